Source: an optimization exercise on an open RTL-to-GDS flow (aim: small area, a short achievable clock period and few clock cycles). Production flows keep margins and buffers that such runs may drop.
At most, simulation tests tie the RTL to the original design; equivalence was not proved.
Runs are listed by start time; runs that overlapped did not see each other's results, and the first one shown may already differ from the original design.
Some runs may be left out. An edit can pass the tests and still lose a function that they never use.
No functional check of the RTL was part of runs 7 and 8.
In runs 12 to 15 the design's own scripts or RTL, not TritonCTS, make the clock network.
The clock input has no modelled driver; a real chip could not lean on it and would need a root buffer or a full tree.
No activity file was given, so power comes from the tool's default toggle rates.

$ cat flow/run.sh
#!/bin/bash
# synth_recipe.tcl (not shown) runs the flow's synth.tcl, then flattens the netlist and writes it again
# the make line also repeats each setting of config.mk as NAME=value (left out here)
make -C /OpenROAD-flow-scripts/flow DESIGN_CONFIG=/design/flow/config.mk WORK_HOME=/design/flow/orfs CLKGATE_MAP_FILE= SYNTH_SCRIPT=/design/flow/synth_recipe.tcl finish
$ cat flow/config.mk
export PLATFORM = sky130hd
export DESIGN_NAME = bnn_conv_engine
export DESIGN_NICKNAME = bnn_conv_engine
export VERILOG_FILES = /design/flow/design.v
export SDC_FILE = /design/flow/constraint.sdc
export NUM_CORES = 4
export LEC_CHECK = 0
export CAP_MARGIN = 20
export CORE_MARGIN = 2
export CORE_UTILIZATION = 40
export SLEW_MARGIN = 20
$ cat flow/constraint.sdc
create_clock -name core_clock -period 6.0 [get_ports {clk}]
set_input_delay 1.2000 -clock core_clock [delete_from_list [all_inputs] [get_ports {clk}]]
set_output_delay 1.2000 -clock core_clock [all_outputs]
set_load 0.01 [all_outputs]
$ cat flow/design.v
package bnn_pkg;
    localparam logic [2:0] ST_IDLE  = 3'd0;
    localparam logic [2:0] ST_WLOAD = 3'd1;
    localparam logic [2:0] ST_HDR   = 3'd2;
    localparam logic [2:0] ST_FILL  = 3'd3;
    localparam logic [2:0] ST_CONV  = 3'd4;
    localparam logic [2:0] ST_DONE  = 3'd5;
    localparam int MIN_N = 3;
    localparam int POP_W = 4;
    localparam int WIN_W = 9;
    localparam logic [15:0] END_MARK_DEF = 16'h00FF;
endpackage
import bnn_pkg::*;
module bnn_row_conv
#(
    parameter int DATA_W = 16
) (
    input  logic [DATA_W-1:0] row_n2,
    input  logic [DATA_W-1:0] row_n1,
    input  logic [DATA_W-1:0] row_n,
    input  logic [WIN_W-1:0]  weight,
    input  logic [POP_W-1:0]  thresh,
    output logic [DATA_W-1:0] out_row
);
    logic [DATA_W+1:0] pad_n2;
    logic [DATA_W+1:0] pad_n1;
    logic [DATA_W+1:0] pad_n;
    logic [WIN_W-1:0]  win;
    logic [POP_W-1:0]  pop;
    assign pad_n2 = {2'b00, row_n2};
    assign pad_n1 = {2'b00, row_n1};
    assign pad_n  = {2'b00, row_n};
    always_comb begin
        out_row = '0;
        win     = '0;
        pop     = '0;
        for (int j = 0; j < DATA_W; j++) begin
            win = {pad_n[j +: 3], pad_n1[j +: 3], pad_n2[j +: 3]} ~^ weight;
            pop = '0;
            for (int i = 0; i < WIN_W; i++) begin
                pop = pop + POP_W'(win[i]);
            end
            out_row[j] = (pop > thresh);
        end
    end
endmodule
import bnn_pkg::*;
module bnn_conv_engine
#(
    parameter int                DATA_W   = 16,
    parameter int                ADDR_W   = 12,
    parameter int                NUM_FILT = 4,
    parameter logic [DATA_W-1:0] END_MARK = DATA_W'(END_MARK_DEF)
) (
    input  logic              clk,
    input  logic              reset,
    input  logic              run,
    input  logic [3:0]        cfg_thresh,
    output logic              busy,
    output logic              done,
    output logic              err,
    output logic [ADDR_W-1:0] dut_sram_read_address,
    input  logic [DATA_W-1:0] sram_dut_read_data,
    output logic [ADDR_W-1:0] dut_sram_write_address,
    output logic [DATA_W-1:0] dut_sram_write_data,
    output logic              wr_enable,
    output logic [ADDR_W-1:0] dut_wmem_read_address,
    input  logic [DATA_W-1:0] wmem_dut_read_data
);
    localparam int CNT_W = 4;
    localparam int N_W   = $clog2(DATA_W + 1);
    logic [2:0]         state_q, state_d;
    logic [CNT_W-1:0]   cnt_q, cnt_d;
    logic [1:0]         fill_left_q, fill_left_d;
    logic [N_W-1:0]     rows_left_q, rows_left_d;
    logic [N_W-1:0]     n_q, n_d;
    logic [POP_W-1:0]   thresh_q, thresh_d;
    logic               busy_q, busy_d;
    logic               done_q, done_d;
    logic               err_q, err_d;
    logic [ADDR_W-1:0]  rd_addr_q, rd_addr_d;
    logic               rd_fresh_q, rd_fresh_d;
    logic [ADDR_W-1:0]  wm_addr_q, wm_addr_d;
    logic [ADDR_W-1:0]  out_cnt_q, out_cnt_d;
    logic               wr_en_q, wr_en_d;
    logic [ADDR_W-1:0]  wr_addr_q, wr_addr_d;
    logic [DATA_W-1:0]  wr_data_q, wr_data_d;
    logic [DATA_W-1:0]  row_n2_q, row_n2_d;
    logic [DATA_W-1:0]  row_n1_q, row_n1_d;
    logic [DATA_W-1:0]  row_n_q, row_n_d;
    logic [WIN_W-1:0]   wreg_q [0:NUM_FILT-1];
    logic [WIN_W-1:0]   wreg_d [0:NUM_FILT-1];
    logic [DATA_W-1:0]  filt_row [0:NUM_FILT-1];
    logic [DATA_W-1:0]  sel_row;
    logic [DATA_W-1:0]  col_mask;
    logic [DATA_W-1:0]  hdr;
    logic               hdr_bad;
    logic               unused_wbits;
    assign hdr          = sram_dut_read_data;
    assign hdr_bad      = (hdr < DATA_W'(MIN_N)) || (hdr > DATA_W'(DATA_W));
    assign unused_wbits = ^wmem_dut_read_data[DATA_W-1:WIN_W];
    for (genvar gf = 0; gf < NUM_FILT; gf++) begin : g_filt
        bnn_row_conv #(.DATA_W(DATA_W)) u_row_conv (
            .row_n2  (row_n2_q),
            .row_n1  (row_n1_q),
            .row_n   (row_n_q),
            .weight  (wreg_q[gf]),
            .thresh  (thresh_q),
            .out_row (filt_row[gf])
        );
    end
    always_comb begin
        sel_row = '0;
        for (int f = 0; f < NUM_FILT; f++) begin
            if (cnt_q == CNT_W'(f)) sel_row = filt_row[f];
        end
    end
    always_comb begin
        col_mask = '0;
        for (int j = 0; j < DATA_W; j++) begin
            if (j < int'(n_q) - 2) col_mask[j] = 1'b1;
        end
    end
    always_comb begin
        state_d     = state_q;
        cnt_d       = cnt_q;
        fill_left_d = fill_left_q;
        rows_left_d = rows_left_q;
        n_d         = n_q;
        thresh_d    = thresh_q;
        busy_d      = busy_q;
        err_d       = err_q;
        rd_addr_d   = rd_addr_q;
        wm_addr_d   = wm_addr_q;
        out_cnt_d   = out_cnt_q;
        wr_addr_d   = wr_addr_q;
        wr_data_d   = wr_data_q;
        row_n2_d    = row_n2_q;
        row_n1_d    = row_n1_q;
        row_n_d     = row_n_q;
        for (int f = 0; f < NUM_FILT; f++) wreg_d[f] = wreg_q[f];
        done_d      = 1'b0;
        wr_en_d     = 1'b0;
        rd_fresh_d  = 1'b0;
        case (state_q)
            ST_IDLE: begin
                if (run) begin
                    thresh_d   = cfg_thresh;
                    err_d      = 1'b0;
                    busy_d     = 1'b1;
                    rd_addr_d  = '0;
                    rd_fresh_d = 1'b1;
                    wm_addr_d  = '0;
                    out_cnt_d  = '0;
                    cnt_d      = '0;
                    state_d    = ST_WLOAD;
                end
            end
            ST_WLOAD: begin
                wm_addr_d = wm_addr_q + ADDR_W'(1);
                for (int f = 0; f < NUM_FILT; f++) begin
                    if (cnt_q == CNT_W'(f + 1)) wreg_d[f] = wmem_dut_read_data[WIN_W-1:0];
                end
                if (cnt_q == CNT_W'(NUM_FILT)) begin
                    state_d = ST_HDR;
                end else begin
                    cnt_d = cnt_q + CNT_W'(1);
                end
            end
            ST_HDR: begin
                if (!rd_fresh_q) begin
                    if (hdr == END_MARK) begin
                        done_d  = 1'b1;
                        state_d = ST_DONE;
                    end else if (hdr_bad) begin
                        err_d   = 1'b1;
                        done_d  = 1'b1;
                        state_d = ST_DONE;
                    end else begin
                        n_d         = N_W'(hdr);
                        rows_left_d = N_W'(hdr);
                        fill_left_d = 2'd3;
                        rd_addr_d   = rd_addr_q + ADDR_W'(1);
                        rd_fresh_d  = 1'b1;
                        state_d     = ST_FILL;
                    end
                end
            end
            ST_FILL: begin
                if (!rd_fresh_q) begin
                    row_n2_d    = row_n1_q;
                    row_n1_d    = row_n_q;
                    row_n_d     = sram_dut_read_data;
                    rows_left_d = rows_left_q - N_W'(1);
                    if (fill_left_q == 2'd1) begin
                        cnt_d   = '0;
                        state_d = ST_CONV;
                    end else begin
                        fill_left_d = fill_left_q - 2'd1;
                        rd_addr_d   = rd_addr_q + ADDR_W'(1);
                        rd_fresh_d  = 1'b1;
                    end
                end
            end
            ST_CONV: begin
                wr_en_d   = 1'b1;
                wr_addr_d = out_cnt_q;
                wr_data_d = sel_row & col_mask;
                out_cnt_d = out_cnt_q + ADDR_W'(1);
                if (cnt_q == '0) begin
                    rd_addr_d  = rd_addr_q + ADDR_W'(1);
                    rd_fresh_d = 1'b1;
                end
                if (cnt_q == CNT_W'(NUM_FILT - 1)) begin
                    if (rows_left_q != '0) begin
                        fill_left_d = 2'd1;
                        state_d     = ST_FILL;
                    end else begin
                        state_d = ST_HDR;
                    end
                end else begin
                    cnt_d = cnt_q + CNT_W'(1);
                end
            end
            ST_DONE: begin
                busy_d  = 1'b0;
                state_d = ST_IDLE;
            end
            default: state_d = ST_IDLE;
        endcase
    end
    always_ff @(posedge clk) begin
        if (reset) begin
            state_q     <= ST_IDLE;
            cnt_q       <= '0;
            fill_left_q <= '0;
            rows_left_q <= '0;
            n_q         <= '0;
            thresh_q    <= '0;
            busy_q      <= 1'b0;
            done_q      <= 1'b0;
            err_q       <= 1'b0;
            rd_addr_q   <= '0;
            rd_fresh_q  <= 1'b0;
            wm_addr_q   <= '0;
            out_cnt_q   <= '0;
            wr_en_q     <= 1'b0;
            wr_addr_q   <= '0;
            wr_data_q   <= '0;
            row_n2_q    <= '0;
            row_n1_q    <= '0;
            row_n_q     <= '0;
            for (int f = 0; f < NUM_FILT; f++) wreg_q[f] <= '0;
        end else begin
            state_q     <= state_d;
            cnt_q       <= cnt_d;
            fill_left_q <= fill_left_d;
            rows_left_q <= rows_left_d;
            n_q         <= n_d;
            thresh_q    <= thresh_d;
            busy_q      <= busy_d;
            done_q      <= done_d;
            err_q       <= err_d;
            rd_addr_q   <= rd_addr_d;
            rd_fresh_q  <= rd_fresh_d;
            wm_addr_q   <= wm_addr_d;
            out_cnt_q   <= out_cnt_d;
            wr_en_q     <= wr_en_d;
            wr_addr_q   <= wr_addr_d;
            wr_data_q   <= wr_data_d;
            row_n2_q    <= row_n2_d;
            row_n1_q    <= row_n1_d;
            row_n_q     <= row_n_d;
            for (int f = 0; f < NUM_FILT; f++) wreg_q[f] <= wreg_d[f];
        end
    end
    assign busy                   = busy_q;
    assign done                   = done_q;
    assign err                    = err_q;
    assign dut_sram_read_address  = rd_addr_q;
    assign dut_wmem_read_address  = wm_addr_q;
    assign dut_sram_write_address = wr_addr_q;
    assign dut_sram_write_data    = wr_data_q;
    assign wr_enable              = wr_en_q;
endmodule
==> results of run 1 <==
per-layer routing:
metal / up-vias / global-route usage (%) / part of all wire, %
met2: 790 / 40.9 / 46
met5: - / 0 / 0
met3: 198 / 3.76 / 6.4
met4: 0 / 9.34 / 4.1
met1: 12600 / 31.5 / 43
li1: 12100 / - / -
state kept, by name, indices dropped and copies added, names as in the netlist, 2 cells and up:
register	cells
wm_addr_q	12
row_n_q	16
thresh_q	4
state_q	3
wr_addr_q	12
cnt_q	4
n_q	5
wr_data_q	16
wreg_q	36
row_n1_q	16
fill_left_q	2
rows_left_q	5
rd_addr_q	12
out_cnt_q	12
row_n2_q	16
cell usage after synthesis (22+ instances only):
cell      instances  share of area [%]
dfxtp_1         176                 11
nand3_1          36               0.55
nand2b_1         22               0.42
nor2_1           70               0.80
nand4_1          55                1.0
xnor2_1         270                7.2
inv_1           608                6.9
a21oi_1         303                4.6
ha_1            651                 25
buf_1            56               0.64
nand2_1         280                3.2
o21bai_1         64                1.5
o211ai_1         28               0.64
fa_1            320                 19
xor2_1          339                9.0
clkbuf_1        159                1.8
nor2b_1          39               0.74
o21ai_0          75                1.1
cell type report:
| type | instances | area, um^2 | area share, % |
|---|---|---|---|
| clock inverters | 15 | 215 | 0.596 |
| well taps | 1070 | 1340 | 3.71 |
| flip-flops and latches | 176 | 3530 | 9.77 |
| diodes | 1 | 2.50 | 0.00693 |
| repair buffers | 218 | 1880 | 5.20 |
| clock buffers | 17 | 425 | 1.18 |
| multi-input cells | 2766 | 26400 | 73.2 |
| inverters | 608 | 2290 | 6.33 |
power breakdown:
| group | switching [mW] | leakage (nW) | internal, mW |
|---|---|---|---|
| logic | 2.49 | 16.0 | 1.75 |
| clock network | 0.672 | 0.311 | 0.620 |
| registers | 0.123 | 1.42 | 1.22 |
| total | 3.28 | 17.8 | 3.59 |
path summary, 6_finish.rpt:
path                              startpoint  slack [ns]            to  depth (start not counted)
worst max-delay path             row_n2_q[3]        0.48  wr_data_q[2]                         17
worst min-delay path            wr_addr_q[9]        0.45  wr_addr_q[9]                          2
worst min register to register  wr_addr_q[9]        0.45  wr_addr_q[9]                          2
worst max register to register   row_n2_q[3]        0.48  wr_data_q[2]                         17
metrics by stage:
stage | util (%) | power [mW] | instances
after floorplan | - | 4.34 | 3770
after global placement | 43.3 | 5.49 | 4838
after detailed placement | 43.3 | 5.59 | 4838
after CTS | 44.1 | 6.90 | 4870
after global routing | 44.1 | 7.62 | 4870
final | 44.1 | 6.87 | 4871
worst min-delay path: cells and delay by family (launching register included):
kind	cells	cell delay, ns
and+or+nand+nor	1	0.05
AOI/OAI and AO/OA	1	0.05
DFF	1	0.31
kinds of logic (layout without fill, tap and decap cells):
family | count (synthesis) | count (layout)
xor+xnor | 609 | 609
fa+ha+maj | 971 | 971
mux | 23 | 23
compound gates | 571 | 571
buf+inv | 828 | 858
flops | 176 | 176
other cells | 0 | 1
simple gates | 592 | 592
==> results list, run 1 <==
* Crit-path max cell delay: 0.54 ns
* Number of core rows: 105
- Total of endpoints with negative setup slack in the final report: 0
* Relative slew slack: 19.8%
- In the final timing run, aggregate negative setup slack is 0 ns.
- Cell with the largest stage delay on the worst path: fa_1
* Floorplan die area: 84900 um^2
- Non-Filler Cell Area, Final: 36100 um^2
- In this run the static leakage power is 17.8 nW.
- Critical path required time: 6.40 ns
* Gate Count Post-Synth: 3770
- Hold-fix buffers, CTS: 0
- Number of nets in the layout: 4797
- After clock tree synthesis, the setup repair step added 0 buffers.
* Post-synthesis sequential area ratio: 10.7%
* Total track usage: 24.4%
* Status: complete, no violations
* Family with the most delay on the worst path: adder cells
- Clock root cell: clkbuf_16
- The min-delay analysis places its worst path in the category reg -> reg.
- After synthesis the cells add up to 33000 um^2.
* Unrepaired setup endpoints after global routing: false
- Timing would allow up to 181 MHz.
* CP Cell Sequence: buf_4 > xnor2_1 > ha_1 > inv_1 > fa_1 > fa_1 > fa_1 > inv_1 > ha_1 > fa_1 > ha_1 > nor2b_1 > o211ai_1 > a21oi_1 > a311oi_1 > o22ai_1 > a32o_1
* Number of antenna violations at the first check in global routing: 0
- Synthesized-area fraction occupied by xor and xnor cells: 16.1%
* Number of routed nets with antenna violations: 0
- Together, buffers and inverters on the worst path number 3.
- Final setup skew: 0.0202 ns
- Dividing the detail-routed wire length by the instance count gives 20.8 um.
- Actual transition at the worst max-transition pin: 1.19 ns
- Areal power density over the cells: 190 nW/um^2
* PostCTS Resize Cnt: 0
* Total grt overflow: 0
- Share of cell area taken by muxes after synthesis: 0.716%
- In this run the worst path has a maximum fanout of 8.
* Total CTS buffers: 17
- The worst path uses 91.9% of the clock period.
- Number of remaining DRC errors: 0
- Clock-pin slew on the worst setup and hold paths: 0.09 ns
- Number of buffers added on ports: 87
* Area added between synthesis and finish: 9.35%
* Num ports: 95
* Sinks on Clock Net: 176
* Drt via density: 5.27
- Number of synthesized flops with an enable pin: 0
- After filler insertion, the fill cell instance count of the layout stands at 8111.
- The worst setup path is of the reg -> reg kind.
- Clock latency on the worst-skew pair, taken at its later pin, is 0.52 ns.
- Via count of the first global-routing pass: 26100
* Share of synthesized registers carrying an async set or reset: 0%
- STA classifies the critical path endpoint as a flip-flop.
- Leaving out fill and tap cells, the most frequent cell in the layout is ha_1.
- Hold Worst Slack: 0.455 ns
- Cell mode on critical path: fa_1
* Fraction of layout instances using a drive strength above 1: 5.24%
- Die Height: 291 um
* Final count of pins violating max slew: 0
- Yosys printed 7 warnings.
- The first routing iteration left 1604 violations.
- The die is 291 um wide.
- Synthesis inferred 176 register bits.
- The H-tree generated during clock tree synthesis spans 4 levels.
- The synthesized netlist devotes 10.3% of its cell area to compound gates.
- Total length of routed wires: 101000 um
- Adder and majority gate portion of the synthesized area: 44.0%
- Setup slack closes at 0.484 ns.
- Mean cell area of the mapped netlist: 8.76 um^2
* Initial Util: 40.3%
* Sort of element at the start of the critical path: flip-flop
- Clock tree buffer depth: 2
* Number of distinct library cell variants in the gate-level netlist after synthesis: 72
- Pin count of the biggest net entering global routing: 63
- Final number of hold-violating endpoints: 0
* Placeable core region: 82000 um^2
- Number of max-cap violations: 0
- Total cell area at the placement stage: 35500 um^2
* Wire length of the first global-routing pass: 157000 um
- Setup slack after placement: 0.571 ns
* Worst endpoint data arrival time: 5.92 ns
- The congestion estimate from routability-driven global placement came to 0.890.
- Summing the areas of all and, or, nand and nor instances in the mapped netlist gives 8.64% of the synthesized area.
* Min Tclk post-route: 5.52 ns
- Summed over all nets, the half-perimeter wirelength after detailed placement is 77000 um.
* Highest-count cells in the layout ignoring fill and taps: ha_1 (651), inv_1 (605), xor2_1 (339), fa_1 (320), a21oi_1 (303)
- Initial DRT Pass Iterations: 6
* Main synth FF type: dfxtp_1
- TritonCTS built the clock tree.
- Via Count: 25700
* Combinational family with the most area after synthesis: adder cells
* Worst vdd ir: 0.341 mV
Testbench counts, summed over its fixed seeds: cycles 11,834.
==> inputs of run 2 (changes only) <==
==> flow/design.v (replaced) <==
package bnn_pkg;
    localparam logic [2:0] ST_IDLE  = 3'd0;
    localparam logic [2:0] ST_HDR   = 3'd1;
    localparam logic [2:0] ST_FILL1 = 3'd2;
    localparam logic [2:0] ST_FILL2 = 3'd3;
    localparam logic [2:0] ST_CONV  = 3'd4;
    localparam int MIN_N = 3;
    localparam int POP_W = 4;
    localparam int WIN_W = 9;
    localparam int OUT_W = 14;    
    localparam logic [15:0] END_MARK_DEF = 16'h00FF;
endpackage
import bnn_pkg::*;
module bnn_row_conv
#(
    parameter int DATA_W = 16
) (
    input  logic [DATA_W-1:0] row_n2,
    input  logic [DATA_W-1:0] row_n1,
    input  logic [DATA_W-1:0] row_n,
    input  logic [WIN_W-1:0]  weight,
    input  logic [POP_W-1:0]  thresh,
    output logic [OUT_W-1:0]  out_row
);
    always_comb begin
        logic [WIN_W-1:0] win;
        logic [1:0]       s0, s1, s2;
        logic [POP_W-1:0] pop;
        for (int j = 0; j < OUT_W; j++) begin
            win = {row_n[j +: 3], row_n1[j +: 3], row_n2[j +: 3]} ~^ weight;
            s0  = 2'(win[0]) + 2'(win[1]) + 2'(win[2]);
            s1  = 2'(win[3]) + 2'(win[4]) + 2'(win[5]);
            s2  = 2'(win[6]) + 2'(win[7]) + 2'(win[8]);
            pop = POP_W'(s0) + POP_W'(s1) + POP_W'(s2);
            out_row[j] = (pop > thresh);
        end
    end
endmodule
import bnn_pkg::*;
module bnn_conv_engine
#(
    parameter int                DATA_W   = 16,
    parameter int                ADDR_W   = 12,
    parameter int                NUM_FILT = 4,
    parameter logic [DATA_W-1:0] END_MARK = DATA_W'(END_MARK_DEF)
) (
    input  logic              clk,
    input  logic              reset,
    input  logic              run,
    input  logic [3:0]        cfg_thresh,
    output logic              busy,
    output logic              done,
    output logic              err,
    output logic [ADDR_W-1:0] dut_sram_read_address,
    input  logic [DATA_W-1:0] sram_dut_read_data,
    output logic [ADDR_W-1:0] dut_sram_write_address,
    output logic [DATA_W-1:0] dut_sram_write_data,
    output logic              wr_enable,
    output logic [ADDR_W-1:0] dut_wmem_read_address,
    input  logic [DATA_W-1:0] wmem_dut_read_data
);
    logic [2:0]         state_q;
    logic               busy_q, done_q, err_q;
    logic [ADDR_W-1:0]  rd_addr_q;
    logic [1:0]         wm_addr_q;       
    logic [3:0]         rows_left_q;     
    logic [3:0]         ncol_q;          
    logic [POP_W-1:0]   thresh_q;
    logic [DATA_W-1:0]  row_n2_q, row_n1_q;
    logic               wr_en_q;
    logic [ADDR_W-1:0]  wr_addr_q;
    logic [OUT_W-1:0]   wr_data_q;
    logic [DATA_W-1:0]  rdata;
    logic               hdr_end, hdr_bad;
    logic [OUT_W-1:0]   conv_row;
    logic [OUT_W-1:0]   col_mask;
    logic               unused_wbits;
    assign rdata        = sram_dut_read_data;
    assign hdr_end      = (rdata == END_MARK);
    assign hdr_bad      = (rdata < DATA_W'(MIN_N)) || (rdata > DATA_W'(DATA_W));
    assign unused_wbits = ^wmem_dut_read_data[DATA_W-1:WIN_W];
    bnn_row_conv #(.DATA_W(DATA_W)) u_row_conv (
        .row_n2  (row_n2_q),
        .row_n1  (row_n1_q),
        .row_n   (rdata),
        .weight  (wmem_dut_read_data[WIN_W-1:0]),
        .thresh  (thresh_q),
        .out_row (conv_row)
    );
    always_comb begin
        for (int j = 0; j < OUT_W; j++) col_mask[j] = (4'(j) < ncol_q);
    end
    always_ff @(posedge clk) begin
        if (reset) begin
            state_q   <= ST_IDLE;
            busy_q    <= 1'b0;
            done_q    <= 1'b0;
            err_q     <= 1'b0;
            rd_addr_q <= '0;
            wm_addr_q <= '0;
            wr_en_q   <= 1'b0;
        end else begin
            done_q  <= 1'b0;
            wr_en_q <= 1'b0;
            case (state_q)
                ST_IDLE: begin
                    busy_q    <= 1'b0;
                    rd_addr_q <= '0;
                    wm_addr_q <= '0;
                    if (run) begin
                        busy_q    <= 1'b1;
                        err_q     <= 1'b0;
                        rd_addr_q <= ADDR_W'(1);
                        state_q   <= ST_HDR;
                    end
                end
                ST_HDR: begin
                    wm_addr_q <= '0;
                    if (hdr_end || hdr_bad) begin
                        err_q   <= !hdr_end;
                        done_q  <= 1'b1;
                        state_q <= ST_IDLE;
                    end else begin
                        rd_addr_q <= rd_addr_q + ADDR_W'(1);
                        state_q   <= ST_FILL1;
                    end
                end
                ST_FILL1: begin
                    rd_addr_q <= rd_addr_q + ADDR_W'(1);
                    state_q   <= ST_FILL2;
                end
                ST_FILL2: begin
                    wm_addr_q <= 2'd1;
                    state_q   <= ST_CONV;
                end
                ST_CONV: begin
                    wr_en_q   <= 1'b1;
                    wm_addr_q <= wm_addr_q + 2'd1;
                    if (wm_addr_q == 2'd3) rd_addr_q <= rd_addr_q + ADDR_W'(1);
                    if (wm_addr_q == 2'd0 && rows_left_q == 4'd1) begin
                        rd_addr_q <= rd_addr_q + ADDR_W'(1);
                        state_q   <= ST_HDR;
                    end
                end
                default: state_q <= ST_IDLE;
            endcase
        end
    end
    always_ff @(posedge clk) begin
        if (state_q == ST_IDLE && run) thresh_q <= cfg_thresh;
        if (state_q == ST_HDR) begin
            ncol_q      <= 4'(rdata - DATA_W'(2));
            rows_left_q <= 4'(rdata - DATA_W'(2));
        end
        if (state_q == ST_FILL1 || state_q == ST_FILL2 ||
            (state_q == ST_CONV && wm_addr_q == 2'd0)) begin
            row_n2_q <= row_n1_q;
            row_n1_q <= rdata;
        end
        if (state_q == ST_CONV && wm_addr_q == 2'd0) rows_left_q <= rows_left_q - 4'd1;
        wr_data_q <= conv_row & col_mask;
        if (state_q == ST_IDLE) wr_addr_q <= '0;
        else if (wr_en_q) wr_addr_q <= wr_addr_q + ADDR_W'(1);
    end
    assign busy                   = busy_q;
    assign done                   = done_q;
    assign err                    = err_q;
    assign dut_sram_read_address  = rd_addr_q;
    assign dut_wmem_read_address  = ADDR_W'(wm_addr_q);
    assign dut_sram_write_address = wr_addr_q;
    assign dut_sram_write_data    = DATA_W'(wr_data_q);
    assign wr_enable              = wr_en_q;
endmodule
==> run 2 against run 1 <==
Effect of this change:
- non-clock buffer count decreased by 134
- global-route usage shrank 6.3 points
- final cell count shrank 75%
- critical path depth unchanged
- utilization is 3.0 points higher
- largest cell class unchanged
==> results list, run 2 <==
- Cell types occupying the most area after synthesis: fa_1 (16%), edfxtp_1 (15%), ha_1 (15%)
* #FFs+latches synth: 91
- The H-tree was split into 3 levels.
- Summed over all nets, the switching power comes to 990 uW.
- Number of buffers added on ports: 75
* Floorplan die area: 22800 um^2
- Once detail routing completed, the nets flagged for antenna violations numbered 0.
- Of the total power, registers draw 27.0%.
- Setup violations remaining at the end of the flow were counted as 0.
- Status: complete, no violations
* Proportion of power drawn by the clock network: 21.5%
- Post-synth top area cell: fa_1
- Fraction of layout instances using a drive strength above 1: 3.66%
- The initial utilization of the core area, before any placement, comes to 41.0%.
- Crit Reg-Reg Endpoint: wr_data_q[4]
- Count of warnings emitted by yosys: 2
- First-iteration detailed-routing DRC count: 235
- For this run, the total global-route usage over all layers was measured as 18.1%.
* Highest-count cells in the layout ignoring fill and taps: inv_1 (126), xnor2_1 (116), ha_1 (105), clkdlybuf4s50_1 (74), fa_1 (70)
* Pleak: 4.16 nW
* Start point of the critical path: wmem_dut_read_data[1]
- By startpoint and endpoint, the worst setup path is classified as in -> reg.
- Global routing finished with a remaining overflow of 0.
* Worst vdd ir: 0.141 mV
- Among all cell types in the netlist, the one instantiated most often is inv_1.
- Number of antenna violations at the first check in global routing: 0
- Main synth FF type: dfxtp_1
* Wire length of the first global-routing pass: 31700 um
- Relative slew slack: 34.1%
- Pin count of the biggest net entering global routing: 33
- The tree is rooted in a clkbuf_16.
- Share of synthesized registers carrying an async set or reset: 0%
- Number of synthesized flops with an enable pin: 44
- Unrepaired setup endpoints after global routing: false
* Cell depth of the worst flop-to-flop path: 15
- Yosys top cell area share: 16.2%
- The worst setup path is launched from an input pin.
- Antenna Diode Count: 0
- Highest Clock Rate: 188 MHz
- In this run the worst setup path terminates at wr_data_q[4].
* Num ports: 95
* Critical path capture point type: flip-flop
- The min-delay analysis places its worst path in the category reg -> reg.
- TritonCTS built the clock tree.
- For the pin with the worst max-slew slack, the measured transition is 0.983 ns.
- Post-CTS timing repair inserted 0 buffers for setup.
* Beginning of the worst register-to-register path: row_n2_q[5]
- The detailed router placed 5873 vias in this run.
* Detailed placement HPWL: 13500 um
- Critical Path Fanout Max: 14
* Wire per inst: 15.8 um
- Hold-fix buffers, CTS: 0
- Across the run, the number of max-cap violations was 0.
- After floorplanning, the core was divided into 53 placement rows.
- Clock tree buffer depth: 2
- Placeable core region: 21100 um^2
- Largest registers: row_n1_q: 16 flops, row_n2_q: 16 flops, wr_data_q: 14 flops
- Number of remaining DRC errors: 0
- The via count of the first global-routing pass was 6082.
- Worst endpoint data arrival time: 5.54 ns
- Horizontal die dimension: 151 um
- Each instance of the synthesized netlist takes up on average 9.96 um^2.
- Final setup skew: 0.00697 ns
- Switching part of the total: 37.5%
* Worst-case register-to-register setup slack: 1.70 ns
* Sum of negative setup slack: 0 ns
- Ranked by instance count, the synthesized netlist is headed by inv_1 (126), xnor2_1 (116), ha_1 (105).
* Gate Count Post-Synth: 867
- For this design, the sink count on the clock tree is 91.
- Post-synth design cell area: 8640 um^2
- Most common library cell in the layout ignoring fill and taps: inv_1
- For this run, the detailed router's first-pass iteration total came to 4.
* Number of distinct library cell variants in the gate-level netlist after synthesis: 54
* Critical path required time: 6.23 ns
- Min Tclk post-route: 5.31 ns
- Routability Congestion: 0.768
* Final count of pins violating max slew: 0
* Total length of routed wires: 19000 um
- At the later pin of the worst-skew pair, clock insertion delay measures 0.35 ns.
* Area added between synthesis and finish: 14.8%
- Areal power density over the cells: 266 nW/um^2
- Clock tree synthesis inserted a total of 9 buffers.
- Design internal power: 1.65 mW
- Drt via density: 4.88
- For this run, the post-layout net count is 1138.
- Post-synthesis sequential area ratio: 26.2%
* Final number of hold-violating endpoints: 0
- Final period utilization: 88.5%
* Combinational fraction of design power: 51.4%
* Die Height: 151 um
- Clock-pin slew was measured on the worst setup and hold paths at 0.07 ns.
* PostCTS Resize Cnt: 0
- Cells fill 47.0% of the core in the end.
## run 2: how the worst min path moves through the flow
stage | from | to | slack, ns | cells past startpoint
after floorplan | row_n1_q[0] | row_n2_q[0] | 0.45 | 0
after detailed placement | row_n1_q[15] | row_n2_q[15] | 0.46 | 0
after global placement | row_n1_q[15] | row_n2_q[15] | 0.45 | 0
after CTS | row_n1_q[15] | row_n2_q[15] | 0.48 | 0
final | row_n1_q[0] | row_n2_q[0] | 0.47 | 0
after global routing | row_n1_q[0] | row_n2_q[0] | 0.49 | 0
## run 2: layer usage
metal  up-vias  part of all wire, %  global-route usage [%]
li1       2939                    -                       -
met1      2823                   48                    25.1
met2        98                   46                    29.5
met3        13                  3.8                    2.59
met4         0                  1.3                    5.14
met5         -                    0                       0
## run 2: per-stage QoR
stage / instance area [um^2] / power (mW) / instances / setup slack (ns) / hold WS (ns)
after CTS: 9920 / 2.68 / 1204 / 0.677 / 0.478
after global routing: 9910 / 2.94 / 1204 / 0.464 / 0.486
after detailed placement: 9630 / 2.09 / 1188 / 0.322 / 0.461
after global placement: 9630 / 2.06 / 1188 / 0.381 / 0.455
final: 9910 / 2.64 / 1204 / 0.689 / 0.474
after floorplan: 8680 / 1.74 / 878 / 0.498 / 0.449
## run 2: cells by family after synthesis
group	share of synthesized area, %
flip-flops	26.2
AO/OA/AOI/OAI	7.37
AND/OR/NAND/NOR	10.4
XOR/XNOR	15.6
other	0.0434
adder cells (fa/ha/maj)	31.5
multiplexers	0.478
buffers and inverters	8.39
## run 2: critical path, stage by stage
cell and delay, ns:
clkdlybuf4s50_1 0.51, buf_12 0.18, xnor2_1 0.16, fa_1 0.47, fa_1 0.51, ha_1 0.29, inv_1 0.05, fa_1 0.54
inv_1 0.05, ha_1 0.22, fa_1 0.46, ha_1 0.30, nor2b_1 0.13, o21ai_0 0.15, nand2b_1 0.07, a21oi_1 0.15
nor2_1 0.09
## run 2: final cells by class
type	count	area (um^2)
Fill cell	2029	11200
Tap cell	275	344
Clock inverter	4	30.0
Multi-Input combinational cell	612	5700
Sequential cell	91	2260
Inverter	126	473
Timing Repair Buffer	84	851
Clock buffer	12	256
## run 2: power groups by stage
stage / logic, mW / registers [mW] / clock network [mW]
finish: 1.36 / 0.713 / 0.568
global route: 1.61 / 0.717 / 0.613
CTS: 1.38 / 0.714 / 0.587
detailed placement: 1.36 / 0.727 / 0
global placement: 1.33 / 0.728 / 0
floorplan: 1.01 / 0.733 / 0
Testbench counts for the RTL of run 2, summed over its fixed seeds: cycles 8,806.
==> inputs of run 3 (changes only) <==
--- a/flow/design.v
+++ b/flow/design.v
@@ -26,11 +26,22 @@
         logic [WIN_W-1:0] win;
-        logic [1:0]       s0, s1, s2;
-        logic [POP_W-1:0] pop;
+        logic [2:0]       s, c;
+        logic             s0, c1a, s1b, c2;
+        logic [POP_W-1:0] pop, gt, eq;
         for (int j = 0; j < OUT_W; j++) begin
             win = {row_n[j +: 3], row_n1[j +: 3], row_n2[j +: 3]} ~^ weight;
-            s0  = 2'(win[0]) + 2'(win[1]) + 2'(win[2]);
-            s1  = 2'(win[3]) + 2'(win[4]) + 2'(win[5]);
-            s2  = 2'(win[6]) + 2'(win[7]) + 2'(win[8]);
-            pop = POP_W'(s0) + POP_W'(s1) + POP_W'(s2);
-            out_row[j] = (pop > thresh);
+            for (int r = 0; r < 3; r++) begin
+                s[r] = win[3*r] ^ win[3*r+1] ^ win[3*r+2];
+                c[r] = (win[3*r] & win[3*r+1]) | (win[3*r] & win[3*r+2]) | (win[3*r+1] & win[3*r+2]);
+            end
+            s0  = s[0] ^ s[1] ^ s[2];
+            c1a = (s[0] & s[1]) | (s[0] & s[2]) | (s[1] & s[2]);
+            s1b = c[0] ^ c[1] ^ c[2];
+            c2  = (c[0] & c[1]) | (c[0] & c[2]) | (c[1] & c[2]);
+            pop[0] = s0;
+            pop[1] = c1a ^ s1b;
+            pop[2] = c2 ^ (c1a & s1b);
+            pop[3] = c2 & c1a & s1b;
+            gt = pop & ~thresh;
+            eq = pop ~^ thresh;
+            out_row[j] = gt[3] | (eq[3] & (gt[2] | (eq[2] & (gt[1] | (eq[1] & gt[0])))));
         end
==> run 3 against run 2 <==
Effect of this change:
- largest power group unchanged
- wire length shrank 16%
- maximum frequency grew 20%
- worst setup slack improved by 0.90 ns
- global-route usage is 1.6 points lower
- largest cell class unchanged
==> results list, run 3 <==
- The flow ran to the end and the layout has no timing, DRC or antenna violations.
* Beginning of the worst register-to-register path: row_n2_q[13]
- Mean cell area of the mapped netlist: 10.4 um^2
- The critical path goes through clkdlybuf4s50_1 > xnor2_1 > fa_1 > fa_1 > ha_1 > ha_1 > and3b_1 > o21ai_0 > nand2b_1 > a21oi_1 > nor3b_1.
* Most common library cell in the layout ignoring fill and taps: xnor2_1
* Drt via density: 4.64
- Setup repair after global routing left no endpoint under its margin.
- The number of clock buffers added by TritonCTS is 9.
- Clock tree synthesis found a total of 91 sinks.
* Routability Congestion: 0.787
- Num ports: 95
* Area occupied by multi-input gates: 5070 um^2
- Main synth FF type: dfxtp_1
- Share of synthesized registers carrying an async set or reset: 0%
- For this run, the top clock speed supported by timing is 227 MHz.
* Total track usage: 16.5%
- For this run, design rule violations remaining after detail routing come to 0.
- STA classifies the critical path endpoint as a flip-flop.
- In this run the vertical extent of the chip is 144 um.
- Across all hold checks on the routed design, the worst slack comes to 0.477 ns.
- STA puts the critical path data required time at 6.24 ns.
- Worst-case register-to-register setup slack: 3.06 ns
- For hold timing, the worst endpoint is busy_q.
- The post-route netlist has 3.10% of its cells at a drive strength greater than 1.
- Along the worst path, the maximum fanout reaches 14.
- The H-tree was split into 3 levels.
- Across the routed clock network, the largest skew measured is 0.00757 ns.
* Sort of element at the start of the critical path: input pin
- The first routing iteration left 140 violations.
- The count of nets left with antenna violations once routing finished came out at 0.
- Via count of the first global-routing pass: 4927
* Final count of pins violating max slew: 0
- The startpoint identified for the worst hold timing path is busy_q.
- Post-synthesis sequential area ratio: 29.0%
- Relative slew slack: 39.8%
- Wire per inst: 14.8 um
- The tool flagged a number of max-cap violations equal to 0.
* Wire length of the first global-routing pass: 26200 um
- In this run the critical register-to-register path is captured at wr_data_q[13].
- Clock root cell: clkbuf_16
* Number of nets in the layout: 974
- Fill cells in the final layout number 1832.
- The min-delay analysis places its worst path in the category reg -> reg.
* Source-to-sink clock delay at the later pin of the worst-skew pair: 0.35 ns
* Number of synthesized flops with an enable pin: 44
- Count of warnings emitted by yosys: 2
* Largest registers: row_n1_q: 16 flops, row_n2_q: 16 flops, wr_data_q: 14 flops
* Gate Count Post-Synth: 752
- The critical path in this run is classified as in -> reg.
- Final period utilization: 73.5%
- The worst hold path was traced through 2 stages.
* Sum of negative setup slack: 0 ns
- The number of setup buffers added after CTS is 0.
* Horizontal die dimension: 144 um
- Yosys top cell area share: 18.0%
- The worst-case IR drop observed on VDD is 0.150 mV.
- The number of antenna violations at the first check in global routing came to 0.
* #FFs+latches synth: 91
* Final number of hold-violating endpoints: 0
* Family with the most delay on the worst path: adder cells
- The analysis attributes to cell leakage a power of 3.46 nW.
- The number of antenna diodes in the final layout is 0.
- In this run the tool buffered the top-level ports with 75 buffer cells.
- For this design, the CTS-stage hold fixing added 0 buffers.
- The initial utilization of the core area, before any placement, comes to 40.5%.
- Pin count of the biggest net entering global routing: 33
- Most instantiated cells after synthesis: xnor2_1 (142), inv_1 (72), fa_1 (70)
- Cell depth of the worst flop-to-flop path: 10
* Clock-pin slew on the worst setup and hold paths: 0.07 ns
- The die covers 20600 um^2.
* Total length of routed wires: 15900 um
- In this run the standard cell core region covers 19300 um^2.
* Post-synth design cell area: 7800 um^2
- Areal power density over the cells: 232 nW/um^2
* Cell types occupying the most area after synthesis: fa_1 (18%), edfxtp_1 (17%), xnor2_1 (16%)
- For this run, the detailed router's first-pass iteration total came to 4.
- Number of distinct library cell variants in the gate-level netlist after synthesis: 48
* Start point of the critical path: wmem_dut_read_data[7]
- For the finished layout, the period the worst path requires is 4.41 ns.
- Number of core rows: 51
- Cell with the largest stage delay on the worst path: clkdlybuf4s50_1
* Total grt overflow: 0
- Crit-path max cell delay: 0.86 ns
- Via Count: 4969
* Detailed placement HPWL: 12700 um
* Combined flip-flop and latch cell area: 2260 um^2
- Worst endpoint data arrival time: 4.65 ns
* Actual transition at the worst max-transition pin: 0.900 ns
- Buffering stage count on the worst path with inverters included: 1
- Post-synth top area cell: fa_1
- Setup violations remaining at the end of the flow were counted as 0.
* Cell with the most instances after synthesis: xnor2_1
* Highest-count cells in the layout ignoring fill and taps: xnor2_1 (142), clkdlybuf4s50_1 (75), inv_1 (72), fa_1 (70), ha_1 (63)
- Area added between synthesis and finish: 15.0%
* PostCTS Resize Cnt: 0
- TritonCTS built the clock tree.
- Counting along the longest clock path gives a buffer depth of 2.
-- run 3: kinds of logic (layout without fill, tap and decap cells) --
| kind of cell | count (synthesis) | after routing | share of synthesized area (%) |
|---|---|---|---|
| xor gates and xnor gates | 153 | 153 | 17.2 |
| buffers and inverters | 121 | 165 | 6.58 |
| muxes | 14 | 14 | 1.83 |
| and+or+nand+nor | 150 | 150 | 9.93 |
| other | 1 | 12 | 0.0481 |
| AOI/OAI and AO/OA | 89 | 89 | 7.35 |
| DFF | 91 | 91 | 29.0 |
| adders and majority gates | 133 | 133 | 28.1 |
-- run 3: routing by layer --
| layer | global-route usage, % | routed length [um] |
|---|---|---|
| met5 | 0 | 0 |
| met4 | 4.08 | 229 |
| met3 | 4.33 | 809 |
| met2 | 26.0 | 7220 |
| met1 | 22.6 | 7630 |
-- run 3: worst max path at each step --
| stage | end | cells after the start |
|---|---|---|
| floorplan | wr_data_q[13] | 12 |
| finish | wr_data_q[13] | 11 |
| detailed placement | wr_data_q[13] | 11 |
| CTS | wr_data_q[13] | 11 |
| global route | wr_data_q[13] | 13 |
| global placement | wr_data_q[13] | 11 |
-- run 3: through the flow --
step	instances	instance area [um^2]	util [%]	power (mW)	setup WS (ns)
floorplan	763	7840	-	1.33	1.81
global placement	1056	8700	45.1	1.53	1.22
detailed placement	1056	8700	45.1	1.55	1.21
CTS	1072	8970	46.5	2.11	1.58
global route	1072	8970	46.5	2.26	1.34
finish	1072	8970	46.5	2.08	1.59
-- run 3: cell type report --
| class | instances | share of cell area, % |
|---|---|---|
| Timing Repair Buffer | 77 | 8.54 |
| Tap cell | 265 | 3.70 |
| Clock buffer | 11 | 2.59 |
| Inverter | 72 | 3.01 |
| Clock inverter | 5 | 0.418 |
| Sequential cell | 91 | 25.2 |
| Multi-Input combinational cell | 551 | 56.5 |
-- run 3: worst reg2reg max path, cell delays in order, from the launching register on --
cell	delay (ns)
edfxtp_1	0.45
xnor2_1	0.18
fa_1	0.53
fa_1	0.46
ha_1	0.31
ha_1	0.26
and3b_1	0.16
o21ai_0	0.16
nand2b_1	0.09
a21oi_1	0.16
nor3b_1	0.07
-- run 3: power by group --
group	total [mW]	switching, mW	internal, mW
combinational	0.842	0.420	0.422
clock	0.541	0.257	0.284
sequential	0.695	0.0154	0.680
Testbench counts for the RTL of run 3, summed over its fixed seeds: cycles 8,806.
==> inputs of run 4 (changes only) <==
--- a/flow/design.v
+++ b/flow/design.v
@@ -1,7 +1,12 @@
 package bnn_pkg;
-    localparam logic [2:0] ST_IDLE  = 3'd0;
-    localparam logic [2:0] ST_HDR   = 3'd1;
-    localparam logic [2:0] ST_FILL1 = 3'd2;
-    localparam logic [2:0] ST_FILL2 = 3'd3;
-    localparam logic [2:0] ST_CONV  = 3'd4;
+    localparam logic [2:0] ST_IDLE = 3'd0;
+    localparam logic [2:0] ST_HDR  = 3'd1;
+    localparam logic [2:0] ST_F0   = 3'd2;
+    localparam logic [2:0] ST_F1   = 3'd3;
+    localparam logic [2:0] ST_F2   = 3'd4;
+    localparam logic [2:0] ST_CONV = 3'd5;
+    localparam logic [2:0] ST_FIN  = 3'd6;
+    localparam logic [1:0] NX_ROW = 2'd0;    
+    localparam logic [1:0] NX_IMG = 2'd1;    
+    localparam logic [1:0] NX_END = 2'd2;    
     localparam int MIN_N = 3;
@@ -73,2 +78,3 @@
     logic [2:0]         state_q;
+    logic [1:0]         next_q;          
     logic               busy_q, done_q, err_q;
@@ -79,3 +85,4 @@
     logic [POP_W-1:0]   thresh_q;
-    logic [DATA_W-1:0]  row_n2_q, row_n1_q;
+    logic [DATA_W-1:0]  row_n2_q, row_n1_q, row_n_q;
+    logic [WIN_W-1:0]   weight_q;
     logic               wr_en_q;
@@ -85,2 +92,3 @@
     logic               hdr_end, hdr_bad;
+    logic               conv, ph2, ph3, last_row, shift;
     logic [OUT_W-1:0]   conv_row;
@@ -92,2 +100,7 @@
     assign unused_wbits = ^wmem_dut_read_data[DATA_W-1:WIN_W];
+    assign conv     = (state_q == ST_CONV);
+    assign ph2      = conv && (wm_addr_q == 2'd0);
+    assign ph3      = conv && (wm_addr_q == 2'd1);
+    assign last_row = (rows_left_q == 4'd1);
+    assign shift    = (state_q == ST_F0) || (state_q == ST_F1) || (state_q == ST_F2) || ph3;
     bnn_row_conv #(.DATA_W(DATA_W)) u_row_conv (
@@ -95,4 +108,4 @@
         .row_n1  (row_n1_q),
-        .row_n   (rdata),
-        .weight  (wmem_dut_read_data[WIN_W-1:0]),
+        .row_n   (row_n_q),
+        .weight  (weight_q),
         .thresh  (thresh_q),
@@ -113,4 +126,5 @@
         end else begin
-            done_q  <= 1'b0;
-            wr_en_q <= 1'b0;
+            done_q    <= 1'b0;
+            wr_en_q   <= conv;
+            wm_addr_q <= '0;
             case (state_q)
@@ -119,3 +133,2 @@
                     rd_addr_q <= '0;
-                    wm_addr_q <= '0;
                     if (run) begin
@@ -128,3 +141,2 @@
                 ST_HDR: begin
-                    wm_addr_q <= '0;
                     if (hdr_end || hdr_bad) begin
@@ -135,11 +147,16 @@
                         rd_addr_q <= rd_addr_q + ADDR_W'(1);
-                        state_q   <= ST_FILL1;
+                        state_q   <= ST_F0;
                     end
                 end
-                ST_FILL1: begin
+                ST_F0: begin
                     rd_addr_q <= rd_addr_q + ADDR_W'(1);
-                    state_q   <= ST_FILL2;
-                end
-                ST_FILL2: begin
+                    state_q   <= ST_F1;
+                end
+                ST_F1: begin
+                    rd_addr_q <= rd_addr_q + ADDR_W'(1);
                     wm_addr_q <= 2'd1;
+                    state_q   <= ST_F2;
+                end
+                ST_F2: begin
+                    wm_addr_q <= 2'd2;
                     state_q   <= ST_CONV;
@@ -147,9 +164,20 @@
                 ST_CONV: begin
-                    wr_en_q   <= 1'b1;
                     wm_addr_q <= wm_addr_q + 2'd1;
-                    if (wm_addr_q == 2'd3) rd_addr_q <= rd_addr_q + ADDR_W'(1);
-                    if (wm_addr_q == 2'd0 && rows_left_q == 4'd1) begin
+                    if (last_row ? (wm_addr_q != 2'd2) : ph3)
                         rd_addr_q <= rd_addr_q + ADDR_W'(1);
-                        state_q   <= ST_HDR;
+                    if (ph2) err_q <= hdr_bad && !hdr_end;
+                    if (ph3) begin
+                        case (next_q)
+                            NX_IMG: begin
+                                wm_addr_q <= 2'd0;
+                                state_q   <= ST_F1;
+                            end
+                            NX_END:  state_q <= ST_FIN;
+                            default: ;
+                        endcase
                     end
+                end
+                ST_FIN: begin
+                    done_q  <= 1'b1;
+                    state_q <= ST_IDLE;
                 end
@@ -161,12 +189,16 @@
         if (state_q == ST_IDLE && run) thresh_q <= cfg_thresh;
-        if (state_q == ST_HDR) begin
-            ncol_q      <= 4'(rdata - DATA_W'(2));
-            rows_left_q <= 4'(rdata - DATA_W'(2));
-        end
-        if (state_q == ST_FILL1 || state_q == ST_FILL2 ||
-            (state_q == ST_CONV && wm_addr_q == 2'd0)) begin
+        if (ph2) begin
+            if (!last_row)              next_q <= NX_ROW;
+            else if (hdr_end || hdr_bad) next_q <= NX_END;
+            else                        next_q <= NX_IMG;
+        end
+        if (state_q == ST_HDR || (ph2 && last_row)) rows_left_q <= 4'(rdata - DATA_W'(2));
+        else if (ph2)                               rows_left_q <= rows_left_q - 4'd1;
+        if (state_q == ST_F1) ncol_q <= rows_left_q;
+        if (shift) begin
             row_n2_q <= row_n1_q;
-            row_n1_q <= rdata;
-        end
-        if (state_q == ST_CONV && wm_addr_q == 2'd0) rows_left_q <= rows_left_q - 4'd1;
+            row_n1_q <= row_n_q;
+            row_n_q  <= rdata;
+        end
+        weight_q  <= wmem_dut_read_data[WIN_W-1:0];
         wr_data_q <= conv_row & col_mask;
==> run 4 against run 3 <==
Effect of this change:
- clock-buffer cell count grew 8
- wire length rose by 14%
- synthesized cell count is 3.6% higher
- via count increased by 10%
- area after synthesis increased by 9.3%
- die area rose by 9.1%
==> results list, run 4 <==
- Register share of total power: 34.8%
* Final count of pins violating max slew: 0
* Total grt overflow: 0
- The worst register-to-register path begins at weight_q[1].
- The final critical path takes up 59.0% of the cycle.
- Most instantiated cells after synthesis: xnor2_1 (146), inv_1 (73), fa_1 (70)
- Number of remaining DRC errors: 0
* Source-to-sink clock delay at the later pin of the worst-skew pair: 0.42 ns
- The netlist uses 52 different library cells.
- Combinational fraction of design power: 23.8%
* Fraction of layout instances using a drive strength above 1: 4.78%
- On the final layout, the worst clock skew is 0.00821 ns.
- Highest Clock Rate: 283 MHz
- The endpoint identified for the worst register-to-register timing path is wr_data_q[0].
- Post-CTS repair changed the size of 0 cells.
* Initial Util: 40.7%
* Clock root cell: clkbuf_16
* Cell depth of the worst flop-to-flop path: 10
- Via count of the first global-routing pass: 5794
- Total CTS buffers: 17
- Placeable core region: 21000 um^2
- Worst setup path endpoint: wr_data_q[0]
- Wire length the detailed router placed on met1: 8300 um
- After clock tree synthesis, the clock-pin slew on the worst setup and hold paths is 0.06 ns.
- The first routing iteration left 231 violations.
- In this run the horizontal extent of the chip is 150 um.
* Sinks on Clock Net: 118
- The clock tree synthesis step divided the H-tree into 4 levels.
* Routability Congestion: 0.780
* Number of routed nets with antenna violations: 0
- STA classifies the critical path endpoint as a flip-flop.
- Entering global routing, the biggest net connects 49 pins.
* Die Height: 150 um
- Sort of element at the start of the critical path: flip-flop
- Max-cap violations in this run came to 0.
- In this run the biggest area consumer among cell types represents 21.8% of the synthesized area.
* Wire length of the first global-routing pass: 30300 um
- For the pin with the worst max-slew slack, the measured transition is 1.03 ns.
- For this run, the number of Yosys warnings is 2.
- Post-synth top area cell: edfxtp_1
- Switching part of the total: 27.4%
* Min-delay worst type: reg -> reg
- Setup violations remaining at the end of the flow were counted as 0.
- Across all register-to-register paths, the minimum setup slack is 2.46 ns.
- Final number of hold-violating endpoints: 0
* Highest routed layer: met4
* Unrepaired setup endpoints after global routing: false
- #FFs+latches synth: 118
- Worst vdd ir: 0.210 mV
- Tracing the worst setup path back leads to its startpoint at weight_q[1].
* Number of antenna violations at the first check in global routing: 0
- Detailed placement ended at an HPWL of 12900 um.
- The internal power of the cells totals 1.90 mW.
* Clock tree buffer depth: 2
* Via Count: 5488
- Share of synthesized registers carrying an async set or reset: 0%
- Areal power density over the cells: 259 nW/um^2
- Summing every instance area after synthesis gives 8530 um^2.
- TritonCTS built the clock tree.
- Proportion of power drawn by the clock network: 41.4%
* Floorplan die area: 22500 um^2
* Critical path required time: 6.28 ns
- Leaving out fill and tap cells, the most frequent cells in the layout are xnor2_1 (146), clkdlybuf4s50_1 (75), inv_1 (73), fa_1 (70), ha_1 (64).
- In this run the worst path has a maximum fanout of 14.
* Post-synthesis sequential area ratio: 35.0%
* Total track usage: 17.7%
- With fillers left out, the area of the finished cells amounts to 10100 um^2.
- Number of nets in the layout: 1018
- Sum of negative setup slack: 0 ns
- Wire per inst: 16.0 um
* Relative slew slack: 31.1%
* Power dissipated by switching net loads: 718 uW
- Wire segments on met2 add up to 8930 um in the final route.
* Routed met3 length: 724 um
- Hold-fix buffers, CTS: 0
- 95 I/O pins were placed.
* Main synth FF type: edfxtp_1
* Cell with the most instances after synthesis: xnor2_1
- For this block, the routed nets add up to 18200 um of wire.
- Number of synthesized flops with an enable pin: 62
- Total cell area at the placement stage: 9500 um^2
- Largest registers: row_n1_q: 16 flops, row_n2_q: 16 flops, row_n_q: 16 flops
- Area added between synthesis and finish: 18.7%
- The first detailed-routing pass ran for 4 iterations.
* Cell types occupying the most area after synthesis: edfxtp_1 (22%), fa_1 (16%), xnor2_1 (15%)
* Critical setup path kind: reg -> reg
- Status: complete, no violations
* Setup Buffers After CTS: 0
* Gate Count Post-Synth: 779
* Min Tclk post-route: 3.54 ns
- Dividing the synthesized area by the synthesized cell count gives 10.9 um^2.
* Drt via density: 4.84
- Data arrives at the worst endpoint at 3.81 ns.
- Summed over all cells, the static leakage comes to 3.86 nW.
- Number of core rows: 53
* Antenna Diode Count: 0
- Number of buffers added on ports: 75
- Most common library cell in the layout ignoring fill and taps: xnor2_1
run 4: how the worst min path moves through the flow:
stage                     startpoint           to  slack, ns  depth (start not counted)
final                          err_q        err_q       0.46                          2
after global placement         err_q        err_q       0.45                          2
after detailed placement       err_q        err_q       0.45                          2
after CTS                      err_q        err_q       0.46                          2
after global routing           err_q        err_q       0.48                          2
after floorplan           row_n_q[0]  row_n1_q[0]       0.45                          0
run 4: power by group through the flow:
stage / clock network, mW / registers [mW] / logic [mW]
3_3_place_gp: 0 / 0.928 / 0.612
4_1_cts: 1.10 / 0.912 / 0.632
6_report: 1.08 / 0.911 / 0.623
3_5_place_dp: 0 / 0.928 / 0.626
2_1_floorplan: 0 / 0.908 / 0.470
5_1_grt: 1.14 / 0.914 / 0.743
run 4: area by class of cell:
class	count	area, um^2
clock inverters	13	179
flip-flops and latches	118	2980
well taps	275	344
repair buffers	78	773
multi-input cells	557	5120
clock buffers	19	443
inverters	73	274
fillers	1943	10800
run 4: routing by layer:
| metal | global-route usage [%] | vias to the layer above |
|---|---|---|
| met1 | 22.6 | 2655 |
| met5 | 0 | - |
| met2 | 30.2 | 112 |
| met3 | 4.05 | 19 |
| li1 | - | 2702 |
| met4 | 4.53 | 0 |
run 4: cell families (layout without fill, tap and decap cells):
kind of cell    Yosys count  count (layout)  synth area share (%)
compound gates           93              93                  7.09
other cells               1              12                0.0440
simple gates            157             157                  9.82
xor+xnor                155             155                  15.9
fa+ha+maj               134             134                  25.8
mux                       6               6                 0.704
flops                   118             118                  35.0
buf+inv                 115             183                  5.61
run 4: worst max-delay path: stages (launching register included):
cell and delay [ns]:
dfxtp_1 0.96, xnor2_1 0.23, fa_1 0.55, fa_1 0.46, ha_1 0.31, ha_1 0.27, nand2_1 0.07, o21bai_1 0.06
a21o_1 0.20, a21oi_1 0.22, a21oi_1 0.07
run 4: stage by stage:
| stage | instances | utilization [%] | power (mW) | setup slack (ns) | hold WS [ns] |
|---|---|---|---|---|---|
| final | 1133 | 48.3 | 2.62 | 2.46 | 0.459 |
| after global routing | 1133 | 48.3 | 2.80 | 2.20 | 0.477 |
| after CTS | 1133 | 48.3 | 2.65 | 2.41 | 0.463 |
| after detailed placement | 1101 | 45.3 | 1.55 | 2.25 | 0.450 |
| after global placement | 1101 | 45.3 | 1.54 | 2.26 | 0.446 |
| after floorplan | 790 | - | 1.38 | 1.33 | 0.449 |
Testbench counts for the RTL of run 4, summed over its fixed seeds: cycles 8,812.
==> inputs of run 5 (changes only) <==
--- a/flow/design.v
+++ b/flow/design.v
@@ -7,3 +7,4 @@
     localparam logic [2:0] ST_CONV = 3'd5;
-    localparam logic [2:0] ST_FIN  = 3'd6;
+    localparam logic [2:0] ST_FIN1 = 3'd6;
+    localparam logic [2:0] ST_FIN  = 3'd7;
     localparam logic [1:0] NX_ROW = 2'd0;    
@@ -18,3 +19,3 @@
 import bnn_pkg::*;
-module bnn_row_conv
+module bnn_row_pop
 #(
@@ -26,4 +27,6 @@
     input  logic [WIN_W-1:0]  weight,
-    input  logic [POP_W-1:0]  thresh,
-    output logic [OUT_W-1:0]  out_row
+    output logic [OUT_W-1:0]  pop_s0,     
+    output logic [OUT_W-1:0]  pop_c1a,    
+    output logic [OUT_W-1:0]  pop_s1b,    
+    output logic [OUT_W-1:0]  pop_c2      
 );
@@ -32,4 +35,2 @@
         logic [2:0]       s, c;
-        logic             s0, c1a, s1b, c2;
-        logic [POP_W-1:0] pop, gt, eq;
         for (int j = 0; j < OUT_W; j++) begin
@@ -40,10 +41,24 @@
             end
-            s0  = s[0] ^ s[1] ^ s[2];
-            c1a = (s[0] & s[1]) | (s[0] & s[2]) | (s[1] & s[2]);
-            s1b = c[0] ^ c[1] ^ c[2];
-            c2  = (c[0] & c[1]) | (c[0] & c[2]) | (c[1] & c[2]);
-            pop[0] = s0;
-            pop[1] = c1a ^ s1b;
-            pop[2] = c2 ^ (c1a & s1b);
-            pop[3] = c2 & c1a & s1b;
+            pop_s0[j]  = s[0] ^ s[1] ^ s[2];
+            pop_c1a[j] = (s[0] & s[1]) | (s[0] & s[2]) | (s[1] & s[2]);
+            pop_s1b[j] = c[0] ^ c[1] ^ c[2];
+            pop_c2[j]  = (c[0] & c[1]) | (c[0] & c[2]) | (c[1] & c[2]);
+        end
+    end
+endmodule
+module bnn_row_conv (
+    input  logic [OUT_W-1:0]  pop_s0,
+    input  logic [OUT_W-1:0]  pop_c1a,
+    input  logic [OUT_W-1:0]  pop_s1b,
+    input  logic [OUT_W-1:0]  pop_c2,
+    input  logic [POP_W-1:0]  thresh,
+    output logic [OUT_W-1:0]  out_row
+);
+    always_comb begin
+        logic [POP_W-1:0] pop, gt, eq;
+        for (int j = 0; j < OUT_W; j++) begin
+            pop[0] = pop_s0[j];
+            pop[1] = pop_c1a[j] ^ pop_s1b[j];
+            pop[2] = pop_c2[j] ^ (pop_c1a[j] & pop_s1b[j]);
+            pop[3] = pop_c2[j] & pop_c1a[j] & pop_s1b[j];
             gt = pop & ~thresh;
@@ -87,2 +102,4 @@
     logic [WIN_W-1:0]   weight_q;
+    logic               pop_vld_q;       
+    logic [OUT_W-1:0]   pop_s0_q, pop_c1a_q, pop_s1b_q, pop_c2_q;
     logic               wr_en_q;
@@ -93,2 +110,3 @@
     logic               conv, ph2, ph3, last_row, shift;
+    logic [OUT_W-1:0]   pop_s0, pop_c1a, pop_s1b, pop_c2;
     logic [OUT_W-1:0]   conv_row;
@@ -105,3 +123,3 @@
     assign shift    = (state_q == ST_F0) || (state_q == ST_F1) || (state_q == ST_F2) || ph3;
-    bnn_row_conv #(.DATA_W(DATA_W)) u_row_conv (
+    bnn_row_pop #(.DATA_W(DATA_W)) u_row_pop (
         .row_n2  (row_n2_q),
@@ -110,2 +128,12 @@
         .weight  (weight_q),
+        .pop_s0  (pop_s0),
+        .pop_c1a (pop_c1a),
+        .pop_s1b (pop_s1b),
+        .pop_c2  (pop_c2)
+    );
+    bnn_row_conv u_row_conv (
+        .pop_s0  (pop_s0_q),
+        .pop_c1a (pop_c1a_q),
+        .pop_s1b (pop_s1b_q),
+        .pop_c2  (pop_c2_q),
         .thresh  (thresh_q),
@@ -124,2 +152,3 @@
             wm_addr_q <= '0;
+            pop_vld_q <= 1'b0;
             wr_en_q   <= 1'b0;
@@ -127,3 +156,4 @@
             done_q    <= 1'b0;
-            wr_en_q   <= conv;
+            pop_vld_q <= conv;
+            wr_en_q   <= pop_vld_q;
             wm_addr_q <= '0;
@@ -174,3 +204,3 @@
                             end
-                            NX_END:  state_q <= ST_FIN;
+                            NX_END:  state_q <= ST_FIN1;
                             default: ;
@@ -179,2 +209,3 @@
                 end
+                ST_FIN1: state_q <= ST_FIN;
                 ST_FIN: begin
@@ -203,2 +234,6 @@
         weight_q  <= wmem_dut_read_data[WIN_W-1:0];
+        pop_s0_q  <= pop_s0;
+        pop_c1a_q <= pop_c1a;
+        pop_s1b_q <= pop_s1b;
+        pop_c2_q  <= pop_c2;
         wr_data_q <= conv_row & col_mask;
==> run 5 against run 4 <==
Effect of this change:
- largest cell class unchanged
- via count grew 1.6%
- critical path type is now in -> reg
- largest power group is now registers
- final cell count grew 9.4%
- clock-buffer cell count rose by 5
- utilization fell by 1.5 points
- clock power is essentially flat
- area after synthesis up 14%
==> results list, run 5 <==
- The endpoint identified for the worst register-to-register timing path is pop_s0_q[2].
- Fraction of layout instances using a drive strength above 1: 5.24%
- In this run the vertical extent of the chip is 160 um.
- CP Cell Sequence: clkdlybuf4s50_1 > nor4_1 > and3_2 > nand3_2 > a21oi_1 > mux2_2
* Number of antenna violations at the first check in global routing: 0
* Total CTS buffers: 17
- Design internal power: 2.26 mW
- Number of nets in the layout: 1077
- Pin count of the biggest net entering global routing: 49
* Status: complete, no violations
* Total track usage: 14.6%
* Cell types occupying the most area after synthesis: dfxtp_1 (23%), edfxtp_1 (19%), fa_1 (14%)
* Number of buffers added on ports: 75
- STA classifies the critical path endpoint as a flip-flop.
- Setup Buffers After CTS: 0
- Initial DRT Pass Iterations: 4
- At the worst endpoint, the required time is 6.32 ns.
* Hold path startpoint: pop_vld_q
* Yosys top cell area share: 23.2%
- Number of core rows: 57
- Count of warnings emitted by yosys: 3
* Proportion of power drawn by the clock network: 35.0%
* Placeable core region: 24100 um^2
- Unrepaired setup endpoints after global routing: false
- Once placement completed, the tool counted placed cells totaling 1209.
- The worst-case IR drop observed on VDD is 0.149 mV.
- Hold-fix buffers, CTS: 0
* Source-to-sink clock delay at the later pin of the worst-skew pair: 0.43 ns
* Buffering stage count on the worst path with inverters included: 1
* Number of max-cap violations: 0
- Total length of routed wires: 17700 um
* Via count of the first global-routing pass: 5794
- Post-synth top area cell: dfxtp_1
- 0 antenna diodes ended up in the layout.
- Gate Count Post-Synth: 841
- Clock skew on the completed layout was measured at 0.00971 ns.
- Routability-driven placement finished with a final weighted congestion of 0.795.
- The worst hold path belongs to the class reg -> reg.
- Using the TritonRoute via totals, the vias-per-cell ratio works out to 4.50.
- Power dissipated by switching net loads: 802 uW
- Main synth FF type: dfxtp_1
* Clock tree buffer depth: 2
- Switching part of the total: 26.2%
* Worst-case hold path end point: wr_en_q
- Critical setup path kind: in -> reg
- Highest Clock Rate: 316 MHz
* Clock tree from TritonCTS: built
- Number of standard cells in the final layout excluding fillers: 1240
- In this run, synthesis produced a sequential element count of 175.
- Combinational fraction of design power: 18.4%
- Dividing total power by cell area gives a power density of 272 nW/um^2.
- 95 I/O pins were placed.
- Relative slew slack: 42.1%
- By count the netlist is led by dfxtp_1 (113), xor2_1 (108), inv_1 (71).
* Initial Util: 40.4%
- In this run the register-to-register setup slack is 3.70 ns.
- Cell with the most instances after synthesis: dfxtp_1
- After legalization and detailed placement, the total HPWL measured 13600 um.
* Crit-path max cell delay: 0.61 ns
- Sort of element at the start of the critical path: input pin
* Worst endpoint data arrival time: 3.49 ns
* Wire length of the first global-routing pass: 29700 um
* Share of synthesized registers carrying an async set or reset: 0%
- Critical Path Fanout Max: 12
- In the finished design, the share of the clock period the worst path needs comes to 52.8%.
- The average instance in the mapped netlist occupies 11.6 um^2.
* Cell with the largest stage delay on the worst path: nor4_1
* Via Count: 5577
* Highest-count cells in the layout ignoring fill and taps: dfxtp_1 (113), xor2_1 (108), clkdlybuf4s50_1 (75), inv_1 (71), fa_1 (70)
- The worst register-to-register path has a depth of 4.
- The worst path needs 3.17 ns of the cycle, external delays included.
- The die covers 25600 um^2.
- Sinks on Clock Net: 175
* Clock root cell: clkbuf_16
* Beginning of the worst register-to-register path: weight_q[3]
- First-iteration detailed-routing DRC count: 226
* Worst Hold Path Cells: 1
- After detailed routing, the average wire length per cell comes to 14.3 um.
- After synthesis the cells add up to 9750 um^2.
- Sequential cells account for 46.6% of the total power.
* Number of synthesized flops with an enable pin: 62
- Pleak: 4.58 nW
* Number of distinct library cell variants in the gate-level netlist after synthesis: 55
- Clock-pin slew on the worst setup and hold paths: 0.07 ns
- Number of routed nets with antenna violations: 0
* PostCTS Resize Cnt: 0
- The hold violation total from the final report came to 0.
- Total grt overflow: 0
- Largest registers: row_n1_q: 16 flops, row_n2_q: 16 flops, row_n_q: 16 flops
- Sum of negative setup slack: 0 ns
- Post-synthesis sequential area ratio: 42.3%
* H-tree depth: 4
* Horizontal die dimension: 160 um
- Grouping stages by cell kind, the critical path spends the most delay in simple AND/OR/NAND/NOR gates.
* Total of endpoints with negative setup slack in the final report: 0
* Actual transition at the worst max-transition pin: 0.867 ns
- Number of remaining DRC errors: 0
* Final count of pins violating max slew: 0
- Most common library cell in the layout ignoring fill and taps: dfxtp_1
- Area added between synthesis and finish: 15.6%
==> run 5: changes by cell type in the layout (fill, tap and decap cells not counted), moves of 7 or more <==
cell     previous run  this run
nor3b_1            16         1
a21oi_2             0         8
or4_1               8         0
xnor2_1           146        46
xor2_1              9       108
and3_1             10        19
o31ai_1             8         1
dfxtp_1            56       113
or3_1               3        12
==> run 5: area by class of cell <==
class,instances,area (um^2)
clock buffers,24,494
clock inverters,7,75.1
fillers,2258,12800
inverters,71,267
multi-input cells,561,5130
flip-flops and latches,175,4120
well taps,324,405
repair buffers,78,773
==> run 5: power groups by stage <==
stage	sequential, mW	clock, mW	combinational [mW]
after floorplan	1.43	0	0.418
after global placement	1.45	0	0.544
after detailed placement	1.46	0	0.567
after CTS	1.43	1.10	0.577
after global routing	1.44	1.15	0.668
final	1.43	1.07	0.564
==> run 5: how the worst max path moves through the flow <==
stage	start	to	slack [ns]	cells past startpoint
after floorplan	state_q[1]	row_n1_q[0]	1.37	3
after global placement	sram_dut_read_data[15]	err_q	2.30	6
after detailed placement	sram_dut_read_data[15]	err_q	2.28	6
after CTS	sram_dut_read_data[15]	err_q	2.75	6
after global routing	sram_dut_read_data[15]	err_q	2.73	6
final	sram_dut_read_data[15]	err_q	2.83	6
==> run 5: layer usage <==
metal | vias to the layer above | GRT usage (%) | part of all wire (%)
met4 | 0 | 4.18 | 1.2
met1 | 2604 | 19.8 | 49
met3 | 19 | 3.84 | 4.4
met5 | - | 0 | 0
met2 | 91 | 23.1 | 45
li1 | 2863 | - | -
==> run 5: per-stage QoR <==
step / hold WS (ns) / worst slack [ns] / cell area, um^2 / power [mW] / util [%]
2_1_floorplan: 0.414 / 1.37 / 9790 / 1.85 / -
3_3_place_gp: 0.421 / 2.30 / 10700 / 2.00 / 44.4
3_5_place_dp: 0.429 / 2.28 / 10700 / 2.02 / 44.4
4_1_cts: 0.446 / 2.75 / 11300 / 3.11 / 46.7
5_1_grt: 0.473 / 2.73 / 11300 / 3.26 / 46.7
6_report: 0.443 / 2.83 / 11300 / 3.06 / 46.7
==> run 5: kinds of logic (layout without fill, tap and decap cells) <==
kind of cell | after synthesis | after routing | synth area share, %
buffers and inverters | 116 | 180 | 5.60
DFF | 175 | 175 | 42.3
AOI/OAI and AO/OA | 88 | 88 | 5.82
muxes | 13 | 13 | 1.35
adders and majority gates | 134 | 134 | 22.6
xor gates and xnor gates | 154 | 154 | 13.8
other | 1 | 12 | 0.0385
and+or+nand+nor | 160 | 160 | 8.45
Testbench counts for the RTL of run 5, summed over its fixed seeds: cycles 8,908.
==> inputs of run 6 (changes only) <==
==> flow/design.v: back to that of run 4 <==
--- a/flow/config.mk
+++ b/flow/config.mk
@@ -10,2 +10,3 @@
 export CORE_UTILIZATION = 40
+export SETUP_SLACK_MARGIN = 3.0
 export SLEW_MARGIN = 20
==> run 6 against run 5 <==
Effect of this change:
- die area fell by 12%
- synthesized cell count fell by 7.4%
- critical path depth did not move
- hold slack improved by 0.016 ns
- clock-buffer cell count did not move
- clock skew rose by 0.0018 ns
- sequential power fell by 37%
- wire length rose by 9.9%
- via count rose by 3.4%
- cell area fell by 2.5%
- first-iteration DRC count rose by 2.2%
- largest cell class unchanged
- largest power group is now the clock network
==> results list, run 6 <==
* Status: complete, no violations
* Total length of routed wires: 19500 um
- Areal power density over the cells: 239 nW/um^2
- Of all nets on the critical path, the largest fanout is 8.
* Post-synthesis sequential area ratio: 35.0%
* Initial DRT Pass Iterations: 4
- Number of buffers added on ports: 75
* Num ports: 95
* Via count of the first global-routing pass: 5785
- Setup violations remaining at the end of the flow were counted as 0.
* Largest registers: row_n1_q: 16 flops, row_n2_q: 16 flops, row_n_q: 16 flops
* Final count of pins violating max slew: 0
* Most common library cell in the layout ignoring fill and taps: xnor2_1
* Worst endpoint data arrival time: 3.37 ns
- Clock-pin slew was measured on the worst setup and hold paths at 0.06 ns.
- Final period utilization: 50.1%
- Area added between synthesis and finish: 28.9%
* Number of remaining DRC errors: 0
- Measured along the x axis, the die boundary spans 150 um.
- Min Tclk post-route: 3.01 ns
* Final setup skew: 0.0115 ns
- Among all flip-flop cells after synthesis, the most frequent one is edfxtp_1.
* Number of nets in the layout: 1057
- xnor2_1 is the most common cell in the netlist.
- Derived from the worst setup path, the maximum achievable clock frequency is 333 MHz.
- Fraction of layout instances using a drive strength above 1: 17.9%
- The tool flagged a number of max-cap violations equal to 0.
- Pleak: 4.34 nW
- Inst Count DP: 1100
- Yosys mapped a number of flops with a built-in enable equal to 62.
* Clock tree buffer depth: 2
* H-tree depth: 4
- In this design, the critical path's most frequently occurring cell is or3_4.
- Number of standard cells in the final layout excluding fillers: 1172
- Entering global routing, the biggest net connects 49 pins.
- STA classifies the critical path startpoint as an input pin.
- Hold-fix buffers, CTS: 0
- Wire length of the first global-routing pass: 30500 um
- Dividing the synthesized area by the synthesized cell count gives 10.9 um^2.
* Clock root cell: clkbuf_16
- Walking the worst path, the cells encountered are clkdlybuf4s50_1 > or3_4 > or3_4 > o21a_4 > or4_4 > a21oi_2.
- The commonest cells after synthesis are xnor2_1 (146), inv_1 (73), fa_1 (70).
- The worst setup path is captured at a flip-flop.
- For this configuration, the core starts out at a cell density of 40.7%.
* Non-Filler Cell Area, Final: 11000 um^2
* Clock tree from TritonCTS: built
- For the worst setup path, the data required time is 6.36 ns.
- Register share of total power: 34.2%
* Worst Slack Setup Final: 2.99 ns
* Total track usage: 17.9%
- Post-synth design cell area: 8530 um^2
- Share of synthesized registers carrying an async set or reset: 0%
- In the layout the commonest cells are xnor2_1 (106), inv_1 (68), clkdlybuf4s50_1 (67), ha_1 (63), edfxtp_1 (62).
- Hold is met by 0.459 ns.
- Die Height: 150 um
* Routability Congestion: 0.786
- Buffers inserted during clock tree synthesis total 17.
- Critical setup path kind: in -> reg
- After legalization and detailed placement, the total HPWL measured 13200 um.
* #FFs+latches synth: 118
- Final number of hold-violating endpoints: 0
* Source-to-sink clock delay at the later pin of the worst-skew pair: 0.42 ns
* Setup slack after placement: 2.37 ns
- Antenna Diode Count: 0
- The analysis attributes to net switching a power of 750 uW.
- Dividing the detail-routed wire length by the instance count gives 16.6 um.
* First-iteration detailed-routing DRC count: 231
- Across all layers, the routed design uses 5764 vias.
- Total grt overflow: 0
* Number of antenna violations at the first check in global routing: 0
* Crit-path max cell delay: 0.48 ns
- Number of core rows: 53
* Post-synth top area cell: edfxtp_1
* Count of warnings emitted by yosys: 2
- Yosys top cell area share: 21.8%
- Switching part of the total: 28.5%
- The tightest min-delay check is of the reg -> reg type.
* Sinks on Clock Net: 118
* Unrepaired setup endpoints after global routing: true
- The clock network accounts for 39.0% of the total power.
* Cell types occupying the most area after synthesis: edfxtp_1 (22%), fa_1 (16%), xnor2_1 (15%)
* Number of routed nets with antenna violations: 0
* Worst vdd ir: 0.171 mV
* Total cell area at the placement stage: 9490 um^2
- Design internal power: 1.88 mW
- Number of fill cells: 1862
- Sum of negative setup slack: 0 ns
- Combinational fraction of design power: 26.9%
* Relative slew slack: 46.6%
* Drt via density: 4.92
* Placeable core region: 21000 um^2
- For this design, the slowest cell found on the critical path is or4_4.
* Gate Count Post-Synth: 779
- The netlist uses 52 different library cells.
* Floorplan die area: 22500 um^2
* Actual transition at the worst max-transition pin: 0.800 ns
## run 6: cell types whose count changed after synthesis, sizes merged, moves of 13 or more
cell	before	now
nor3b	1	16
xor2	108	9
xnor2	46	146
dfxtp	113	56
and3	23	10
## run 6: final timing paths
path	start	end	slack, ns	depth (start not counted)
hold reg to reg	err_q	err_q	0.46	2
setup / recovery	sram_dut_read_data[5]	rd_addr_q[11]	2.99	6
hold / removal	err_q	err_q	0.46	2
setup reg to reg	weight_q[1]	wr_data_q[6]	3.08	12
## run 6: metal layers
layer | track usage, % | wire (um) | vias to the layer above
met5 | 0 | 0 | -
met4 | 4.72 | 293 | 0
met3 | 3.99 | 913 | 20
met2 | 30.5 | 9690 | 118
met1 | 22.9 | 8580 | 2835
li1 | - | - | 2791
## run 6: layout make-up
type / count / area (um^2) / area share (%)
clock buffer: 24 / 547 / 4.98
multi-input combinational: 558 / 5560 / 50.6
timing repair buffer: 116 / 1190 / 10.8
sequential: 118 / 3020 / 27.5
clock inverter: 8 / 53.8 / 0.490
tap: 275 / 344 / 3.13
inverter: 73 / 274 / 2.49
## run 6: stage by stage
step	total power, mW	utilization (%)
3_5_place_dp	1.55	45.3
3_3_place_gp	1.54	45.3
2_1_floorplan	1.38	-
4_1_cts	2.58	48.5
6_report	2.63	52.4
5_1_grt	2.80	52.4
## run 6: cells by family after synthesis
family          Yosys count  synth area share [%]
compound gates           93                  7.09
fa+ha+maj               134                  25.8
other cells               1                0.0440
flops                   118                  35.0
simple gates            157                  9.82
buf+inv                 115                  5.61
xor+xnor                155                  15.9
mux                       6                 0.704
## run 6: power groups by stage
stage | clock (mW) | combinational [mW] | sequential (mW)
floorplan | 0 | 0.472 | 0.908
global placement | 0 | 0.608 | 0.931
detailed placement | 0 | 0.624 | 0.930
CTS | 1.04 | 0.631 | 0.913
global route | 1.08 | 0.820 | 0.902
finish | 1.03 | 0.707 | 0.899
## run 6: timing repair
| action | CTS | global route |
|---|---|---|
| cloned | 1 | 0 |
| resized for setup | 27 | 82 |
| setup buffers | 2 | 37 |
| endpoints found under the hold margin | 0 | 0 |
| setup endpoints to repair | 27 | 24 |
| pin swaps | 5 | 33 |
## run 6: worst max-delay path, delay by kind of cell
kind	cells	cell delay, ns
buffers and inverters	1	0.45
AO/OA/AOI/OAI	2	0.38
AND/OR/NAND/NOR	3	1.32
Testbench counts for the RTL of run 6, summed over its fixed seeds: cycles 8,812.
==> inputs of run 7 (changes only) <==
--- a/flow/design.v
+++ b/flow/design.v
@@ -7,3 +7,4 @@
     localparam logic [2:0] ST_CONV = 3'd5;
-    localparam logic [2:0] ST_FIN  = 3'd6;
+    localparam logic [2:0] ST_FIN1 = 3'd6;
+    localparam logic [2:0] ST_FIN  = 3'd7;
     localparam logic [1:0] NX_ROW = 2'd0;    
@@ -18,3 +19,3 @@
 import bnn_pkg::*;
-module bnn_row_conv
+module bnn_row_pop
 #(
@@ -26,4 +27,6 @@
     input  logic [WIN_W-1:0]  weight,
-    input  logic [POP_W-1:0]  thresh,
-    output logic [OUT_W-1:0]  out_row
+    output logic [OUT_W-1:0]  pop_s0,     
+    output logic [OUT_W-1:0]  pop_c1a,    
+    output logic [OUT_W-1:0]  pop_s1b,    
+    output logic [OUT_W-1:0]  pop_c2      
 );
@@ -32,4 +35,2 @@
         logic [2:0]       s, c;
-        logic             s0, c1a, s1b, c2;
-        logic [POP_W-1:0] pop, gt, eq;
         for (int j = 0; j < OUT_W; j++) begin
@@ -40,12 +41,26 @@
             end
-            s0  = s[0] ^ s[1] ^ s[2];
-            c1a = (s[0] & s[1]) | (s[0] & s[2]) | (s[1] & s[2]);
-            s1b = c[0] ^ c[1] ^ c[2];
-            c2  = (c[0] & c[1]) | (c[0] & c[2]) | (c[1] & c[2]);
-            pop[0] = s0;
-            pop[1] = c1a ^ s1b;
-            pop[2] = c2 ^ (c1a & s1b);
-            pop[3] = c2 & c1a & s1b;
+            pop_s0[j]  = s[0] ^ s[1] ^ s[2];
+            pop_c1a[j] = (s[0] & s[1]) | (s[0] & s[2]) | (s[1] & s[2]);
+            pop_s1b[j] = c[0] ^ c[1] ^ c[2];
+            pop_c2[j]  = (c[0] & c[1]) | (c[0] & c[2]) | (c[1] & c[2]);
+        end
+    end
+endmodule
+module bnn_row_conv (
+    input  logic [OUT_W-1:0]  pop_s0,
+    input  logic [OUT_W-1:0]  pop_c1a,
+    input  logic [OUT_W-1:0]  pop_s1b,
+    input  logic [OUT_W-1:0]  pop_c2,
+    input  logic [POP_W-1:0]  thresh,
+    output logic [OUT_W-1:0]  out_row
+);
+    always_comb begin
+        logic [POP_W-1:0] pop, gt, eq;
+        for (int j = 0; j < OUT_W; j++) begin
+            pop[0] = pop_s0[j];
+            pop[1] = pop_c1a[j] ^ pop_s1b[j];
+            pop[2] = pop_c2[j] ^ (pop_c1a[j] & pop_s1b[j]);
+            pop[3] = pop_c2[j] & pop_c1a[j] & pop_s1b[j];
             gt = pop & ~thresh;
-            eq = pop ~^ thresh;
+            eq = pop | ~thresh;
             out_row[j] = gt[3] | (eq[3] & (gt[2] | (eq[2] & (gt[1] | (eq[1] & gt[0])))));
@@ -87,2 +102,4 @@
     logic [WIN_W-1:0]   weight_q;
+    logic               pop_vld_q;       
+    logic [OUT_W-1:0]   pop_s0_q, pop_c1a_q, pop_s1b_q, pop_c2_q;
     logic               wr_en_q;
@@ -93,2 +110,3 @@
     logic               conv, ph2, ph3, last_row, shift;
+    logic [OUT_W-1:0]   pop_s0, pop_c1a, pop_s1b, pop_c2;
     logic [OUT_W-1:0]   conv_row;
@@ -105,3 +123,3 @@
     assign shift    = (state_q == ST_F0) || (state_q == ST_F1) || (state_q == ST_F2) || ph3;
-    bnn_row_conv #(.DATA_W(DATA_W)) u_row_conv (
+    bnn_row_pop #(.DATA_W(DATA_W)) u_row_pop (
         .row_n2  (row_n2_q),
@@ -110,2 +128,12 @@
         .weight  (weight_q),
+        .pop_s0  (pop_s0),
+        .pop_c1a (pop_c1a),
+        .pop_s1b (pop_s1b),
+        .pop_c2  (pop_c2)
+    );
+    bnn_row_conv u_row_conv (
+        .pop_s0  (pop_s0_q),
+        .pop_c1a (pop_c1a_q),
+        .pop_s1b (pop_s1b_q),
+        .pop_c2  (pop_c2_q),
         .thresh  (thresh_q),
@@ -124,2 +152,3 @@
             wm_addr_q <= '0;
+            pop_vld_q <= 1'b0;
             wr_en_q   <= 1'b0;
@@ -127,3 +156,4 @@
             done_q    <= 1'b0;
-            wr_en_q   <= conv;
+            pop_vld_q <= conv;
+            wr_en_q   <= pop_vld_q;
             wm_addr_q <= '0;
@@ -174,3 +204,3 @@
                             end
-                            NX_END:  state_q <= ST_FIN;
+                            NX_END:  state_q <= ST_FIN1;
                             default: ;
@@ -179,2 +209,3 @@
                 end
+                ST_FIN1: state_q <= ST_FIN;
                 ST_FIN: begin
@@ -203,2 +234,6 @@
         weight_q  <= wmem_dut_read_data[WIN_W-1:0];
+        pop_s0_q  <= pop_s0;
+        pop_c1a_q <= pop_c1a;
+        pop_s1b_q <= pop_s1b;
+        pop_c2_q  <= pop_c2;
         wr_data_q <= conv_row & col_mask;
--- a/flow/config.mk
+++ b/flow/config.mk
@@ -10,3 +10,3 @@
 export CORE_UTILIZATION = 40
-export SETUP_SLACK_MARGIN = 3.0
+export SETUP_SLACK_MARGIN = 4.0
 export SLEW_MARGIN = 20
==> run 7 against run 6 <==
Effect of this change:
- combinational power fell by 23%
- sequential share of layout area rose by 8.2 points
- sequential power rose by 59%
- critical endpoint is now rd_addr_q[6]
- final cell count rose by 9.9%
- highest routed layer unchanged
- via count rose by 6.6%
- non-clock buffer count rose by 7
- register-to-register slack improved by 0.62 ns
- worst setup slack improved by 0.53 ns
- largest cell class unchanged
- first-iteration DRC count rose by 26%
- area after synthesis rose by 12%
==> results list, run 7 <==
- Status: complete, no violations
* Highest-count cells in the layout ignoring fill and taps: xor2_1 (95), inv_1 (74), dfxtp_1 (71), fa_1 (70), edfxtp_1 (62)
* Beginning of the worst register-to-register path: rows_left_q[0]
- Horizontal die dimension: 158 um
- The H-tree was split into 4 levels.
* Min Tclk post-route: 2.47 ns
* Buffering stage count on the worst path with inverters included: 1
- Clock root cell: clkbuf_16
- After synthesis, the share of flip-flops with an asynchronous set or reset is 0%.
- Pin count of the biggest net entering global routing: 49
- #FFs+latches synth: 175
- The largest registers in the layout are row_n1_q: 16 flops, row_n2_q: 16 flops, row_n_q: 16 flops.
- After floorplanning, the core was divided into 56 placement rows.
- Most common library cell in the layout ignoring fill and taps: xor2_1
- On the critical path, the stage with the largest delay is an instance of or4b_4.
- Number of nets in the layout: 1086
- Final period utilization: 41.2%
- Post-synth top area cell: dfxtp_1
* Number of fill cells: 2123
- The critical path in this run is classified as in -> reg.
* Highest Clock Rate: 404 MHz
- Data on the critical path arrives at its endpoint at 2.79 ns.
- Sorting the synthesized cells by area gives the leading types as dfxtp_1 (24%), edfxtp_1 (20%), fa_1 (15%).
* Family with the most delay on the worst path: simple AND/OR/NAND/NOR gates
- Cells with a size suffix above 1 make up 23.5% of the layout.
- At the worst endpoint, the required time is 6.31 ns.
- In the routed design, unresolved DRC markers number 0.
- Area occupied by multi-input gates: 5200 um^2
- Post-synth design cell area: 9540 um^2
* Final number of hold-violating endpoints: 0
* Number of routed nets with antenna violations: 0
* Wire per inst: 15.4 um
* Clock-pin slew on the worst setup and hold paths: 0.07 ns
* Area added between synthesis and finish: 24.1%
* Sinks on Clock Net: 175
* Number of synthesized flops with an enable pin: 62
- First-iteration detailed-routing DRC count: 290
* Final setup skew: 0.00940 ns
* Initial Util: 40.6%
- Hold path startpoint: pop_vld_q
- The worst setup path is launched from an input pin.
* Floorplan die area: 25100 um^2
- The total area inside the core boundary comes to 23500 um^2.
- Using the TritonRoute via totals, the vias-per-cell ratio works out to 4.77.
- The average instance in the mapped netlist occupies 11.2 um^2.
- Initial DRT Pass Iterations: 4
- No sink is reached through more buffers than the 2 on the longest clock path.
- The most critical setup path has its startpoint at sram_dut_read_data[3].
- The die is 158 um tall.
- Detailed placement ended at an HPWL of 14100 um.
* Total length of routed wires: 19800 um
- Total track usage: 16.7%
- The clock reaches the later pin of the worst-skew pair after 0.43 ns.
- Critical Path Fanout Max: 5
- The detailed router placed 6144 vias in this run.
- The first global-routing pass estimated 32300 um of wire.
- Number of distinct library cell variants in the gate-level netlist after synthesis: 58
- The tightest min-delay check is of the reg -> reg type.
- For this run, the number of standard cells in the final layout without fillers is 1288.
- Relative slew slack: 56.1%
* Areal power density over the cells: 262 nW/um^2
- Final count of pins violating max slew: 0
- In the final layout, flip-flops and latches occupy 4220 um^2.
- At the pin with the least slew margin, the transition time is 0.658 ns.
* Total CTS buffers: 17
- The worst-case IR drop observed on VDD is 0.188 mV.
* Count of warnings emitted by yosys: 3
* Cell with the most instances after synthesis: dfxtp_1
- Via count of the first global-routing pass: 6238
* Routability Congestion: 0.783
* Post-synthesis sequential area ratio: 43.2%
- Sorting the synthesized cells by how often they occur yields dfxtp_1 (113), xor2_1 (95), inv_1 (75).
- Pleak: 4.73 nW
- Number of buffers added on ports: 75
- TritonCTS built the clock tree.
- After detailed placement, the design holds a cell count of 1209.
- The number of antenna violations at the first check in global routing came to 1.
- Main synth FF type: dfxtp_1
* Critical path capture point type: flip-flop
* Total of endpoints with negative setup slack in the final report: 0
- The setup check on the worst reg-to-reg path leaves a slack of 3.70 ns.
- 95 I/O pins were placed.
- Walking the worst path, the cells encountered are buf_8 > or4b_4 > o22ai_4 > a21boi_4 > or4_4 > mux2i_1.
- The share of synthesized area in the top cell type comes to 23.7%.
- The tool flagged a number of max-cap violations equal to 0.
* Unrepaired setup endpoints after global routing: true
- Adding up every negative setup slack in the final design gives 0 ns.
* Total grt overflow: 0
* Crit-path max cell delay: 0.55 ns
- Counting every instance in the synthesized netlist gives 851.
## run 7: changes by cell type in the layout (fill, tap and decap cells not counted), sizes merged, moves of 15 or more
cell and delta:
nor3b -15, clkdlybuf4s50 -54, buf +56, maj3 +19, xnor2 -101, o21ai +19, ha -42, dfxtp +57
xor2 +86
## run 7: cell families after synthesis
logic type | synth area share [%]
AND/OR/NAND/NOR | 8.95
multiplexers | 2.02
buffers and inverters | 5.40
AO/OA/AOI/OAI | 7.94
adder cells (fa/ha/maj) | 19.6
flip-flops | 43.2
XOR/XNOR | 12.9
other | 0.0393
## run 7: repair_timing
| action | CTS | global route |
|---|---|---|
| gates cloned | 1 | 0 |
| setup buffers | 32 | 13 |
| gates resized for setup | 330 | 36 |
| setup endpoints to repair | 175 | 77 |
| pin swaps | 16 | 18 |
| hold endpoints to repair | 0 | 0 |
| hold buffers | 0 | 0 |
## run 7: worst register-to-register path, stage by stage, from the launching register on
cell and delay, ns:
edfxtp_1 0.47, ha_1 0.25, nor3b_2 0.18, o211ai_1 0.48
nand2_1 0.40, a31o_2 0.34, a21oi_1 0.12
## run 7: cell type report
type	instances	share of cell area [%]
clock buffers	18	3.71
inverters	75	2.41
flip-flops and latches	175	35.7
diodes	1	0.0211
clock inverters	14	1.32
well taps	319	3.37
multi-input cells	563	43.9
repair buffers	123	9.57
## run 7: layer usage
metal,part of all wire [%],vias to the layer above,routed length [um],GRT usage [%]
met3,4.9,9,963,4.22
met1,47,2959,9350,22.6
met5,0,-,0,0
li1,-,3043,-,-
met4,0.70,0,138,3.56
met2,47,133,9360,27.2
## run 7: report_power, final
group          switching, mW  internal, mW  total [mW]
clock network          0.496         0.633        1.13
logic                  0.273         0.271       0.544
registers             0.0827          1.34        1.43
total                  0.852          2.25        3.10
## run 7: metrics by stage
step           util (%)  instance area, um^2  total power, mW  hold WS [ns]  worst slack, ns
6_report           50.5                11800             3.10         0.447             3.53
5_1_grt            50.5                11800             3.27         0.454             3.51
4_1_cts            49.5                11600             3.12         0.445             3.51
3_5_place_dp       44.9                10500             1.99         0.437             2.47
3_3_place_gp       44.9                10500             1.96         0.431             2.48
2_1_floorplan         -                 9670             1.82         0.414             3.28
## run 7: worst paths after layout
| path | depth (start not counted) | end |
|---|---|---|
| hold / removal | 1 | wr_en_q |
| hold reg to reg | 1 | wr_en_q |
| setup reg to reg | 6 | rd_addr_q[11] |
| setup / recovery | 6 | rd_addr_q[6] |
==> inputs of run 8 (changes only) <==
==> flow/flow/run.sh (new file) <==
#!/bin/bash
# Own layout flow: the standard ORFS flow (standard.sh, unchanged synthesis,
# floorplan, power grid and routing) with two changes: ports get plain buf_2
# buffers instead of the delay-cell buffers buffer_ports picks by default, and
# clock tree synthesis uses small clock buffers and inserts no dummy loads.
set -euo pipefail
export BUFFER_PORTS_ARGS="-buffer_cell sky130_fd_sc_hd__buf_2"
export CTS_ARGS="-sink_clustering_enable -repair_clock_nets -dont_use_dummy_load -buf_list {sky130_fd_sc_hd__clkbuf_4 sky130_fd_sc_hd__clkbuf_8}"
bash standard.sh > flow.log 2>&1
==> flow/standard.sh (new file) <==
#!/bin/bash
# synth_recipe.tcl (not shown) runs the flow's synth.tcl, then flattens the netlist and writes it again
# the make line also repeats each setting of config.mk as NAME=value (left out here)
make -C /OpenROAD-flow-scripts/flow DESIGN_CONFIG=/design/flow/config.mk WORK_HOME=/design/flow/orfs CLKGATE_MAP_FILE= SYNTH_SCRIPT=/design/flow/synth_recipe.tcl "${@:-finish}"
removed: flow/run.sh
==> run 8 against run 7 <==
Effect of this change:
- non-clock buffer count is 13 lower
- sequential share of layout area is 2.2 points higher
- largest power group unchanged
- critical path depth stayed put
- cell area is 6.0% lower
- synthesized cell count stayed put
- final cell count is 2.3% lower
- register-to-register slack better by 0.08 ns
- combinational power is 2% lower
- clock skew is 0.014 ns higher
- area after synthesis stayed put
- wire length is 1.2% lower
- critical endpoint is now rd_addr_q[8]
==> results list, run 8 <==
* Status: complete, no violations
- The multi-input combinational cells in the finished layout cover a total of 5110 um^2.
* Cell with the most instances after synthesis: dfxtp_1
- The number of antenna violations at the first check in global routing came to 0.
* Number of fill cells: 2158
- Number of distinct library cell variants in the gate-level netlist after synthesis: 58
- The synthesized design contains 62 enable-type register cells.
- Number of max-cap violations: 0
- The worst-case IR drop observed on VDD is 0.123 mV.
* Worst Hold Path Cells: 1
- Mean cell area of the mapped netlist: 11.2 um^2
- Of the post-synthesis cell area, the dominant cell type holds 23.7%.
- Final count of pins violating max slew: 0
- For the worst setup path, the data required time is 6.33 ns.
- After synthesis, flip-flops and latches occupy 43.2% of the total area.
- The pre-antenna-repair detailed-routing pass consisted of 4 iterations.
- Ranked by total cell area, the synthesized netlist is headed by dfxtp_1 (24%), edfxtp_1 (20%), fa_1 (15%).
- Headroom to the max-slew limit came out at 56.8%.
- Derived from the worst setup path, the maximum achievable clock frequency is 397 MHz.
* Horizontal die dimension: 158 um
* Detailed placement HPWL: 14100 um
- The core region is 23500 um^2.
* Initial Util: 40.6%
* Total of endpoints with negative setup slack in the final report: 0
* Drt via density: 4.78
- The endpoint identified for the worst register-to-register timing path is rd_addr_q[11].
- Largest registers: row_n1_q: 16 flops, row_n2_q: 16 flops, row_n_q: 16 flops
- Source-to-sink clock delay at the later pin of the worst-skew pair: 0.46 ns
* Num ports: 95
- Final setup skew: 0.0234 ns
* Pleak: 4.45 nW
- After clock tree synthesis, the clock-pin slew on the worst setup and hold paths is 0.07 ns.
* Main synth FF type: dfxtp_1
- Data arrives at the worst endpoint at 2.85 ns.
* Wire length of the first global-routing pass: 32200 um
- First-iteration detailed-routing DRC count: 227
* Areal power density over the cells: 232 nW/um^2
- Final number of hold-violating endpoints: 0
- Leaving out fill and tap cells, the most frequent cells in the layout are xor2_1 (95), inv_1 (74), dfxtp_1 (73), fa_1 (70), edfxtp_1 (62).
- In this run the most critical hold path is launched from pop_vld_q.
- Start point of the critical path: sram_dut_read_data[2]
- Beginning of the worst register-to-register path: rows_left_q[0]
- STA classifies the critical path endpoint as a flip-flop.
* Most common library cell in the layout ignoring fill and taps: xor2_1
- Critical Path Fanout Max: 5
- Global routing used 16.6% of the available tracks across all layers.
- Measured along the y axis, the die boundary spans 158 um.
- Via Count: 6021
- Min Tclk post-route: 2.52 ns
- Once layout is complete, the utilization of the core stands at 47.4%.
* Share of synthesized registers carrying an async set or reset: 0%
- Most instantiated cells after synthesis: dfxtp_1 (113), xor2_1 (95), inv_1 (75)
- At the pin with the least slew margin, the transition time is 0.647 ns.
- Summing all flip-flop and latch instances after layout gives 4210 um^2.
- Clock root cell: clkbuf_8
- The Yosys step of the flow raised 3 warnings.
* Pin count of the biggest net entering global routing: 49
- The H-tree generated during clock tree synthesis spans 4 levels.
* Number of remaining DRC errors: 0
* Post-synth design cell area: 9540 um^2
- Final period utilization: 42.0%
- Floorplan die area: 25100 um^2
* Fraction of layout instances using a drive strength above 1: 22.7%
- Routability Congestion: 0.789
- Number of core rows: 56
- The worst hold path belongs to the class reg -> reg.
- The net count of the finished layout is 1073.
* Worst-case register-to-register setup slack: 3.78 ns
- Clock tree buffer depth: 2
- Sinks on Clock Net: 175
* Total grt overflow: 0
* Sum of negative setup slack: 0 ns
- Worst-case hold path end point: wr_en_q
- Clock tree from TritonCTS: built
* #FFs+latches synth: 175
* Sort of element at the start of the critical path: input pin
- In this run the remaining antenna-violating nets after routing total 0.
* Critical setup path kind: in -> reg
* Wire per inst: 15.5 um
- Cell depth of the worst flop-to-flop path: 6
- Total length of routed wires: 19600 um
- The via count of the first global-routing pass is 6153.
* Antenna Diode Count: 0
- Post-synth top area cell: dfxtp_1
- After technology mapping, the gate count stands at 851.
- Total CTS buffers: 17
* Unrepaired setup endpoints after global routing: true
- Number of buffers added on ports: 75
- Area added between synthesis and finish: 16.7%
run 8: report_power, final:
part	total, mW	internal [mW]	switching [mW]
logic	0.534	0.264	0.271
clock network	0.622	0.251	0.372
registers	1.43	1.35	0.0826
total	2.59	1.86	0.725
run 8: repair_timing:
| item | CTS | global route |
|---|---|---|
| setup endpoints to repair | 175 | 81 |
| setup buffers | 22 | 10 |
| hold endpoints to repair | 0 | 0 |
| resized for setup | 95 | 27 |
| pin swaps | 11 | 9 |
| gates cloned | 1 | 0 |
| hold buffers | 0 | 0 |
run 8: how the worst max path moves through the flow:
stage	endpoint	slack (ns)	cells after the start
after floorplan	rd_addr_q[6]	3.28	5
after global placement	rd_addr_q[2]	2.76	6
after detailed placement	rd_addr_q[2]	2.73	6
after CTS	rd_addr_q[8]	3.54	6
after global routing	rd_addr_q[8]	3.50	6
final	rd_addr_q[8]	3.48	6
run 8: critical path, stage by stage:
cell and delay, ns:
buf_8 0.10, or4b_4 0.56, o22ai_4 0.26, a21boi_4 0.11, or4_4 0.49, mux2i_1 0.13
run 8: area by class of cell:
| cell class | instances | share of cell area, % |
|---|---|---|
| inverters | 75 | 2.56 |
| repair buffers | 110 | 7.95 |
| clock buffers | 17 | 2.10 |
| well taps | 319 | 3.59 |
| flip-flops and latches | 175 | 37.9 |
| multi-input cells | 563 | 45.9 |
run 8: cells by family (layout without fill, tap and decap cells):
family,Yosys count,after routing,synth area share [%]
AOI/OAI and AO/OA,117,117,7.94
buffers and inverters,124,202,5.40
xor gates and xnor gates,140,140,12.9
DFF,175,175,43.2
and+or+nand+nor,165,165,8.95
adders and majority gates,111,111,19.6
muxes,18,18,2.02
other,1,12,0.0393
run 8: metrics by stage:
| stage | std cells | worst slack [ns] | hold WS [ns] | instance area [um^2] | power [mW] |
|---|---|---|---|---|---|
| floorplan | 862 | 3.28 | 0.414 | 9670 | 1.82 |
| global placement | 1209 | 2.76 | 0.432 | 10200 | 1.94 |
| detailed placement | 1209 | 2.73 | 0.436 | 10200 | 1.97 |
| CTS | 1249 | 3.54 | 0.448 | 10900 | 2.61 |
| global route | 1259 | 3.50 | 0.473 | 11100 | 2.76 |
| finish | 1259 | 3.48 | 0.446 | 11100 | 2.59 |
run 8: metal layers:
layer,global-route usage (%),part of all wire [%],vias up
li1,-,-,2991
met3,4.44,4.9,8
met5,0,0,-
met2,25.8,46,121
met4,4.46,1.0,0
met1,23.2,48,2901
==> inputs of run 9 (changes only) <==
--- a/flow/design.v
+++ b/flow/design.v
@@ -57,3 +57,3 @@
     always_comb begin
-        logic [POP_W-1:0] pop, gt, eq;
+        logic [POP_W-1:0] pop, gt, ge;
         for (int j = 0; j < OUT_W; j++) begin
@@ -64,4 +64,4 @@
             gt = pop & ~thresh;
-            eq = pop | ~thresh;
-            out_row[j] = gt[3] | (eq[3] & (gt[2] | (eq[2] & (gt[1] | (eq[1] & gt[0])))));
+            ge = pop | ~thresh;
+            out_row[j] = gt[3] | (ge[3] & (gt[2] | (ge[2] & (gt[1] | (ge[1] & gt[0])))));
         end
@@ -95,2 +95,4 @@
     logic               busy_q, done_q, err_q;
+    logic               hdr_term_q;      
+    logic               hdr_bad_q;       
     logic [ADDR_W-1:0]  rd_addr_q;
@@ -98,3 +100,3 @@
     logic [3:0]         rows_left_q;     
-    logic [3:0]         ncol_q;          
+    logic [3:0]         n_q;             
     logic [POP_W-1:0]   thresh_q;
@@ -121,3 +123,3 @@
     assign ph3      = conv && (wm_addr_q == 2'd1);
-    assign last_row = (rows_left_q == 4'd1);
+    assign last_row = (rows_left_q == 4'd3);
     assign shift    = (state_q == ST_F0) || (state_q == ST_F1) || (state_q == ST_F2) || ph3;
@@ -142,3 +144,3 @@
     always_comb begin
-        for (int j = 0; j < OUT_W; j++) col_mask[j] = (4'(j) < ncol_q);
+        for (int j = 0; j < OUT_W; j++) col_mask[j] = (n_q == 4'd0) || (4'(j + 2) < n_q);
     end
@@ -171,4 +173,9 @@
                 ST_HDR: begin
-                    if (hdr_end || hdr_bad) begin
-                        err_q   <= !hdr_end;
+                    rd_addr_q <= rd_addr_q + ADDR_W'(1);
+                    state_q   <= ST_F0;
+                end
+                ST_F0: begin
+                    rd_addr_q <= rd_addr_q + ADDR_W'(1);
+                    if (hdr_term_q) begin
+                        err_q   <= hdr_bad_q;
                         done_q  <= 1'b1;
@@ -176,9 +183,4 @@
                     end else begin
-                        rd_addr_q <= rd_addr_q + ADDR_W'(1);
-                        state_q   <= ST_F0;
+                        state_q <= ST_F1;
                     end
-                end
-                ST_F0: begin
-                    rd_addr_q <= rd_addr_q + ADDR_W'(1);
-                    state_q   <= ST_F1;
                 end
@@ -197,3 +199,3 @@
                         rd_addr_q <= rd_addr_q + ADDR_W'(1);
-                    if (ph2) err_q <= hdr_bad && !hdr_end;
+                    if (ph2) err_q <= hdr_bad_q;
                     if (ph3) begin
@@ -219,11 +221,13 @@
     always_ff @(posedge clk) begin
+        hdr_term_q <= hdr_end || hdr_bad;
+        hdr_bad_q  <= hdr_bad && !hdr_end;
         if (state_q == ST_IDLE && run) thresh_q <= cfg_thresh;
         if (ph2) begin
-            if (!last_row)              next_q <= NX_ROW;
-            else if (hdr_end || hdr_bad) next_q <= NX_END;
-            else                        next_q <= NX_IMG;
-        end
-        if (state_q == ST_HDR || (ph2 && last_row)) rows_left_q <= 4'(rdata - DATA_W'(2));
+            if (!last_row)       next_q <= NX_ROW;
+            else if (hdr_term_q) next_q <= NX_END;
+            else                 next_q <= NX_IMG;
+        end
+        if (state_q == ST_HDR || (ph2 && last_row)) rows_left_q <= rdata[3:0];
         else if (ph2)                               rows_left_q <= rows_left_q - 4'd1;
-        if (state_q == ST_F1) ncol_q <= rows_left_q;
+        if (state_q == ST_F1) n_q <= rows_left_q;
         if (shift) begin
==> run 9 against run 8 <==
Effect of this change:
- still clean
- register-to-register slack improved by 0.28 ns
- sequential power increased by 8%
- die area grew 3.3%
- synthesized cell count increased by 6.3%
- critical endpoint is now dut_sram_read_address[10]
- largest power group unchanged
- highest routed layer is now met5
==> results list, run 9 <==
* Total of endpoints with negative setup slack in the final report: 0
- The tree built by TritonCTS fans out to 177 sinks.
- The largest registers in the layout are row_n1_q: 16 flops, row_n2_q: 16 flops, row_n_q: 16 flops.
* Number of core rows: 57
* Total length of routed wires: 20200 um
- Yosys top cell area share: 23.3%
* Horizontal die dimension: 161 um
- Share of synthesized registers carrying an async set or reset: 0%
- Sort of element at the start of the critical path: flip-flop
- The repair_antennas step left the layout with diodes totalling 0.
* Most instantiated cells after synthesis: dfxtp_1 (115), xor2_1 (94), inv_1 (82)
- Summing all multi-input logic gate instances after layout gives 5270 um^2.
- Setup repair after global routing could not meet its margin everywhere.
- Mean cell area of the mapped netlist: 10.9 um^2
* Cell types occupying the most area after synthesis: dfxtp_1 (23%), edfxtp_1 (19%), fa_1 (14%)
* Clock tree buffer depth: 2
- Sequential cells were found to cover 42.2% of the synthesized design area.
- Post-synth top area cell: dfxtp_1
- Critical setup path kind: reg -> out
- Total CTS buffers: 17
* Wire per inst: 15.3 um
- Count of warnings emitted by yosys: 3
* Final number of hold-violating endpoints: 0
- Min Tclk post-route: 2.15 ns
- Total grt overflow: 0
- The largest single stage delay on the critical path is 0.37 ns.
- The path class of the tightest hold or removal check is reg -> reg.
- Die Height: 161 um
- The worst path uses 35.9% of the clock period.
- On the critical path the largest part of the delay comes from flip-flops.
- Adding up every negative setup slack in the final design gives 0 ns.
- Number of synthesized flops with an enable pin: 62
- For this run, the share of the core covered by cells in the final layout is 47.2%.
- In the routed design, unresolved DRC markers number 0.
* Detailed placement HPWL: 14800 um
- In the synthesized netlist, the number of instances is 905.
* Areal power density over the cells: 259 nW/um^2
- After floorplanning, the core was sized to cover 24200 um^2.
- Clock tree from TritonCTS: built
* Critical Path Fanout Max: 4
- The library cell used most frequently in the layout, excluding fill and tap cells, is xor2_1.
- IR analysis of the VDD net gives a maximum drop of 0.109 mV.
- The number of pins with negative max-slew slack in the final report was 0.
- Post-synth design cell area: 9860 um^2
- The count of nets left with antenna violations once routing finished came out at 0.
* Main synth FF type: dfxtp_1
* Combined flip-flop and latch cell area: 4260 um^2
* Status: complete, no violations
- Cell with the largest stage delay on the worst path: dfxtp_4
- Number of fill cells: 2257
- Max-cap violations in this run came to 0.
- Total track usage: 16.3%
- Drt via density: 4.84
* Clock-pin slew on the worst setup and hold paths: 0.10 ns
- #FFs+latches synth: 177
- Worst endpoint data arrival time: 0.95 ns
- The initial utilization of the core area, before any placement, comes to 40.7%.
- Via count of the first global-routing pass: 6580
- Static timing analysis puts the maximum clock frequency at 465 MHz.
- Pin count of the biggest net entering global routing: 49
- Clock latency on the worst-skew pair, taken at its later pin, is 0.46 ns.
* Via Count: 6409
- Yosys mapped the design onto 65 distinct sky130hd cell types.
- Before antenna repair, the detailed router went through 4 iterations.
- Clock tree synthesis selected as its root buffer the cell clkbuf_8.
- In this run the tool buffered the top-level ports with 75 buffer cells.
* First-iteration detailed-routing DRC count: 179
- Relative slew slack: 62.5%
- Area added between synthesis and finish: 16.0%
- Critical path capture point type: output port
* Num ports: 95
- CTS built an H-tree with a depth of 4.
* Fraction of layout instances using a drive strength above 1: 21.5%
- The number of antenna violations at the first check in global routing came to 2.
- Together, buffers and inverters on the worst path number 1.
- Wire length of the first global-routing pass: 33600 um
- Critical path required time: 4.80 ns
* Floorplan die area: 25900 um^2
- Actual transition at the worst max-transition pin: 0.563 ns
- At the end of routability-driven placement, the weighted congestion stood at 0.816.
- Traced cell by cell, the critical path runs through buf_6.
- Leaving out fill and tap cells, the most frequent cells in the layout are xor2_1 (94), inv_1 (82), fa_1 (70), dfxtp_1 (70), edfxtp_1 (62).
* Final setup skew: 0.0343 ns
- For this run, the post-layout net count is 1131.
- Pleak: 4.59 nW
* Cell with the most instances after synthesis: dfxtp_1
[run 9: routing by layer]
metal / share of wire (%) / track usage (%)
met1: 46 / 21.8
met2: 47 / 26.4
met3: 4.1 / 3.31
met4: 2.1 / 5.88
met5: 0.12 / 0
[run 9: through the flow]
step           hold WS (ns)  power (mW)  area (um^2)  cells  setup WS, ns
2_1_floorplan         0.414        2.13         9950    916          3.98
3_3_place_gp          0.427        2.30        10500   1264          3.65
3_5_place_dp          0.428        2.34        10500   1264          3.62
4_1_cts               0.430        2.99        11200   1309          3.71
5_1_grt               0.449        3.19        11400   1323          3.81
6_report              0.430        2.96        11400   1323          3.85
[run 9: kinds of logic (layout without fill, tap and decap cells)]
logic type	after synthesis	after routing	synth area share (%)
AO/OA/AOI/OAI	152	152	10.5
XOR/XNOR	141	141	12.5
adder cells (fa/ha/maj)	99	99	17.7
buffers and inverters	138	221	5.85
flip-flops	177	177	42.2
multiplexers	6	6	0.634
other	1	12	0.0380
AND/OR/NAND/NOR	191	191	10.5
[run 9: layout make-up]
type	instances	area share (%)
Clock buffer	17	2.05
Tap cell	324	3.55
Multi-Input combinational cell	601	46.1
Timing Repair Buffer	120	8.24
Sequential cell	177	37.3
Inverter	84	2.77
[run 9: worst paths after layout]
| kind | from | endpoint | slack, ns | cells past startpoint |
|---|---|---|---|---|
| worst max-delay path | rd_addr_q[10] | dut_sram_read_address[10] | 3.85 | 1 |
| worst min-delay path | pop_vld_q | wr_en_q | 0.43 | 1 |
| worst max register to register | rows_left_q[1] | rd_addr_q[6] | 4.06 | 5 |
| worst min register to register | pop_vld_q | wr_en_q | 0.43 | 1 |
[run 9: repair_timing]
action,in CTS,in global routing
setup buffers,28,14
pin swaps,1,14
setup endpoints to repair,159,121
hold buffers,0,0
gates resized for setup,81,37
[run 9: power breakdown]
part           internal (mW)  total, mW  switching [mW]
combinational          0.367      0.791           0.424
clock                  0.251      0.627           0.376
sequential              1.42       1.54           0.119
[run 9: worst register-to-register path, delay by kind of cell, from the launching register on]
| family | cells | cell delay, ns |
|---|---|---|
| DFF | 1 | 0.39 |
| adders and majority gates | 1 | 0.20 |
| AOI/OAI and AO/OA | 3 | 0.83 |
| and+or+nand+nor | 1 | 0.43 |
Testbench counts for the RTL of run 9, summed over its fixed seeds: cycles 8,908.
==> inputs of run 10 (changes only) <==
==> flow/flow/run.sh (replaced) <==
#!/bin/bash
set -euo pipefail
export BUFFER_PORTS_ARGS="-buffer_cell sky130_fd_sc_hd__buf_2"
export CTS_ARGS="-sink_clustering_enable -repair_clock_nets -dont_use_dummy_load -buf_list {sky130_fd_sc_hd__clkbuf_16} -root_buf sky130_fd_sc_hd__clkbuf_16 -sink_clustering_size 50 -sink_clustering_max_diameter 400"
bash standard.sh > flow.log 2>&1
--- a/flow/config.mk
+++ b/flow/config.mk
@@ -10,3 +10,3 @@
 export CORE_UTILIZATION = 40
-export SETUP_SLACK_MARGIN = 4.0
+export SETUP_SLACK_MARGIN = 3.8
 export SLEW_MARGIN = 20
==> run 10 against run 9 <==
Effect of this change:
- first-iteration DRC count rose by 50%
- largest power group unchanged
- still clean
- clock skew fell by 0.012 ns
- utilization fell by 2.0 points
- clock-buffer cell count did not move
- critical path depth did not move
==> results list, run 10 <==
- The flow ran to the end and the layout has no timing, DRC or antenna violations.
- Hold-fix buffers, CTS: 0
* Total length of routed wires: 19500 um
- Entering global routing, the biggest net connects 49 pins.
- Crit-path max cell delay: 0.39 ns
- Crit Reg-Reg Endpoint: rd_addr_q[6]
- Setup slack on the worst reg-to-reg path comes out at 3.91 ns.
- Row generation in the floorplan step produced 57 rows.
- The floorplan step defined a core boundary enclosing 24200 um^2.
* Non-Filler Cell Area, Final: 10900 um^2
- The tool flagged a number of max-cap violations equal to 0.
- Cell types occupying the most area after synthesis: dfxtp_1 (23%), edfxtp_1 (19%), fa_1 (14%)
- Summed over all cells, the static leakage comes to 4.42 nW.
- Critical Path Fanout Max: 4
- For this block, the initial DRC count from the detailed router was 269.
* Drt via density: 4.87
* Total of endpoints with negative setup slack in the final report: 0
- Critical path required time: 4.80 ns
- The largest registers in the layout are row_n1_q: 16 flops, row_n2_q: 16 flops, row_n_q: 16 flops.
- For this run, design rule violations remaining after detail routing come to 0.
- Post-Route Utilization: 45.1%
- Sort of element at the start of the critical path: flip-flop
* Hold path startpoint: pop_vld_q
* Unrepaired setup endpoints after global routing: false
- Final period utilization: 35.9%
* Highest Clock Rate: 465 MHz
- In this run the power density over the cells is 294 nW/um^2.
* Setup slack after placement: 3.50 ns
* Worst-case hold path end point: wr_en_q
- Combined flip-flop and latch cell area: 4210 um^2
- During synthesis, Yosys emitted a total of 3 warnings.
* Mean cell area of the mapped netlist: 10.9 um^2
- Of the cells placed in the final design, the portion with a size suffix greater than 1 is 15.3%.
* Number of buffers added on ports: 75
- The most common cell in the synthesized netlist is dfxtp_1.
- Yosys top cell area share: 23.3%
- Min-delay worst type: reg -> reg
- Min Tclk post-route: 2.15 ns
- Buffering stage count on the worst path with inverters included: 1
* Routability Congestion: 0.807
* Number of antenna violations at the first check in global routing: 0
* Area added between synthesis and finish: 11.0%
- Sum of negative setup slack: 0 ns
* Total CTS buffers: 17
- In the synthesized netlist the dominant register cell turns out to be dfxtp_1.
- Post-synth top area cell: dfxtp_1
* Number of routed nets with antenna violations: 0
- Counting along the longest clock path gives a buffer depth of 2.
- Highest-count cells in the layout ignoring fill and taps: xor2_1 (94), dfxtp_1 (83), inv_1 (82), buf_2 (75), fa_1 (70)
* Clock-pin slew on the worst setup and hold paths: 0.08 ns
- Post-synth design cell area: 9860 um^2
* Relative slew slack: 59.2%
* Family with the most delay on the worst path: flip-flops
- Critical setup path kind: reg -> out
* Total grt overflow: 0
* Share of synthesized registers carrying an async set or reset: 0%
- Once routing completed, OpenROAD measured the worst setup slack at 3.85 ns.
* Final setup skew: 0.0227 ns
- The synthesized design contains 62 enable-type register cells.
- TritonCTS built the clock tree.
- Initial DRT Pass Iterations: 4
* Area occupied by multi-input gates: 5190 um^2
- Total cell area at the placement stage: 10500 um^2
- Cell depth of the worst flop-to-flop path: 5
- The routed layout has 6240 vias.
- #FFs+latches synth: 177
- The die covers 25900 um^2.
- CP Cell Sequence: buf_2
* Wire length of the first global-routing pass: 32600 um
- 95 I/O pins were placed.
- In this run the number of H-tree levels came out at 4.
- After the last flow step, the layout net total stands at 1090.
* Source-to-sink clock delay at the later pin of the worst-skew pair: 0.43 ns
- Most instantiated cells after synthesis: dfxtp_1 (115), xor2_1 (94), inv_1 (82)
- The via count of the first global-routing pass was 6282.
- After technology mapping, the gate count stands at 905.
- Start point of the critical path: wr_addr_q[4]
- Post-synthesis sequential area ratio: 42.2%
* Wire per inst: 15.2 um
- Initial Util: 40.7%
- The tree is rooted in a clkbuf_16.
* Number of fill cells: 2335
* Antenna Diode Count: 0
* Final count of pins violating max slew: 0
- Horizontal die dimension: 161 um
* Worst vdd ir: 0.168 mV
- The hold violation total from the final report came to 0.
* Detailed placement HPWL: 14900 um
- In the global route stage, overall resource usage came out at 15.9%.
* Actual transition at the worst max-transition pin: 0.596 ns
* Cell with the largest stage delay on the worst path: dfxtp_1
- Worst endpoint data arrival time: 0.95 ns
- Sinks on Clock Net: 177
- The worst setup path is captured at an output port.
- Number of distinct library cell variants in the gate-level netlist after synthesis: 65
* Die Height: 161 um
- The library cell used most frequently in the layout, excluding fill and tap cells, is xor2_1.
- The worst register-to-register path begins at rows_left_q[0].
* Worst Hold Path Cells: 1
-- run 10: cell counts after synthesis --
No cell type changed its count.
-- run 10: report_power, final --
| group | leakage, nW | total (mW) | switching, mW | internal (mW) |
|---|---|---|---|---|
| clock network | 0.209 | 0.891 | 0.398 | 0.493 |
| registers | 1.53 | 1.54 | 0.119 | 1.43 |
| logic | 2.68 | 0.782 | 0.426 | 0.356 |
| total | 4.42 | 3.22 | 0.943 | 2.27 |
-- run 10: routing by layer --
layer / track usage, % / vias up / part of all wire [%]
met4: 4.10 / 0 / 0.85
met1: 22.3 / 2984 / 49
met5: 0 / - / 0
met2: 25.4 / 109 / 47
met3: 2.98 / 11 / 3.7
li1: - / 3136 / -
-- run 10: cell type report --
cell class	instances	area share [%]
multi-input combinational	601	47.4
sequential	177	38.4
clock buffer	17	3.89
timing repair buffer	79	3.70
tap	324	3.70
inverter	84	2.88
-- run 10: how the worst max path moves through the flow --
stage                           endpoint  slack, ns  cells past startpoint
2_1_floorplan                pop_s0_q[0]       3.80                      6
3_3_place_gp                rd_addr_q[6]       3.52                      4
3_5_place_dp                rd_addr_q[6]       3.50                      4
4_1_cts                        wr_enable       3.81                      1
5_1_grt         dut_sram_read_address[0]       3.80                      1
6_report       dut_sram_write_address[4]       3.85                      1
-- run 10: stage by stage --
stage	instances	total power [mW]	hold slack [ns]
2_1_floorplan	916	2.12	0.414
3_3_place_gp	1264	2.31	0.428
3_5_place_dp	1264	2.35	0.431
4_1_cts	1281	3.25	0.466
5_1_grt	1282	3.45	0.474
6_report	1282	3.22	0.459
-- run 10: what timing repair did --
action,4_1_cts,5_1_grt
endpoints found under the hold margin,0,0
gates resized for setup,22,14
pin swaps,0,0
endpoints found under the setup margin,112,19
gates cloned,0,0
setup buffers,0,1
-- run 10: cells by family after synthesis --
kind of cell	count (synthesis)	share of synthesized area, %
AND/OR/NAND/NOR	191	10.5
flip-flops	177	42.2
AO/OA/AOI/OAI	152	10.5
XOR/XNOR	141	12.5
buffers and inverters	138	5.85
adder cells (fa/ha/maj)	99	17.7
multiplexers	6	0.634
other	1	0.0380
==> inputs of run 11 (changes only) <==
==> flow/flow/run.sh (replaced) <==
#!/bin/bash
# Own layout flow: the standard ORFS flow (standard.sh, unchanged synthesis,
# floorplan, power grid and routing) with two changes: ports get plain buf_2
# buffers instead of the delay-cell buffers buffer_ports picks by default, and
# clock tree synthesis uses small clock buffers and inserts no dummy loads.
set -euo pipefail
export BUFFER_PORTS_ARGS="-buffer_cell sky130_fd_sc_hd__buf_2"
export CTS_ARGS="-sink_clustering_enable -repair_clock_nets -dont_use_dummy_load -buf_list {sky130_fd_sc_hd__clkbuf_4 sky130_fd_sc_hd__clkbuf_8}"
bash standard.sh > flow.log 2>&1
--- a/flow/config.mk
+++ b/flow/config.mk
@@ -10,3 +10,3 @@
 export CORE_UTILIZATION = 40
-export SETUP_SLACK_MARGIN = 3.8
+export SETUP_SLACK_MARGIN = 3.7
 export SLEW_MARGIN = 20
==> run 11 against run 10 <==
Effect of this change:
- still clean on timing, DRC and antenna
- wire length is 1.4% lower
- non-clock buffer count decreased by 1
- synthesized cell count unchanged
- area after synthesis unchanged
- first-iteration DRC count is 12% higher
- power down 8.9%
- worst setup slack worse by 0.085 ns
- hold slack gained 0.0063 ns
- combinational power shrank 1%
- sequential power is essentially flat
- global-route usage is 0.47 points lower
- largest power group unchanged
- highest routed layer unchanged
==> results list, run 11 <==
- Number of core rows: 57
- Hold Worst Slack: 0.465 ns
- Main synth FF type: dfxtp_1
- The worst hold path belongs to the class reg -> reg.
- Number of standard cells in the final layout excluding fillers: 1281
- Of all nets on the critical path, the largest fanout is 14.
* Placeable core region: 24200 um^2
- The net count of the finished layout is 1089.
- Clock skew on the completed layout was measured at 0.0391 ns.
- Worst vdd ir: 0.119 mV
- Counting I/O delays and the setup requirement, the final critical path takes 2.24 ns.
- After global routing the overflow that remains totals 0.
* Sort of element at the start of the critical path: flip-flop
- Setup repair after global routing left no endpoint under its margin.
* Number of remaining DRC errors: 0
- Cell types occupying the most area after synthesis: dfxtp_1 (23%), edfxtp_1 (19%), fa_1 (14%)
* Initial DRT Pass Iterations: 4
* Highest Clock Rate: 447 MHz
* Count of warnings emitted by yosys: 3
* Final period utilization: 37.3%
- Entering global routing, the biggest net connects 49 pins.
- The clock tree synthesis step divided the H-tree into 4 levels.
- Cells with a size suffix above 1 make up 13.7% of the layout.
- Relative to the synthesized area, the layout overhead comes to 8.75%.
* Cell mode on critical path: fa_1
* Horizontal die dimension: 161 um
- Detailed placement HPWL: 14800 um
- Dividing the detail-routed via count by the number of cells gives 4.80.
- In this run the static leakage power is 4.32 nW.
* Most instantiated cells after synthesis: dfxtp_1 (115), xor2_1 (94), inv_1 (82)
* Worst-case register-to-register setup slack: 3.76 ns
* Total power: 2.93 mW
- Wire length of the first global-routing pass: 31800 um
- Yosys top cell area share: 23.3%
- Critical path required time: 6.31 ns
* Largest registers: row_n1_q: 16 flops, row_n2_q: 16 flops, row_n_q: 16 flops
* Critical setup path kind: reg -> reg
* Clock-pin slew on the worst setup and hold paths: 0.08 ns
- Once layout is complete, the utilization of the core stands at 44.2%.
- Among all stages on the critical path, the largest delay is contributed by dfxtp_1.
- In this run the tool buffered the top-level ports with 75 buffer cells.
- #FFs+latches synth: 177
- The worst setup path is captured at a flip-flop.
- The floorplan step defined a die boundary enclosing 25900 um^2.
* Total cell area at the placement stage: 10500 um^2
* Worst Slack Setup Final: 3.76 ns
* Hold-fix buffers, CTS: 0
- Once detail routing completed, the nets flagged for antenna violations numbered 0.
- In the synthesized netlist the async set-or-reset flop fraction comes to 0%.
* Number of distinct library cell variants in the gate-level netlist after synthesis: 65
- Status: complete, no violations
- In this run, CTS created clock tree buffers numbering 17.
- Clock tree from TritonCTS: built
- On the worst path, the slowest cell contributes a delay of 0.87 ns.
- Highest-count cells in the layout ignoring fill and taps: dfxtp_1 (97), xor2_1 (94), inv_1 (82), buf_2 (75), fa_1 (70)
* Wire per inst: 15.0 um
* Clock root cell: clkbuf_8
- Across the run, the number of max-cap violations was 0.
- Global routing consumed, over all layers together, 15.4% of the routing resources.
- The number of antenna diodes in the final layout is 0.
- Post-synth design cell area: 9860 um^2
- For the pin with the worst max-slew slack, the measured transition is 0.844 ns.
- Via Count: 6148
- Routability Congestion: 0.779
- The longest clock path from root to sink contains 2 buffers.
- The signal on the critical path passes through xnor2_1 > fa_1 > fa_1.
- The finished cells cover 10700 um^2.
* Cell with the most instances after synthesis: dfxtp_1
* Post-synthesis sequential area ratio: 42.2%
- The synthesized design spends more area on one cell type than any other, namely dfxtp_1.
- Total of endpoints with negative setup slack in the final report: 0
* Num ports: 95
- The hold violation total from the final report is 0.
- The number of placed instances, taps included, is 1264.
- Sum of negative setup slack: 0 ns
- Headroom to the max-slew limit came out at 43.7%.
* Start point of the critical path: weight_q[2]
* Worst endpoint data arrival time: 2.54 ns
- The clock drives 177 sinks.
- Areal power density over the cells: 273 nW/um^2
- The via count of the first global-routing pass came to 6228.
* Final count of pins violating max slew: 0
- Most common library cell in the layout ignoring fill and taps: dfxtp_1
- The synthesized design contains 62 enable-type register cells.
- Beginning of the worst register-to-register path: weight_q[2]
* Mean cell area of the mapped netlist: 10.9 um^2
* Setup slack after placement: 3.50 ns
- In this run the most critical hold path is launched from row_n1_q[0].
- The cell count after synthesis came out at 905.
- Total length of routed wires: 19300 um
- Die Height: 161 um
* Source-to-sink clock delay at the later pin of the worst-skew pair: 0.46 ns
* Number of antenna violations at the first check in global routing: 0
- First-iteration detailed-routing DRC count: 300
- The initial utilization of the core area, before any placement, comes to 40.7%.
[run 11: cell counts after synthesis]
No cell type changed its count.
[run 11: cell families (layout without fill, tap and decap cells)]
logic type | Yosys count | in the layout | share of synthesized area, %
simple gates | 191 | 191 | 10.5
flops | 177 | 177 | 42.2
compound gates | 152 | 152 | 10.5
xor+xnor | 141 | 141 | 12.5
buf+inv | 138 | 179 | 5.85
fa+ha+maj | 99 | 99 | 17.7
mux | 6 | 6 | 0.634
other cells | 1 | 12 | 0.0380
[run 11: critical path: cells and delay by family (launching register included)]
kind / cells / cell delay, ns
flip-flops: 1 / 0.87
adder cells (fa/ha/maj): 2 / 0.99
XOR/XNOR: 1 / 0.22
[run 11: report_power, final]
part           switching (mW)  total [mW]  internal (mW)  leakage, nW
registers               0.119        1.54           1.42         1.53
logic                   0.420       0.772          0.352         2.67
clock network           0.364       0.615          0.251        0.122
[run 11: worst paths after layout]
path / to / depth (start not counted)
hold reg to reg: row_n2_q[0] / 0
hold / removal: row_n2_q[0] / 0
setup / recovery: pop_s0_q[12] / 3
setup reg to reg: pop_s0_q[12] / 3
[run 11: area by class of cell]
| class | instances | area [um^2] |
|---|---|---|
| Fill cell | 2329 | 13500 |
| Tap cell | 324 | 405 |
| Inverter | 84 | 315 |
| Timing Repair Buffer | 78 | 398 |
| Multi-Input combinational cell | 601 | 5180 |
| Clock buffer | 17 | 234 |
| Sequential cell | 177 | 4190 |
[run 11: repair_timing]
item,4_1_cts,5_1_grt
setup buffers,0,0
cloned,0,0
setup endpoints to repair,54,21
resized for setup,7,13
[run 11: per-layer routing]
layer	vias up	track usage, %	part of all wire (%)
met1	2914	22.0	51
met2	89	23.8	45
li1	3129	-	-
met4	0	4.91	1.0
met3	16	2.98	2.8
met5	-	0	0
==> inputs of run 12 (changes only) <==
==> flow/flow/run.sh (replaced) <==
#!/bin/bash
set -euo pipefail
export BUFFER_PORTS_ARGS="-buffer_cell sky130_fd_sc_hd__buf_2"
export PRE_CTS_TCL="$PWD/flow/clock_tree.tcl"
bash standard.sh > flow.log 2>&1
==> flow/flow/clock_tree.tcl (new file) <==
# Sourced by ORFS's cts.tcl as PRE_CTS_TCL, in place of TritonCTS: a two-level clock
# tree. The flip-flops are split by position into 2^LEAF_LEVELS equal groups
# (recursive halving, alternating x and y); each group's clock pins are driven by
# one leaf buffer at the group's centre. The leaves are split the same way into
# 2^ROOT_LEVELS groups, each driven by one root buffer at its centre, and the
# clock port drives the root buffers. Every flip-flop sees the same two buffer
# stages. detailed_placement in cts.tcl then legalizes the new buffers.
set root_levels 2
set leaf_levels 3
set root_cell sky130_fd_sc_hd__clkbuf_16
set leaf_cell sky130_fd_sc_hd__clkbuf_16

set block [ord::get_db_block]
set db [ord::get_db]
set clk_net [$block findNet clk]

# items: {x y payload}; returns 2^levels groups of about equal size.
proc ct_split {items levels axis} {
  if {$levels == 0} { return [list $items] }
  set s [lsort -integer -index $axis $items]
  set h [expr {[llength $s] / 2}]
  set next [expr {1 - $axis}]
  return [concat [ct_split [lrange $s 0 [expr {$h - 1}]] [expr {$levels - 1}] $next] \
                 [ct_split [lrange $s $h end] [expr {$levels - 1}] $next]]
}

proc ct_centre {items} {
  set sx 0
  set sy 0
  foreach it $items {
    set sx [expr {$sx + [lindex $it 0]}]
    set sy [expr {$sy + [lindex $it 1]}]
  }
  set n [llength $items]
  return [list [expr {$sx / $n}] [expr {$sy / $n}]]
}

# Drives the pins (dbITerms) in items' payloads from a new buffer at their centre;
# returns {x y buffer}.
proc ct_buffer {name master items in_net} {
  set block [ord::get_db_block]
  set c [ct_centre $items]
  set buf [odb::dbInst_create $block $master $name]
  set net [odb::dbNet_create $block "${name}_net"]
  $net setSigType CLOCK
  [$buf findITerm A] connect $in_net
  [$buf findITerm X] connect $net
  foreach it $items {
    set p [lindex $it 2]
    $p disconnect
    $p connect $net
  }
  $buf setLocation [lindex $c 0] [lindex $c 1]
  $buf setPlacementStatus PLACED
  return [list [lindex $c 0] [lindex $c 1] $buf]
}

set sinks {}
foreach it [$clk_net getITerms] {
  set bb [[$it getInst] getBBox]
  lappend sinks [list [expr {([$bb xMin] + [$bb xMax]) / 2}] [expr {([$bb yMin] + [$bb yMax]) / 2}] $it]
}
puts "clock_tree.tcl: [llength $sinks] clock sinks"

set leaf_master [$db findMaster $leaf_cell]
set root_master [$db findMaster $root_cell]
set leaves {}
set k 0
foreach g [ct_split $sinks $leaf_levels 0] {
  set leaf [ct_buffer "clkbuf_leaf_$k" $leaf_master $g $clk_net]
  puts "clock_tree.tcl: clkbuf_leaf_$k at ([lindex $leaf 0], [lindex $leaf 1]) drives [llength $g] sinks"
  lappend leaves [list [lindex $leaf 0] [lindex $leaf 1] [[lindex $leaf 2] findITerm A]]
  incr k
}
set k 0
foreach g [ct_split $leaves $root_levels 0] {
  set root [ct_buffer "clkbuf_root_$k" $root_master $g $clk_net]
  puts "clock_tree.tcl: clkbuf_root_$k at ([lindex $root 0], [lindex $root 1]) drives [llength $g] leaves"
  incr k
}

# The flow's own clock tree step is replaced by the tree above.
proc clock_tree_synthesis {args} {
  puts "clock_tree_synthesis skipped: clock tree built by clock_tree.tcl"
}
set_propagated_clock [all_clocks]
--- a/flow/config.mk
+++ b/flow/config.mk
@@ -10,3 +10,3 @@
 export CORE_UTILIZATION = 40
-export SETUP_SLACK_MARGIN = 3.7
+export SETUP_SLACK_MARGIN = 4.0
 export SLEW_MARGIN = 20
==> run 12 against run 11 <==
Effect of this change:
- first-iteration DRC count shrank 36%
- wire length is 3.2% higher
- via count grew 3.1%
- combinational power rose by 1%
- worst setup slack gained 0.24 ns
- global-route usage down 0.22 points
- sequential power about the same
- clock skew down 0.031 ns
- power up 3.4%
- largest cell class unchanged
==> results list, run 12 <==
- Min Tclk post-route: 2.00 ns
* Horizontal die dimension: 161 um
* Die Height: 161 um
- Among all stages on the critical path, the largest delay is contributed by dfxtp_2.
- Compound-gate portion of the synthesized area: 10.5%
- Cells with a size suffix above 1 make up 19.2% of the layout.
* Critical Path Fanout Max: 5
* Share of synthesized registers carrying an async set or reset: 0%
* Area added between synthesis and finish: 13.7%
- Clock-pin slew on the worst setup and hold paths: 0.09 ns
- Worst endpoint data arrival time: 0.80 ns
- Post-synthesis sequential area ratio: 42.2%
- The via count of the first global-routing pass came to 6416.
- Number of buffers added on ports: 75
- Areal power density over the cells: 270 nW/um^2
- The number of antenna violations at the first check in global routing was 2.
- In the synthesized netlist, mux cells make up 0.634% of the area.
* Detailed placement HPWL: 14800 um
- Leaving out fill and tap cells, the most frequent cell in the layout is xor2_1.
- The path class of the tightest hold or removal check is reg -> reg.
* Initial DRT Pass Iterations: 4
- The worst-case IR drop observed on VDD is 0.184 mV.
- Critical path required time: 4.80 ns
- Wire per inst: 15.2 um
- The die covers 25900 um^2.
- Counting tap cells, the placed design contains a total of 1264 instances.
- The detailed router placed 6341 vias in this run.
- A synthesized cell averages 10.9 um^2.
- The worst path meets setup with 4.00 ns of slack.
- Basic-gate share of the synthesized area counting and, or, nand and nor cells: 10.5%
- Derived from the worst setup path, the maximum achievable clock frequency is 501 MHz.
- Number of fill cells: 2277
- Main synth FF type: dfxtp_1
- Crit-path max cell delay: 0.37 ns
* Wire length of the first global-routing pass: 32800 um
- Yosys top cell area share: 23.3%
- The sequential cells in the finished layout cover a total of 4250 um^2.
- Worst-case register-to-register setup slack: 4.02 ns
* Hold Worst Slack: 0.441 ns
- Family with the most delay on the worst path: flip-flops
- Area occupied by multi-input gates: 5250 um^2
- The flow ran to the end and the layout has no timing, DRC or antenna violations.
* Total cell area at the placement stage: 10500 um^2
- Leaving out fill and tap cells, the most frequent cells in the layout are xor2_1 (94), inv_1 (82), dfxtp_1 (75), fa_1 (70), buf_2 (68).
* Synthesized-area fraction occupied by xor and xnor cells: 12.5%
- Number of nets in the layout: 1115
* Source-to-sink clock delay at the later pin of the worst-skew pair: 0.28 ns
- Number of routed nets with antenna violations: 0
- Post-synth top area cell: dfxtp_1
- The cell area that synthesis handed to floorplanning was 9860 um^2.
- Relative slew slack: 62.6%
* Num ports: 95
* Most instantiated cells after synthesis: dfxtp_1 (115), xor2_1 (94), inv_1 (82)
- Critical path capture point type: output port
- STA classifies the critical path startpoint as a flip-flop.
- The hold violation total from the final report was 0.
* Final count of pins violating max slew: 0
- Number of standard cells in the final layout excluding fillers: 1307
- The region available for standard cell placement spans 24200 um^2.
- The synthesized netlist contains 65 unique library cells.
* Final period utilization: 33.3%
- Routability Congestion: 0.816
- Adder and majority gate portion of the synthesized area: 17.7%
- CP Cell Sequence: buf_2
- Count of warnings emitted by yosys: 3
* Critical setup path kind: reg -> out
- At the placement stage, the worst setup path has a slack of 3.62 ns.
* Buffering stage count on the worst path with inverters included: 1
- Cell with the most instances after synthesis: dfxtp_1
- For this block, the initial DRC count from the detailed router was 193.
* Pleak: 4.54 nW
* Actual transition at the worst max-transition pin: 0.561 ns
- Initial Util: 40.7%
- Total length of routed wires: 19900 um
- #FFs+latches synth: 177
* Sum of negative setup slack: 0 ns
- Global routing consumed, over all layers together, 15.2% of the routing resources.
* Pin count of the biggest net entering global routing: 49
- Combinational family with the most area after synthesis: adder cells
- Drt via density: 4.85
- Final setup skew: 0.00857 ns
- Gate Count Post-Synth: 905
- In the final layout, the registers with the most flip-flops are row_n1_q: 16 flops, row_n2_q: 16 flops, row_n_q: 16 flops.
- Yosys mapped a number of flops with a built-in enable equal to 62.
- Number of remaining DRC errors: 0
- 0 antenna diodes ended up in the layout.
- Non-Filler Cell Area, Final: 11200 um^2
- Hold-fix buffers, CTS: 0
- Total of endpoints with negative setup slack in the final report: 0
- Setup repair after global routing could not meet its margin everywhere.
- Number of core rows: 57
- Total grt overflow: 0
- Across the run, the number of max-cap violations was 0.
- Cell types occupying the most area after synthesis: dfxtp_1 (23%), edfxtp_1 (19%), fa_1 (14%)
==> run 12: cell types whose count changed in the layout (fill, tap and decap cells not counted), moves of 6 or more <==
cell       before  now
dfxtp_1        97   75
dfxtp_4         0   16
buf_2          75   68
buf_4           3   32
clkbuf_8       17    0
buf_6           0    7
clkbuf_16       0   12
dfxtp_2        18   24
==> run 12: repair_timing <==
action / CTS / global route
pin swaps: 0 / 8
setup buffers: 13 / 18
hold endpoints to repair: 0 / 0
setup endpoints to repair: 141 / 93
resized for setup: 48 / 31
gates cloned: 0 / 0
==> run 12: power by group <==
| part | switching [mW] | internal (mW) |
|---|---|---|
| combinational | 0.423 | 0.360 |
| clock | 0.352 | 0.358 |
| sequential | 0.117 | 1.42 |
==> run 12: worst paths after layout <==
kind	startpoint	end	cells after the start
min	pop_vld_q	wr_en_q	1
max reg2reg	rows_left_q[1]	rd_addr_q[7]	6
min reg2reg	pop_vld_q	wr_en_q	1
max	rd_addr_q[1]	dut_sram_read_address[1]	1
==> run 12: layout make-up <==
cell class	instances	share of cell area, %
sequential	177	38.0
tap	324	3.62
inverter	84	2.82
buffer	12	2.68
multi-input combinational	601	46.8
timing repair buffer	109	6.13
==> run 12: logic make-up (layout without fill, tap and decap cells) <==
kind of cell,Yosys count,in the layout
buffers and inverters,138,205
other,1,12
AND/OR/NAND/NOR,191,191
adder cells (fa/ha/maj),99,99
flip-flops,177,177
XOR/XNOR,141,141
AO/OA/AOI/OAI,152,152
multiplexers,6,6
==> run 12: layer usage <==
layer / wire length, um / vias up / global-route usage (%)
met5: 25 / - / 0
met4: 278 / 4 / 2.56
met3: 834 / 18 / 1.98
met2: 9380 / 119 / 26.0
met1: 9350 / 3018 / 21.1
li1: - / 3182 / -
==> run 12: worst reg2reg max path, delay by kind of cell, from the launching register on <==
family / cells / cell delay, ns
compound gates: 3 / 0.71
simple gates: 1 / 0.43
flops: 1 / 0.38
fa+ha+maj: 1 / 0.20
buf+inv: 1 / 0.15
==> run 12: stage by stage <==
step	power [mW]	util (%)
2_1_floorplan	2.13	-
3_3_place_gp	2.30	43.1
3_5_place_dp	2.34	43.1
4_1_cts	3.07	45.2
5_1_grt	3.27	46.2
6_report	3.03	46.2
==> inputs of run 13 (changes only) <==
--- a/flow/design.v
+++ b/flow/design.v
@@ -1,10 +1,11 @@
 package bnn_pkg;
-    localparam logic [2:0] ST_IDLE = 3'd0;
-    localparam logic [2:0] ST_HDR  = 3'd1;
-    localparam logic [2:0] ST_F0   = 3'd2;
-    localparam logic [2:0] ST_F1   = 3'd3;
-    localparam logic [2:0] ST_F2   = 3'd4;
-    localparam logic [2:0] ST_CONV = 3'd5;
-    localparam logic [2:0] ST_FIN1 = 3'd6;
-    localparam logic [2:0] ST_FIN  = 3'd7;
+    localparam logic [3:0] ST_IDLE = 4'd0;
+    localparam logic [3:0] ST_S1   = 4'd1;    
+    localparam logic [3:0] ST_S2   = 4'd2;    
+    localparam logic [3:0] ST_S3   = 4'd3;
+    localparam logic [3:0] ST_F1   = 4'd4;    
+    localparam logic [3:0] ST_F2   = 4'd5;
+    localparam logic [3:0] ST_CONV = 4'd6;
+    localparam logic [3:0] ST_FIN1 = 4'd7;    
+    localparam logic [3:0] ST_FIN  = 4'd8;    
     localparam logic [1:0] NX_ROW = 2'd0;    
@@ -92,5 +93,6 @@
 );
-    logic [2:0]         state_q;
+    logic [3:0]         state_q;
     logic [1:0]         next_q;          
     logic               busy_q, done_q, err_q;
+    logic               first_q;         
     logic               hdr_term_q;      
@@ -111,3 +113,3 @@
     logic               hdr_end, hdr_bad;
-    logic               conv, ph2, ph3, last_row, shift;
+    logic               conv, ph0, ph1, ph2, ph3, last_row, shift, abort;
     logic [OUT_W-1:0]   pop_s0, pop_c1a, pop_s1b, pop_c2;
@@ -121,2 +123,4 @@
     assign conv     = (state_q == ST_CONV);
+    assign ph0      = conv && (wm_addr_q == 2'd2);
+    assign ph1      = conv && (wm_addr_q == 2'd3);
     assign ph2      = conv && (wm_addr_q == 2'd0);
@@ -124,3 +128,5 @@
     assign last_row = (rows_left_q == 4'd3);
-    assign shift    = (state_q == ST_F0) || (state_q == ST_F1) || (state_q == ST_F2) || ph3;
+    assign shift    = (state_q == ST_S1) || (state_q == ST_S2) || (state_q == ST_S3) ||
+                      (state_q == ST_F1) || (state_q == ST_F2) || ph3;
+    assign abort    = first_q && ph1 && hdr_term_q;
     bnn_row_pop #(.DATA_W(DATA_W)) u_row_pop (
@@ -152,3 +158,3 @@
             err_q     <= 1'b0;
-            rd_addr_q <= '0;
+            rd_addr_q <= ADDR_W'(1);
             wm_addr_q <= '0;
@@ -158,4 +164,4 @@
             done_q    <= 1'b0;
-            pop_vld_q <= conv;
-            wr_en_q   <= pop_vld_q;
+            pop_vld_q <= conv && !abort;
+            wr_en_q   <= pop_vld_q && !abort;
             wm_addr_q <= '0;
@@ -164,3 +170,3 @@
                     busy_q    <= 1'b0;
-                    rd_addr_q <= '0;
+                    rd_addr_q <= ADDR_W'(1);
                     if (run) begin
@@ -168,19 +174,19 @@
                         err_q     <= 1'b0;
-                        rd_addr_q <= ADDR_W'(1);
-                        state_q   <= ST_HDR;
+                        rd_addr_q <= ADDR_W'(2);
+                        state_q   <= ST_S1;
                     end
                 end
-                ST_HDR: begin
-                    rd_addr_q <= rd_addr_q + ADDR_W'(1);
-                    state_q   <= ST_F0;
-                end
-                ST_F0: begin
-                    rd_addr_q <= rd_addr_q + ADDR_W'(1);
-                    if (hdr_term_q) begin
-                        err_q   <= hdr_bad_q;
-                        done_q  <= 1'b1;
-                        state_q <= ST_IDLE;
-                    end else begin
-                        state_q <= ST_F1;
-                    end
+                ST_S1: begin
+                    rd_addr_q <= ADDR_W'(3);
+                    state_q   <= ST_S2;
+                end
+                ST_S2: begin
+                    rd_addr_q <= ADDR_W'(0);
+                    wm_addr_q <= 2'd1;
+                    state_q   <= ST_S3;
+                end
+                ST_S3: begin
+                    rd_addr_q <= ADDR_W'(4);
+                    wm_addr_q <= 2'd2;
+                    state_q   <= ST_CONV;
                 end
@@ -199,2 +205,8 @@
                         rd_addr_q <= rd_addr_q + ADDR_W'(1);
+                    if (abort) begin
+                        err_q     <= hdr_bad_q;
+                        done_q    <= 1'b1;
+                        rd_addr_q <= ADDR_W'(1);
+                        state_q   <= ST_IDLE;
+                    end
                     if (ph2) err_q <= hdr_bad_q;
@@ -212,8 +224,6 @@
                 ST_FIN1: state_q <= ST_FIN;
-                ST_FIN: begin
-                    done_q  <= 1'b1;
-                    state_q <= ST_IDLE;
-                end
+                ST_FIN:  state_q <= ST_IDLE;
                 default: state_q <= ST_IDLE;
             endcase
+            if (state_q == ST_FIN) done_q <= 1'b1;
         end
@@ -229,5 +239,8 @@
         end
-        if (state_q == ST_HDR || (ph2 && last_row)) rows_left_q <= rdata[3:0];
+        if (state_q == ST_S3)      first_q <= 1'b1;
+        else if (ph1)              first_q <= 1'b0;
+        if ((first_q && ph0) || (ph2 && last_row)) rows_left_q <= rdata[3:0];
         else if (ph2)                               rows_left_q <= rows_left_q - 4'd1;
-        if (state_q == ST_F1) n_q <= rows_left_q;
+        if (first_q && ph0)        n_q <= rdata[3:0];
+        else if (state_q == ST_F1) n_q <= rows_left_q;
         if (shift) begin
==> run 13 against run 12 <==
Effect of this change:
- final cell count increased by 0.23%
- combinational power up 74%
- sequential share of layout area rose by 0.40 points
- utilization hardly changed
- register-to-register slack improved by 0.06 ns
- power is 28% higher
- wire length down 0.86%
- clock power hardly changed
- via count shrank 0.60%
- largest cell class unchanged
- synthesized cell count shrank 0.33%
- sequential power up 17%
==> results list, run 13 <==
- After synthesis, flip-flops and latches occupy 42.7% of the total area.
* Share of synthesized registers carrying an async set or reset: 0%
- Entering global routing, the biggest net connects 49 pins.
- Initial DRT Pass Iterations: 5
- Via Count: 6303
* Min Tclk post-route: 1.99 ns
- Total length of routed wires: 19700 um
* Final count of pins violating max slew: 0
- Worst Hold Path Cells: 0
- Critical path capture point type: output port
- Number of remaining DRC errors: 0
- Per report_power, the sequential group accounts for 46.5% of the total.
- Once layout is complete, the cells apart from fillers number 1310.
- The net count of the finished layout is 1118.
- Most common library cell in the layout ignoring fill and taps: xor2_1
* Family with the most delay on the worst path: flip-flops
- Peak-usage layer in the global routing report: met2
* Cell with the most instances after synthesis: dfxtp_1
- Total grt overflow: 0
* #FFs+latches synth: 179
- Critical path required time: 4.80 ns
* Number of buffers added on ports: 75
- STA puts the critical path data arrival time at 0.79 ns.
- The synthesized design contains 62 enable-type register cells.
- Combinational fraction of design power: 35.1%
- Summing all non-filler instances in the final layout gives an area of 11200 um^2.
* Main synth FF type: dfxtp_1
- Power spread over the standard cell area amounts to 345 nW/um^2.
* Number of core rows: 57
- On the worst path, the slowest cell contributes a delay of 0.37 ns.
- Static timing analysis puts the maximum clock frequency at 504 MHz.
- At the pin with the least slew margin, the transition time is 0.960 ns.
- Met3 usage: 2.14%
- The die is 161 um wide.
- Total of endpoints with negative setup slack in the final report: 0
* Total track usage: 14.9%
- The number of antenna violations at the first check in global routing is 4.
- Final setup skew: 0.0196 ns
* Number of routed nets with antenna violations: 0
- Floorplan die area: 25900 um^2
- Most instantiated cells after synthesis: dfxtp_1 (117), xor2_1 (97), inv_1 (74)
* Proportion of power drawn by the clock network: 18.4%
- Together, buffers and inverters on the worst path number 1.
- Number of distinct library cell variants in the gate-level netlist after synthesis: 66
* Clock-pin slew on the worst setup and hold paths: 0.09 ns
* Drt via density: 4.81
- At the placement stage, the worst setup path has a slack of 3.64 ns.
- Setup slack closes at 4.01 ns.
* Total cell area at the placement stage: 10500 um^2
* Met1 Use GR: 20.5%
- Across the whole layout, storage elements account for 4300 um^2.
- Sum of negative setup slack: 0 ns
- Highest-count cells in the layout ignoring fill and taps: xor2_1 (97), dfxtp_1 (76), inv_1 (73), fa_1 (70), buf_2 (64)
* Count of warnings emitted by yosys: 3
- Pleak: 4.57 nW
* Number of fill cells: 2246
- Cell with the largest stage delay on the worst path: dfxtp_4
- STA classifies the critical path startpoint as a flip-flop.
- Routability Congestion: 0.797
* Status: complete, no violations
- Fraction of layout instances using a drive strength above 1: 19.2%
- For this design, the CTS-stage hold fixing added 0 buffers.
* Hold Worst Slack: 0.477 ns
- In this run the register-to-register setup slack is 4.08 ns.
* Largest registers: row_n1_q: 16 flops, row_n2_q: 16 flops, row_n_q: 16 flops
- For this block, the initial DRC count from the detailed router was 263.
- Switching part of the total: 33.9%
- Wire per inst: 15.0 um
* Final period utilization: 33.1%
- In this run the biggest area consumer among cell types represents 23.8% of the synthesized area.
- Critical Path Fanout Max: 2
- In the post-synthesis netlist, the biggest area contributors are dfxtp_1 (24%), edfxtp_1 (19%), fa_1 (14%).
* Final number of hold-violating endpoints: 0
- Power dissipated by switching net loads: 1.31 mW
- Max-cap violations in this run came to 0.
- The via count of the first global-routing pass came to 6335.
- Inst Count DP: 1266
- Walking the worst path, the cells encountered are buf_2.
- The wire-length estimate of the detail-placed layout is 14900 um.
* Min-delay worst type: reg -> reg
* Beginning of the worst register-to-register path: weight_q[1]
- IR analysis of the VDD net gives a maximum drop of 0.174 mV.
- Post-synth top area cell: dfxtp_1
- Wire length of the first global-routing pass: 32000 um
* Crit Reg-Reg Endpoint: pop_s0_q[7]
- Mean cell area of the mapped netlist: 10.9 um^2
- In this run the tightest slew margin relative to its limit is 36.0%.
- Area occupied by multi-input gates: 5230 um^2
- Setup repair after global routing could not meet its margin everywhere.
- The worst hold path begins at row_n_q[0].
- From bottom edge to top edge, the die measures 161 um.
- Worst-case hold path end point: row_n1_q[0]
* Placeable core region: 24200 um^2
* Area added between synthesis and finish: 13.9%
- The critical path is of the reg -> out type.
* Design internal power: 2.56 mW
- For this run, global-route usage on met2 was measured as 25.7%.
* Source-to-sink clock delay at the later pin of the worst-skew pair: 0.29 ns
- Counting cells, the worst reg-to-reg path comes to 3.
- Counting every instance in the synthesized netlist gives 902.
- Num ports: 95
- Initial Util: 40.6%
* Post-synth design cell area: 9850 um^2
-- run 13: cell count changes in the layout (fill, tap and decap cells not counted), sizes merged, moves of 6 or more --
cell / before / now
nand2b: 25 / 6
nor2: 28 / 44
o21ai: 35 / 47
a31oi: 4 / 14
a21oi: 30 / 39
nand2: 42 / 51
o211a: 7 / 0
inv: 82 / 76
o211ai: 8 / 2
or2: 6 / 0
-- run 13: worst register-to-register path, delay by kind of cell (launching register included) --
kind,cells,cell delay (ns)
flops,1,0.63
xor+xnor,1,0.23
fa+ha+maj,2,1.02
-- run 13: layer usage --
metal / share of wire, % / up-vias
li1: - / 3172
met1: 46 / 2977
met2: 47 / 136
met3: 5.2 / 16
met4: 1.2 / 2
met5: 0.071 / -
-- run 13: area by class of cell --
class | count | share of cell area, %
repair buffers | 107 | 6.13
inverters | 77 | 2.58
well taps | 324 | 3.61
multi-input cells | 608 | 46.6
diodes | 3 | 0.0669
flip-flops and latches | 179 | 38.4
plain buffers | 12 | 2.68
-- run 13: kinds of logic after synthesis --
group                      Yosys count  share of synthesized area, %
AOI/OAI and AO/OA                  143                          9.01
muxes                               12                          1.31
other                                1                        0.0381
adders and majority gates          105                          18.4
and+or+nand+nor                    193                          10.3
xor gates and xnor gates           143                          12.7
DFF                                179                          42.7
buffers and inverters              126                          5.49
-- run 13: power groups by stage --
stage                     clock network (mW)  logic (mW)  registers, mW
after floorplan                            0        1.03           1.77
final                                  0.713        1.36           1.80
after global routing                   0.777        1.59           1.85
after detailed placement                   0        1.35           1.84
after global placement                     0        1.28           1.83
after CTS                              0.736        1.37           1.80
-- run 13: what timing repair did --
item	in CTS	in global routing
resized for setup	50	30
endpoints found under the setup margin	86	95
pin swaps	1	4
setup buffers	15	14
-- run 13: how the worst max path moves through the flow --
stage                                     start                        to  cells past startpoint
after floorplan                    wm_addr_q[1]               row_n1_q[0]                      4
after global placement    sram_dut_read_data[2]                 hdr_bad_q                      5
after detailed placement  sram_dut_read_data[2]                 hdr_bad_q                      5
after CTS                           weight_q[3]               pop_s0_q[4]                      4
after global routing               rd_addr_q[0]             rd_addr_q[10]                      7
final                              rd_addr_q[0]  dut_sram_read_address[0]                      1
-- run 13: metrics by stage --
step / util (%) / power, mW
floorplan: - / 2.80
global placement: 43.2 / 3.11
detailed placement: 43.2 / 3.19
CTS: 45.3 / 3.91
global route: 46.2 / 4.22
finish: 46.3 / 3.87
Testbench counts for the RTL of run 13, summed over its fixed seeds: cycles 8,812.
==> inputs of run 14 (changes only) <==
--- a/flow/design.v
+++ b/flow/design.v
@@ -203,3 +203,3 @@
                     wm_addr_q <= wm_addr_q + 2'd1;
-                    if (last_row ? (wm_addr_q != 2'd2) : ph3)
+                    if (ph3 || (last_row && (ph1 || ph2)))
                         rd_addr_q <= rd_addr_q + ADDR_W'(1);
@@ -211,3 +211,3 @@
                     end
-                    if (ph2) err_q <= hdr_bad_q;
+                    if (ph2 && last_row) err_q <= hdr_bad_q;
                     if (ph3) begin
--- a/flow/flow/clock_tree.tcl
+++ b/flow/flow/clock_tree.tcl
@@ -3,4 +3,4 @@
 # (recursive halving, alternating x and y); each group's clock pins are driven by
-# one leaf buffer at the group's centre. The leaves are split the same way into
-# 2^ROOT_LEVELS groups, each driven by one root buffer at its centre, and the
+# one leaf buffer (buf_12) at the group's centre. The leaves are split the same way into
+# 2^ROOT_LEVELS groups, each driven by one root buffer (buf_8) at its centre, and the
 # clock port drives the root buffers. Every flip-flop sees the same two buffer
@@ -9,4 +9,4 @@
 set leaf_levels 3
-set root_cell sky130_fd_sc_hd__clkbuf_16
-set leaf_cell sky130_fd_sc_hd__clkbuf_16
+set root_cell sky130_fd_sc_hd__buf_8
+set leaf_cell sky130_fd_sc_hd__buf_12
 
==> run 14 against run 13 <==
Effect of this change:
- still clean
- worst setup slack better by 0.025 ns
- clock power fell by 8.8%
- synthesized cell count is 0.11% lower
- sequential share of layout area rose by 0.84 points
- via count down 1.5%
- critical path depth is the same
- area after synthesis is essentially flat
- largest cell class unchanged
- highest routed layer unchanged
==> results list, run 14 <==
* Synthesized-area fraction occupied by xor and xnor cells: 12.8%
- In the global route stage, met2 resource usage came out at 26.0%.
- In this run the worst setup path begins at rd_addr_q[0].
* Combined flip-flop and latch cell area: 4300 um^2
- Most instantiated cells after synthesis: dfxtp_1 (117), xor2_1 (95), inv_1 (76)
- In this run, post-CTS hold repair placed 0 buffers.
- After detailed routing, the number of remaining DRC violations is 0.
- After the first detailed-routing iteration, the DRC count stood at 235.
* Initial Util: 40.6%
- After layout, the design draws a total of 3.64 mW.
- In this run the critical register-to-register path is launched from wm_addr_q[0].
- The worst hold path belongs to the class reg -> reg.
- The number of buffers and inverters on the critical path is 1.
- Combinational family with the most area after synthesis: adder cells
* Num ports: 95
* Final setup skew: 0.0176 ns
* Sort of element at the start of the critical path: flip-flop
* Clock-pin slew on the worst setup and hold paths: 0.09 ns
- The region available for standard cell placement spans 24200 um^2.
* Number of routed nets with antenna violations: 0
- Cell internal power was estimated by the tool at 2.41 mW.
* Worst vdd ir: 0.133 mV
* Cell with the most instances after synthesis: dfxtp_1
- The analysis attributes to cell leakage a power of 4.34 nW.
* Area added between synthesis and finish: 11.4%
- For this run, the detailed router's first-pass iteration total came to 4.
- Crit Reg-Reg Endpoint: rd_addr_q[5]
- Fraction of layout instances using a drive strength above 1: 17.7%
- Crit-path max cell delay: 0.39 ns
* CP Cell Sequence: buf_2
- Excluding fillers, the count of instances in the completed layout stands at 1287.
- For this design, the slowest cell found on the critical path is dfxtp_4.
- In the global route stage, met1 resource usage came out at 19.2%.
- Drt via density: 4.82
* Highest-count cells in the layout ignoring fill and taps: xor2_1 (95), dfxtp_1 (79), inv_1 (72), fa_1 (70), buf_2 (70)
* Count of warnings emitted by yosys: 3
- In this run the number of cells on the critical path is 1.
- Summing all multi-input logic gate instances after layout gives 5250 um^2.
- At the worst endpoint, the required time is 4.80 ns.
* Largest registers: row_n1_q: 16 flops, row_n2_q: 16 flops, row_n_q: 16 flops
- Min Tclk post-route: 1.96 ns
* Critical path capture point type: output port
- Status: complete, no violations
- Summing the areas of all and, or, nand and nor instances in the mapped netlist gives 10.4% of the synthesized area.
* Relative slew slack: 35.4%
- Of the post-synthesis cell area, the dominant cell type holds 23.8%.
* #FFs+latches synth: 179
- The count of buffers added on input and output ports is 75.
- Wire per inst: 14.6 um
* Pin count of the biggest net entering global routing: 49
- Family with the most delay on the worst path: flip-flops
- Switching part of the total: 33.8%
* Mean cell area of the mapped netlist: 10.9 um^2
- Hold Worst Slack: 0.458 ns
- Of the post-synthesis cell area, the part taken by muxes is 1.11%.
* Critical Path Fanout Max: 6
- Number of synthesized flops with an enable pin: 62
- Actual transition at the worst max-transition pin: 0.969 ns
- The first global-routing pass estimated 31400 um of wire.
- Number of max-cap violations: 0
* Final number of hold-violating endpoints: 0
* Gate Count Post-Synth: 901
- The cell area that synthesis handed to floorplanning was 9840 um^2.
* Peak-usage layer in the global routing report: met2
- The routed layout has 6209 vias.
* Share of synthesized registers carrying an async set or reset: 0%
- The worst register-to-register path has a depth of 7.
- Die Height: 161 um
- Total length of routed wires: 18800 um
- Most common library cell in the layout ignoring fill and taps: xor2_1
* Proportion of power drawn by the clock network: 17.9%
* Routability Congestion: 0.796
* Main synth FF type: dfxtp_1
- The HPWL after detailed placement is 14500 um.
* Inst Count DP: 1265
* Sum of negative setup slack: 0 ns
- Total track usage: 14.6%
- Worst endpoint data arrival time: 0.76 ns
- Number of core rows: 57
- Worst-case register-to-register setup slack: 4.09 ns
- In this run, flip-flops and latches consume 48.6% of the power.
- The die covers 25900 um^2.
- Following the worst setup path forward leads to its endpoint at dut_sram_read_address[0].
* Final count of pins violating max slew: 0
- Post-synthesis sequential area ratio: 42.7%
- Compound-gate portion of the synthesized area: 9.00%
- For this run, global-route usage on met3 was measured as 2.43%.
- Highest Clock Rate: 510 MHz
- Post-synth top area cell: dfxtp_1
- Source-to-sink clock delay at the later pin of the worst-skew pair: 0.25 ns
* Final period utilization: 32.7%
- Cell types occupying the most area after synthesis: dfxtp_1 (24%), edfxtp_1 (19%), fa_1 (14%)
- At the end of the flow the core is filled with cells to 45.2%.
* Power dissipated by switching net loads: 1.23 mW
- After filler insertion, the fill cell instance count of the layout stands at 2292.
- Synthesis instantiated 65 different standard cells from the library.
- Number of antenna violations at the first check in global routing: 2
- Horizontal die dimension: 161 um
- After the last flow step, the layout net total stands at 1097.
* Unrepaired setup endpoints after global routing: false
* Areal power density over the cells: 332 nW/um^2
* Combinational fraction of design power: 33.6%
- The via count of the first global-routing pass is 6261.
* Total of endpoints with negative setup slack in the final report: 0
- The synthesized netlist devotes 18.4% of its cell area to adder and majority cells.
* Total grt overflow: 0
* Critical setup path kind: reg -> out
[run 14: cell types whose count changed after synthesis, sizes merged, moves of 4 or more]
| cell | change |
|---|---|
| nand2b | +4 |
| nand2 | -8 |
| nand3 | +5 |
| nor2 | -4 |
[run 14: how the worst min path moves through the flow]
stage                          from      end  slack [ns]  cells after the start
after floorplan           pop_vld_q  wr_en_q        0.44                      1
after global placement       busy_q   busy_q        0.44                      2
after detailed placement     busy_q   busy_q        0.45                      2
after CTS                 pop_vld_q  wr_en_q        0.46                      1
after global routing      pop_vld_q  wr_en_q        0.47                      1
final                     pop_vld_q  wr_en_q        0.46                      1
[run 14: stage by stage]
| step | instance area, um^2 | setup WS [ns] |
|---|---|---|
| after floorplan | 9950 | 3.62 |
| after global routing | 11000 | 3.98 |
| after detailed placement | 10500 | 3.52 |
| after global placement | 10500 | 3.60 |
| after CTS | 10800 | 4.00 |
| final | 11000 | 4.04 |
[run 14: power groups by stage]
stage | logic [mW] | registers (mW) | clock network [mW]
2_1_floorplan | 0.956 | 1.74 | 0
4_1_cts | 1.23 | 1.77 | 0.680
3_5_place_dp | 1.23 | 1.80 | 0
6_report | 1.22 | 1.77 | 0.650
5_1_grt | 1.44 | 1.81 | 0.714
3_3_place_gp | 1.18 | 1.79 | 0
[run 14: per-layer routing]
layer,vias up,part of all wire [%]
li1,3130,-
met3,21,5.3
met4,2,1.0
met2,122,49
met5,-,0.069
met1,2934,45
[run 14: cell families after synthesis]
group           count (synthesis)
simple gates                  192
flops                         179
compound gates                145
xor+xnor                      144
buf+inv                       125
fa+ha+maj                     105
mux                            10
other cells                     1
[run 14: area by class of cell]
class                   instances  area share [%]
repair buffers                 86            4.51
flip-flops and latches        179            39.2
well taps                     324            3.70
multi-input cells             608            47.9
inverters                      77            2.67
plain buffers                  12            2.01
diodes                          1          0.0228
[run 14: timing repair]
item	CTS	global route
pin swaps	5	3
resized for setup	42	35
setup buffers	1	8
hold endpoints to repair	0	0
setup endpoints to repair	133	108
Testbench counts for the RTL of run 14, summed over its fixed seeds: cycles 8,812.
==> inputs of run 15 (changes only) <==
--- a/flow/design.v
+++ b/flow/design.v
@@ -10,5 +10,2 @@
     localparam logic [3:0] ST_FIN  = 4'd8;    
-    localparam logic [1:0] NX_ROW = 2'd0;    
-    localparam logic [1:0] NX_IMG = 2'd1;    
-    localparam logic [1:0] NX_END = 2'd2;    
     localparam int MIN_N = 3;
@@ -94,3 +91,3 @@
     logic [3:0]         state_q;
-    logic [1:0]         next_q;          
+    logic               last_q;          
     logic               busy_q, done_q, err_q;
@@ -212,11 +209,9 @@
                     if (ph2 && last_row) err_q <= hdr_bad_q;
-                    if (ph3) begin
-                        case (next_q)
-                            NX_IMG: begin
-                                wm_addr_q <= 2'd0;
-                                state_q   <= ST_F1;
-                            end
-                            NX_END:  state_q <= ST_FIN1;
-                            default: ;
-                        endcase
+                    if (ph3 && last_q) begin
+                        if (hdr_term_q) begin
+                            state_q   <= ST_FIN1;
+                        end else begin
+                            wm_addr_q <= 2'd0;
+                            state_q   <= ST_F1;
+                        end
                     end
@@ -234,7 +229,3 @@
         if (state_q == ST_IDLE && run) thresh_q <= cfg_thresh;
-        if (ph2) begin
-            if (!last_row)       next_q <= NX_ROW;
-            else if (hdr_term_q) next_q <= NX_END;
-            else                 next_q <= NX_IMG;
-        end
+        if (ph2) last_q <= last_row;
         if (state_q == ST_S3)      first_q <= 1'b1;
==> run 15 against run 14 <==
Effect of this change:
- first-iteration DRC count decreased by 3.8%
- clock power fell by 1%
- worst setup slack worse by 0.020 ns
- synthesized cell count decreased by 2.0%
- global-route usage fell by 0.20 points
- utilization shrank 0.089 points
- sequential cell count is 1 lower
- clock skew is 0.0098 ns lower
- hold slack improved by 0.022 ns
- final cell count is 1.3% lower
- cell area decreased by 0.49%
==> results list, run 15 <==
- The flow ran to the end and the layout has no timing, DRC or antenna violations.
- Wires add up to 18600 um.
- IR analysis of the VDD net gives a maximum drop of 0.210 mV.
- Cell with the most instances after synthesis: dfxtp_1
- Across every metal layer, demand over resource in global routing totals 14.4%.
- Num ports: 95
- The slowest stage of the critical path is the dfxtp_2 cell.
- Post-Route Utilization: 45.1%
- Total of endpoints with negative setup slack in the final report: 0
* Switching part of the total: 40.7%
- With fillers left out, the area of the finished cells amounts to 10900 um^2.
- The first TritonRoute pass finished after 4 iterations.
* Total grt overflow: 0
- Buffering stage count on the worst path with inverters included: 1
- Entering global routing, the biggest net connects 49 pins.
- In this run the worst path has a maximum fanout of 6.
- Number of buffers added on ports: 75
- Number of antenna violations at the first check in global routing: 3
- The first global-routing pass estimated 30900 um of wire.
- Detailed placement finished with a half-perimeter wire length of 14500 um.
- STA classifies the critical path endpoint as an output port.
- Clock-pin slew on the worst setup and hold paths: 0.09 ns
- Areal power density over the cells: 534 nW/um^2
- In the layout the commonest cells are xor2_1 (95), dfxtp_1 (81), buf_2 (71), fa_1 (70), inv_1 (67).
- In this run the horizontal extent of the chip is 160 um.
* Number of core rows: 57
* Post-synthesis sequential area ratio: 42.7%
- Wire per inst: 14.7 um
- Initial Util: 40.4%
- Summing every instance area after synthesis gives 9770 um^2.
- Source-to-sink clock delay at the later pin of the worst-skew pair: 0.24 ns
- Most instantiated cells after synthesis: dfxtp_1 (117), xor2_1 (95), fa_1 (70), inv_1 (70), edfxtp_1 (61)
- Drt via density: 4.73
- The number of pins with negative max-slew slack in the final report came to 0.
* Final period utilization: 33.0%
* Min-delay worst type: reg -> reg
* Critical setup path kind: reg -> out
* Via count of the first global-routing pass: 6145
* Proportion of power drawn by the clock network: 11.0%
- Worst endpoint data arrival time: 0.78 ns
- The final route contains 6003 vias.
- Number of synthesized flops with an enable pin: 61
* CP Cell Sequence: buf_2
- Design internal power: 3.45 mW
- For the finished layout, the period the worst path requires is 1.98 ns.
* Power dissipated by switching net loads: 2.37 mW
* Final setup skew: 0.00778 ns
- STA classifies the critical path startpoint as a flip-flop.
- The total area inside the core boundary comes to 24200 um^2.
* Number of max-cap violations: 0
- Yosys mapped the design onto 66 distinct sky130hd cell types.
- Adding up every negative setup slack in the final design gives 0 ns.
* Share of synthesized registers carrying an async set or reset: 0%
- The share of synthesized area in the top cell type comes to 24.0%.
* Number of routed nets with antenna violations: 0
* Total cell area at the placement stage: 10400 um^2
* Die Height: 160 um
- Hold Worst Slack: 0.480 ns
- Register share of total power: 39.5%
- In the routed design, unresolved DRC markers number 0.
- Final number of hold-violating endpoints: 0
- Setup repair after global routing could not meet its margin everywhere.
- Count of warnings emitted by yosys: 3
- Cells with a size suffix above 1 make up 18.6% of the layout.
* Combinational fraction of design power: 49.5%
* Main synth FF type: dfxtp_1
- In this run, the number of DRC markers left after iteration 0 of detailed routing was 226.
- Mean cell area of the mapped netlist: 11.1 um^2
* Actual transition at the worst max-transition pin: 0.794 ns
* Total power: 5.82 mW
* Crit-path max cell delay: 0.39 ns
- For the worst setup path, the data required time is 4.80 ns.
* Post-synth top area cell: dfxtp_1
- Number of nets in the layout: 1078
- #FFs+latches synth: 178
* Routability Congestion: 0.758
- The kind of cell with the highest combined delay along the critical path is flip-flops.
* Relative slew slack: 47.0%
* Area added between synthesis and finish: 11.7%
- Pleak: 4.49 nW
* Floorplan die area: 25700 um^2
* Cell types occupying the most area after synthesis: dfxtp_1 (24%), edfxtp_1 (19%), fa_1 (14%)
* Most common library cell in the layout ignoring fill and taps: xor2_1
* Gate Count Post-Synth: 883
* Largest registers: row_n1_q: 16 flops, row_n2_q: 16 flops, row_n_q: 16 flops
* Highest Clock Rate: 505 MHz
[run 15: changes by cell type after synthesis, moves of 5 or more]
cell,before,now
a21oi_1,41,22
a21o_1,0,6
nand2_1,43,51
and3_1,15,22
a221oi_1,8,3
nand3_1,22,8
o21ai_1,7,1
a31oi_1,15,9
nor2_1,40,45
inv_1,76,70
nor4_1,3,8
nand2b_1,10,4
and2_1,3,8
[run 15: worst paths after layout]
kind             startpoint                       end  slack (ns)  cells after the start
min              row_n_q[0]               row_n1_q[0]        0.48                      0
min reg2reg      row_n_q[0]               row_n1_q[0]        0.48                      0
max reg2reg  rows_left_q[0]             rd_addr_q[11]        4.05                      6
max            rd_addr_q[8]  dut_sram_read_address[8]        4.02                      1
[run 15: power by group through the flow]
stage / registers, mW / logic (mW) / clock network [mW]
finish: 2.30 / 2.88 / 0.641
detailed placement: 2.34 / 2.90 / 0
global placement: 2.32 / 2.76 / 0
floorplan: 2.20 / 2.20 / 0
CTS: 2.31 / 2.92 / 0.677
global route: 2.36 / 3.44 / 0.713
[run 15: metrics by stage]
step | worst slack, ns | instances
detailed placement | 3.52 | 1246
floorplan | 3.70 | 894
finish | 4.02 | 1270
global placement | 3.55 | 1246
global route | 3.97 | 1269
CTS | 4.00 | 1259
[run 15: layout make-up]
cell class	count	area [um^2]
fill	2280	13300
multi-input combinational	598	5270
sequential	178	4260
timing repair buffer	87	483
tap	324	405
inverter	70	268
buffer	12	220
antenna	1	2.50
[run 15: kinds of logic after synthesis]
group / synth area share, %
other cells: 0.0384
compound gates: 8.58
buf+inv: 5.32
xor+xnor: 12.8
fa+ha+maj: 19.1
simple gates: 10.5
flops: 42.7
mux: 0.999
[run 15: layer usage]
| metal | track usage (%) | up-vias | share of wire, % |
|---|---|---|---|
| met5 | 0 | - | 0.070 |
| met4 | 2.01 | 2 | 1.5 |
| met3 | 1.79 | 12 | 3.9 |
| met2 | 26.0 | 88 | 48 |
| met1 | 18.9 | 2837 | 47 |
| li1 | - | 3064 | - |
[run 15: timing repair]
action,in CTS,in global routing
hold buffers,0,0
endpoints found under the hold margin,0,0
endpoints found under the setup margin,140,47
setup buffers,1,10
pin swaps,2,6
gates resized for setup,38,35
Testbench counts for the RTL of run 15, summed over its fixed seeds: cycles 8,812.

[re-timing with driven ports]
Ports are ideal in the flow. The routed layouts listed here were re-timed in OpenROAD. Step 1 sets driving cells, clkbuf_16 on the clock port and buf_2 on the other inputs (assumed; they add their load-dependent delay and slew). Step 2, shift: input delay + t, output delay - t, t = (earliest + latest rising clock arrival at the registers) / 2. This alone moves slack from input paths to output paths. Slacks: no drivers / after step 1 / after step 2; pairs: no drivers / after step 1.
| run | t (ns) | setup WS [ns] | pins driven straight from the clock port |
|---|---|---|---|
| run 1 | 0.570 | 0.484 / 0.484 / 0.484 | 1 |
| run 2 | 0.391 | 0.689 / 0.706 / 0.316 | 1 |
| run 3 | 0.390 | 1.590 / 1.608 / 1.218 | 1 |
| run 4 | 0.452 | 2.463 / 2.463 / 2.221 | 1 |
| run 5 | 0.467 | 2.832 / 2.853 / 2.386 | 1 |
| run 6 | 0.459 | 2.994 / 3.002 / 2.544 | 1 |
| run 7 | 0.469 | 3.528 / 3.521 / 3.052 | 1 |
| run 8 | 0.492 | 3.479 / 3.479 / 2.987 | 1 |
| run 9 | 0.484 | 3.848 / 3.807 / 3.636 | 1 |
| run 10 | 0.460 | 3.848 / 3.802 / 3.513 | 1 |
| run 11 | 0.483 | 3.764 / 3.739 / 3.529 | 1 |
| run 12 | 0.368 | 4.005 / 3.915 / 3.742 | 4 |
| run 13 | 0.376 | 4.014 / 3.918 / 3.779 | 4 |
| run 14 | 0.332 | 4.039 / 3.948 / 3.799 | 4 |
| run 15 | 0.326 | 4.019 / 3.928 / 3.774 | 4 |
After both steps setup and hold are still met in every run listed. The setup slack of run 8, which loses most, moves by 0.000 ns with the drivers and by -0.492 ns with both steps.
